Source: an optimization exercise on an open RTL-to-GDS flow (aim: small area, a short achievable clock period and few clock cycles per item). Production flows keep margins and buffers that such runs may drop. RTL that was checked went through simulation tests only; none was proved equivalent to the original. Runs are listed by start time; runs that overlapped did not see each other's results, and the first one shown may already differ from the original design. The series may have gaps, and a smaller design here may also do less where the tests do not look. For run 4, only the layout was checked, not whether the RTL still works. No activity file was given, so power comes from the tool's default toggle rates.

`flow/config.mk`:
```
export PLATFORM = sky130hd
export DESIGN_NAME = bounded_deque_with_positional_ops
export DESIGN_NICKNAME = bounded_deque_with_positional_ops
export VERILOG_FILES = /design/flow/design.v
export SDC_FILE = /design/flow/constraint.sdc
export NUM_CORES = 4
export LEC_CHECK = 0
export CAP_MARGIN = 20
export CORE_MARGIN = 2
export CORE_UTILIZATION = 40
export PLACE_DENSITY = 0.6
export SLEW_MARGIN = 20
```
`flow/constraint.sdc`:
```
create_clock -name core_clock -period 6.0 [get_ports {clock}]
set_input_delay 1.2000 -clock core_clock [delete_from_list [all_inputs] [get_ports {clock}]]
set_output_delay 1.2000 -clock core_clock [all_outputs]
set_load 0.01 [all_outputs]
```
`flow/design.v`:
```
`default_nettype none
package bdq_pkg;
   localparam int DEPTH = 16;
   localparam int IDX_W = $clog2(DEPTH);
   localparam int CNT_W = $clog2(DEPTH + 1);
   localparam int WORD_W = 32;
   typedef logic signed [WORD_W-1:0] word_type;
   typedef enum logic [2:0] {
      OP_PUSH_TAIL = 3'd0,
      OP_PUSH_HEAD = 3'd1,
      OP_INSERT_AT = 3'd2,
      OP_POP_TAIL  = 3'd3,
      OP_POP_HEAD  = 3'd4,
      OP_DELETE_AT = 3'd5,
      OP_FIND_MIN  = 3'd6
   } op_type;
   typedef enum logic [1:0] {
      ST_OK    = 2'd0,
      ST_FULL  = 2'd1,
      ST_EMPTY = 2'd2,
      ST_POS   = 2'd3
   } status_type;
   typedef struct packed {
      op_type           operation;
      word_type         data_value;
      logic [CNT_W-1:0] position;
   } req_type;
   typedef struct packed {
      word_type         result_value;
      logic [IDX_W-1:0] result_position;
      logic [CNT_W-1:0] entry_count;
      logic             is_empty;
      status_type       status;
   } rsp_type;
   typedef enum logic [1:0] {
      S_IDLE,
      S_EXEC,
      S_SCAN,
      S_REPLY
   } ctl_state_type;
   typedef struct packed {
      logic load;
      logic exec;
      logic scan_init;
      logic scan_step;
      logic min_finish;
   } ctl_cmd_type;
   typedef struct packed {
      logic min_go;
      logic scan_done;
   } dp_status_type;
endpackage
`default_nettype wire
`default_nettype none
import bdq_pkg::*;
module bdq_ctrl
(
   input  wire logic          clock,
   input  wire logic          reset,
   input  wire logic          start,
   input  wire bdq_pkg::dp_status_type dp_status,
   output bdq_pkg::ctl_cmd_type cmd,
   output logic               busy,
   output logic               rsp_strobe
);
   bdq_pkg::ctl_state_type state_ff;
   bdq_pkg::ctl_state_type state_in;
   always_ff @(posedge clock) begin
      if (reset) begin
         state_ff <= S_IDLE;
      end else begin
         state_ff <= state_in;
      end
   end
   always_comb begin
      state_in = state_ff;
      case (state_ff)
         S_IDLE: begin
            if (start) begin
               state_in = S_EXEC;
            end
         end
         S_EXEC: begin
            if (dp_status.min_go) begin
               state_in = S_SCAN;
            end else begin
               state_in = S_REPLY;
            end
         end
         S_SCAN: begin
            if (dp_status.scan_done) begin
               state_in = S_REPLY;
            end
         end
         S_REPLY: begin
            state_in = S_IDLE;
         end
         default: begin
            state_in = S_IDLE;
         end
      endcase
   end
   always_comb begin
      cmd        = '0;
      busy       = 1'b1;
      rsp_strobe = 1'b0;
      case (state_ff)
         S_IDLE: begin
            busy     = 1'b0;
            cmd.load = start;
         end
         S_EXEC: begin
            cmd.exec      = !dp_status.min_go;
            cmd.scan_init = dp_status.min_go;
         end
         S_SCAN: begin
            cmd.scan_step  = !dp_status.scan_done;
            cmd.min_finish = dp_status.scan_done;
         end
         S_REPLY: begin
            rsp_strobe = 1'b1;
         end
         default: begin
            busy = 1'b1;
         end
      endcase
   end
endmodule
`default_nettype wire
`default_nettype none
import bdq_pkg::*;
module bdq_datapath
(
   input  wire logic        clock,
   input  wire logic        reset,
   input  wire bdq_pkg::req_type req_data,
   input  wire bdq_pkg::ctl_cmd_type cmd,
   output bdq_pkg::dp_status_type dp_status,
   output bdq_pkg::rsp_type rsp_data
);
   bdq_pkg::req_type          req_ff;
   bdq_pkg::word_type         cells_ff [DEPTH];
   bdq_pkg::word_type         cells_in [DEPTH];
   logic [CNT_W-1:0] count_ff;
   logic [CNT_W-1:0] count_in;
   logic [CNT_W-1:0] scan_ff;
   bdq_pkg::word_type         min_val_ff;
   logic [IDX_W-1:0] min_pos_ff;
   bdq_pkg::rsp_type          rsp_ff;
   bdq_pkg::rsp_type          rsp_in;
   logic             is_full;
   logic             is_none;
   logic             do_ins;
   logic             do_del;
   logic             min_go;
   logic [CNT_W-1:0] ins_pos;
   logic [CNT_W-1:0] del_pos;
   bdq_pkg::status_type       op_status;
   bdq_pkg::word_type         del_word;
   bdq_pkg::word_type         scan_word;
   always_comb begin
      is_full   = (count_ff == CNT_W'(DEPTH));
      is_none   = (count_ff == '0);
      do_ins    = 1'b0;
      do_del    = 1'b0;
      min_go    = 1'b0;
      ins_pos   = '0;
      del_pos   = '0;
      op_status = ST_OK;
      case (req_ff.operation)
         OP_PUSH_TAIL, OP_PUSH_HEAD, OP_INSERT_AT: begin
            if (is_full) begin
               op_status = ST_FULL;
            end else if (req_ff.operation == OP_PUSH_TAIL) begin
               do_ins  = 1'b1;
               ins_pos = count_ff;
            end else if (req_ff.operation == OP_PUSH_HEAD) begin
               do_ins  = 1'b1;
               ins_pos = '0;
            end else if (req_ff.position > count_ff) begin
               op_status = ST_POS;
            end else begin
               do_ins  = 1'b1;
               ins_pos = req_ff.position;
            end
         end
         OP_POP_TAIL, OP_POP_HEAD, OP_DELETE_AT: begin
            if (is_none) begin
               op_status = ST_EMPTY;
            end else if (req_ff.operation == OP_POP_TAIL) begin
               do_del  = 1'b1;
               del_pos = count_ff - CNT_W'(1);
            end else if (req_ff.operation == OP_POP_HEAD) begin
               do_del  = 1'b1;
               del_pos = '0;
            end else if (req_ff.position >= count_ff) begin
               op_status = ST_POS;
            end else begin
               do_del  = 1'b1;
               del_pos = req_ff.position;
            end
         end
         OP_FIND_MIN: begin
            if (is_none) begin
               op_status = ST_EMPTY;
            end else begin
               min_go = 1'b1;
            end
         end
         default: begin
            op_status = ST_OK;
         end
      endcase
   end
   assign del_word  = cells_ff[del_pos[IDX_W-1:0]];
   assign scan_word = cells_ff[scan_ff[IDX_W-1:0]];
   assign dp_status.min_go    = min_go;
   assign dp_status.scan_done = (scan_ff >= count_ff);
   always_comb begin
      count_in = count_ff;
      if (do_ins) begin
         count_in = count_ff + CNT_W'(1);
      end else if (do_del) begin
         count_in = count_ff - CNT_W'(1);
      end
   end
   for (genvar g = 0; g < DEPTH; g++) begin : g_cell
      localparam int PREV = (g == 0) ? 0 : g - 1;
      localparam int NEXT = (g == DEPTH - 1) ? g : g + 1;
      always_comb begin
         cells_in[g] = cells_ff[g];
         if (do_ins) begin
            if (CNT_W'(g) == ins_pos) begin
               cells_in[g] = req_ff.data_value;
            end else if (CNT_W'(g) > ins_pos) begin
               cells_in[g] = cells_ff[PREV];
            end
         end else if (do_del) begin
            if (CNT_W'(g) >= del_pos) begin
               cells_in[g] = cells_ff[NEXT];
            end
         end
      end
   end
   always_ff @(posedge clock) begin
      if (cmd.exec) begin
         for (int i = 0; i < DEPTH; i++) begin
            cells_ff[i] <= cells_in[i];
         end
      end
   end
   always_ff @(posedge clock) begin
      if (reset) begin
         count_ff <= '0;
      end else if (cmd.exec) begin
         count_ff <= count_in;
      end
   end
   always_ff @(posedge clock) begin
      if (cmd.load) begin
         req_ff <= req_data;
      end
   end
   always_ff @(posedge clock) begin
      if (cmd.scan_init) begin
         min_val_ff <= cells_ff[0];
         min_pos_ff <= '0;
         scan_ff    <= CNT_W'(1);
      end else if (cmd.scan_step) begin
         if (scan_word < min_val_ff) begin
            min_val_ff <= scan_word;
            min_pos_ff <= scan_ff[IDX_W-1:0];
         end
         scan_ff <= scan_ff + CNT_W'(1);
      end
   end
   always_comb begin
      rsp_in = rsp_ff;
      if (cmd.exec) begin
         rsp_in.result_value    = do_del ? del_word : '0;
         rsp_in.result_position = do_del ? del_pos[IDX_W-1:0] : '0;
         rsp_in.entry_count     = count_in;
         rsp_in.is_empty        = (count_in == '0);
         rsp_in.status          = op_status;
      end else if (cmd.min_finish) begin
         rsp_in.result_value    = min_val_ff;
         rsp_in.result_position = min_pos_ff;
         rsp_in.entry_count     = count_ff;
         rsp_in.is_empty        = (count_ff == '0);
         rsp_in.status          = ST_OK;
      end
   end
   always_ff @(posedge clock) begin
      rsp_ff <= rsp_in;
   end
   assign rsp_data = rsp_ff;
endmodule
`default_nettype wire
`default_nettype none
import bdq_pkg::*;
module bounded_deque_with_positional_ops
(
   input  wire logic    clock,
   input  wire logic    reset,
   input  wire logic    start,
   output logic         busy,
   input  wire logic [39:0] req_data,
   output logic         rsp_strobe,
   output logic [43:0] rsp_data
);
   bdq_pkg::ctl_cmd_type   cmd;
   bdq_pkg::req_type       req_word;
   bdq_pkg::rsp_type       rsp_word;
   assign req_word = bdq_pkg::req_type'(req_data);
   assign rsp_data = rsp_word;
   bdq_pkg::dp_status_type dp_status;
   bdq_ctrl u_ctrl (
      .clock      (clock),
      .reset      (reset),
      .start      (start),
      .dp_status  (dp_status),
      .cmd        (cmd),
      .busy       (busy),
      .rsp_strobe (rsp_strobe)
   );
   bdq_datapath u_datapath (
      .clock     (clock),
      .reset     (reset),
      .req_data  (req_word),
      .cmd       (cmd),
      .dp_status (dp_status),
      .rsp_data  (rsp_word)
   );
endmodule
`default_nettype wire
```
`flow/run.sh`:
```
#!/bin/bash
# synth_recipe.tcl (not shown) runs the flow's synth.tcl, then flattens the netlist and writes it again
# the make line also repeats each setting of config.mk as NAME=value (left out here)
make -C /OpenROAD-flow-scripts/flow DESIGN_CONFIG=/design/flow/config.mk WORK_HOME=/design/flow/orfs CLKGATE_MAP_FILE= SYNTH_SCRIPT=/design/flow/synth_recipe.tcl finish
```
==> run notes, run 1 <==
number of iterations in the first detailed-routing pass 30; Synth Flop Type edfxtp_1; Final GP Congestion 1.03; Die Wd 317 um; syn_area_per_cell 10.1 um^2; Required @ worst endpoint 6.34 ns; pwr dens 367 nW/um^2; antenna viol nets, final 0; Post-Syn Nets 4006; post-cts hold buffer count 0; fraction of layout cells with a size suffix above 1 9.74%; clock sinks 644; min-delay worst type flop to flop; routed via count 35838; worst skew pair latency 0.68 ns; Max clock buf depth 3; Wirelength per Cell 33.3 um; CORE AREA 97000 um^2; CTS root buffer clkbuf_16; vias in the first global route 32349; Detailed Route WL 174000 um; Post-Synthesis Cells 3910; PortBufs 88; FMAX 181 MHz; Synth Cell Area 39300 um^2; asr flop ratio synth 0%; Total Power 16.2 mW; total congestion overflow 0; Peak VDD IR 0.260 mV; antenna violations before repair 11; Slew HR 15.2%; Reg clk slew, reported paths 0.06 ns; worst path arrival time 5.86 ns; vias per cell 6.87; TritonCTS Buffers 76; # placed instances 5077; critical path endpoint category flop; routed wl met2 69400 um; final std cells w/o fill 5213; H-tree depth 3; highest metal used met5; minimum clock period 5.53 ns; final hold violations 0; detailed-placement wirelength estimate 110000 um; CP Class flop to flop; Synth Register Bits 644; maxcap violations 0; Worst-Margin Slew 1.27 ns; row cnt 114; endpoints failing setup 0; largest net degree at the start of global routing 264; Layout Skew 0.0295 ns; WL met3 26400 um; synth warn 4; total setup buffers inserted after CTS 0; global-route wire length before repair 244000 um; number of synthesized flops with an enable pin 628; Die ar. 101000 um^2; Tot GR Track Use 33.2%; area grow syn2layout 12.1%; final net count 3976; starting density of the core 40.5%; final critical-path share of the clock period 92.1%; sequential-to-total area share from yosys stat 48.8%; Iteration-0 DRC Markers 7007; crit start category flop; crit-path max FO 20; post-CTS sizing 0; Slew Viols, Final 0; Die Height 317 um; Lkg Pwr 16.8 nW; Ports 89; WL met1 67500 um; RSZ-0062 raised after global routing no; status complete, no violations; setup_tns 0 ns; CTS tree done; Distinct cells, synth 89; # DRC 0
==> logic make-up after synthesis <==
group / after synthesis / share of synthesized area, %
and+or+nand+nor: 1165 / 13.0
buffers and inverters: 387 / 4.47
AOI/OAI and AO/OA: 1186 / 19.9
muxes: 467 / 12.0
xor gates and xnor gates: 8 / 0.178
DFF: 644 / 48.8
adders and majority gates: 53 / 1.69
==> per-stage QoR <==
step / util [%] / cell area [um^2] / hold WS [ns] / setup slack, ns
final: 45.4 / 44100 / 0.454 / 0.475
after global routing: 45.4 / 44100 / 0.457 / 0.398
after CTS: 45.4 / 44000 / 0.452 / 0.679
after detailed placement: 43.0 / 41700 / 0.443 / 0.678
after global placement: 43.0 / 41700 / 0.444 / 0.901
after floorplan: - / 39300 / 0.429 / 0.414
==> worst paths after layout <==
path / endpoint / slack [ns] / startpoint / cells past startpoint
setup / recovery: u_datapath.min_val_ff[27] / 0.47 / u_datapath.scan_ff[2] / 15
hold / removal: u_datapath.min_pos_ff[1] / 0.45 / u_datapath.min_pos_ff[1] / 2
setup reg to reg: u_datapath.min_val_ff[27] / 0.47 / u_datapath.scan_ff[2] / 15
hold reg to reg: u_datapath.min_pos_ff[1] / 0.45 / u_datapath.min_pos_ff[1] / 2
==> cell type report <==
cell class	instances	area [um^2]
Tap cell	1276	1600
Clock buffer	99	2010
Antenna cell	3	7.51
Timing Repair Buffer	230	2030
Clock inverter	33	287
Sequential cell	644	19200
Multi-Input combinational cell	2879	18800
Fill cell	9057	52900
Inverter	49	184
==> critical path, cell delays in order (launching register included) <==
cell and delay (ns):
dfxtp_1 0.69, nor2b_1 0.51, and2_2 0.78, buf_4 0.36
a22oi_1 0.11, and3_1 0.20, a41oi_1 0.27, ha_1 0.30
a21o_1 0.16, a21o_1 0.17, a211o_1 0.30, nand2_1 0.15
o21ai_0 0.11, o41a_1 0.52, o21ai_4 0.16, buf_4 0.37
==> cell usage in the layout, fill, tap and decap left out, drive strengths merged, types with 41 or more instances in the layout <==
cell type / n
clkdlybuf4s50: 88
a21oi: 132
nand2: 801
a22oi: 232
edfxtp: 628
clkbuf: 99
o21ai: 483
nor3: 45
nand3: 41
nor2: 135
ha: 53
mux2i: 430
nand4: 41
a22o: 76
inv: 52
a221oi: 71
buf: 142
==> synth_stat cells (53+ instances only) <==
cell type  number  area, um^2
mux2i_1       430        4300
nand2_1       796        2990
nor2_1        132         495
edfxtp_1      628       18900
o21ai_1       196         981
a22oi_1       231        1730
ha_1           53         663
o21ai_0       284        1420
buf_2          68         340
a22o_1         76         666
clkbuf_1      207         777
a221oi_1       69         604
a21oi_1       131         656
==> routing by layer <==
| layer | vias to the layer above | track usage, % |
|---|---|---|
| met5 | - | 0 |
| met4 | 14 | 16.6 |
| met3 | 766 | 10.8 |
| met2 | 3284 | 46.4 |
| met1 | 17009 | 46.0 |
| li1 | 14765 | - |
==> flip-flops by register name, indices dropped and copies added (netlist names) <==
name and cells:
u_datapath.rsp_ff 44, u_datapath.count_ff 5, u_datapath.scan_ff 5, u_datapath.req_ff 40, u_datapath.cells_ff 512, u_datapath.min_val_ff 32, u_ctrl.state_ff 2, u_datapath.min_pos_ff 4
==> where the power goes <==
group | leakage [nW] | internal (mW) | switching (mW)
clock | 1.11 | 2.46 | 2.00
combinational | 9.84 | 1.55 | 3.27
sequential | 5.87 | 6.05 | 0.855
Testbench counts, summed over its fixed seeds: cycles 33,159, items 8,000.
==> run 2: changes to the inputs <==
==> flow/design.v (replaced) <==
`default_nettype none
package bdq_pkg;
   localparam int DEPTH = 16;
   localparam int IDX_W = $clog2(DEPTH);
   localparam int CNT_W = $clog2(DEPTH + 1);
   localparam int WORD_W = 32;
   localparam int KEY_W = WORD_W + 2;
   typedef logic signed [WORD_W-1:0] word_type;
   typedef enum logic [2:0] {
      OP_PUSH_TAIL = 3'd0,
      OP_PUSH_HEAD = 3'd1,
      OP_INSERT_AT = 3'd2,
      OP_POP_TAIL  = 3'd3,
      OP_POP_HEAD  = 3'd4,
      OP_DELETE_AT = 3'd5,
      OP_FIND_MIN  = 3'd6
   } op_type;
   typedef enum logic [1:0] {
      ST_OK    = 2'd0,
      ST_FULL  = 2'd1,
      ST_EMPTY = 2'd2,
      ST_POS   = 2'd3
   } status_type;
   typedef struct packed {
      op_type           operation;
      word_type         data_value;
      logic [CNT_W-1:0] position;
   } req_type;
   typedef struct packed {
      word_type         result_value;
      logic [IDX_W-1:0] result_position;
      logic [CNT_W-1:0] entry_count;
      logic             is_empty;
      status_type       status;
   } rsp_type;
   typedef struct packed {
      logic             do_ins;      
      logic             do_del;      
      logic             do_min;      
      logic [IDX_W-1:0] ins_pos;     
      logic [IDX_W-1:0] del_pos;     
   } ctl_cmd_type;
   typedef struct packed {
      logic             valid;
      logic [CNT_W-1:0] entry_count;
      status_type       status;
   } rsp_meta_type;
endpackage
`default_nettype wire
`default_nettype none
import bdq_pkg::*;
module bdq_ctrl
(
   input  wire logic          clock,
   input  wire logic          reset,
   input  wire logic          start,
   input  wire bdq_pkg::req_type req_data,
   output bdq_pkg::ctl_cmd_type cmd,
   output bdq_pkg::rsp_meta_type meta,
   output logic [IDX_W-1:0]   gm1,
   output logic [CNT_W-1:0]   count,
   output logic               busy
);
   logic [IDX_W-1:0] gm1_ff;
   logic [CNT_W-1:0] count_ff;
   logic             accept;
   logic             is_full;
   logic             is_none;
   logic             ins_ok;
   logic             del_ok;
   logic             min_ok;
   logic [CNT_W-1:0] ins_pos;
   logic [CNT_W-1:0] del_pos;
   bdq_pkg::status_type op_status;
   logic [CNT_W-1:0] count_in;
   assign accept = start && !reset;
   always_comb begin
      is_full   = count_ff[CNT_W-1];
      is_none   = (count_ff == '0);
      ins_ok    = 1'b0;
      del_ok    = 1'b0;
      min_ok    = 1'b0;
      ins_pos   = req_data.position;
      del_pos   = req_data.position;
      op_status = ST_OK;
      case (req_data.operation)
         OP_PUSH_TAIL, OP_PUSH_HEAD, OP_INSERT_AT: begin
            if (req_data.operation == OP_PUSH_TAIL) begin
               ins_pos = count_ff;
            end else if (req_data.operation == OP_PUSH_HEAD) begin
               ins_pos = '0;
            end
            if (is_full) begin
               op_status = ST_FULL;
            end else if (req_data.operation == OP_INSERT_AT &&
                         req_data.position > count_ff) begin
               op_status = ST_POS;
            end else begin
               ins_ok = 1'b1;
            end
         end
         OP_POP_TAIL, OP_POP_HEAD, OP_DELETE_AT: begin
            if (req_data.operation == OP_POP_TAIL) begin
               del_pos = count_ff - CNT_W'(1);
            end else if (req_data.operation == OP_POP_HEAD) begin
               del_pos = '0;
            end
            if (is_none) begin
               op_status = ST_EMPTY;
            end else if (req_data.operation == OP_DELETE_AT &&
                         req_data.position >= count_ff) begin
               op_status = ST_POS;
            end else begin
               del_ok = 1'b1;
            end
         end
         OP_FIND_MIN: begin
            if (is_none) begin
               op_status = ST_EMPTY;
            end else begin
               min_ok = 1'b1;
            end
         end
         default: begin
            op_status = ST_OK;
         end
      endcase
   end
   assign cmd.do_ins  = accept && ins_ok;
   assign cmd.do_del  = accept && del_ok;
   assign cmd.do_min  = min_ok;
   assign cmd.ins_pos = ins_pos[IDX_W-1:0];
   assign cmd.del_pos = del_pos[IDX_W-1:0];
   always_comb begin
      count_in = count_ff;
      if (ins_ok) begin
         count_in = count_ff + CNT_W'(1);
      end else if (del_ok) begin
         count_in = count_ff - CNT_W'(1);
      end
   end
   assign meta.valid       = accept;
   assign meta.entry_count = count_in;
   assign meta.status      = op_status;
   always_ff @(posedge clock) begin
      if (reset) begin
         count_ff <= '0;
         gm1_ff   <= '1;
      end else if (accept) begin
         count_ff <= count_in;
         if (ins_ok) begin
            gm1_ff <= gm1_ff - IDX_W'(1);
         end
      end
   end
   assign gm1   = gm1_ff;
   assign count = count_ff;
   assign busy  = 1'b0;
endmodule
`default_nettype wire
`default_nettype none
import bdq_pkg::*;
module bdq_datapath
(
   input  wire logic        clock,
   input  wire logic        reset,
   input  wire bdq_pkg::req_type req_data,
   input  wire bdq_pkg::ctl_cmd_type cmd,
   input  wire bdq_pkg::rsp_meta_type meta,
   input  wire logic [IDX_W-1:0] gm1,
   input  wire logic [CNT_W-1:0] count,
   output logic             rsp_strobe,
   output bdq_pkg::rsp_type rsp_data
);
   bdq_pkg::word_type cells_ff [DEPTH];
   for (genvar g = 0; g < DEPTH; g++) begin : g_cell
      localparam int NEXT = (g + 1) % DEPTH;
      logic [IDX_W-1:0] j;
      logic             take_next;
      logic             take_new;
      assign j = IDX_W'(g) - gm1;
      assign take_next = (cmd.do_ins && (j < cmd.ins_pos)) ||
                         (cmd.do_del && ((j == '0) || (j > cmd.del_pos)));
      assign take_new  = cmd.do_ins && (j == cmd.ins_pos);
      always_ff @(posedge clock) begin
         if (take_next) begin
            cells_ff[g] <= cells_ff[NEXT];
         end else if (take_new) begin
            cells_ff[g] <= req_data.data_value;
         end
      end
   end
   logic [IDX_W-1:0] del_slot;
   logic [IDX_W-1:0] head;
   logic             force_sel;
   assign head      = gm1 + IDX_W'(1);
   assign del_slot  = head + cmd.del_pos;
   assign force_sel = !cmd.do_min;
   logic [KEY_W-1:0] leaf [DEPTH];
   for (genvar g = 0; g < DEPTH; g++) begin : g_leaf
      logic [IDX_W-1:0] i;
      assign i = IDX_W'(g) - head;
      assign leaf[g] = {!(CNT_W'(i) < count), !cells_ff[g][WORD_W-1],
                        cells_ff[g][WORD_W-2:0], (IDX_W'(g) < head)};
   end
   logic [KEY_W-1:0] l1_key [8];
   logic             l1_sel [8];
   for (genvar k = 0; k < 8; k++) begin : g_l1
      assign l1_sel[k] = force_sel ? del_slot[0] : (leaf[2*k+1] < leaf[2*k]);
      assign l1_key[k] = l1_sel[k] ? leaf[2*k+1] : leaf[2*k];
   end
   logic [KEY_W-1:0] l2_key [4];
   logic [1:0]       l2_idx [4];
   for (genvar k = 0; k < 4; k++) begin : g_l2
      logic sel;
      assign sel = force_sel ? del_slot[1] : (l1_key[2*k+1] < l1_key[2*k]);
      assign l2_key[k] = sel ? l1_key[2*k+1] : l1_key[2*k];
      assign l2_idx[k] = sel ? {1'b1, l1_sel[2*k+1]} : {1'b0, l1_sel[2*k]};
   end
   logic [KEY_W-1:0]     s2_key [4];
   logic [1:0]           s2_idx [4];
   logic                 s2_min;
   logic                 s2_del;
   logic [1:0]           s2_slot_hi;
   logic [IDX_W-1:0]     s2_del_pos;
   logic [IDX_W-1:0]     s2_head;
   bdq_pkg::rsp_meta_type s2_meta;
   always_ff @(posedge clock) begin
      for (int k = 0; k < 4; k++) begin
         s2_key[k] <= l2_key[k];
         s2_idx[k] <= l2_idx[k];
      end
      s2_min     <= cmd.do_min;
      s2_del     <= cmd.do_del;
      s2_slot_hi <= del_slot[3:2];
      s2_del_pos <= cmd.del_pos;
      s2_head    <= head;
      s2_meta    <= meta;
   end
   logic [KEY_W-1:0] l3_key [2];
   logic [2:0]       l3_idx [2];
   for (genvar k = 0; k < 2; k++) begin : g_l3
      logic sel;
      assign sel = s2_min ? (s2_key[2*k+1] < s2_key[2*k]) : s2_slot_hi[0];
      assign l3_key[k] = sel ? s2_key[2*k+1] : s2_key[2*k];
      assign l3_idx[k] = sel ? {1'b1, s2_idx[2*k+1]} : {1'b0, s2_idx[2*k]};
   end
   logic             l4_sel;
   logic [KEY_W-1:0] l4_key;
   logic [IDX_W-1:0] l4_slot;
   assign l4_sel  = s2_min ? (l3_key[1] < l3_key[0]) : s2_slot_hi[1];
   assign l4_key  = l4_sel ? l3_key[1] : l3_key[0];
   assign l4_slot = l4_sel ? {1'b1, l3_idx[1]} : {1'b0, l3_idx[0]};
   bdq_pkg::rsp_type rsp_in;
   logic             strobe_ff;
   bdq_pkg::rsp_type rsp_ff;
   always_comb begin
      rsp_in.result_value    = '0;
      rsp_in.result_position = '0;
      if (s2_min || s2_del) begin
         rsp_in.result_value = {!l4_key[KEY_W-2], l4_key[KEY_W-3:1]};
      end
      if (s2_min) begin
         rsp_in.result_position = l4_slot - s2_head;
      end else if (s2_del) begin
         rsp_in.result_position = s2_del_pos;
      end
      rsp_in.entry_count = s2_meta.entry_count;
      rsp_in.is_empty    = (s2_meta.entry_count == '0);
      rsp_in.status      = s2_meta.status;
   end
   always_ff @(posedge clock) begin
      rsp_ff <= rsp_in;
   end
   logic s2_valid;
   always_ff @(posedge clock) begin
      if (reset) begin
         s2_valid  <= 1'b0;
         strobe_ff <= 1'b0;
      end else begin
         s2_valid  <= meta.valid;
         strobe_ff <= s2_valid;
      end
   end
   assign rsp_strobe = strobe_ff;
   assign rsp_data   = rsp_ff;
endmodule
`default_nettype wire
`default_nettype none
import bdq_pkg::*;
module bounded_deque_with_positional_ops
(
   input  wire logic    clock,
   input  wire logic    reset,
   input  wire logic    start,
   output logic         busy,
   input  wire logic [39:0] req_data,
   output logic         rsp_strobe,
   output logic [43:0] rsp_data
);
   bdq_pkg::ctl_cmd_type  cmd;
   bdq_pkg::rsp_meta_type meta;
   bdq_pkg::req_type      req_word;
   bdq_pkg::rsp_type      rsp_word;
   logic [IDX_W-1:0]      gm1;
   logic [CNT_W-1:0]      count;
   assign req_word = bdq_pkg::req_type'(req_data);
   assign rsp_data = rsp_word;
   bdq_ctrl u_ctrl (
      .clock    (clock),
      .reset    (reset),
      .start    (start),
      .req_data (req_word),
      .cmd      (cmd),
      .meta     (meta),
      .gm1      (gm1),
      .count    (count),
      .busy     (busy)
   );
   bdq_datapath u_datapath (
      .clock      (clock),
      .reset      (reset),
      .req_data   (req_word),
      .cmd        (cmd),
      .meta       (meta),
      .gm1        (gm1),
      .count      (count),
      .rsp_strobe (rsp_strobe),
      .rsp_data   (rsp_word)
   );
endmodule
`default_nettype wire
==> run 2 against run 1 <==
Net effect:
- highest routed layer is now met4
- register-to-register slack worse by 0.87 ns
- clock power increased by 29%
- wire length shrank 1.4%
- area after synthesis increased by 23%
- sequential share of layout area down 13 points
- first-iteration DRC count shrank 58%
- now fails the layout checks on setup timing
- via count grew 7.9%
- largest cell class is now multi-input gates
- worst hold slack worse by 0.12 ns
- combinational power grew to 2.9 times the previous value
==> run notes, run 2 <==
Final GP Congestion 0.948; Max clock buf depth 3; H-tree depth 3; CP top delay family compound AO/OA/AOI/OAI gates; Switching Fraction 37.5%; starting density of the core 40.3%; part of the power in registers 26.3%; CORE AREA 120000 um^2; Worst path depth 29; Distinct cells, synth 80; Lkg Pwr 28.1 nW; CP Class flop to flop; setup_tns -31.57 ns; antenna viol nets, final 0; max reg flops 512; final critical-path share of the clock period 107%; final net count 5975; Critical Path Max Stage Delay 0.62 ns; largest net degree at the start of global routing 36; Die ar. 123000 um^2; Iteration-0 DRC Markers 2958; Post-synth top cells ha_1 (614), inv_1 (532), mux2_2 (517), edfxtp_1 (512), a21oi_1 (359); area grow syn2layout 33.0%; Setup WS pre-CTS -1.13 ns; cell with the most instances after synthesis ha_1; hold_sp u_datapath.s2_meta[1]; worst setup path end u_datapath.s2_key[2][32]; synth warn 12; Synth Register Bits 730; Ports 89; FF-to-FF End u_datapath.s2_key[2][32]; Worst Reg2Reg Path Length in Cells 29; Reg2Reg Setup Slack -0.40 ns; detailed-placement wirelength estimate 127000 um; # placed instances 6720; Net Sw Power 9.91 mW; vias in the first global route 38508; Post-Synthesis Cells 4464; Required @ worst endpoint 6.56 ns; Reg clk slew, reported paths 0.06 ns; largest cells by area after synthesis edfxtp_1 (32%), ha_1 (16%), mux2_2 (12%); Synth area leader edfxtp_1; number of synthesized flops with an enable pin 512; Comb pwr share 52.0%; Most flops, register u_datapath.cells_ff; Die Wd 351 um; worst path arrival time 6.96 ns; Wirelength per Cell 24.5 um; Synth Flop Type edfxtp_1; PortBufs 87; status failed layout checks; leading cell type in the layout, fill and taps excluded buf_4; row cnt 127; minimum clock period 6.40 ns; final worst slack -0.400 ns; Hold Slack 0.332 ns; CP dominant cell by count a21o_1; Worst-Margin Slew 1.09 ns; routed via count 38674; total congestion overflow 0; RR Startpoint u_ctrl.gm1_ff[0]; final hold violations 0; Top Registers u_datapath.cells_ff (512), u_datapath.s2_key (136), u_datapath.rsp_ff (44); Total Power 26.5 mW; clock sinks 730; Die Height 351 um; number of iterations in the first detailed-routing pass 5; CTS tree done; crit start category flop; Critical Path Source u_ctrl.gm1_ff[0]; critical path endpoint category flop; # DRC 0; Post-Syn Nets 5122; CTS root buffer clkbuf_16; worst skew pair latency 0.69 ns; sequential-to-total area share from yosys stat 40.9%; Bufs and invs on worst path 6; maxcap violations 0; Layout Skew 0.0259 ns; antenna violations before repair 5; Crit-path slowest cell a21oi_4; min-delay worst type flop to flop; global-route wire length before repair 250000 um; vias per cell 5.52; pwr dens 412 nW/um^2; FMAX 156 MHz; Peak VDD IR 0.277 mV; crit-path max FO 8; most frequent cells in the layout buf_4 (735), ha_1 (565), mux2_2 (515); Slew Viols, Final 0; P_int 16.5 mW; Detailed Route WL 171000 um; asr flop ratio synth 0%; fraction of layout cells with a size suffix above 1 36.8%; final std cells w/o fill 7006; syn_area_per_cell 10.8 um^2; Clock power frac 21.7%; Slew HR 26.9%; endpoints failing setup 143; TritonCTS Buffers 87; Synth Cell Area 48200 um^2; RSZ-0062 raised after global routing yes; Failed Checks setup timing; Tot GR Track Use 27.3%; share of the synthesized area in the top cell type 31.9%
-- run 2: cell types whose count changed after synthesis, moves of 146 or more --
cell	change
o21ai_1	-194
ha_1	+561
dfxtp_1	+202
nand2_1	-630
inv_1	+485
a21oi_1	+228
o21ai_0	-146
mux2_2	+480
a22oi_1	-225
-- run 2: cells by family (layout without fill, tap and decap cells) --
group	Yosys count	in the layout	share of synthesized area [%]
compound gates	836	836	10.7
mux	860	860	19.2
fa+ha+maj	615	615	16.0
other cells	1	3	0.00778
xor+xnor	28	28	0.524
buf+inv	723	1650	6.00
flops	730	730	40.9
simple gates	671	672	6.65
-- run 2: power groups by stage --
stage | registers, mW | clock network [mW] | logic [mW]
2_1_floorplan | 6.73 | 0 | 6.04
3_3_place_gp | 6.99 | 0 | 10.8
3_5_place_dp | 6.99 | 0 | 10.9
4_1_cts | 6.91 | 5.81 | 12.6
5_1_grt | 7.00 | 6.01 | 14.8
6_report | 6.96 | 5.74 | 13.8
-- run 2: layer usage --
metal  track usage (%)  vias to the layer above  routed length, um
met4              12.0                        0               8810
li1                  -                    18042                  -
met3              3.36                      327               9160
met5                 0                        -                  0
met2              44.9                     1190              79000
met1              36.0                    19115              74500
-- run 2: worst min-delay path by stage --
stage | end | slack [ns] | cells past startpoint
after floorplan | u_datapath.rsp_ff[0] | 0.31 | 0
after global placement | u_datapath.rsp_ff[0] | 0.31 | 0
after detailed placement | u_datapath.rsp_ff[1] | 0.32 | 0
after CTS | u_datapath.rsp_ff[1] | 0.34 | 0
after global routing | u_datapath.rsp_ff[1] | 0.34 | 0
final | u_datapath.rsp_ff[1] | 0.33 | 0
-- run 2: what timing repair did --
item | CTS | global route
setup endpoints to repair | 180 | 153
resized for setup | 392 | 260
pin swaps | 128 | 104
hold endpoints to repair | 0 | 0
setup buffers | 99 | 58
cloned | 16 | 5
hold buffers | 0 | 0
-- run 2: final cells by class --
class,instances,area (um^2)
Inverter,537,2030
Fill cell,10417,55600
Clock inverter,37,355
Clock buffer,127,2790
Tap cell,1612,2020
Sequential cell,730,19800
Multi-Input combinational cell,3012,28600
Antenna cell,2,5.00
Timing Repair Buffer,949,8580
-- run 2: per-stage QoR --
stage	area, um^2	util (%)
after floorplan	48300	-
after global placement	56600	47.2
after detailed placement	56600	47.2
after CTS	62600	52.3
after global routing	64200	53.6
final	64200	53.6
Testbench counts for the RTL of run 2, summed over its fixed seeds: cycles 8,016, items 8,000.
==> run 3: changes to the inputs <==
==> flow/design.v (replaced) <==
`default_nettype none
package bdq_pkg;
   localparam int DEPTH = 16;
   localparam int IDX_W = $clog2(DEPTH);
   localparam int CNT_W = $clog2(DEPTH + 1);
   localparam int WORD_W = 32;
   localparam int MIN_K = 2;
   typedef logic signed [WORD_W-1:0] word_type;
   typedef enum logic [2:0] {
      OP_PUSH_TAIL = 3'd0,
      OP_PUSH_HEAD = 3'd1,
      OP_INSERT_AT = 3'd2,
      OP_POP_TAIL  = 3'd3,
      OP_POP_HEAD  = 3'd4,
      OP_DELETE_AT = 3'd5,
      OP_FIND_MIN  = 3'd6
   } op_type;
   typedef enum logic [1:0] {
      ST_OK    = 2'd0,
      ST_FULL  = 2'd1,
      ST_EMPTY = 2'd2,
      ST_POS   = 2'd3
   } status_type;
   typedef struct packed {
      op_type           operation;
      word_type         data_value;
      logic [CNT_W-1:0] position;
   } req_type;
   typedef struct packed {
      word_type         result_value;
      logic [IDX_W-1:0] result_position;
      logic [CNT_W-1:0] entry_count;
      logic             is_empty;
      status_type       status;
   } rsp_type;
   typedef struct packed {
      logic             do_ins;      
      logic             do_del;      
      logic             do_min;      
      logic             scan_start;  
      logic             scan_read;   
      logic             scan_cmp;    
      logic             scan_done;   
      logic             strobe;      
      logic [IDX_W-1:0] ins_pos;     
      logic [IDX_W-1:0] del_pos;     
      logic [IDX_W-1:0] rd_pos;      
      logic [IDX_W-1:0] cmp_pos;     
      logic [CNT_W-1:0] count_in;    
      status_type       status;
   } ctl_cmd_type;
endpackage
`default_nettype wire
`default_nettype none
import bdq_pkg::*;
module bdq_ctrl
(
   input  wire logic          clock,
   input  wire logic          reset,
   input  wire logic          start,
   input  wire logic [39:0]   req_in,
   input  wire logic          min_hit,
   output bdq_pkg::ctl_cmd_type cmd,
   output bdq_pkg::word_type  req_value,
   output logic [IDX_W-1:0]   gm1,
   output logic               busy
);
   bdq_pkg::req_type req_ff;
   logic             pend_ff;
   logic [IDX_W-1:0] gm1_ff;
   logic [CNT_W-1:0] count_ff;
   logic             scan_ff;
   logic [CNT_W-1:0] rd_pos_ff;
   logic             cmp_ff;
   logic             accept;
   logic             fire;
   logic             is_full;
   logic             is_none;
   logic             ins_ok;
   logic             del_ok;
   logic             min_ok;
   logic [CNT_W-1:0] ins_pos;
   logic [CNT_W-1:0] del_pos;
   bdq_pkg::status_type op_status;
   logic [CNT_W-1:0] count_in;
   logic             rd_more;
   assign busy   = pend_ff && scan_ff;
   assign accept = start && !busy;
   assign fire   = pend_ff && !scan_ff;
   always_comb begin
      is_full   = count_ff[CNT_W-1];
      is_none   = (count_ff == '0);
      ins_ok    = 1'b0;
      del_ok    = 1'b0;
      min_ok    = 1'b0;
      ins_pos   = req_ff.position;
      del_pos   = req_ff.position;
      op_status = ST_OK;
      case (req_ff.operation)
         OP_PUSH_TAIL, OP_PUSH_HEAD, OP_INSERT_AT: begin
            if (req_ff.operation == OP_PUSH_TAIL) begin
               ins_pos = count_ff;
            end else if (req_ff.operation == OP_PUSH_HEAD) begin
               ins_pos = '0;
            end
            if (is_full) begin
               op_status = ST_FULL;
            end else if (req_ff.operation == OP_INSERT_AT &&
                         req_ff.position > count_ff) begin
               op_status = ST_POS;
            end else begin
               ins_ok = 1'b1;
            end
         end
         OP_POP_TAIL, OP_POP_HEAD, OP_DELETE_AT: begin
            if (req_ff.operation == OP_POP_TAIL) begin
               del_pos = count_ff - CNT_W'(1);
            end else if (req_ff.operation == OP_POP_HEAD) begin
               del_pos = '0;
            end
            if (is_none) begin
               op_status = ST_EMPTY;
            end else if (req_ff.operation == OP_DELETE_AT &&
                         req_ff.position >= count_ff) begin
               op_status = ST_POS;
            end else begin
               del_ok = 1'b1;
            end
         end
         OP_FIND_MIN: begin
            if (is_none) begin
               op_status = ST_EMPTY;
            end else begin
               min_ok = 1'b1;
            end
         end
         default: begin
            op_status = ST_OK;
         end
      endcase
   end
   always_comb begin
      count_in = count_ff;
      if (ins_ok) begin
         count_in = count_ff + CNT_W'(1);
      end else if (del_ok) begin
         count_in = count_ff - CNT_W'(1);
      end
   end
   assign rd_more = (rd_pos_ff != count_ff);
   assign cmd.do_ins     = fire && ins_ok;
   assign cmd.do_del     = fire && del_ok;
   assign cmd.do_min     = fire && min_ok;
   assign cmd.scan_start = fire && min_ok && !min_hit;
   assign cmd.scan_read  = scan_ff && rd_more;
   assign cmd.scan_cmp   = scan_ff && cmp_ff;
   assign cmd.scan_done  = scan_ff && !cmp_ff && !rd_more;
   assign cmd.strobe     = (fire && !(min_ok && !min_hit)) || cmd.scan_done;
   assign cmd.ins_pos    = ins_pos[IDX_W-1:0];
   assign cmd.del_pos    = del_pos[IDX_W-1:0];
   assign cmd.rd_pos     = rd_pos_ff[IDX_W-1:0];
   assign cmd.cmp_pos    = rd_pos_ff[IDX_W-1:0] - IDX_W'(1);
   assign cmd.count_in   = fire ? count_in : count_ff;
   assign cmd.status     = fire ? op_status : ST_OK;
   always_ff @(posedge clock) begin
      if (accept) begin
         req_ff <= bdq_pkg::req_type'(req_in);
      end
   end
   always_ff @(posedge clock) begin
      if (reset) begin
         pend_ff   <= 1'b0;
         count_ff  <= '0;
         gm1_ff    <= '1;
         scan_ff   <= 1'b0;
         rd_pos_ff <= '0;
         cmp_ff    <= 1'b0;
      end else begin
         pend_ff <= accept || (pend_ff && !fire);
         if (fire) begin
            count_ff <= count_in;
            if (ins_ok) begin
               gm1_ff <= gm1_ff - IDX_W'(1);
            end
         end
         if (cmd.scan_start) begin
            scan_ff   <= 1'b1;
            rd_pos_ff <= '0;
            cmp_ff    <= 1'b0;
         end else if (scan_ff) begin
            cmp_ff <= rd_more;
            if (rd_more) begin
               rd_pos_ff <= rd_pos_ff + CNT_W'(1);
            end
            if (cmd.scan_done) begin
               scan_ff <= 1'b0;
            end
         end
      end
   end
   assign req_value = req_ff.data_value;
   assign gm1       = gm1_ff;
endmodule
`default_nettype wire
`default_nettype none
import bdq_pkg::*;
module bdq_datapath
(
   input  wire logic        clock,
   input  wire logic        reset,
   input  wire bdq_pkg::word_type req_value,
   input  wire bdq_pkg::ctl_cmd_type cmd,
   input  wire logic [IDX_W-1:0] gm1,
   output logic             min_hit,
   output logic             rsp_strobe,
   output bdq_pkg::rsp_type rsp_data
);
   bdq_pkg::word_type cells_ff [DEPTH];
   bdq_pkg::rsp_type  rsp_ff;
   logic              strobe_ff;
   for (genvar g = 0; g < DEPTH; g++) begin : g_cell
      localparam int NEXT = (g + 1) % DEPTH;
      logic [IDX_W-1:0] j;
      logic             take_next;
      logic             take_new;
      assign j = IDX_W'(g) - gm1;
      assign take_next = (cmd.do_ins && (j < cmd.ins_pos)) ||
                         (cmd.do_del && ((j == '0) || (j > cmd.del_pos)));
      assign take_new  = cmd.do_ins && (j == cmd.ins_pos);
      always_ff @(posedge clock) begin
         cells_ff[g] <= ({WORD_W{take_next}} & cells_ff[NEXT]) |
                        ({WORD_W{take_new}} & req_value) |
                        ({WORD_W{!take_next && !take_new}} & cells_ff[g]);
      end
   end
   logic [IDX_W-1:0] rd_addr;
   logic [IDX_W-1:0] rd_slot;
   bdq_pkg::word_type rd_word;
   assign rd_addr = cmd.scan_read ? cmd.rd_pos : cmd.del_pos;
   assign rd_slot = gm1 + IDX_W'(1) + rd_addr;
   always_comb begin
      rd_word = '0;
      for (int s = 0; s < DEPTH; s++) begin
         rd_word = rd_word | ({WORD_W{rd_slot == IDX_W'(s)}} & cells_ff[s]);
      end
   end
   logic [MIN_K-1:0]  lv_ff;
   bdq_pkg::word_type lval_ff [MIN_K];
   logic [IDX_W-1:0]  lpos_ff [MIN_K];
   logic              lall_ff;
   bdq_pkg::word_type x;
   logic [IDX_W-1:0]  xpos;
   logic              offer;
   logic [MIN_K-1:0]  ahead;
   logic [MIN_K-1:0]  hit;
   logic [MIN_K-1:0]  gone;      
   logic              take;
   logic [IDX_W-1:0]  pos_adj [MIN_K];
   assign x     = cmd.scan_cmp ? rsp_ff.result_value : req_value;
   assign xpos  = cmd.scan_cmp ? cmd.cmp_pos : cmd.ins_pos;
   assign offer = cmd.do_ins || cmd.scan_cmp;
   for (genvar i = 0; i < MIN_K; i++) begin : g_cmp
      assign ahead[i] = lv_ff[i] && ((lval_ff[i] < x) ||
                                     ((lval_ff[i] == x) && (lpos_ff[i] < xpos)));
      assign hit[i]   = lv_ff[i] && (lpos_ff[i] == cmd.del_pos);
      if (i == 0) begin : g_gone0
         assign gone[i] = hit[i];
      end else begin : g_gonen
         assign gone[i] = hit[i] || gone[i-1];
      end
      always_comb begin
         pos_adj[i] = lpos_ff[i];
         if (cmd.do_ins && (lpos_ff[i] >= cmd.ins_pos)) begin
            pos_adj[i] = lpos_ff[i] + IDX_W'(1);
         end else if (cmd.do_del && (lpos_ff[i] > cmd.del_pos)) begin
            pos_adj[i] = lpos_ff[i] - IDX_W'(1);
         end
      end
   end
   assign take    = lall_ff || |(lv_ff & ~ahead);
   assign min_hit = lv_ff[0];
   always_ff @(posedge clock) begin
      if (reset || cmd.scan_start) begin
         lv_ff   <= '0;
         lall_ff <= 1'b1;
      end else if (offer) begin
         if (take) begin
            for (int i = 0; i < MIN_K; i++) begin
               if (!ahead[i]) begin
                  lv_ff[i] <= (i == 0) ? 1'b1 : (ahead[i-1] || lv_ff[i-1]);
               end
            end
         end
         lall_ff <= lall_ff && !lv_ff[MIN_K-1];
      end else if (cmd.do_del) begin
         for (int i = 0; i < MIN_K; i++) begin
            if (gone[i]) begin
               lv_ff[i] <= (i == MIN_K - 1) ? 1'b0 : lv_ff[i+1];
            end
         end
      end
   end
   always_ff @(posedge clock) begin
      for (int i = 0; i < MIN_K; i++) begin
         lpos_ff[i] <= pos_adj[i];
         if (offer && take && !ahead[i]) begin
            if (i == 0 || ahead[i-1]) begin
               lval_ff[i] <= x;
               lpos_ff[i] <= xpos;
            end else begin
               lval_ff[i] <= lval_ff[i-1];
               lpos_ff[i] <= pos_adj[i-1];
            end
         end else if (cmd.do_del && gone[i] && i < MIN_K - 1) begin
            lval_ff[i] <= lval_ff[(i < MIN_K - 1) ? i + 1 : i];
            lpos_ff[i] <= pos_adj[(i < MIN_K - 1) ? i + 1 : i];
         end
      end
   end
   always_ff @(posedge clock) begin
      if (cmd.strobe || cmd.scan_read) begin
         rsp_ff.result_value    <= '0;
         rsp_ff.result_position <= '0;
         if (cmd.do_del || cmd.scan_read) begin
            rsp_ff.result_value    <= rd_word;
            rsp_ff.result_position <= cmd.del_pos;
         end else if (cmd.do_min || cmd.scan_done) begin
            rsp_ff.result_value    <= lval_ff[0];
            rsp_ff.result_position <= lpos_ff[0];
         end
         rsp_ff.entry_count <= cmd.count_in;
         rsp_ff.is_empty    <= (cmd.count_in == '0);
         rsp_ff.status      <= cmd.status;
      end
   end
   always_ff @(posedge clock) begin
      if (reset) begin
         strobe_ff <= 1'b0;
      end else begin
         strobe_ff <= cmd.strobe;
      end
   end
   assign rsp_strobe = strobe_ff;
   assign rsp_data   = rsp_ff;
endmodule
`default_nettype wire
`default_nettype none
import bdq_pkg::*;
module bounded_deque_with_positional_ops
(
   input  wire logic    clock,
   input  wire logic    reset,
   input  wire logic    start,
   output logic         busy,
   input  wire logic [39:0] req_data,
   output logic         rsp_strobe,
   output logic [43:0] rsp_data
);
   bdq_pkg::ctl_cmd_type cmd;
   bdq_pkg::word_type    req_value;
   bdq_pkg::rsp_type     rsp_word;
   logic [IDX_W-1:0]     gm1;
   logic                 min_hit;
   assign rsp_data = rsp_word;
   bdq_ctrl u_ctrl (
      .clock     (clock),
      .reset     (reset),
      .start     (start),
      .req_in    (req_data),
      .min_hit   (min_hit),
      .cmd       (cmd),
      .req_value (req_value),
      .gm1       (gm1),
      .busy      (busy)
   );
   bdq_datapath u_datapath (
      .clock      (clock),
      .reset      (reset),
      .req_value  (req_value),
      .cmd        (cmd),
      .gm1        (gm1),
      .min_hit    (min_hit),
      .rsp_strobe (rsp_strobe),
      .rsp_data   (rsp_word)
   );
endmodule
`default_nettype wire
==> run 3 against run 2 <==
Net effect:
- utilization is 7.8 points lower
- critical path type unchanged
- largest cell class unchanged
- power is 43% lower
- now clean on timing, DRC and antenna
- clock skew is 0.015 ns higher
==> run notes, run 3 <==
status complete, no violations; fraction of layout cells with a size suffix above 1 9.45%; Worst-Margin Slew 1.29 ns; worst skew pair latency 0.67 ns; total setup buffers inserted after CTS 0; maxcap violations 0; leading cell type in the layout, fill and taps excluded dfxtp_1; CTS root buffer clkbuf_16; final critical-path share of the clock period 86.1%; Die Wd 305 um; Synth Flop Type dfxtp_1; Lkg Pwr 18.9 nW; sequential-to-total area share from yosys stat 42.1%; syn_area_per_cell 9.86 um^2; FMAX 194 MHz; part of the power in registers 45.9%; Critical Path Max Stage Delay 1.07 ns; asr flop ratio synth 0%; H-tree depth 3; global-route wire length before repair 214000 um; # DRC 0; Post-Synthesis Cells 3683; Comb pwr share 21.0%; TritonCTS Buffers 79; most frequent cells in the layout dfxtp_1 (541), a21o_1 (411), a22o_1 (398); Placed Area 38500 um^2; cell with the most instances after synthesis dfxtp_1; min-delay worst type flop to flop; PortBufs 88; antenna viol nets, final 0; setup_tns 0 ns; post-CTS sizing 0; Clock power frac 33.1%; final net count 3831; clock sinks 689; Post-synth top cells dfxtp_1 (541), a21o_1 (411), a22o_1 (404), nand2_1 (297), clkbuf_1 (247); vias per cell 6.68; minimum clock period 5.17 ns; area grow syn2layout 13.4%; antenna violations before repair 3; Switching Fraction 32.0%; CTS tree done; CORE AREA 90000 um^2; post-cts hold buffer count 0; Final GP Congestion 0.941; RSZ-0062 raised after global routing no; Wirelength per Cell 30.5 um; Crit-path slowest cell nor3_1; Max clock buf depth 3; synth warn 7; Final Instance Area 41100 um^2; Top Registers u_datapath.cells_ff (512), u_datapath.lval_ff (64), u_datapath.rsp_ff (44); Most flops, register u_datapath.cells_ff; Reg clk slew, reported paths 0.06 ns; CP Cell Sequence inv_1, ha_1, a311oi_1, nand2_1, o21ai_0, fa_4, buf_12, nor3_1, buf_4, a22oi_1, o2111ai_1, o21ai_0, o21ai_0; Peak VDD IR 0.197 mV; Required @ worst endpoint 6.51 ns; largest cells by area after synthesis dfxtp_1 (30%), edfxtp_1 (12%), a22o_1 (9.7%); Synth Cell Area 36300 um^2; total congestion overflow 0; Slew HR 13.1%; Slew Viols, Final 0; crit-path max FO 76; Distinct cells, synth 79; Synth area leader dfxtp_1; number of iterations in the first detailed-routing pass 6; pwr dens 364 nW/um^2; max reg flops 512; worst path arrival time 5.67 ns; CP dominant cell by count o21ai_0; Post-Syn Nets 3905; starting density of the core 40.3%; Ports 89; Die Height 305 um; P_int 10.2 mW; share of the synthesized area in the top cell type 29.8%; Synth Register Bits 689; critical path endpoint category flop; CP Class flop to flop; row cnt 110; routed via count 32393; Net Sw Power 4.79 mW; Iteration-0 DRC Markers 4320; Tot GR Track Use 30.8%; crit start category flop; Detailed Route WL 148000 um; largest net degree at the start of global routing 77; Layout Skew 0.0409 ns; Die ar. 93200 um^2; vias in the first global route 30281; number of synthesized flops with an enable pin 148; final hold violations 0; endpoints failing setup 0; Total Power 15.0 mW; detailed-placement wirelength estimate 91100 um
## run 3: final cells by class
| cell class | count | area, um^2 |
|---|---|---|
| fillers | 8536 | 48900 |
| multi-input cells | 2577 | 19700 |
| flip-flops and latches | 689 | 15300 |
| clock buffers | 124 | 2350 |
| repair buffers | 201 | 1820 |
| well taps | 1176 | 1470 |
| clock inverters | 21 | 274 |
| inverters | 61 | 229 |
| diodes | 1 | 2.50 |
## run 3: final timing paths
kind                                            startpoint                    endpoint  slack, ns  cells past startpoint
worst max-delay path                    u_ctrl.count_ff[0]       u_datapath.rsp_ff[25]       0.83                     13
worst min-delay path            u_datapath.cells_ff[2][21]  u_datapath.cells_ff[2][21]       0.47                      1
worst max register to register          u_ctrl.count_ff[0]       u_datapath.rsp_ff[25]       0.83                     13
worst min register to register  u_datapath.cells_ff[2][21]  u_datapath.cells_ff[2][21]       0.47                      1
## run 3: cell families (layout without fill, tap and decap cells)
family | count (synthesis) | count (layout) | share of synthesized area [%]
adders and majority gates | 179 | 179 | 6.19
buffers and inverters | 417 | 407 | 4.70
and+or+nand+nor | 733 | 733 | 9.98
muxes | 128 | 128 | 4.69
xor gates and xnor gates | 30 | 30 | 0.724
DFF | 689 | 689 | 42.1
other | 0 | 1 | 0
AOI/OAI and AO/OA | 1507 | 1507 | 31.6
## run 3: metal layers
layer	global-route usage, %	vias to the layer above	share of wire (%)
met1	41.7	15984	41
met2	46.3	2060	43
met4	15.2	6	5.1
li1	-	13891	-
met3	6.94	452	11
met5	0.362	-	0.053
## run 3: worst max-delay path: cells and delay by family, from the launching register on
kind	cells	cell delay [ns]
adders and majority gates	2	1.29
and+or+nand+nor	2	1.15
buffers and inverters	3	0.71
AOI/OAI and AO/OA	6	1.29
DFF	1	0.55
## run 3: power by group through the flow
| stage | combinational (mW) | clock, mW | sequential [mW] |
|---|---|---|---|
| floorplan | 2.31 | 0 | 6.49 |
| global placement | 3.03 | 0 | 6.92 |
| detailed placement | 3.08 | 0 | 6.90 |
| CTS | 3.09 | 5.00 | 6.82 |
| global route | 3.39 | 5.19 | 6.97 |
| finish | 3.14 | 4.96 | 6.88 |
## run 3: stage by stage
| step | instances | hold slack [ns] | utilization, % | setup WS (ns) |
|---|---|---|---|---|
| 2_1_floorplan | 3683 | 0.432 | - | 1.22 |
| 3_3_place_gp | 4704 | 0.446 | 42.8 | 1.06 |
| 3_5_place_dp | 4704 | 0.450 | 42.8 | 1.02 |
| 4_1_cts | 4849 | 0.464 | 45.7 | 1.01 |
| 5_1_grt | 4849 | 0.482 | 45.7 | 0.718 |
| 6_report | 4850 | 0.467 | 45.7 | 0.834 |
Testbench counts for the RTL of run 3, summed over its fixed seeds: cycles 8,924, items 8,000.
==> run 4: changes to the inputs <==
==> flow/design.v (replaced) <==
`default_nettype none
package bdq_pkg;
   localparam int DEPTH = 16;
   localparam int IDX_W = $clog2(DEPTH);
   localparam int CNT_W = $clog2(DEPTH + 1);
   localparam int WORD_W = 32;
   localparam int MIN_K = 2;
   typedef logic signed [WORD_W-1:0] word_type;
   typedef enum logic [2:0] {
      OP_PUSH_TAIL = 3'd0,
      OP_PUSH_HEAD = 3'd1,
      OP_INSERT_AT = 3'd2,
      OP_POP_TAIL  = 3'd3,
      OP_POP_HEAD  = 3'd4,
      OP_DELETE_AT = 3'd5,
      OP_FIND_MIN  = 3'd6
   } op_type;
   typedef enum logic [1:0] {
      ST_OK    = 2'd0,
      ST_FULL  = 2'd1,
      ST_EMPTY = 2'd2,
      ST_POS   = 2'd3
   } status_type;
   typedef struct packed {
      word_type         result_value;
      logic [IDX_W-1:0] result_position;
      logic [CNT_W-1:0] entry_count;
      logic             is_empty;
      status_type       status;
   } rsp_type;
   typedef struct packed {
      logic             do_ins;      
      logic             do_del;      
      logic             do_min;      
      logic             scan_start;  
      logic             scan_read;   
      logic             scan_cmp;    
      logic             scan_done;   
      logic             strobe;      
      logic [IDX_W-1:0] pos;         
      logic [IDX_W-1:0] slot;        
      logic             wrap;        
      logic [IDX_W-1:0] rd_slot;     
      logic [IDX_W-1:0] cmp_pos;     
      logic [CNT_W-1:0] count;       
      status_type       status;
   } ctl_cmd_type;
endpackage
`default_nettype wire
`default_nettype none
import bdq_pkg::*;
module bdq_ctrl
(
   input  wire logic          clock,
   input  wire logic          reset,
   input  wire logic          start,
   input  wire logic [39:0]   req_in,
   input  wire logic          min_hit,
   input  wire bdq_pkg::word_type rd_word,
   output bdq_pkg::ctl_cmd_type cmd,
   output bdq_pkg::word_type  req_value,
   output logic [IDX_W-1:0]   gm1,
   output logic               busy
);
   bdq_pkg::word_type   val_ff;
   logic                ins_ok_ff;
   logic                del_ok_ff;
   logic                min_ok_ff;
   bdq_pkg::status_type status_ff;
   logic [IDX_W-1:0]    pos_ff;
   logic [IDX_W-1:0]    slot_ff;
   logic                wrap_ff;
   logic                pend_ff;
   logic [IDX_W-1:0]    gm1_ff;
   logic [CNT_W-1:0]    count_ff;
   logic                scan_ff;
   logic [CNT_W-1:0]    rd_left_ff;
   logic [IDX_W-1:0]    rd_slot_ff;
   logic [IDX_W-1:0]    cmp_pos_ff;
   logic                accept;
   logic                fire;
   logic                miss;
   logic                scan_last;
   logic [CNT_W-1:0]    count_in;
   logic [CNT_W-1:0]    count_nx;
   logic [IDX_W-1:0]    gm1_nx;
   assign fire      = pend_ff && !scan_ff;
   assign miss      = fire && min_ok_ff && !min_hit;
   assign scan_last = scan_ff && (rd_left_ff == '0);
   assign busy      = miss || (scan_ff && !scan_last);
   assign accept    = start && !busy;
   always_comb begin
      count_in = count_ff;
      if (ins_ok_ff) begin
         count_in = count_ff + CNT_W'(1);
      end else if (del_ok_ff) begin
         count_in = count_ff - CNT_W'(1);
      end
   end
   assign count_nx = fire ? count_in : count_ff;
   assign gm1_nx   = (fire && ins_ok_ff) ? gm1_ff - IDX_W'(1) : gm1_ff;
   logic [2:0]          op_in;
   logic [CNT_W-1:0]    pos_in;
   logic                is_full;
   logic                is_none;
   logic                ins_ok;
   logic                del_ok;
   logic                min_ok;
   logic                is_ins;
   logic [IDX_W-1:0]    pos_dec;
   bdq_pkg::status_type op_status;
   logic [IDX_W:0]      slot_sum;
   assign op_in  = req_in[39:37];
   assign pos_in = req_in[CNT_W-1:0];
   always_comb begin
      is_full   = count_nx[CNT_W-1];
      is_none   = (count_nx == '0);
      ins_ok    = 1'b0;
      del_ok    = 1'b0;
      min_ok    = 1'b0;
      is_ins    = 1'b0;
      pos_dec   = '0;
      op_status = ST_OK;
      case (op_in)
         OP_PUSH_TAIL, OP_PUSH_HEAD, OP_INSERT_AT: begin
            is_ins = 1'b1;
            if (op_in == OP_PUSH_TAIL) begin
               pos_dec = count_nx[IDX_W-1:0];
            end else if (op_in == OP_INSERT_AT) begin
               pos_dec = pos_in[IDX_W-1:0];
            end
            if (is_full) begin
               op_status = ST_FULL;
            end else if (op_in == OP_INSERT_AT && pos_in > count_nx) begin
               op_status = ST_POS;
            end else begin
               ins_ok = 1'b1;
            end
         end
         OP_POP_TAIL, OP_POP_HEAD, OP_DELETE_AT: begin
            if (op_in == OP_POP_TAIL) begin
               pos_dec = count_nx[IDX_W-1:0] - IDX_W'(1);
            end else if (op_in == OP_DELETE_AT) begin
               pos_dec = pos_in[IDX_W-1:0];
            end
            if (is_none) begin
               op_status = ST_EMPTY;
            end else if (op_in == OP_DELETE_AT && pos_in >= count_nx) begin
               op_status = ST_POS;
            end else begin
               del_ok = 1'b1;
            end
         end
         OP_FIND_MIN: begin
            if (is_none) begin
               op_status = ST_EMPTY;
            end else begin
               min_ok = 1'b1;
            end
         end
         default: begin
            op_status = ST_OK;
         end
      endcase
   end
   assign slot_sum = {1'b0, gm1_nx} + {1'b0, pos_dec} + (IDX_W+1)'(!is_ins);
   always_ff @(posedge clock) begin
      if (accept) begin
         val_ff    <= req_in[36:5];
         ins_ok_ff <= ins_ok;
         del_ok_ff <= del_ok;
         min_ok_ff <= min_ok;
         status_ff <= op_status;
         pos_ff    <= pos_dec;
         slot_ff   <= slot_sum[IDX_W-1:0];
         wrap_ff   <= slot_sum[IDX_W];
      end else if (cmd.scan_read) begin
         val_ff <= rd_word;
      end
   end
   always_ff @(posedge clock) begin
      if (reset) begin
         pend_ff <= 1'b0;
         count_ff <= '0;
         gm1_ff   <= '1;
         scan_ff  <= 1'b0;
      end else begin
         pend_ff  <= accept || (pend_ff && !fire);
         count_ff <= count_nx;
         gm1_ff   <= gm1_nx;
         if (miss) begin
            scan_ff <= 1'b1;
         end else if (scan_last) begin
            scan_ff <= 1'b0;
         end
      end
   end
   always_ff @(posedge clock) begin
      if (miss) begin
         rd_left_ff <= count_ff - CNT_W'(1);
         rd_slot_ff <= slot_ff + IDX_W'(1);
         cmp_pos_ff <= '0;
      end else if (scan_ff && !scan_last) begin
         rd_left_ff <= rd_left_ff - CNT_W'(1);
         rd_slot_ff <= rd_slot_ff + IDX_W'(1);
         cmp_pos_ff <= cmp_pos_ff + IDX_W'(1);
      end
   end
   assign cmd.do_ins     = fire && ins_ok_ff;
   assign cmd.do_del     = fire && del_ok_ff;
   assign cmd.do_min     = fire && min_ok_ff && min_hit;
   assign cmd.scan_start = miss;
   assign cmd.scan_read  = miss || (scan_ff && !scan_last);
   assign cmd.scan_cmp   = scan_ff;
   assign cmd.scan_done  = scan_last;
   assign cmd.strobe     = (fire && !miss) || scan_last;
   assign cmd.pos        = pos_ff;
   assign cmd.slot       = slot_ff;
   assign cmd.wrap       = wrap_ff;
   assign cmd.rd_slot    = scan_ff ? rd_slot_ff : slot_ff;
   assign cmd.cmp_pos    = cmp_pos_ff;
   assign cmd.count      = count_nx;
   assign cmd.status     = fire ? status_ff : ST_OK;
   assign req_value = val_ff;
   assign gm1       = gm1_ff;
endmodule
`default_nettype wire
`default_nettype none
import bdq_pkg::*;
module bdq_datapath
(
   input  wire logic        clock,
   input  wire logic        reset,
   input  wire bdq_pkg::word_type req_value,
   input  wire bdq_pkg::ctl_cmd_type cmd,
   input  wire logic [IDX_W-1:0] gm1,
   output logic             min_hit,
   output bdq_pkg::word_type rd_word,
   output logic             rsp_strobe,
   output bdq_pkg::rsp_type rsp_data
);
   bdq_pkg::word_type cells_ff [DEPTH];
   bdq_pkg::rsp_type  rsp_ff;
   logic              strobe_ff;
   for (genvar g = 0; g < DEPTH; g++) begin : g_cell
      localparam int NEXT = (g + 1) % DEPTH;
      logic ge_gm1;
      logic le_gm1;
      logic ge_slot;
      logic in_ins;
      logic in_del;
      logic take_next;
      logic take_new;
      assign ge_gm1  = (IDX_W'(g) >= gm1);
      assign le_gm1  = (IDX_W'(g) <= gm1);
      assign ge_slot = (IDX_W'(g) >= cmd.slot);
      assign in_ins  = cmd.wrap ? (ge_gm1 || !ge_slot) : (ge_gm1 && !ge_slot);
      assign in_del  = cmd.wrap ? (ge_slot && le_gm1) : (ge_slot || le_gm1);
      assign take_next = (cmd.do_ins && in_ins) || (cmd.do_del && in_del);
      assign take_new  = cmd.do_ins && (IDX_W'(g) == cmd.slot);
      always_ff @(posedge clock) begin
         cells_ff[g] <= ({WORD_W{take_next}} & cells_ff[NEXT]) |
                        ({WORD_W{take_new}} & req_value) |
                        ({WORD_W{!take_next && !take_new}} & cells_ff[g]);
      end
   end
   always_comb begin
      rd_word = '0;
      for (int s = 0; s < DEPTH; s++) begin
         rd_word = rd_word | ({WORD_W{cmd.rd_slot == IDX_W'(s)}} & cells_ff[s]);
      end
   end
   logic [MIN_K-1:0]  lv_ff;
   bdq_pkg::word_type lval_ff [MIN_K];
   logic [IDX_W-1:0]  lpos_ff [MIN_K];
   logic              lall_ff;
   bdq_pkg::word_type x;
   logic [IDX_W-1:0]  xpos;
   logic              offer;
   logic [MIN_K-1:0]  ahead;
   logic [MIN_K-1:0]  hit;
   logic [MIN_K-1:0]  gone;      
   logic              take;
   logic [IDX_W-1:0]  pos_adj [MIN_K];
   assign x     = req_value;
   assign xpos  = cmd.scan_cmp ? cmd.cmp_pos : cmd.pos;
   assign offer = cmd.do_ins || cmd.scan_cmp;
   for (genvar i = 0; i < MIN_K; i++) begin : g_cmp
      assign ahead[i] = lv_ff[i] &&
                        ({!lval_ff[i][WORD_W-1], lval_ff[i][WORD_W-2:0], lpos_ff[i]} <
                         {!x[WORD_W-1], x[WORD_W-2:0], xpos});
      assign hit[i]   = lv_ff[i] && (lpos_ff[i] == cmd.pos);
      if (i == 0) begin : g_gone0
         assign gone[i] = hit[i];
      end else begin : g_gonen
         assign gone[i] = hit[i] || gone[i-1];
      end
      always_comb begin
         pos_adj[i] = lpos_ff[i];
         if (cmd.do_ins && (lpos_ff[i] >= cmd.pos)) begin
            pos_adj[i] = lpos_ff[i] + IDX_W'(1);
         end else if (cmd.do_del && (lpos_ff[i] > cmd.pos)) begin
            pos_adj[i] = lpos_ff[i] - IDX_W'(1);
         end
      end
   end
   assign take    = lall_ff || |(lv_ff & ~ahead);
   assign min_hit = lv_ff[0];
   always_ff @(posedge clock) begin
      if (reset || cmd.scan_start) begin
         lv_ff   <= '0;
         lall_ff <= 1'b1;
      end else if (offer) begin
         if (take) begin
            for (int i = 0; i < MIN_K; i++) begin
               if (!ahead[i]) begin
                  lv_ff[i] <= (i == 0) ? 1'b1 : (ahead[i-1] || lv_ff[i-1]);
               end
            end
         end
         lall_ff <= lall_ff && !lv_ff[MIN_K-1];
      end else if (cmd.do_del) begin
         for (int i = 0; i < MIN_K; i++) begin
            if (gone[i]) begin
               lv_ff[i] <= (i == MIN_K - 1) ? 1'b0 : lv_ff[i+1];
            end
         end
      end
   end
   always_ff @(posedge clock) begin
      for (int i = 0; i < MIN_K; i++) begin
         lpos_ff[i] <= pos_adj[i];
         if (offer && take && !ahead[i]) begin
            if (i == 0 || ahead[i-1]) begin
               lval_ff[i] <= x;
               lpos_ff[i] <= xpos;
            end else begin
               lval_ff[i] <= lval_ff[i-1];
               lpos_ff[i] <= pos_adj[i-1];
            end
         end else if (cmd.do_del && gone[i] && i < MIN_K - 1) begin
            lval_ff[i] <= lval_ff[(i < MIN_K - 1) ? i + 1 : i];
            lpos_ff[i] <= pos_adj[(i < MIN_K - 1) ? i + 1 : i];
         end
      end
   end
   always_ff @(posedge clock) begin
      if (cmd.strobe) begin
         rsp_ff.result_value    <= '0;
         rsp_ff.result_position <= '0;
         if (cmd.do_del) begin
            rsp_ff.result_value    <= rd_word;
            rsp_ff.result_position <= cmd.pos;
         end else if (cmd.do_min) begin
            rsp_ff.result_value    <= lval_ff[0];
            rsp_ff.result_position <= lpos_ff[0];
         end else if (cmd.scan_done) begin
            rsp_ff.result_value    <= ahead[0] ? lval_ff[0] : x;
            rsp_ff.result_position <= ahead[0] ? lpos_ff[0] : xpos;
         end
         rsp_ff.entry_count <= cmd.count;
         rsp_ff.is_empty    <= (cmd.count == '0);
         rsp_ff.status      <= cmd.status;
      end
   end
   always_ff @(posedge clock) begin
      if (reset) begin
         strobe_ff <= 1'b0;
      end else begin
         strobe_ff <= cmd.strobe;
      end
   end
   assign rsp_strobe = strobe_ff;
   assign rsp_data   = rsp_ff;
endmodule
`default_nettype wire
`default_nettype none
import bdq_pkg::*;
module bounded_deque_with_positional_ops
(
   input  wire logic    clock,
   input  wire logic    reset,
   input  wire logic    start,
   output logic         busy,
   input  wire logic [39:0] req_data,
   output logic         rsp_strobe,
   output logic [43:0] rsp_data
);
   bdq_pkg::ctl_cmd_type cmd;
   bdq_pkg::word_type    req_value;
   bdq_pkg::rsp_type     rsp_word;
   logic [IDX_W-1:0]     gm1;
   logic                 min_hit;
   bdq_pkg::word_type    rd_word;
   assign rsp_data = rsp_word;
   bdq_ctrl u_ctrl (
      .clock     (clock),
      .reset     (reset),
      .start     (start),
      .req_in    (req_data),
      .min_hit   (min_hit),
      .rd_word   (rd_word),
      .cmd       (cmd),
      .req_value (req_value),
      .gm1       (gm1),
      .busy      (busy)
   );
   bdq_datapath u_datapath (
      .clock      (clock),
      .reset      (reset),
      .req_value  (req_value),
      .cmd        (cmd),
      .gm1        (gm1),
      .min_hit    (min_hit),
      .rd_word    (rd_word),
      .rsp_strobe (rsp_strobe),
      .rsp_data   (rsp_word)
   );
endmodule
`default_nettype wire
--- a/flow/config.mk
+++ b/flow/config.mk
@@ -10,3 +10,5 @@
 export CORE_UTILIZATION = 40
 export PLACE_DENSITY = 0.6
+export SETUP_SLACK_MARGIN = 2.8
 export SLEW_MARGIN = 20
+export TNS_END_PERCENT = 10
==> run 4 against run 3 <==
Net effect:
- still clean on timing, DRC and antenna
- cell count up 1.8%
- flip-flop and latch count up 13
- synthesized cell count down 0.52%
- wire length up 5.9%
- final area down 1.5%
- critical path type unchanged
==> run notes, run 4 <==
Die Wd 298 um; PortBufs 88; cell with the most instances after synthesis nand2_1; routed via count 33046; Layout Skew 0.0370 ns; Synth Flop Type dfxtp_1; Wirelength per Cell 31.8 um; final net count 3878; final critical-path share of the clock period 57.5%; Post-Synthesis Cells 3664; Top Registers u_datapath.cells_ff (512), u_datapath.lval_ff (64), u_datapath.rsp_ff (44); number of iterations in the first detailed-routing pass 9; Iteration-0 DRC Markers 5701; max reg flops 512; global-route wire length before repair 222000 um; Post-Syn Nets 3810; antenna violations before repair 6; clock sinks 702; status complete, no violations; final hold violations 0; setup_tns 0 ns; Ports 89; Synth area leader dfxtp_1; Lkg Pwr 17.2 nW; final worst slack 2.55 ns; number of synthesized flops with an enable pin 163; endpoints failing setup 0; total congestion overflow 0; Reg2Reg Setup Slack 2.55 ns; RSZ-0062 raised after global routing yes; antenna viol nets, final 0; Worst-Margin Slew 1.06 ns; pwr dens 420 nW/um^2; Synth Cell Area 34500 um^2; row cnt 107; Setup WS pre-CTS 1.54 ns; CTS tree done; area grow syn2layout 17.6%; asr flop ratio synth 0%; FMAX 290 MHz; Peak VDD IR 0.219 mV; Slew HR 29.4%; synth warn 7; Synth Register Bits 702; Die ar. 88600 um^2; Post-synth top cells nand2_1 (709), dfxtp_1 (539), a22oi_1 (454), clkbuf_1 (247); detailed-placement wirelength estimate 89100 um; post-cts hold buffer count 0; H-tree depth 3; maxcap violations 0; largest net degree at the start of global routing 59; Required @ worst endpoint 6.57 ns; crit start category flop; Reg clk slew, reported paths 0.06 ns; Slew Viols, Final 0; Detailed Route WL 157000 um; # DRC 0; Total Power 17.0 mW; Max clock buf depth 3; Final GP Congestion 0.895; fraction of layout cells with a size suffix above 1 14.4%; worst skew pair latency 0.67 ns; most frequent cells in the layout nand2_1 (705), dfxtp_1 (536), a22oi_1 (442); minimum clock period 3.45 ns; critical path endpoint category flop; Tot GR Track Use 33.9%; largest cells by area after synthesis dfxtp_1 (31%), edfxtp_1 (14%), a22oi_1 (9.9%); crit-path max FO 42; sequential-to-total area share from yosys stat 45.5%; starting density of the core 40.4%; Distinct cells, synth 83; CP Class flop to flop; worst path arrival time 4.02 ns; share of the synthesized area in the top cell type 31.3%; vias per cell 6.70; CTS root buffer clkbuf_16; CORE AREA 85300 um^2; TritonCTS Buffers 77; syn_area_per_cell 9.41 um^2; Die Height 298 um; Most flops, register u_datapath.cells_ff; min-delay worst type flop to flop; leading cell type in the layout, fill and taps excluded nand2_1; vias in the first global route 30644
## run 4: repair_timing
item                                    4_1_cts  5_1_grt
setup buffers                                61       41
pin swaps                                    16       19
gates resized for setup                      52       44
endpoints found under the setup margin      619      602
gates cloned                                  3        2
## run 4: critical path, stage by stage (launching register included)
cell and delay (ns):
dfxtp_4 0.44, buf_12 0.18, nand3b_1 0.16, buf_4 0.66, o22a_2 0.69, nor2b_4 0.25, buf_4 0.66, a221o_1 0.26
## run 4: where the power goes
group	switching [mW]	internal (mW)	leakage, nW	total (mW)
Clock	2.07	2.59	1.18	4.66
Combinational	2.88	1.80	10.0	4.67
Sequential	1.32	6.37	5.97	7.69
Total	6.27	10.8	17.2	17.0
## run 4: logic make-up (layout without fill, tap and decap cells)
kind of cell	after synthesis	in the layout	synth area share, %
AOI/OAI and AO/OA	1197	1197	27.3
xor gates and xnor gates	19	19	0.483
adders and majority gates	119	119	4.25
buffers and inverters	413	535	4.95
DFF	702	702	45.5
muxes	70	70	2.53
other	0	2	0
and+or+nand+nor	1144	1147	15.0
## run 4: final timing paths
kind / startpoint / end / cells after the start
worst max-delay path: u_ctrl.scan_ff / u_datapath.cells_ff[4][7] / 7
worst min-delay path: u_datapath.cells_ff[5][20] / u_datapath.cells_ff[5][20] / 2
worst max register to register: u_ctrl.scan_ff / u_datapath.cells_ff[4][7] / 7
worst min register to register: u_datapath.cells_ff[5][20] / u_datapath.cells_ff[5][20] / 2
## run 4: layout make-up
class | count | area [um^2]
Clock inverter | 23 | 195
Fill cell | 7961 | 44700
Antenna cell | 2 | 5.00
Clock buffer | 113 | 2230
Timing Repair Buffer | 318 | 2820
Sequential cell | 702 | 15700
Inverter | 81 | 313
Multi-Input combinational cell | 2552 | 17900
Tap cell | 1144 | 1430
## run 4: metrics by stage
stage | hold WS, ns | util (%) | cell area, um^2 | std cells
6_report | 0.455 | 47.5 | 40500 | 4935
5_1_grt | 0.470 | 47.5 | 40500 | 4933
4_1_cts | 0.455 | 46.9 | 40000 | 4890
3_5_place_dp | 0.445 | 43.2 | 36800 | 4690
3_3_place_gp | 0.441 | 43.2 | 36800 | 4690
2_1_floorplan | 0.430 | - | 34500 | 3664
## run 4: routing by layer
layer  vias up  GRT usage, %  part of all wire (%)
met5         -             0                0.0083
met4         2          21.1                   7.4
met3       708          9.14                    13
met2      2675          51.1                    42
met1     15778          43.1                    37
li1      13883             -                     -
==> run 5: changes to the inputs <==
--- a/flow/design.v
+++ b/flow/design.v
@@ -42,5 +42,4 @@
       logic             wrap;        
       logic [IDX_W-1:0] rd_slot;     
-      logic [IDX_W-1:0] cmp_pos;     
       logic [CNT_W-1:0] count;       
       status_type       status;
@@ -77,5 +76,4 @@
    logic [CNT_W-1:0]    rd_left_ff;
    logic [IDX_W-1:0]    rd_slot_ff;
-   logic [IDX_W-1:0]    cmp_pos_ff;
    logic                accept;
    logic                fire;
@@ -102,4 +100,6 @@
    logic [2:0]          op_in;
    logic [CNT_W-1:0]    pos_in;
+   logic                fired_ins;
+   logic                fired_del;
    logic                is_full;
    logic                is_none;
@@ -107,10 +107,46 @@
    logic                del_ok;
    logic                min_ok;
-   logic                is_ins;
+   logic                ins_bad;
+   logic                del_bad;
    logic [IDX_W-1:0]    pos_dec;
    bdq_pkg::status_type op_status;
+   logic [IDX_W:0]      tsum_ff;
+   logic [IDX_W:0]      tsum_nx;
+   logic [IDX_W-1:0]    base_ins;
+   logic [IDX_W:0]      base_del;
+   logic [IDX_W:0]      sum_ins_at;
+   logic [IDX_W:0]      sum_del_at;
    logic [IDX_W:0]      slot_sum;
-   assign op_in  = req_in[39:37];
-   assign pos_in = req_in[CNT_W-1:0];
+   assign op_in     = req_in[39:37];
+   assign pos_in    = req_in[CNT_W-1:0];
+   assign fired_ins = fire && ins_ok_ff;
+   assign fired_del = fire && del_ok_ff;
+   always_comb begin
+      tsum_nx = tsum_ff;
+      if (fired_ins) begin
+         if (gm1_ff == '0) begin
+            tsum_nx = tsum_ff + (IDX_W+1)'(DEPTH);
+         end
+      end else if (fired_del) begin
+         tsum_nx = tsum_ff - (IDX_W+1)'(1);
+      end
+   end
+   assign base_ins   = fired_ins ? gm1_ff - IDX_W'(1) : gm1_ff;
+   assign base_del   = !fired_ins ? {1'b0, gm1_ff} + (IDX_W+1)'(1) :
+                       (gm1_ff == '0) ? (IDX_W+1)'(DEPTH) : {1'b0, gm1_ff};
+   assign sum_ins_at = {1'b0, base_ins} + {1'b0, pos_in[IDX_W-1:0]};
+   assign sum_del_at = base_del + {1'b0, pos_in[IDX_W-1:0]};
+   always_comb begin
+      if (fired_ins) begin
+         ins_bad = (pos_in > count_ff + CNT_W'(1));
+         del_bad = (pos_in > count_ff);
+      end else if (fired_del) begin
+         ins_bad = (pos_in >= count_ff);
+         del_bad = (pos_in >= count_ff - CNT_W'(1));
+      end else begin
+         ins_bad = (pos_in > count_ff);
+         del_bad = (pos_in >= count_ff);
+      end
+   end
    always_comb begin
       is_full   = count_nx[CNT_W-1];
@@ -119,18 +155,21 @@
       del_ok    = 1'b0;
       min_ok    = 1'b0;
-      is_ins    = 1'b0;
       pos_dec   = '0;
+      slot_sum  = base_del;
       op_status = ST_OK;
       case (op_in)
          OP_PUSH_TAIL, OP_PUSH_HEAD, OP_INSERT_AT: begin
-            is_ins = 1'b1;
             if (op_in == OP_PUSH_TAIL) begin
-               pos_dec = count_nx[IDX_W-1:0];
-            end else if (op_in == OP_INSERT_AT) begin
-               pos_dec = pos_in[IDX_W-1:0];
+               pos_dec  = count_nx[IDX_W-1:0];
+               slot_sum = tsum_nx;
+            end else if (op_in == OP_PUSH_HEAD) begin
+               slot_sum = {1'b0, base_ins};
+            end else begin
+               pos_dec  = pos_in[IDX_W-1:0];
+               slot_sum = sum_ins_at;
             end
             if (is_full) begin
                op_status = ST_FULL;
-            end else if (op_in == OP_INSERT_AT && pos_in > count_nx) begin
+            end else if (op_in == OP_INSERT_AT && ins_bad) begin
                op_status = ST_POS;
             end else begin
@@ -140,11 +179,13 @@
          OP_POP_TAIL, OP_POP_HEAD, OP_DELETE_AT: begin
             if (op_in == OP_POP_TAIL) begin
-               pos_dec = count_nx[IDX_W-1:0] - IDX_W'(1);
+               pos_dec  = count_nx[IDX_W-1:0] - IDX_W'(1);
+               slot_sum = tsum_nx;
             end else if (op_in == OP_DELETE_AT) begin
-               pos_dec = pos_in[IDX_W-1:0];
+               pos_dec  = pos_in[IDX_W-1:0];
+               slot_sum = sum_del_at;
             end
             if (is_none) begin
                op_status = ST_EMPTY;
-            end else if (op_in == OP_DELETE_AT && pos_in >= count_nx) begin
+            end else if (op_in == OP_DELETE_AT && del_bad) begin
                op_status = ST_POS;
             end else begin
@@ -164,5 +205,4 @@
       endcase
    end
-   assign slot_sum = {1'b0, gm1_nx} + {1'b0, pos_dec} + (IDX_W+1)'(!is_ins);
    always_ff @(posedge clock) begin
       if (accept) begin
@@ -177,4 +217,5 @@
       end else if (cmd.scan_read) begin
          val_ff <= rd_word;
+         pos_ff <= miss ? '0 : pos_ff + IDX_W'(1);
       end
    end
@@ -184,4 +225,5 @@
          count_ff <= '0;
          gm1_ff   <= '1;
+         tsum_ff  <= (IDX_W+1)'(DEPTH - 1);
          scan_ff  <= 1'b0;
       end else begin
@@ -189,4 +231,5 @@
          count_ff <= count_nx;
          gm1_ff   <= gm1_nx;
+         tsum_ff  <= tsum_nx;
          if (miss) begin
             scan_ff <= 1'b1;
@@ -200,9 +243,7 @@
          rd_left_ff <= count_ff - CNT_W'(1);
          rd_slot_ff <= slot_ff + IDX_W'(1);
-         cmp_pos_ff <= '0;
       end else if (scan_ff && !scan_last) begin
          rd_left_ff <= rd_left_ff - CNT_W'(1);
          rd_slot_ff <= rd_slot_ff + IDX_W'(1);
-         cmp_pos_ff <= cmp_pos_ff + IDX_W'(1);
       end
    end
@@ -219,5 +260,4 @@
    assign cmd.wrap       = wrap_ff;
    assign cmd.rd_slot    = scan_ff ? rd_slot_ff : slot_ff;
-   assign cmd.cmp_pos    = cmp_pos_ff;
    assign cmd.count      = count_nx;
    assign cmd.status     = fire ? status_ff : ST_OK;
@@ -284,5 +324,5 @@
    logic [IDX_W-1:0]  pos_adj [MIN_K];
    assign x     = req_value;
-   assign xpos  = cmd.scan_cmp ? cmd.cmp_pos : cmd.pos;
+   assign xpos  = cmd.pos;
    assign offer = cmd.do_ins || cmd.scan_cmp;
    for (genvar i = 0; i < MIN_K; i++) begin : g_cmp
--- a/flow/config.mk
+++ b/flow/config.mk
@@ -10,5 +10,5 @@
 export CORE_UTILIZATION = 40
 export PLACE_DENSITY = 0.6
-export SETUP_SLACK_MARGIN = 2.8
+export SETUP_SLACK_MARGIN = 3.2
 export SLEW_MARGIN = 20
 export TNS_END_PERCENT = 10
==> run 5 against run 4 <==
Net effect:
- clock skew is 0.00098 ns higher
- cell count is 4.5% higher
- via count is 3.3% higher
- largest power group unchanged
- die area is 0.21% lower
- still clean
- utilization is 2.1 points higher
- area after synthesis is 0.22% lower
- final area is 4.3% higher
- wire length is 0.15% higher
- clock power is 3% higher
==> run notes, run 5 <==
status complete, no violations; largest cells by area after synthesis dfxtp_1 (31%), edfxtp_1 (14%), a22oi_1 (12%); starting density of the core 40.4%; cell with the most instances after synthesis nand2_1; Die Height 297 um; Top Registers u_datapath.cells_ff (512), u_datapath.lval_ff (64), u_datapath.rsp_ff (44); area grow syn2layout 22.8%; Critical Path Source u_ctrl.val_ff[22]; Die ar. 88400 um^2; row cnt 107; Peak VDD IR 0.236 mV; detailed-placement wirelength estimate 87900 um; final hold violations 0; Synth Register Bits 703; antenna violations before repair 0; Required @ worst endpoint 6.35 ns; hold_sp u_datapath.cells_ff[14][10]; Total Power 17.1 mW; vias in the first global route 31678; routed via count 34133; setup_tns 0 ns; RSZ-0062 raised after global routing yes; Post-Synthesis Cells 3813; Iteration-0 DRC Markers 5650; Max clock buf depth 3; Comb pwr share 27.1%; Wirelength per Cell 30.4 um; Placed Area 36800 um^2; synth warn 7; Die Wd 297 um; Critical Path Max Stage Delay 0.48 ns; maxcap violations 0; Reg clk slew, reported paths 0.06 ns; share of the synthesized area in the top cell type 31.4%; Switching Fraction 36.3%; Lkg Pwr 17.3 nW; most frequent cells in the layout nand2_1 (968), a22oi_1 (546), dfxtp_1 (533); Final GP Congestion 0.927; Distinct cells, synth 72; Synth Flop Type dfxtp_1; CORE AREA 85100 um^2; CP Cell Sequence inv_2, ha_4, nand2_4, nor2_4, nand4_1, a211oi_4, o31a_1, a21oi_2, or3_4, buf_12, nand2_8, clkbuf_16; global-route wire length before repair 221000 um; Filler cells 7769; final critical-path share of the clock period 57.4%; number of synthesized flops with an enable pin 163; asr flop ratio synth 0%; PortBufs 88; Slew HR 16.7%; post-cts hold buffer count 0; crit start category flop; fraction of layout cells with a size suffix above 1 17.7%; Hold Slack 0.458 ns; Crit-path slowest cell or3_4; Synth Cell Area 34400 um^2; clock sinks 703; final std cells w/o fill 5158; worst skew pair latency 0.64 ns; Final Instance Area 42300 um^2; Net Sw Power 6.23 mW; final net count 4108; Layout Skew 0.0379 ns; FMAX 291 MHz; H-tree depth 3; endpoints failing setup 0; Ports 89; CTS root buffer clkbuf_16; largest net degree at the start of global routing 46; TritonCTS Buffers 78; sequential-to-total area share from yosys stat 45.7%; Clock power frac 27.9%; Post-Syn Nets 3967; crit-path max FO 7; antenna viol nets, final 0; CTS tree done; Detailed Route WL 157000 um; vias per cell 6.62; syn_area_per_cell 9.02 um^2; Worst-Margin Slew 1.25 ns; Synth area leader dfxtp_1; max reg flops 512; Most flops, register u_datapath.cells_ff; leading cell type in the layout, fill and taps excluded nand2_1; minimum clock period 3.44 ns; part of the power in registers 45.0%; CP Class flop to flop; pwr dens 406 nW/um^2; RR Startpoint u_ctrl.val_ff[22]; critical path endpoint category flop; # DRC 0; number of iterations in the first detailed-routing pass 10; Post-synth top cells nand2_1 (976), a22oi_1 (547), dfxtp_1 (540), clkbuf_1 (276), edfxtp_1 (163); P_int 10.9 mW; Tot GR Track Use 33.7%; Slew Viols, Final 0; worst path arrival time 3.79 ns; total congestion overflow 0; min-delay worst type flop to flop; # placed instances 4827
==> run 5: cell type report <==
class	count	area [um^2]	area share, %
Multi-Input combinational cell	2705	18400	43.6
Clock inverter	23	216	0.512
Inverter	81	312	0.737
Sequential cell	703	15700	37.2
Antenna cell	1	2.50	0.00592
Timing Repair Buffer	385	3870	9.16
Clock buffer	116	2260	5.36
Tap cell	1144	1430	3.39
==> run 5: final timing paths <==
| check | to | slack, ns | depth (start not counted) |
|---|---|---|---|
| setup / recovery | u_datapath.lval_ff[0][13] | 2.56 | 12 |
| hold / removal | u_datapath.cells_ff[14][10] | 0.46 | 2 |
| setup reg to reg | u_datapath.lval_ff[0][13] | 2.56 | 12 |
| hold reg to reg | u_datapath.cells_ff[14][10] | 0.46 | 2 |
==> run 5: cell families after synthesis <==
group | count (synthesis) | synth area share, %
AO/OA/AOI/OAI | 1077 | 24.0
AND/OR/NAND/NOR | 1345 | 16.4
buffers and inverters | 406 | 4.64
flip-flops | 703 | 45.7
adder cells (fa/ha/maj) | 130 | 4.63
multiplexers | 118 | 3.80
XOR/XNOR | 34 | 0.866
==> run 5: routing by layer <==
layer / routed length, um / up-vias / track usage (%)
met5: 84 / - / 0.812
met4: 10600 / 2 / 20.6
met3: 20700 / 681 / 9.73
met2: 67500 / 2747 / 51.2
met1: 58100 / 16353 / 42.1
li1: - / 14350 / -
==> run 5: power by group through the flow <==
stage	logic, mW	clock network, mW	registers (mW)
6_report	4.64	4.79	7.71
5_1_grt	4.95	4.97	7.83
4_1_cts	4.32	4.77	7.62
3_5_place_dp	3.55	0	7.98
3_3_place_gp	3.47	0	7.99
2_1_floorplan	2.61	0	7.27
==> run 5: stage by stage <==
step	worst slack (ns)	util (%)
final	2.56	49.6
after CTS	2.61	49.0
after floorplan	2.52	-
after global placement	1.22	43.2
after global routing	2.58	49.6
after detailed placement	1.19	43.2
==> run 5: worst max-delay path, delay by kind of cell, from the launching register on <==
| kind | cells | cell delay, ns |
|---|---|---|
| buf+inv | 3 | 0.46 |
| fa+ha+maj | 1 | 0.28 |
| compound gates | 3 | 0.76 |
| flops | 1 | 0.42 |
| simple gates | 5 | 1.22 |
==> run 5: repair_timing <==
item,CTS,global route
cloned,14,3
resized for setup,224,74
setup buffers,148,25
setup endpoints to repair,748,693
pin swaps,59,22
Testbench counts for the RTL of run 5, summed over its fixed seeds: cycles 8,712, items 8,000.
==> run 6: changes to the inputs <==
--- a/flow/design.v
+++ b/flow/design.v
@@ -42,5 +42,4 @@
       logic             wrap;        
       logic [IDX_W-1:0] rd_slot;     
-      logic [CNT_W-1:0] count;       
       status_type       status;
    } ctl_cmd_type;
@@ -60,4 +59,5 @@
    output bdq_pkg::word_type  req_value,
    output logic [IDX_W-1:0]   gm1,
+   output logic [CNT_W-1:0]   count,
    output logic               busy
 );
@@ -83,6 +83,6 @@
    logic [CNT_W-1:0]    count_nx;
    logic [IDX_W-1:0]    gm1_nx;
-   assign fire      = pend_ff && !scan_ff;
-   assign miss      = fire && min_ok_ff && !min_hit;
+   assign fire      = pend_ff;
+   assign miss      = min_ok_ff && !min_hit;
    assign scan_last = scan_ff && (rd_left_ff == '0);
    assign busy      = miss || (scan_ff && !scan_last);
@@ -96,6 +96,6 @@
       end
    end
-   assign count_nx = fire ? count_in : count_ff;
-   assign gm1_nx   = (fire && ins_ok_ff) ? gm1_ff - IDX_W'(1) : gm1_ff;
+   assign count_nx = count_in;
+   assign gm1_nx   = ins_ok_ff ? gm1_ff - IDX_W'(1) : gm1_ff;
    logic [2:0]          op_in;
    logic [CNT_W-1:0]    pos_in;
@@ -120,6 +120,6 @@
    assign op_in     = req_in[39:37];
    assign pos_in    = req_in[CNT_W-1:0];
-   assign fired_ins = fire && ins_ok_ff;
-   assign fired_del = fire && del_ok_ff;
+   assign fired_ins = ins_ok_ff;
+   assign fired_del = del_ok_ff;
    always_comb begin
       tsum_nx = tsum_ff;
@@ -206,9 +206,9 @@
    end
    always_ff @(posedge clock) begin
-      if (accept) begin
+      if (!cmd.scan_read) begin
          val_ff    <= req_in[36:5];
-         ins_ok_ff <= ins_ok;
-         del_ok_ff <= del_ok;
-         min_ok_ff <= min_ok;
+         ins_ok_ff <= accept && !reset && ins_ok;
+         del_ok_ff <= accept && !reset && del_ok;
+         min_ok_ff <= accept && !reset && min_ok;
          status_ff <= op_status;
          pos_ff    <= pos_dec;
@@ -216,6 +216,9 @@
          wrap_ff   <= slot_sum[IDX_W];
       end else if (cmd.scan_read) begin
-         val_ff <= rd_word;
-         pos_ff <= miss ? '0 : pos_ff + IDX_W'(1);
+         val_ff    <= rd_word;
+         pos_ff    <= miss ? '0 : pos_ff + IDX_W'(1);
+         ins_ok_ff <= 1'b0;
+         del_ok_ff <= 1'b0;
+         min_ok_ff <= 1'b0;
       end
    end
@@ -228,5 +231,5 @@
          scan_ff  <= 1'b0;
       end else begin
-         pend_ff  <= accept || (pend_ff && !fire);
+         pend_ff  <= accept;
          count_ff <= count_nx;
          gm1_ff   <= gm1_nx;
@@ -248,7 +251,7 @@
       end
    end
-   assign cmd.do_ins     = fire && ins_ok_ff;
-   assign cmd.do_del     = fire && del_ok_ff;
-   assign cmd.do_min     = fire && min_ok_ff && min_hit;
+   assign cmd.do_ins     = ins_ok_ff;
+   assign cmd.do_del     = del_ok_ff;
+   assign cmd.do_min     = min_ok_ff && min_hit;
    assign cmd.scan_start = miss;
    assign cmd.scan_read  = miss || (scan_ff && !scan_last);
@@ -260,8 +263,8 @@
    assign cmd.wrap       = wrap_ff;
    assign cmd.rd_slot    = scan_ff ? rd_slot_ff : slot_ff;
-   assign cmd.count      = count_nx;
-   assign cmd.status     = fire ? status_ff : ST_OK;
+   assign cmd.status     = status_ff;
    assign req_value = val_ff;
    assign gm1       = gm1_ff;
+   assign count     = count_ff;
 endmodule
 `default_nettype wire
@@ -275,4 +278,5 @@
    input  wire bdq_pkg::ctl_cmd_type cmd,
    input  wire logic [IDX_W-1:0] gm1,
+   input  wire logic [CNT_W-1:0] count,
    output logic             min_hit,
    output bdq_pkg::word_type rd_word,
@@ -321,5 +325,4 @@
    logic [MIN_K-1:0]  hit;
    logic [MIN_K-1:0]  gone;      
-   logic              take;
    logic [IDX_W-1:0]  pos_adj [MIN_K];
    assign x     = req_value;
@@ -345,5 +348,8 @@
       end
    end
-   assign take    = lall_ff || |(lv_ff & ~ahead);
+   logic new0;     
+   logic new1;     
+   assign new0    = offer && !ahead[0] && (lall_ff || lv_ff[0]);
+   assign new1    = offer && ahead[0] && !ahead[1] && (lall_ff || lv_ff[1]);
    assign min_hit = lv_ff[0];
    always_ff @(posedge clock) begin
@@ -352,56 +358,58 @@
          lall_ff <= 1'b1;
       end else if (offer) begin
-         if (take) begin
-            for (int i = 0; i < MIN_K; i++) begin
-               if (!ahead[i]) begin
-                  lv_ff[i] <= (i == 0) ? 1'b1 : (ahead[i-1] || lv_ff[i-1]);
-               end
-            end
+         if (new0) begin
+            lv_ff <= {lv_ff[0], 1'b1};
+         end else if (new1) begin
+            lv_ff[1] <= 1'b1;
          end
-         lall_ff <= lall_ff && !lv_ff[MIN_K-1];
+         lall_ff <= lall_ff && !lv_ff[1];
       end else if (cmd.do_del) begin
-         for (int i = 0; i < MIN_K; i++) begin
-            if (gone[i]) begin
-               lv_ff[i] <= (i == MIN_K - 1) ? 1'b0 : lv_ff[i+1];
-            end
+         if (gone[0]) begin
+            lv_ff[0] <= lv_ff[1];
          end
-      end
-   end
-   always_ff @(posedge clock) begin
-      for (int i = 0; i < MIN_K; i++) begin
-         lpos_ff[i] <= pos_adj[i];
-         if (offer && take && !ahead[i]) begin
-            if (i == 0 || ahead[i-1]) begin
-               lval_ff[i] <= x;
-               lpos_ff[i] <= xpos;
-            end else begin
-               lval_ff[i] <= lval_ff[i-1];
-               lpos_ff[i] <= pos_adj[i-1];
-            end
-         end else if (cmd.do_del && gone[i] && i < MIN_K - 1) begin
-            lval_ff[i] <= lval_ff[(i < MIN_K - 1) ? i + 1 : i];
-            lpos_ff[i] <= pos_adj[(i < MIN_K - 1) ? i + 1 : i];
+         if (gone[1]) begin
+            lv_ff[1] <= 1'b0;
          end
       end
    end
    always_ff @(posedge clock) begin
-      if (cmd.strobe) begin
-         rsp_ff.result_value    <= '0;
-         rsp_ff.result_position <= '0;
-         if (cmd.do_del) begin
-            rsp_ff.result_value    <= rd_word;
-            rsp_ff.result_position <= cmd.pos;
-         end else if (cmd.do_min) begin
-            rsp_ff.result_value    <= lval_ff[0];
-            rsp_ff.result_position <= lpos_ff[0];
-         end else if (cmd.scan_done) begin
-            rsp_ff.result_value    <= ahead[0] ? lval_ff[0] : x;
-            rsp_ff.result_position <= ahead[0] ? lpos_ff[0] : xpos;
-         end
-         rsp_ff.entry_count <= cmd.count;
-         rsp_ff.is_empty    <= (cmd.count == '0);
-         rsp_ff.status      <= cmd.status;
-      end
-   end
+      lpos_ff[0] <= pos_adj[0];
+      lpos_ff[1] <= pos_adj[1];
+      if (new0) begin
+         lval_ff[0] <= x;
+         lpos_ff[0] <= xpos;
+         lval_ff[1] <= lval_ff[0];
+         lpos_ff[1] <= pos_adj[0];
+      end else if (new1) begin
+         lval_ff[1] <= x;
+         lpos_ff[1] <= xpos;
+      end else if (cmd.do_del && gone[0]) begin
+         lval_ff[0] <= lval_ff[1];
+         lpos_ff[0] <= pos_adj[1];
+      end
+   end
+   logic [WORD_W-1:0] rsp_value_ff;
+   logic [IDX_W-1:0]  rsp_pos_ff;
+   bdq_pkg::status_type rsp_status_ff;
+   always_ff @(posedge clock) begin
+      rsp_value_ff <= '0;
+      rsp_pos_ff   <= '0;
+      if (cmd.do_del) begin
+         rsp_value_ff <= rd_word;
+         rsp_pos_ff   <= cmd.pos;
+      end else if (cmd.do_min) begin
+         rsp_value_ff <= lval_ff[0];
+         rsp_pos_ff   <= lpos_ff[0];
+      end else if (cmd.scan_done) begin
+         rsp_value_ff <= ahead[0] ? lval_ff[0] : x;
+         rsp_pos_ff   <= ahead[0] ? lpos_ff[0] : xpos;
+      end
+      rsp_status_ff <= cmd.status;
+   end
+   assign rsp_ff.result_value    = rsp_value_ff;
+   assign rsp_ff.result_position = rsp_pos_ff;
+   assign rsp_ff.entry_count     = count;
+   assign rsp_ff.is_empty        = (count == '0);
+   assign rsp_ff.status          = rsp_status_ff;
    always_ff @(posedge clock) begin
       if (reset) begin
@@ -431,4 +439,5 @@
    bdq_pkg::rsp_type     rsp_word;
    logic [IDX_W-1:0]     gm1;
+   logic [CNT_W-1:0]     count;
    logic                 min_hit;
    bdq_pkg::word_type    rd_word;
@@ -444,4 +453,5 @@
       .req_value (req_value),
       .gm1       (gm1),
+      .count     (count),
       .busy      (busy)
    );
@@ -452,4 +462,5 @@
       .cmd        (cmd),
       .gm1        (gm1),
+      .count      (count),
       .min_hit    (min_hit),
       .rd_word    (rd_word),
--- a/flow/config.mk
+++ b/flow/config.mk
@@ -8,7 +8,7 @@
 export CAP_MARGIN = 20
 export CORE_MARGIN = 2
-export CORE_UTILIZATION = 40
-export PLACE_DENSITY = 0.6
-export SETUP_SLACK_MARGIN = 3.2
+export CORE_UTILIZATION = 45
+export PLACE_DENSITY = 0.65
+export SETUP_SLACK_MARGIN = 3.3
 export SLEW_MARGIN = 20
 export TNS_END_PERCENT = 10
==> run 6 against run 5 <==
Net effect:
- largest cell class unchanged
- sequential power down 3.4%
- worst hold slack worse by 0.084 ns
- power shrank 7.2%
- die area fell by 13%
- still clean
==> run notes, run 6 <==
Wirelength per Cell 35.4 um; Die Wd 277 um; WL met3 30700 um; synth warn 6; Slew Viols, Final 0; starting density of the core 45.7%; endpoints failing setup 0; fraction of layout cells with a size suffix above 1 17.5%; CP Class flop to flop; leading cell type in the layout, fill and taps excluded dfxtp_1; minimum clock period 3.13 ns; largest cells by area after synthesis dfxtp_1 (37%), a221o_1 (9.5%), edfxtp_1 (7.2%); highest metal used met5; Most flops, register u_datapath.cells_ff; maxcap violations 0; critical path endpoint category flop; number of iterations in the first detailed-routing pass 13; Required @ worst endpoint 6.53 ns; xor-xnor portion of the synthesized cell area 0.995%; Post-Syn Nets 3825; Iteration-0 DRC Markers 8166; vias per cell 7.43; min-delay worst type flop to flop; Layout Skew 0.0257 ns; final worst slack 2.87 ns; Reg clk slew, reported paths 0.06 ns; RSZ-0062 raised after global routing yes; final critical-path share of the clock period 52.1%; Lkg Pwr 16.1 nW; Top Registers u_datapath.cells_ff (512), u_datapath.lval_ff (64); Total Power 15.9 mW; Max clock buf depth 3; # placed instances 4501; Peak VDD IR 0.225 mV; global-route wire length before repair 231000 um; final std cells w/o fill 4839; sequential-to-total area share from yosys stat 44.1%; TritonCTS Buffers 73; max reg flops 512; CORE AREA 73200 um^2; Compound-Gate Fraction of Synth Area 27.5%; clock sinks 697; cell with the most instances after synthesis dfxtp_1; most frequent cells in the layout dfxtp_1 (576), nand2_1 (521), a221o_1 (319); largest net degree at the start of global routing 65; Worst-Margin Slew 1.19 ns; pwr dens 387 nW/um^2; Ports 89; Synth Flop Type dfxtp_1; WL met1 59500 um; area grow syn2layout 22.8%; largest family of logic cells by synthesized area compound AO/OA/AOI/OAI gates; asr flop ratio synth 0%; crit-path max FO 5; CTS tree done; Filler cells 6342; Adder-Cell Fraction of Synth Area 4.65%; Synth Register Bits 697; PortBufs 88; worst skew pair latency 0.66 ns; Slew HR 20.3%; FMAX 320 MHz; status complete, no violations; mux contribution to synthesized area 0.494%; Die Height 277 um; worst path arrival time 3.66 ns; H-tree depth 3; # DRC 0; antenna violations before repair 14; number of synthesized flops with an enable pin 80; Synth area leader dfxtp_1; routed via count 35976; vias in the first global route 32156; Detailed Route WL 172000 um; share of the synthesized area in the top cell type 36.9%; final net count 3972; setup_tns 0 ns; antenna viol nets, final 0; Die ar. 76500 um^2; crit start category flop; detailed-placement wirelength estimate 93000 um; row cnt 99; total congestion overflow 0; Distinct cells, synth 82; CTS root buffer clkbuf_16; syn_area_per_cell 9.11 um^2; simple-gate portion of the synthesized area 17.1%; Post-synth top cells dfxtp_1 (617), nand2_1 (533), a221o_1 (319), a22oi_1 (318), nor3_1 (242); Tot GR Track Use 41.3%; final hold violations 0; final core area utilization 56.1%; Synth Cell Area 33400 um^2; Final GP Congestion 1.00; Setup WS pre-CTS 1.48 ns; Post-Synthesis Cells 3670; routed wl met2 64400 um
## run 6: cell types whose count changed after synthesis, sizes merged, moves of 40 or more
cell / delta
a221o: +196
clkbuf: -48
nor2: +68
dfxtp: +77
mux2: -98
a22o: +40
nor3: +191
a22oi: -227
nand2: -443
o21ai: +47
buf: +58
edfxtp: -83
## run 6: what timing repair did
action,in CTS,in global routing
setup buffers,116,60
hold buffers,0,0
pin swaps,56,37
resized for setup,214,129
setup endpoints to repair,716,701
cloned,14,9
## run 6: cells by family (layout without fill, tap and decap cells)
family | Yosys count | in the layout
AND/OR/NAND/NOR | 1240 | 1252
flip-flops | 697 | 697
XOR/XNOR | 38 | 38
buffers and inverters | 413 | 603
AO/OA/AOI/OAI | 1140 | 1141
adder cells (fa/ha/maj) | 126 | 126
other | 0 | 7
multiplexers | 16 | 16
## run 6: critical path: stages, from the launching register on
cell      delay, ns
edfxtp_1       0.45
ha_4           0.31
nand4_1        0.16
nor4_4         0.38
nand4_1        0.22
o211a_4        0.34
buf_12         0.14
a32o_4         0.32
and2_4         0.20
buf_12         0.14
buf_16         0.13
a22o_1         0.20
## run 6: final timing paths
| kind | start | endpoint | slack (ns) | cells past startpoint |
|---|---|---|---|---|
| worst min-delay path | u_ctrl.status_ff[0] | u_datapath.rsp_status_ff[0] | 0.37 | 0 |
| worst min register to register | u_ctrl.status_ff[0] | u_datapath.rsp_status_ff[0] | 0.37 | 0 |
| worst max-delay path | u_datapath.lval_ff[0][21] | u_datapath.rsp_pos_ff[1] | 2.87 | 11 |
| worst max register to register | u_datapath.lval_ff[0][21] | u_datapath.rsp_pos_ff[1] | 2.87 | 11 |
## run 6: layout make-up
class                   count  area, um^2  area share [%]
diodes                      7        17.5          0.0426
clock buffers             111        2180            5.32
clock inverters            20         223           0.542
inverters                  78         384           0.935
multi-input cells        2573       18300            44.6
flip-flops and latches    697       14900            36.3
well taps                 959        1200            2.92
repair buffers            393        3850            9.37
repair inverters            1        7.51          0.0183
## run 6: through the flow
stage | hold WS [ns] | instance area (um^2)
floorplan | 0.323 | 33500
global placement | 0.328 | 35500
detailed placement | 0.361 | 35600
CTS | 0.378 | 39900
global route | 0.377 | 41100
finish | 0.374 | 41100
## run 6: power by group
group	internal (mW)	leakage (nW)	switching, mW
clock	2.65	1.19	2.04
sequential	6.13	5.81	1.33
combinational	1.65	9.15	2.12
## run 6: metal layers
metal	GRT usage, %	vias to the layer above
met5	0.625	-
met4	29.9	19
met3	19.8	1177
met2	55.7	3797
met1	50.8	16706
li1	-	14277
Testbench counts for the RTL of run 6, summed over its fixed seeds: cycles 8,712, items 8,000.
==> run 7: changes to the inputs <==
--- a/flow/config.mk
+++ b/flow/config.mk
@@ -9,4 +9,6 @@
 export CORE_MARGIN = 2
 export CORE_UTILIZATION = 45
+export CTS_BUF_LIST = sky130_fd_sc_hd__clkbuf_4 sky130_fd_sc_hd__clkbuf_8
+export CTS_CLUSTER_SIZE = 20
 export PLACE_DENSITY = 0.65
 export SETUP_SLACK_MARGIN = 3.3
==> run 7 against run 6 <==
Net effect:
- flip-flop and latch count unchanged
- first-iteration DRC count is 4.1% lower
- sequential power about the same
- critical endpoint is now u_datapath.rsp_value_ff[16]
- sequential share of layout area up 0.31 points
- largest power group unchanged
- utilization decreased by 0.50 points
- largest cell class unchanged
- highest routed layer unchanged
- power down 0.30%
==> run notes, run 7 <==
Final Instance Area 40700 um^2; CP Class flop to flop; routed via count 35838; Synth Cell Area 33400 um^2; Hold Slack 0.336 ns; Critical Path Source u_ctrl.scan_ff; starting density of the core 45.7%; syn_area_per_cell 9.11 um^2; FMAX 306 MHz; Post-Syn Nets 3825; Slew HR 14.1%; Die ar. 76500 um^2; post-cts hold buffer count 0; global-route wire length before repair 233000 um; Iteration-0 DRC Markers 7830; Layout Skew 0.0546 ns; final critical-path share of the clock period 54.4%; fraction of layout cells with a size suffix above 1 18.8%; Most flops, register u_datapath.cells_ff; share of the synthesized area in the top cell type 36.9%; Lkg Pwr 16.1 nW; area grow syn2layout 21.7%; status complete, no violations; Reg2Reg Setup Slack 2.74 ns; minimum clock period 3.26 ns; sequential-to-total area share from yosys stat 44.1%; CTS tree done; number of synthesized flops with an enable pin 80; Synth Register Bits 697; xor-xnor portion of the synthesized cell area 0.995%; Tot GR Track Use 41.7%; max reg flops 512; cell with the most instances after synthesis dfxtp_1; setup_tns 0 ns; PortBufs 88; CORE AREA 73200 um^2; largest family of logic cells by synthesized area compound AO/OA/AOI/OAI gates; Die Height 277 um; Reg clk slew, reported paths 0.06 ns; vias in the first global route 32636; Final GP Congestion 1.00; min-delay worst type flop to flop; Synth Flop Type dfxtp_1; H-tree depth 3; Synth area leader dfxtp_1; worst skew pair latency 0.80 ns; final core area utilization 55.6%; largest net degree at the start of global routing 65; pwr dens 390 nW/um^2; vias per cell 7.31; Top Registers u_datapath.cells_ff (512), u_datapath.lval_ff (64); synth warn 6; Slew Viols, Final 0; asr flop ratio synth 0%; clock sinks 697; Detailed Route WL 170000 um; mux contribution to synthesized area 0.494%; total congestion overflow 0; crit start category flop; Die Wd 277 um; detailed-placement wirelength estimate 93000 um; crit-path max FO 19; worst path arrival time 3.94 ns; row cnt 99; RSZ-0062 raised after global routing yes; Worst-Margin Slew 1.29 ns; Placed Area 35600 um^2; TritonCTS Buffers 114; antenna violations before repair 8; Peak VDD IR 0.224 mV; CTS root buffer clkbuf_8; worst setup path end u_datapath.rsp_value_ff[16]; Post-synth top cells dfxtp_1 (617), nand2_1 (533), a221o_1 (319), a22oi_1 (318), nor3_1 (242); hold_sp u_ctrl.status_ff[0]; Ports 89; largest cells by area after synthesis dfxtp_1 (37%), a221o_1 (9.5%), edfxtp_1 (7.2%); # DRC 0; FF-to-FF End u_datapath.rsp_value_ff[16]; antenna viol nets, final 0; Required @ worst endpoint 6.68 ns; maxcap violations 0; leading cell type in the layout, fill and taps excluded dfxtp_1; Adder-Cell Fraction of Synth Area 4.65%; RR Startpoint u_ctrl.scan_ff; Compound-Gate Fraction of Synth Area 27.5%; Post-Synthesis Cells 3670; Worst Reg2Reg Path Length in Cells 11; Max clock buf depth 3; critical path endpoint category flop; number of iterations in the first detailed-routing pass 11; Distinct cells, synth 82; most frequent cells in the layout dfxtp_1 (576), nand2_1 (525), a221o_1 (319); endpoints failing setup 0; simple-gate portion of the synthesized area 17.1%; final net count 3995; Wirelength per Cell 34.7 um; final hold violations 0
[run 7: critical path, cell delays in order, from the launching register on]
cell	delay, ns
dfxtp_4	0.40
buf_6	0.20
nand2b_1	0.17
o22a_4	0.32
buf_4	0.37
nor2_2	0.06
buf_4	0.32
a22o_1	0.27
a221oi_1	0.23
nand4_1	0.17
a22o_1	0.40
a21o_1	0.23
[run 7: what timing repair did]
item | 4_1_cts | 5_1_grt
endpoints found under the setup margin | 723 | 722
setup buffers | 123 | 41
hold endpoints to repair | 0 | 0
pin swaps | 52 | 14
gates cloned | 14 | 4
gates resized for setup | 215 | 51
[run 7: how the worst min path moves through the flow]
stage | slack, ns | endpoint | depth (start not counted)
floorplan | 0.32 | u_datapath.rsp_status_ff[0] | 0
global placement | 0.33 | u_datapath.rsp_status_ff[0] | 0
detailed placement | 0.36 | u_datapath.rsp_status_ff[0] | 0
CTS | 0.36 | u_datapath.rsp_status_ff[0] | 0
global route | 0.35 | u_datapath.rsp_status_ff[0] | 0
finish | 0.34 | u_datapath.rsp_status_ff[0] | 0
[run 7: through the flow]
step	std cells	worst slack, ns	power [mW]
4_1_cts	4851	2.93	15.4
3_3_place_gp	4500	1.55	10.5
2_1_floorplan	3670	2.93	9.24
3_5_place_dp	4501	1.48	10.6
6_report	4902	2.74	15.9
5_1_grt	4897	2.81	16.2
[run 7: cells by family after synthesis]
kind of cell    after synthesis
simple gates               1240
compound gates             1140
flops                       697
buf+inv                     413
fa+ha+maj                   126
xor+xnor                     38
mux                          16
[run 7: final cells by class]
| type | count | area [um^2] |
|---|---|---|
| inverter | 78 | 384 |
| timing repair buffer | 375 | 3480 |
| sequential | 697 | 14900 |
| clock buffer | 186 | 2280 |
| fill | 6418 | 32500 |
| multi-input combinational | 2573 | 18200 |
| tap | 959 | 1200 |
| antenna | 6 | 15.0 |
| timing repair inverter | 1 | 7.51 |
| clock inverter | 27 | 268 |
[run 7: metal layers]
layer	track usage (%)	up-vias	share of wire, %
li1	-	14320	-
met1	51.7	16618	35
met2	56.1	3763	37
met3	19.5	1125	18
met4	30.4	12	10
met5	1.19	-	0.082
[run 7: report_power, final]
part	internal (mW)	switching, mW	total (mW)
registers	6.13	1.33	7.46
logic	1.62	2.10	3.72
clock network	2.58	2.11	4.69
total	10.3	5.54	15.9
==> run 8: changes to the inputs <==
--- a/flow/design.v
+++ b/flow/design.v
@@ -75,5 +75,4 @@
    logic                scan_ff;
    logic [CNT_W-1:0]    rd_left_ff;
-   logic [IDX_W-1:0]    rd_slot_ff;
    logic                accept;
    logic                fire;
@@ -218,4 +217,5 @@
          val_ff    <= rd_word;
          pos_ff    <= miss ? '0 : pos_ff + IDX_W'(1);
+         slot_ff   <= slot_ff + IDX_W'(1);    
          ins_ok_ff <= 1'b0;
          del_ok_ff <= 1'b0;
@@ -245,8 +245,6 @@
       if (miss) begin
          rd_left_ff <= count_ff - CNT_W'(1);
-         rd_slot_ff <= slot_ff + IDX_W'(1);
       end else if (scan_ff && !scan_last) begin
          rd_left_ff <= rd_left_ff - CNT_W'(1);
-         rd_slot_ff <= rd_slot_ff + IDX_W'(1);
       end
    end
@@ -262,5 +260,5 @@
    assign cmd.slot       = slot_ff;
    assign cmd.wrap       = wrap_ff;
-   assign cmd.rd_slot    = scan_ff ? rd_slot_ff : slot_ff;
+   assign cmd.rd_slot    = slot_ff;
    assign cmd.status     = status_ff;
    assign req_value = val_ff;
--- a/flow/config.mk
+++ b/flow/config.mk
@@ -8,8 +8,8 @@
 export CAP_MARGIN = 20
 export CORE_MARGIN = 2
-export CORE_UTILIZATION = 45
+export CORE_UTILIZATION = 40
 export CTS_BUF_LIST = sky130_fd_sc_hd__clkbuf_4 sky130_fd_sc_hd__clkbuf_8
 export CTS_CLUSTER_SIZE = 20
-export PLACE_DENSITY = 0.65
+export PLACE_DENSITY = 0.6
 export SETUP_SLACK_MARGIN = 3.3
 export SLEW_MARGIN = 20
==> run 8 against run 7 <==
Net effect:
- still clean
- die area is 10% higher
- power is 3.4% lower
- via count is 6.0% lower
- fmax is 0.40% lower
- global-route usage is 6.2 points lower
- cell count is 3.9% higher
- worst hold slack better by 0.016 ns
- flip-flop and latch count is 4 lower
- synthesized cell count is 5.5% higher
- register-to-register slack hardly changed
- critical path type unchanged
- highest routed layer unchanged
==> run notes, run 8 <==
detailed-placement wirelength estimate 83100 um; Slew HR 36.2%; vias in the first global route 31265; Max clock buf depth 3; setup_tns 0 ns; Wirelength per Cell 30.7 um; Comb pwr share 20.5%; # DRC 0; PortBufs 88; FF/Latch Area 14700 um^2; endpoints failing setup 0; number of synthesized flops with an enable pin 72; leading cell type in the layout, fill and taps excluded nand2_1; final hold violations 0; FMAX 305 MHz; min-delay worst type flop to flop; CP Cell Sequence nor2_1, and2_2, buf_4, a22oi_1, nand3_1, nor2_1, a21oi_1; Peak VDD IR 0.183 mV; Iteration-0 DRC Markers 5979; Post-Synthesis Cells 3871; Worst Reg2Reg Path Length in Cells 7; asr flop ratio synth 0%; Synth area leader dfxtp_1; sequential-to-total area share from yosys stat 44.5%; Net Sw Power 5.32 mW; Placed Area 34800 um^2; RR Startpoint u_ctrl.slot_ff[2]; CTS root buffer clkbuf_8; Tot GR Track Use 35.5%; worst skew pair latency 0.79 ns; CP Class flop to flop; worst path arrival time 3.93 ns; syn_area_per_cell 8.48 um^2; fraction of layout cells with a size suffix above 1 14.5%; part of the power in registers 48.3%; Final Instance Area 39200 um^2; area grow syn2layout 19.5%; Post-Syn Nets 4029; Final GP Congestion 0.936; Detailed Route WL 156000 um; starting density of the core 40.2%; final net count 4076; Filler cells 7779; antenna viol nets, final 0; vias per cell 6.62; Bufs and invs on worst path 1; Critical Path Max Stage Delay 0.83 ns; hold_sp u_ctrl.status_ff[0]; Synth Cell Area 32800 um^2; crit-path max FO 23; status complete, no violations; antenna violations before repair 5; pwr dens 391 nW/um^2; cell with the most instances after synthesis nand2_1; total congestion overflow 0; Clock power frac 31.2%; global-route wire length before repair 220000 um; critical path endpoint category flop; Multi-input gate area 17400 um^2; Layout Skew 0.0400 ns; Die ar. 84300 um^2; Most flops, register u_datapath.cells_ff; synth warn 6; P_int 10.0 mW; CP top delay family simple AND/OR/NAND/NOR gates; maxcap violations 0; number of iterations in the first detailed-routing pass 10; largest cells by area after synthesis dfxtp_1 (38%), a22oi_1 (15%), nand2_1 (11%); Distinct cells, synth 69; Ports 89; CP dominant cell by count nor2_1; Die Wd 290 um; hold path endpoint u_datapath.rsp_status_ff[0]; FF-to-FF End u_datapath.rsp_value_ff[27]; Slew Viols, Final 0; Switching Fraction 34.7%; minimum clock period 3.28 ns; clock sinks 693; Worst-Margin Slew 0.954 ns; Synth Register Bits 693; Synth Flop Type dfxtp_1; post-cts hold buffer count 0; RSZ-0062 raised after global routing yes; Reg clk slew, reported paths 0.06 ns; Top Registers u_datapath.cells_ff (512), u_datapath.lval_ff (64); Lkg Pwr 16.5 nW; largest net degree at the start of global routing 57; crit start category flop; TritonCTS Buffers 114; row cnt 105; Crit-path slowest cell and2_2; cell depth of the worst hold path 0; Post-synth top cells nand2_1 (989), a22oi_1 (644), dfxtp_1 (621), clkbuf_1 (307), nor2_1 (141); share of the synthesized area in the top cell type 37.9%; H-tree depth 3; max reg flops 512; routed via count 33686; Required @ worst endpoint 6.65 ns; final critical-path share of the clock period 54.6%; most frequent cells in the layout nand2_1 (988), a22oi_1 (643), dfxtp_1 (575); Reg2Reg Setup Slack 2.72 ns; CORE AREA 81700 um^2; Die Height 290 um; CTS tree done
[run 8: cell types whose count changed in the layout (fill, tap and decap cells not counted), sizes merged, moves of 59 or more]
cell,previous run,this run
a21oi,62,128
a221o,319,65
a22o,101,42
a22oi,320,644
buf,285,185
nand2,536,990
nor2b,116,47
nor3,244,25
[run 8: layout make-up]
type / count / share of cell area [%]
antenna: 4 / 0.0255
clock buffer: 192 / 6.07
clock inverter: 23 / 0.644
inverter: 81 / 0.813
multi-input combinational: 2751 / 44.2
sequential: 693 / 37.6
tap: 1070 / 3.41
timing repair buffer: 276 / 7.20
timing repair inverter: 1 / 0.0191
[run 8: worst max-delay path by stage]
stage | startpoint | end | slack, ns | depth (start not counted)
2_1_floorplan | u_ctrl.val_ff[4] | u_datapath.lval_ff[1][0] | 2.97 | 12
3_3_place_gp | u_ctrl.val_ff[8] | u_datapath.lval_ff[1][12] | 1.42 | 10
3_5_place_dp | u_ctrl.val_ff[8] | u_datapath.lval_ff[1][8] | 1.48 | 10
4_1_cts | u_ctrl.rd_left_ff[1] | busy | 2.70 | 8
5_1_grt | u_ctrl.rd_left_ff[1] | busy | 2.68 | 8
6_report | u_ctrl.slot_ff[2] | u_datapath.rsp_value_ff[27] | 2.72 | 7
[run 8: cells by family (layout without fill, tap and decap cells)]
group                      count (synthesis)  after routing  share of synthesized area, %
buffers and inverters                    431            573                          5.08
DFF                                      693            693                          44.5
xor gates and xnor gates                  35             35                         0.934
adders and majority gates                134            134                          5.01
and+or+nand+nor                         1413           1415                          18.1
muxes                                     38             38                          1.29
other                                      0              4                             0
AOI/OAI and AO/OA                       1127           1129                          25.1
[run 8: power groups by stage]
stage          sequential, mW  combinational [mW]  clock (mW)
2_1_floorplan            6.97                1.98           0
4_1_cts                  7.31                2.99        4.77
6_report                 7.40                3.14        4.78
5_1_grt                  7.51                3.41        4.98
3_3_place_gp             7.45                2.68           0
3_5_place_dp             7.44                2.75           0
[run 8: metal layers]
metal | vias up | share of wire (%) | global-route usage, %
li1 | 14126 | - | -
met1 | 15903 | 37 | 46.1
met2 | 2936 | 41 | 50.7
met3 | 715 | 15 | 11.2
met4 | 6 | 6.9 | 22.6
met5 | - | 0.065 | 0.397
[run 8: repair_timing]
action                                  in CTS  in global routing
pin swaps                                   27                  7
setup buffers                               71                 20
gates resized for setup                    151                 41
cloned                                      12                  0
endpoints found under the setup margin     777                773
[run 8: metrics by stage]
step                hold slack (ns)  std cells  worst slack [ns]  power (mW)  utilization, %
global route                  0.356       5089              2.68        15.9            48.0
global placement              0.341       4769              1.42        10.1            42.6
finish                        0.352       5091              2.72        15.3            48.0
floorplan                     0.323       3871              2.97        8.95               -
CTS                           0.355       5067              2.70        15.1            47.5
detailed placement            0.335       4769              1.48        10.2            42.6
[run 8: worst reg2reg max path, delay by kind of cell, from the launching register on]
| kind | cells | cell delay [ns] |
|---|---|---|
| DFF | 1 | 0.48 |
| AOI/OAI and AO/OA | 2 | 0.51 |
| buffers and inverters | 1 | 0.55 |
| and+or+nand+nor | 4 | 1.63 |
Testbench counts for the RTL of run 8, summed over its fixed seeds: cycles 8,712, items 8,000.
==> run 9: changes to the inputs <==
--- a/flow/config.mk
+++ b/flow/config.mk
@@ -8,9 +8,7 @@
 export CAP_MARGIN = 20
 export CORE_MARGIN = 2
-export CORE_UTILIZATION = 40
-export CTS_BUF_LIST = sky130_fd_sc_hd__clkbuf_4 sky130_fd_sc_hd__clkbuf_8
-export CTS_CLUSTER_SIZE = 20
-export PLACE_DENSITY = 0.6
-export SETUP_SLACK_MARGIN = 3.3
+export CORE_UTILIZATION = 45
+export PLACE_DENSITY = 0.65
+export SETUP_SLACK_MARGIN = 3.5
 export SLEW_MARGIN = 20
 export TNS_END_PERCENT = 10
==> run 9 against run 8 <==
Net effect:
- clock power down 3%
- via count up 1.8%
- first-iteration DRC count up 1.6%
- fmax up 1.7%
- register-to-register slack better by 0.05 ns
- non-clock buffer count up 53
- critical path depth up 3
- now fails the layout checks on capacitance limit, slew limit
- sequential share of layout area down 0.56 points
- area after synthesis unchanged
- clock skew down 0.0062 ns
- clock-buffer cell count down 81
==> run notes, run 9 <==
status failed layout checks; Failed Checks capacitance limit, slew limit; post-cts hold buffer count 0; number of iterations in the first detailed-routing pass 8; largest cells by area after synthesis dfxtp_1 (38%), a22oi_1 (15%), nand2_1 (11%); final critical-path share of the clock period 53.7%; CTS tree done; Die Height 274 um; row cnt 99; Most flops, register u_datapath.cells_ff; Die ar. 75100 um^2; PortBufs 88; Filler cells 6368; most frequent cells in the layout nand2_1 (972), a22oi_1 (643), dfxtp_1 (575); antenna violations before repair 4; Worst-Margin Slew 1.64 ns; FF-to-FF End u_datapath.rsp_value_ff[31]; Synth area leader dfxtp_1; Post-synth top cells nand2_1 (989), a22oi_1 (644), dfxtp_1 (621), clkbuf_1 (307), nor2_1 (141); synth warn 6; Slew HR -9.11%; TritonCTS Buffers 74; Synth Cell Area 32800 um^2; detailed-placement wirelength estimate 81400 um; CP dominant cell by count a21oi_1; vias in the first global route 30896; max reg flops 512; endpoints failing setup 0; Crit-path slowest cell or4b_4; cell depth of the worst hold path 0; min-delay worst type flop to flop; final worst slack 2.78 ns; Peak VDD IR 0.265 mV; Final Instance Area 39900 um^2; Placed Area 34700 um^2; final net count 4093; maxcap violations 1; leading cell type in the layout, fill and taps excluded nand2_1; clock sinks 693; Synth Flop Type dfxtp_1; # DRC 0; Reg2Reg Setup Slack 2.78 ns; Layout Skew 0.0337 ns; global-route wire length before repair 213000 um; number of synthesized flops with an enable pin 72; worst path arrival time 3.70 ns; hold path endpoint u_datapath.rsp_status_ff[1]; RR Startpoint u_datapath.lval_ff[0][1]; part of the power in registers 48.4%; Reg clk slew, reported paths 0.06 ns; Clock power frac 30.3%; sequential-to-total area share from yosys stat 44.5%; CTS root buffer clkbuf_16; starting density of the core 45.2%; routed via count 34306; area grow syn2layout 21.5%; Tot GR Track Use 38.8%; Top Registers u_datapath.cells_ff (512), u_datapath.lval_ff (64); Final GP Congestion 0.962; FMAX 310 MHz; Die Wd 274 um; Slew Viols, Final 13; Post-Syn Nets 4029; # placed instances 4660; CP Class flop to flop; Worst Reg2Reg Path Length in Cells 10; Max clock buf depth 3; H-tree depth 3; total congestion overflow 0; Comb pwr share 21.3%; Switching Fraction 34.5%; Hold Slack 0.345 ns; Wirelength per Cell 31.1 um; Total Power 15.3 mW; CORE AREA 72600 um^2; Setup WS pre-CTS 1.52 ns; Required @ worst endpoint 6.47 ns; Critical Path Max Stage Delay 0.53 ns; RSZ-0062 raised after global routing yes; share of the synthesized area in the top cell type 37.9%; critical path endpoint category flop; WL met1 55800 um; setup_tns 0 ns; cell with the most instances after synthesis nand2_1; syn_area_per_cell 8.48 um^2; Distinct cells, synth 69; Synth Register Bits 693; final std cells w/o fill 4956; WL met3 25000 um; Net Sw Power 5.28 mW; asr flop ratio synth 0%; final core area utilization 54.9%; fraction of layout cells with a size suffix above 1 15.4%; Lkg Pwr 16.8 nW; largest net degree at the start of global routing 52; vias per cell 6.92; Iteration-0 DRC Markers 6073; final hold violations 0; pwr dens 384 nW/um^2; CP Cell Sequence ha_1, a21o_1, a21oi_1, nor2_1, or4b_4, a21oi_4, buf_12, a32o_4, a221oi_1, a21oi_1; antenna viol nets, final 0; highest metal used met5; hold_sp u_ctrl.status_ff[1]; Ports 89; crit start category flop; Detailed Route WL 154000 um; P_int 10.0 mW; Post-Synthesis Cells 3871; routed wl met2 61900 um; crit-path max FO 5; minimum clock period 3.22 ns; worst skew pair latency 0.64 ns
==> run 9: cell counts after synthesis <==
Identical to the previous run, type by type.
==> run 9: how the worst max path moves through the flow <==
stage | startpoint | endpoint | slack (ns)
2_1_floorplan | u_ctrl.val_ff[4] | u_datapath.lval_ff[1][0] | 2.97
3_3_place_gp | u_ctrl.val_ff[9] | u_datapath.lval_ff[1][8] | 1.53
3_5_place_dp | u_ctrl.val_ff[9] | u_datapath.lval_ff[1][11] | 1.52
4_1_cts | u_ctrl.rd_left_ff[1] | busy | 2.82
5_1_grt | u_ctrl.pos_ff[0] | u_datapath.lv_ff[0] | 2.76
6_report | u_datapath.lval_ff[0][1] | u_datapath.rsp_value_ff[31] | 2.78
==> run 9: layer usage <==
| layer | vias up | GRT usage (%) |
|---|---|---|
| li1 | 14151 | - |
| met1 | 16216 | 49.1 |
| met2 | 3096 | 55.0 |
| met3 | 841 | 15.2 |
| met4 | 2 | 24.0 |
| met5 | - | 0.257 |
==> run 9: layout make-up <==
cell class	count	area [um^2]	area share, %
Multi-Input combinational cell	2755	17800	44.6
Sequential cell	693	14800	37.0
Timing Repair Buffer	329	3380	8.47
Clock buffer	111	2180	5.47
Tap cell	959	1200	3.01
Inverter	81	325	0.816
Clock inverter	21	205	0.515
Antenna cell	6	15.0	0.0377
Timing Repair inverter	1	7.51	0.0188
==> run 9: power by group through the flow <==
stage	clock [mW]	sequential [mW]	combinational, mW
4_1_cts	4.61	7.32	2.94
5_1_grt	4.80	7.52	3.51
2_1_floorplan	0	6.97	1.98
3_5_place_dp	0	7.45	2.72
3_3_place_gp	0	7.46	2.65
6_report	4.64	7.42	3.26
==> run 9: critical path: cells and delay by family (launching register included) <==
family,cells,cell delay [ns]
AO/OA/AOI/OAI,6,1.48
adder cells (fa/ha/maj),1,0.34
buffers and inverters,1,0.16
flip-flops,1,0.47
AND/OR/NAND/NOR,2,0.60
==> run 9: timing repair <==
item,CTS,global route
pin swaps,30,31
gates resized for setup,163,182
endpoints found under the setup margin,779,783
gates cloned,14,9
setup buffers,85,50
==> run 9: kinds of logic (layout without fill, tap and decap cells) <==
group                      after synthesis  after routing  synth area share, %
and+or+nand+nor                       1413           1417                 18.1
AOI/OAI and AO/OA                     1127           1131                 25.1
DFF                                    693            693                 44.5
buffers and inverters                  431            543                 5.08
adders and majority gates              134            134                 5.01
muxes                                   38             38                 1.29
xor gates and xnor gates                35             35                0.934
other                                    0              6                    0
==> run 10: changes to the inputs <==
--- a/flow/config.mk
+++ b/flow/config.mk
@@ -8,7 +8,9 @@
 export CAP_MARGIN = 20
 export CORE_MARGIN = 2
-export CORE_UTILIZATION = 45
-export PLACE_DENSITY = 0.65
-export SETUP_SLACK_MARGIN = 3.5
+export CORE_UTILIZATION = 40
+export CTS_BUF_LIST = sky130_fd_sc_hd__clkbuf_4 sky130_fd_sc_hd__clkbuf_8
+export CTS_CLUSTER_SIZE = 20
+export PLACE_DENSITY = 0.6
+export SETUP_SLACK_MARGIN = 3.6
 export SLEW_MARGIN = 20
 export TNS_END_PERCENT = 10
==> run 10 against run 9 <==
Net effect:
- the run now finishes clean
- final area hardly changed
- worst hold slack better by 0.0077 ns
- fmax down 1.6%
- wire length is 4.5% higher
- worst setup slack worse by 0.053 ns
- non-clock buffer count decreased by 19
- critical path type unchanged
- largest power group unchanged
==> run notes, run 10 <==
mux contribution to synthesized area 1.29%; routed via count 34172; Reg clk slew, reported paths 0.06 ns; Slew Viols, Final 0; H-tree depth 3; Synth area leader dfxtp_1; most frequent cells in the layout nand2_1 (987), a22oi_1 (638), dfxtp_1 (574); number of synthesized flops with an enable pin 72; Wirelength per Cell 31.4 um; vias per cell 6.66; antenna violations before repair 6; Required @ worst endpoint 6.64 ns; sequential-to-total area share from yosys stat 44.5%; Die ar. 84300 um^2; Filler cells 7714; setup_tns 0 ns; Adder-Cell Fraction of Synth Area 5.01%; min-delay worst type flop to flop; Placed Area 34800 um^2; final net count 4111; Lkg Pwr 16.8 nW; Iteration-0 DRC Markers 6027; Layout Skew 0.0406 ns; minimum clock period 3.28 ns; final hold violations 0; # DRC 0; asr flop ratio synth 0%; syn_area_per_cell 8.48 um^2; row cnt 105; Most flops, register u_datapath.cells_ff; Slew HR 36.5%; cell with the most instances after synthesis nand2_1; detailed-placement wirelength estimate 83100 um; Post-Synthesis Cells 3871; crit-path max FO 24; vias in the first global route 31266; global-route wire length before repair 221000 um; RSZ-0062 raised after global routing yes; Max clock buf depth 3; CTS root buffer clkbuf_8; Synth Register Bits 693; CP Class flop to flop; RR Startpoint u_ctrl.slot_ff[2]; Peak VDD IR 0.184 mV; Synth Flop Type dfxtp_1; worst path arrival time 3.91 ns; crit start category flop; Post-synth top cells nand2_1 (989), a22oi_1 (644), dfxtp_1 (621), clkbuf_1 (307), nor2_1 (141); Final Instance Area 39900 um^2; Die Height 290 um; Critical Path Source u_ctrl.slot_ff[2]; cell depth of the worst hold path 0; FMAX 305 MHz; CORE AREA 81700 um^2; Ports 89; FF/Latch Area 14800 um^2; share of the synthesized area in the top cell type 37.9%; Tot GR Track Use 35.5%; Compound-Gate Fraction of Synth Area 25.1%; fraction of layout cells with a size suffix above 1 15.7%; Distinct cells, synth 69; status complete, no violations; Die Wd 290 um; worst skew pair latency 0.78 ns; hold_sp u_ctrl.status_ff[0]; largest family of logic cells by synthesized area compound AO/OA/AOI/OAI gates; Worst Reg2Reg Path Length in Cells 7; starting density of the core 40.2%; final core area utilization 48.8%; total congestion overflow 0; TritonCTS Buffers 114; Synth Cell Area 32800 um^2; Post-Syn Nets 4029; pwr dens 387 nW/um^2; Final GP Congestion 0.936; leading cell type in the layout, fill and taps excluded nand2_1; CTS tree done; area grow syn2layout 21.4%; PortBufs 88; largest net degree at the start of global routing 57; endpoints failing setup 0; maxcap violations 0; Detailed Route WL 161000 um; critical path endpoint category flop; Worst-Margin Slew 0.951 ns; synth warn 6; max reg flops 512; Multi-input gate area 17500 um^2; final critical-path share of the clock period 54.6%; simple-gate portion of the synthesized area 18.1%; clock sinks 693; largest cells by area after synthesis dfxtp_1 (38%), a22oi_1 (15%), nand2_1 (11%); number of iterations in the first detailed-routing pass 9; xor-xnor portion of the synthesized cell area 0.934%; antenna viol nets, final 0; Top Registers u_datapath.cells_ff (512), u_datapath.lval_ff (64)
-- run 10: cell counts after synthesis --
Identical to the previous run, type by type.
-- run 10: final timing paths --
path	end	slack (ns)
worst min register to register	u_datapath.rsp_status_ff[0]	0.35
worst min-delay path	u_datapath.rsp_status_ff[0]	0.35
worst max register to register	u_datapath.rsp_value_ff[27]	2.72
worst max-delay path	u_datapath.rsp_value_ff[27]	2.72
-- run 10: repair_timing --
action                                  4_1_cts  5_1_grt
resized for setup                           152       89
cloned                                       12       10
pin swaps                                    27       14
endpoints found under the setup margin      781      778
hold buffers                                  0        0
setup buffers                                71       45
-- run 10: area by class of cell --
cell class	instances	area share, %
antenna	7	0.0440
inverter	81	0.813
clock buffer	192	5.97
timing repair inverter	1	0.0188
tap	1070	3.36
multi-input combinational	2752	43.8
sequential	693	37.0
clock inverter	23	0.634
timing repair buffer	310	8.33
-- run 10: through the flow --
step                worst slack [ns]  hold WS [ns]  power (mW)  instances
finish                          2.72         0.352        15.4       5129
global route                    2.68         0.356        16.0       5124
CTS                             2.70         0.355        15.1       5067
detailed placement              1.48         0.335        10.2       4769
global placement                1.42         0.341        10.1       4769
floorplan                       2.97         0.323        8.95       3871
-- run 10: cells by family (layout without fill, tap and decap cells) --
| logic type | after synthesis | in the layout |
|---|---|---|
| adders and majority gates | 134 | 134 |
| other | 0 | 7 |
| xor gates and xnor gates | 35 | 35 |
| and+or+nand+nor | 1413 | 1416 |
| DFF | 693 | 693 |
| buffers and inverters | 431 | 607 |
| AOI/OAI and AO/OA | 1127 | 1129 |
| muxes | 38 | 38 |
-- run 10: where the power goes --
group | leakage, nW | switching (mW) | internal (mW)
combinational | 9.63 | 1.97 | 1.27
clock | 1.40 | 2.12 | 2.68
sequential | 5.76 | 1.30 | 6.11
total | 16.8 | 5.39 | 10.1
-- run 10: metal layers --
layer  vias to the layer above  GRT usage (%)  part of all wire, %
met2                      3045           50.7                   40
li1                      14187              -                    -
met1                     16139           46.1                   37
met4                         8           22.6                  8.0
met3                       793           11.2                   15
met5                         -          0.397                0.058
-- run 10: worst max-delay path, stage by stage (launching register included) --
cell and delay (ns):
dfxtp_4 0.46, nor2_1 0.54, and2_2 0.85, buf_4 0.55
a22oi_1 0.17, nand3_1 0.13, nor2_1 0.09, a21oi_1 0.35
==> run 11: changes to the inputs <==
--- a/flow/config.mk
+++ b/flow/config.mk
@@ -8,9 +8,7 @@
 export CAP_MARGIN = 20
 export CORE_MARGIN = 2
-export CORE_UTILIZATION = 40
-export CTS_BUF_LIST = sky130_fd_sc_hd__clkbuf_4 sky130_fd_sc_hd__clkbuf_8
-export CTS_CLUSTER_SIZE = 20
-export PLACE_DENSITY = 0.6
-export SETUP_SLACK_MARGIN = 3.6
+export CORE_UTILIZATION = 45
+export PLACE_DENSITY = 0.65
+export SETUP_SLACK_MARGIN = 3.3
 export SLEW_MARGIN = 20
 export TNS_END_PERCENT = 10
==> run 11 against run 10 <==
Net effect:
- worst hold slack got worse by 0.0080 ns
- clock power decreased by 3%
- critical path depth increased by 5
- power decreased by 1.1%
- combinational power about the same
- flip-flop and latch count unchanged
- cell count decreased by 3.8%
- fmax increased by 2.3%
- clock-buffer cell count decreased by 81
- first-iteration DRC count decreased by 2.2%
- critical path type unchanged
- critical endpoint is now u_datapath.lval_ff[0][28]
==> run notes, run 11 <==
status complete, no violations; PortBufs 88; final worst slack 2.80 ns; CORE AREA 72600 um^2; total congestion overflow 0; maxcap violations 0; vias in the first global route 30896; most frequent cells in the layout nand2_1 (972), a22oi_1 (643), dfxtp_1 (575); Setup WS pre-CTS 1.52 ns; hold_sp u_ctrl.status_ff[1]; Reg clk slew, reported paths 0.06 ns; Switching Fraction 34.5%; FF/Latch Area 14800 um^2; Max clock buf depth 3; Clock power frac 30.4%; final core area utilization 54.3%; Wirelength per Cell 31.0 um; worst path arrival time 3.56 ns; Post-Syn Nets 4029; cell depth of the worst hold path 0; crit start category flop; final net count 4073; Post-Synthesis Cells 3871; setup_tns 0 ns; Final GP Congestion 0.962; antenna viol nets, final 0; Die Wd 274 um; Most flops, register u_datapath.cells_ff; Synth Cell Area 32800 um^2; synth warn 6; Required @ worst endpoint 6.35 ns; Ports 89; Tot GR Track Use 38.8%; row cnt 99; number of synthesized flops with an enable pin 72; Slew HR 14.1%; Critical Path Max Stage Delay 0.53 ns; final hold violations 0; Layout Skew 0.0358 ns; H-tree depth 3; RSZ-0062 raised after global routing yes; Bufs and invs on worst path 4; area grow syn2layout 20.2%; global-route wire length before repair 213000 um; final critical-path share of the clock period 53.3%; syn_area_per_cell 8.48 um^2; Crit-path slowest cell or4b_4; number of iterations in the first detailed-routing pass 20; Multi-input gate area 17700 um^2; CP top delay family compound AO/OA/AOI/OAI gates; Synth Register Bits 693; leading cell type in the layout, fill and taps excluded nand2_1; P_int 10.0 mW; Filler cells 6415; max reg flops 512; FMAX 312 MHz; Lkg Pwr 16.6 nW; CTS root buffer clkbuf_16; crit-path max FO 8; Post-synth top cells nand2_1 (989), a22oi_1 (644), dfxtp_1 (621), clkbuf_1 (307), nor2_1 (141); Worst path depth 12; CTS tree done; min-delay worst type flop to flop; Die ar. 75100 um^2; post-cts hold buffer count 0; # DRC 0; CP Class flop to flop; Iteration-0 DRC Markers 5897; cell with the most instances after synthesis nand2_1; Peak VDD IR 0.265 mV; share of the synthesized area in the top cell type 37.9%; critical path endpoint category flop; fraction of layout cells with a size suffix above 1 14.5%; Reg2Reg Setup Slack 2.80 ns; FF-to-FF End u_datapath.lval_ff[0][28]; clock sinks 693; CP dominant cell by count buf_6; Comb pwr share 21.0%; Die Height 274 um; largest cells by area after synthesis dfxtp_1 (38%), a22oi_1 (15%), nand2_1 (11%); pwr dens 387 nW/um^2; detailed-placement wirelength estimate 81400 um; asr flop ratio synth 0%; Synth area leader dfxtp_1; antenna violations before repair 4; hold path endpoint u_datapath.rsp_status_ff[1]; Synth Flop Type dfxtp_1; part of the power in registers 48.6%; Total Power 15.3 mW; Worst-Margin Slew 1.29 ns; routed via count 34071; minimum clock period 3.20 ns; vias per cell 6.91; CP Cell Sequence ha_1, a21o_1, a21oi_1, nor2_1, or4b_4, a21oi_4, buf_6, buf_6, buf_6, buf_6, o21ai_4, a21o_4; RR Startpoint u_datapath.lval_ff[0][1]; largest net degree at the start of global routing 52; endpoints failing setup 0; worst skew pair latency 0.65 ns; Net Sw Power 5.27 mW; Worst Reg2Reg Path Length in Cells 12; Distinct cells, synth 69; Detailed Route WL 153000 um; sequential-to-total area share from yosys stat 44.5%; starting density of the core 45.2%; TritonCTS Buffers 74; Top Registers u_datapath.cells_ff (512), u_datapath.lval_ff (64); Slew Viols, Final 0
run 11: repair_timing:
item                                    4_1_cts  5_1_grt
setup buffers                                85       34
cloned                                       14        5
gates resized for setup                     163      128
pin swaps                                    30       27
endpoints found under the setup margin      731      739
run 11: through the flow:
step	hold slack (ns)	std cells	area, um^2
3_5_place_dp	0.330	4660	34700
2_1_floorplan	0.323	3871	33000
4_1_cts	0.344	4891	38600
3_3_place_gp	0.331	4660	34700
6_report	0.344	4934	39400
5_1_grt	0.367	4930	39400
run 11: layout make-up:
type | count | share of cell area [%]
inverter | 81 | 0.809
timing repair inverter | 1 | 0.0190
multi-input combinational | 2754 | 44.8
antenna | 4 | 0.0254
clock inverter | 21 | 0.520
tap | 959 | 3.04
clock buffer | 111 | 5.53
sequential | 693 | 37.4
timing repair buffer | 310 | 7.80
run 11: cell families (layout without fill, tap and decap cells):
family          Yosys count  after routing  share of synthesized area, %
flops                   693            693                          44.5
buf+inv                 431            524                          5.08
other cells               0              4                             0
fa+ha+maj               134            134                          5.01
mux                      38             38                          1.29
compound gates         1127           1131                          25.1
simple gates           1413           1416                          18.1
xor+xnor                 35             35                         0.934
run 11: routing by layer:
| layer | vias up | global-route usage (%) | part of all wire, % |
|---|---|---|---|
| met3 | 866 | 15.2 | 16 |
| met2 | 3132 | 55.0 | 40 |
| met5 | - | 0.257 | 0.067 |
| met4 | 11 | 24.0 | 7.7 |
| li1 | 14097 | - | - |
| met1 | 15965 | 49.1 | 36 |
run 11: worst max-delay path by stage:
stage | startpoint | endpoint
6_report | u_datapath.lval_ff[0][1] | u_datapath.lval_ff[0][28]
4_1_cts | u_ctrl.rd_left_ff[1] | busy
2_1_floorplan | u_ctrl.val_ff[4] | u_datapath.lval_ff[1][0]
3_5_place_dp | u_ctrl.val_ff[9] | u_datapath.lval_ff[1][11]
5_1_grt | u_ctrl.pos_ff[0] | u_datapath.lval_ff[0][28]
3_3_place_gp | u_ctrl.val_ff[9] | u_datapath.lval_ff[1][8]
run 11: power by group through the flow:
stage | clock network [mW] | logic [mW] | registers [mW]
finish | 4.64 | 3.21 | 7.42
floorplan | 0 | 1.98 | 6.97
detailed placement | 0 | 2.72 | 7.45
CTS | 4.61 | 2.94 | 7.32
global route | 4.80 | 3.46 | 7.52
global placement | 0 | 2.65 | 7.46
==> run 12: changes to the inputs <==
--- a/flow/config.mk
+++ b/flow/config.mk
@@ -10,5 +10,5 @@
 export CORE_UTILIZATION = 45
 export PLACE_DENSITY = 0.65
-export SETUP_SLACK_MARGIN = 3.3
+export SETUP_SLACK_MARGIN = 3.4
 export SLEW_MARGIN = 20
-export TNS_END_PERCENT = 10
+export TNS_END_PERCENT = 20
==> run 12 against run 11 <==
Net effect:
- clock skew is 0.0074 ns lower
- critical path depth is 2 higher
- global-route usage hardly changed
- final area is 1.6% higher
- sequential share of layout area is 0.59 points lower
- via count is 1.2% lower
- fmax is 4.3% lower
- worst hold slack better by 0.0033 ns
- non-clock buffer count is 11 higher
- register-to-register slack worse by 0.14 ns
- critical path type unchanged
- largest cell class unchanged
==> run notes, run 12 <==
asr flop ratio synth 0%; CP dominant cell by count buf_12; largest cells by area after synthesis dfxtp_1 (38%), a22oi_1 (15%), nand2_1 (11%); TritonCTS Buffers 73; final worst slack 2.66 ns; Die Wd 274 um; CTS tree done; final hold violations 0; most frequent cells in the layout nand2_1 (980), a22oi_1 (640), dfxtp_1 (572); cell depth of the worst hold path 0; Synth Flop Type dfxtp_1; critical path endpoint category flop; Most flops, register u_datapath.cells_ff; Post-Synthesis Cells 3871; Max clock buf depth 3; setup_tns 0 ns; vias in the first global route 31218; minimum clock period 3.34 ns; row cnt 99; Critical Path Max Stage Delay 0.43 ns; Filler cells 6354; Slew HR 12.3%; syn_area_per_cell 8.48 um^2; worst skew pair latency 0.64 ns; cell with the most instances after synthesis nand2_1; Worst Reg2Reg Path Length in Cells 14; worst path arrival time 3.79 ns; H-tree depth 3; CTS root buffer clkbuf_16; starting density of the core 45.2%; FF-to-FF End u_datapath.rsp_value_ff[27]; Detailed Route WL 152000 um; number of synthesized flops with an enable pin 72; routed via count 33669; crit start category flop; Switching Fraction 35.0%; Peak VDD IR 0.334 mV; fraction of layout cells with a size suffix above 1 16.1%; Synth Register Bits 693; Clock power frac 29.9%; min-delay worst type flop to flop; Ports 89; Synth Cell Area 32800 um^2; global-route wire length before repair 214000 um; Slew Viols, Final 0; simple-gate portion of the synthesized area 18.1%; hold_sp u_ctrl.status_ff[0]; largest net degree at the start of global routing 68; detailed-placement wirelength estimate 76800 um; Distinct cells, synth 69; antenna diode count 0; max reg flops 512; Iteration-0 DRC Markers 6119; area grow syn2layout 22.1%; Die ar. 75100 um^2; leading cell type in the layout, fill and taps excluded nand2_1; number of iterations in the first detailed-routing pass 8; Die Height 274 um; Post-synth top cells nand2_1 (989), a22oi_1 (644), dfxtp_1 (621), clkbuf_1 (307), nor2_1 (141); mux contribution to synthesized area 1.29%; Required @ worst endpoint 6.45 ns; hold path endpoint u_datapath.rsp_status_ff[0]; Comb pwr share 22.1%; sequential-to-total area share from yosys stat 44.5%; Top Registers u_datapath.cells_ff (512), u_datapath.lval_ff (64); CORE AREA 72600 um^2; final net count 4083; Synth area leader dfxtp_1; status complete, no violations; Critical Path Source u_datapath.lval_ff[0][30]; Net Sw Power 5.38 mW; RR Startpoint u_datapath.lval_ff[0][30]; Reg clk slew, reported paths 0.06 ns; FMAX 299 MHz; final critical-path share of the clock period 55.7%; vias per cell 6.82; pwr dens 384 nW/um^2; part of the power in registers 48.1%; post-cts hold buffer count 0; Tot GR Track Use 38.7%; share of the synthesized area in the top cell type 37.9%; crit-path max FO 7; RSZ-0062 raised after global routing yes; Lkg Pwr 16.8 nW; endpoints failing setup 0; antenna violations before repair 0; Layout Skew 0.0284 ns; total congestion overflow 0; CP Cell Sequence ha_4, nand4_1, buf_4, nor2_4, nand2_2, o211ai_1, a21oi_4, buf_12, buf_6, buf_12, a32o_4, buf_16, a221oi_4, a21oi_1; Reg2Reg Setup Slack 2.66 ns; PortBufs 88; Wirelength per Cell 30.9 um; Post-Syn Nets 4029; Crit-path slowest cell edfxtp_1; # DRC 0; clock sinks 693; Worst-Margin Slew 1.31 ns; Adder-Cell Fraction of Synth Area 5.01%; Setup WS pre-CTS 1.32 ns; CP Class flop to flop; antenna viol nets, final 0; Final GP Congestion 0.884; P_int 10.0 mW; maxcap violations 0; largest family of logic cells by synthesized area compound AO/OA/AOI/OAI gates; xor-xnor portion of the synthesized cell area 0.934%; Compound-Gate Fraction of Synth Area 25.1%; synth warn 6
run 12: cell counts after synthesis:
No cell type changed its count.
run 12: repair_timing:
action                                  CTS  global route
gates cloned                             24             1
setup buffers                           109            26
gates resized for setup                 251           120
pin swaps                                54            35
endpoints found under the setup margin  765           776
run 12: power groups by stage:
stage	Clock [mW]	Sequential (mW)	Combinational, mW
final	4.60	7.40	3.39
after global routing	4.74	7.50	3.65
after CTS	4.57	7.30	3.12
after detailed placement	0	7.46	2.73
after global placement	0	7.46	2.65
after floorplan	0	6.97	1.98
run 12: worst max path at each step:
stage                                       end  slack [ns]  cells past startpoint
floorplan              u_datapath.lval_ff[1][0]        2.97                     12
global placement       u_datapath.lval_ff[1][9]        1.30                     10
detailed placement    u_datapath.lval_ff[1][10]        1.32                     10
CTS                                        busy        2.85                      7
global route        u_datapath.rsp_value_ff[22]        2.57                     14
finish              u_datapath.rsp_value_ff[27]        2.66                     14
run 12: metrics by stage:
step           hold slack, ns  utilization, %  instance area [um^2]  power (mW)  cells
2_1_floorplan           0.323               -                 33000        8.95   3871
3_3_place_gp            0.340            47.7                 34600        10.1   4649
3_5_place_dp            0.339            47.7                 34600        10.2   4649
4_1_cts                 0.353            54.3                 39400        15.0   4909
5_1_grt                 0.359            55.2                 40100        15.9   4936
6_report                0.347            55.2                 40100        15.4   4936
run 12: per-layer routing:
layer,share of wire [%],up-vias,routed length [um],GRT usage [%]
met5,0,-,0,0
met4,7.9,0,12100,27.3
met3,15,801,22500,12.9
met2,41,2958,63000,56.4
met1,36,15808,54800,48.0
li1,-,14102,-,-
run 12: layout make-up:
cell class / count / area (um^2) / area share, %
inverters: 81 / 325 / 0.812
repair inverters: 1 / 7.51 / 0.0187
multi-input cells: 2754 / 18000 / 44.9
clock inverters: 13 / 91.3 / 0.228
clock buffers: 114 / 2270 / 5.66
repair buffers: 321 / 3420 / 8.52
well taps: 959 / 1200 / 2.99
flip-flops and latches: 693 / 14800 / 36.8
run 12: worst max-delay path: cells and delay by family, from the launching register on:
family / cells / cell delay (ns)
and+or+nand+nor: 3 / 0.43
DFF: 1 / 0.43
adders and majority gates: 1 / 0.31
buffers and inverters: 5 / 0.84
AOI/OAI and AO/OA: 5 / 1.13
run 12: cell families (layout without fill, tap and decap cells):
logic type,after synthesis,in the layout
adders and majority gates,134,134
buffers and inverters,431,530
DFF,693,693
AOI/OAI and AO/OA,1127,1130
xor gates and xnor gates,35,35
muxes,38,38
and+or+nand+nor,1413,1417

[afterwards: timing with drivers on the ports]
The flow's constraints put no driver on any port. The routed layouts listed below were extracted and timed again, unchanged, in two steps.
Step 1: set_driving_cell puts a clkbuf_16 on clock and a buf_2 on each other input, an assumption about the parent block.
Step 2 moves the port delays by t, midway between the first and last clock arrival at a register: inputs arrive t later, outputs are due t later. That takes back most of the time a late clock gives input paths.
a / b / c = ideal / step 1 / step 2; a / b = the first two.
run	t (ns)	slack for setup (ns)	hold slack, ns	worst register clock-pin slew, ns	pins driven straight from the clock port
run 1	0.732	0.475 / 0.475 / 0.475	0.454 / 0.454 / 0.454	0.06 / 0.06	1
run 2	0.756	-0.400 / -0.400 / -0.928	0.332 / 0.332 / 0.332	0.07 / 0.07	1
run 3	0.720	0.834 / 0.834 / 0.834	0.467 / 0.467 / 0.467	0.07 / 0.07	1
run 4	0.721	2.548 / 2.548 / 2.322	0.455 / 0.455 / 0.455	0.07 / 0.07	1
run 5	0.696	2.558 / 2.558 / 2.558	0.458 / 0.458 / 0.458	0.07 / 0.07	1
run 6	0.721	2.874 / 2.874 / 2.604	0.374 / 0.374 / 0.374	0.07 / 0.07	1
run 7	0.845	2.736 / 2.736 / 2.594	0.336 / 0.336 / 0.336	0.07 / 0.07	1
run 8	0.832	2.723 / 2.678 / 2.037	0.352 / 0.352 / 0.352	0.07 / 0.07	1
run 9	0.691	2.778 / 2.775 / 2.344	0.345 / 0.345 / 0.345	0.07 / 0.07	1
run 10	0.824	2.725 / 2.682 / 2.075	0.352 / 0.352 / 0.352	0.07 / 0.07	1
run 11	0.695	2.799 / 2.784 / 2.301	0.344 / 0.344 / 0.344	0.07 / 0.07	1
run 12	0.692	2.656 / 2.656 / 2.656	0.347 / 0.347 / 0.347	0.07 / 0.07	1
The setup slack of run 8, which loses most, moves by -0.045 ns with the drivers and by -0.686 ns with both steps.
